This design comes from an exercise in tuning for small area, a short achievable clock period and few clock cycles on the open sky130 flow, not from production work. Where RTL was checked, it was by simulation tests only, not by an equivalence proof against the original. Order is by start time. A run may have started before the one above it ended, and the first run may already hold edits. Not every run is shown, and edits may drop behaviour that the tests do not exercise. No functional check of the RTL was part of runs 3 to 10, 13 to 19 and 21.

[flow/design.v]
`timescale 1ns / 1ps
package tvo_pkg;
  localparam logic [7:0] SEP_RESET = 8'h7C;
  localparam logic [7:0] CHAR_EQUALS = 8'h3D;
  localparam logic [7:0] CHAR_ZERO   = 8'h30;
  localparam logic [7:0] CHAR_NINE   = 8'h39;
  localparam logic [7:0] CHAR_SPACE  = 8'h20;
  localparam logic [7:0] CHAR_TAB    = 8'h09;
  localparam logic [7:0] CHAR_CR     = 8'h0D;
  localparam logic [7:0] CHAR_PLUS   = 8'h2B;
  localparam logic [7:0] CHAR_MINUS  = 8'h2D;
  localparam logic [15:0] KEY_1  = 16'h0031;
  localparam logic [15:0] KEY_11 = 16'h3131;
  localparam logic [15:0] KEY_55 = 16'h3535;
  localparam logic [15:0] KEY_54 = 16'h3435;
  localparam logic [15:0] KEY_38 = 16'h3833;
  localparam logic [15:0] KEY_40 = 16'h3034;
  localparam logic [15:0] KEY_44 = 16'h3434;
  localparam logic [1:0] PH_SPACE  = 2'd0;
  localparam logic [1:0] PH_SIGN   = 2'd1;
  localparam logic [1:0] PH_DIGITS = 2'd2;
  localparam logic [1:0] PH_STOP   = 2'd3;
  localparam logic [2:0] SLOT_ORDER  = 3'd0;
  localparam logic [2:0] SLOT_CLIENT = 3'd1;
  localparam logic [2:0] SLOT_SIDE   = 3'd2;
  localparam logic [2:0] SLOT_QTY    = 3'd3;
  localparam logic [2:0] SLOT_KIND   = 3'd4;
  localparam logic [2:0] SLOT_PRICE  = 3'd5;
  localparam logic [2:0] SLOT_INSTR  = 3'd6;
  localparam logic [2:0] SLOT_NONE   = 3'd7;
  localparam logic [1:0] STATUS_OK       = 2'd0;
  localparam logic [1:0] STATUS_BAD_NUM  = 2'd1;
  localparam logic [1:0] STATUS_TOO_LONG = 2'd2;
  typedef struct packed {
    logic [1:0]  piece_count;
    logic        last_eq;
    logic [15:0] key_chars;
    logic [1:0]  key_len;
    logic [3:0]  val_len;
    logic [1:0]  phase;
    logic [31:0] mag;
    logic        neg;
    logic        num_err;
    logic [63:0] text;
  } field_t;
  localparam field_t FIELD_CLEAR = '0;
  typedef struct packed {
    field_t field;
    logic   emit;
  } close_t;
  typedef struct packed {
    logic [5:0][31:0] vals;
    logic [63:0]      instrument;
    logic [3:0]       instr_len;
    logic [6:0]       mask;
    logic [1:0]       status;
  } record_t;
endpackage
`timescale 1ns / 1ps
module tvo_field #(
  parameter int unsigned INSTRUMENT_BYTES = 8
) (
  input  logic            clk_i,
  input  logic            rst_ni,
  input  logic            cfg_valid_i,
  input  logic [7:0]      cfg_field_separator_i,
  output logic            cfg_ready_o,
  input  logic            in_valid_i,
  input  logic [7:0]      in_data_byte_i,
  input  logic            in_is_last_i,
  output logic            in_ready_o,
  input  logic            advance_i,
  output logic            close_valid_o,
  output tvo_pkg::close_t close_o
);
  logic [7:0]      sep_q;
  logic            in_v_q;
  logic [7:0]      byte_q;
  logic            last_q;
  tvo_pkg::field_t fld_q;
  tvo_pkg::field_t fld_d;
  logic            is_sep;
  logic            is_eq;
  logic            is_digit;
  logic            is_space;
  logic [34:0]     mag_next;
  logic            snap_v_q;
  tvo_pkg::close_t snap_q;
  assign cfg_ready_o = 1'b1;
  always_ff @(posedge clk_i or negedge rst_ni) begin
    if (!rst_ni) begin
      sep_q <= tvo_pkg::SEP_RESET;
    end else if (cfg_valid_i) begin
      sep_q <= cfg_field_separator_i;
    end
  end
  assign in_ready_o = advance_i;
  always_ff @(posedge clk_i or negedge rst_ni) begin
    if (!rst_ni) begin
      in_v_q <= 1'b0;
    end else if (advance_i) begin
      in_v_q <= in_valid_i;
    end
  end
  always_ff @(posedge clk_i) begin
    if (advance_i && in_valid_i) begin
      byte_q <= in_data_byte_i;
      last_q <= in_is_last_i;
    end
  end
  assign is_sep   = (byte_q == sep_q);
  assign is_eq    = (byte_q == tvo_pkg::CHAR_EQUALS);
  assign is_digit = (byte_q >= tvo_pkg::CHAR_ZERO) && (byte_q <= tvo_pkg::CHAR_NINE);
  assign is_space = (byte_q == tvo_pkg::CHAR_SPACE) ||
                    ((byte_q >= tvo_pkg::CHAR_TAB) && (byte_q <= tvo_pkg::CHAR_CR));
  assign mag_next = {fld_q.mag, 3'b000} + {2'b00, fld_q.mag, 1'b0} + {31'd0, byte_q[3:0]};
  always_comb begin
    fld_d = fld_q;
    if (is_sep) begin
      fld_d = tvo_pkg::FIELD_CLEAR;
    end else if (is_eq) begin
      if (fld_q.piece_count != 2'd3) begin
        fld_d.piece_count = fld_q.piece_count + 2'd1;
      end
      fld_d.last_eq = 1'b1;
    end else begin
      fld_d.last_eq = 1'b0;
      if (fld_q.piece_count == 2'd0) begin
        if (fld_q.key_len == 2'd0) begin
          fld_d.key_chars[7:0] = byte_q;
        end else if (fld_q.key_len == 2'd1) begin
          fld_d.key_chars[15:8] = byte_q;
        end
        if (fld_q.key_len != 2'd3) begin
          fld_d.key_len = fld_q.key_len + 2'd1;
        end
      end else if (fld_q.piece_count == 2'd1) begin
        for (int i = 0; i < INSTRUMENT_BYTES; i++) begin
          if (fld_q.val_len == 4'(i)) begin
            fld_d.text[i*8 +: 8] = byte_q;
          end
        end
        if (fld_q.val_len != 4'd15) begin
          fld_d.val_len = fld_q.val_len + 4'd1;
        end
        if (fld_q.phase != tvo_pkg::PH_STOP) begin
          if (is_digit) begin
            if (mag_next > 35'd2147483648) begin
              fld_d.num_err = 1'b1;
              fld_d.phase   = tvo_pkg::PH_STOP;
            end else begin
              fld_d.mag   = mag_next[31:0];
              fld_d.phase = tvo_pkg::PH_DIGITS;
            end
          end else if ((fld_q.phase == tvo_pkg::PH_SPACE) && is_space) begin
            fld_d.phase = tvo_pkg::PH_SPACE;
          end else if ((fld_q.phase == tvo_pkg::PH_SPACE) &&
                       ((byte_q == tvo_pkg::CHAR_PLUS) || (byte_q == tvo_pkg::CHAR_MINUS))) begin
            fld_d.neg   = (byte_q == tvo_pkg::CHAR_MINUS);
            fld_d.phase = tvo_pkg::PH_SIGN;
          end else begin
            if (fld_q.phase != tvo_pkg::PH_DIGITS) begin
              fld_d.num_err = 1'b1;
            end
            fld_d.phase = tvo_pkg::PH_STOP;
          end
        end
      end
    end
  end
  always_ff @(posedge clk_i or negedge rst_ni) begin
    if (!rst_ni) begin
      fld_q <= tvo_pkg::FIELD_CLEAR;
    end else if (advance_i && in_v_q) begin
      fld_q <= last_q ? tvo_pkg::FIELD_CLEAR : fld_d;
    end
  end
  always_ff @(posedge clk_i or negedge rst_ni) begin
    if (!rst_ni) begin
      snap_v_q <= 1'b0;
    end else if (advance_i) begin
      snap_v_q <= in_v_q && (is_sep || last_q);
    end
  end
  always_ff @(posedge clk_i) begin
    if (advance_i && in_v_q) begin
      snap_q.field <= is_sep ? fld_q : fld_d;
      snap_q.emit  <= last_q;
    end
  end
  assign close_valid_o = snap_v_q;
  assign close_o       = snap_q;
endmodule
`timescale 1ns / 1ps
module tvo_record #(
  parameter int unsigned INSTRUMENT_BYTES = 8
) (
  input  logic            clk_i,
  input  logic            rst_ni,
  input  logic            close_valid_i,
  input  tvo_pkg::close_t close_i,
  output logic            advance_o,
  output logic            out_valid_o,
  input  logic            out_ready_i,
  output logic [6:0]      out_present_mask_o,
  output logic [31:0]     out_order_id_o,
  output logic [31:0]     out_client_id_o,
  output logic [31:0]     out_side_code_o,
  output logic [31:0]     out_order_quantity_o,
  output logic [31:0]     out_order_kind_o,
  output logic [31:0]     out_limit_price_o,
  output logic [63:0]     out_instrument_text_o,
  output logic [3:0]      out_instrument_length_o,
  output logic [1:0]      out_status_o
);
  tvo_pkg::field_t  fld;
  logic             field_ok;
  logic [2:0]       slot;
  logic [6:0]       slot_bit;
  logic             num_bad;
  logic [31:0]      num_val;
  tvo_pkg::record_t rec_q;
  tvo_pkg::record_t rec_d;
  logic             take;
  logic             emit_new;
  logic             out_v_q;
  tvo_pkg::record_t out_q;
  logic             skid_v_q;
  tvo_pkg::record_t skid_q;
  assign fld = close_i.field;
  assign field_ok = (fld.val_len != 4'd0) &&
                    (((fld.piece_count == 2'd1) && !fld.last_eq) ||
                     ((fld.piece_count == 2'd2) && fld.last_eq));
  always_comb begin
    slot     = tvo_pkg::SLOT_NONE;
    slot_bit = 7'd0;
    if (field_ok) begin
      unique case ({fld.key_len, fld.key_chars})
        {2'd1, tvo_pkg::KEY_1}: begin
          slot     = tvo_pkg::SLOT_CLIENT;
          slot_bit = 7'b000_0010;
        end
        {2'd2, tvo_pkg::KEY_11}: begin
          slot     = tvo_pkg::SLOT_ORDER;
          slot_bit = 7'b000_0001;
        end
        {2'd2, tvo_pkg::KEY_55}: begin
          slot     = tvo_pkg::SLOT_INSTR;
          slot_bit = 7'b000_0100;
        end
        {2'd2, tvo_pkg::KEY_54}: begin
          slot     = tvo_pkg::SLOT_SIDE;
          slot_bit = 7'b000_1000;
        end
        {2'd2, tvo_pkg::KEY_38}: begin
          slot     = tvo_pkg::SLOT_QTY;
          slot_bit = 7'b001_0000;
        end
        {2'd2, tvo_pkg::KEY_40}: begin
          slot     = tvo_pkg::SLOT_KIND;
          slot_bit = 7'b010_0000;
        end
        {2'd2, tvo_pkg::KEY_44}: begin
          slot     = tvo_pkg::SLOT_PRICE;
          slot_bit = 7'b100_0000;
        end
        default: begin
          slot     = tvo_pkg::SLOT_NONE;
          slot_bit = 7'd0;
        end
      endcase
    end
  end
  assign num_bad = fld.num_err || (fld.phase == tvo_pkg::PH_SPACE) ||
                   (fld.phase == tvo_pkg::PH_SIGN) || (!fld.neg && fld.mag[31]);
  assign num_val = fld.neg ? (32'd0 - fld.mag) : fld.mag;
  always_comb begin
    rec_d = rec_q;
    if (slot == tvo_pkg::SLOT_INSTR) begin
      if (fld.val_len > 4'(INSTRUMENT_BYTES)) begin
        if (rec_q.status == tvo_pkg::STATUS_OK) begin
          rec_d.status = tvo_pkg::STATUS_TOO_LONG;
        end
      end else begin
        rec_d.instrument = fld.text;
        rec_d.instr_len  = fld.val_len;
        rec_d.mask       = rec_q.mask | slot_bit;
      end
    end else if (slot != tvo_pkg::SLOT_NONE) begin
      if (num_bad) begin
        if (rec_q.status == tvo_pkg::STATUS_OK) begin
          rec_d.status = tvo_pkg::STATUS_BAD_NUM;
        end
      end else begin
        rec_d.vals[slot] = num_val;
        rec_d.mask       = rec_q.mask | slot_bit;
      end
    end
  end
  assign take     = close_valid_i && advance_o;
  assign emit_new = take && close_i.emit;
  always_ff @(posedge clk_i or negedge rst_ni) begin
    if (!rst_ni) begin
      rec_q <= '0;
    end else if (take) begin
      rec_q <= close_i.emit ? '0 : rec_d;
    end
  end
  assign advance_o = !skid_v_q;
  always_ff @(posedge clk_i or negedge rst_ni) begin
    if (!rst_ni) begin
      out_v_q  <= 1'b0;
      skid_v_q <= 1'b0;
    end else if (out_v_q && out_ready_i) begin
      if (skid_v_q) begin
        skid_v_q <= 1'b0;
      end else begin
        out_v_q <= emit_new;
      end
    end else if (!out_v_q) begin
      out_v_q <= emit_new;
    end else if (emit_new) begin
      skid_v_q <= 1'b1;
    end
  end
  always_ff @(posedge clk_i) begin
    if (out_v_q && out_ready_i && skid_v_q) begin
      out_q <= skid_q;
    end else if ((!out_v_q || out_ready_i) && emit_new) begin
      out_q <= rec_d;
    end else if (out_v_q && !out_ready_i && emit_new) begin
      skid_q <= rec_d;
    end
  end
  assign out_valid_o             = out_v_q;
  assign out_present_mask_o      = out_q.mask;
  assign out_order_id_o          = out_q.vals[tvo_pkg::SLOT_ORDER];
  assign out_client_id_o         = out_q.vals[tvo_pkg::SLOT_CLIENT];
  assign out_side_code_o         = out_q.vals[tvo_pkg::SLOT_SIDE];
  assign out_order_quantity_o    = out_q.vals[tvo_pkg::SLOT_QTY];
  assign out_order_kind_o        = out_q.vals[tvo_pkg::SLOT_KIND];
  assign out_limit_price_o       = out_q.vals[tvo_pkg::SLOT_PRICE];
  assign out_instrument_text_o   = out_q.instrument;
  assign out_instrument_length_o = out_q.instr_len;
  assign out_status_o            = out_q.status;
endmodule
`timescale 1ns / 1ps
module tag_value_order_message_parser #(
  parameter int unsigned INSTRUMENT_BYTES = 8
) (
  input  logic        clk_i,
  input  logic        rst_ni,
  input  logic        cfg_valid_i,
  input  logic [7:0]  cfg_field_separator_i,
  output logic        cfg_ready_o,
  input  logic        in_valid_i,
  input  logic [7:0]  in_data_byte_i,
  input  logic        in_is_last_i,
  output logic        in_ready_o,
  output logic        out_valid_o,
  input  logic        out_ready_i,
  output logic [6:0]  out_present_mask_o,
  output logic [31:0] out_order_id_o,
  output logic [31:0] out_client_id_o,
  output logic [31:0] out_side_code_o,
  output logic [31:0] out_order_quantity_o,
  output logic [31:0] out_order_kind_o,
  output logic [31:0] out_limit_price_o,
  output logic [63:0] out_instrument_text_o,
  output logic [3:0]  out_instrument_length_o,
  output logic [1:0]  out_status_o
);
  logic            advance;
  logic            close_valid;
  tvo_pkg::close_t close_field;
  tvo_field #(
    .INSTRUMENT_BYTES(INSTRUMENT_BYTES)
  ) u_field (
    .clk_i                (clk_i),
    .rst_ni               (rst_ni),
    .cfg_valid_i          (cfg_valid_i),
    .cfg_field_separator_i(cfg_field_separator_i),
    .cfg_ready_o          (cfg_ready_o),
    .in_valid_i           (in_valid_i),
    .in_data_byte_i       (in_data_byte_i),
    .in_is_last_i         (in_is_last_i),
    .in_ready_o           (in_ready_o),
    .advance_i            (advance),
    .close_valid_o        (close_valid),
    .close_o              (close_field)
  );
  tvo_record #(
    .INSTRUMENT_BYTES(INSTRUMENT_BYTES)
  ) u_record (
    .clk_i                  (clk_i),
    .rst_ni                 (rst_ni),
    .close_valid_i          (close_valid),
    .close_i                (close_field),
    .advance_o              (advance),
    .out_valid_o            (out_valid_o),
    .out_ready_i            (out_ready_i),
    .out_present_mask_o     (out_present_mask_o),
    .out_order_id_o         (out_order_id_o),
    .out_client_id_o        (out_client_id_o),
    .out_side_code_o        (out_side_code_o),
    .out_order_quantity_o   (out_order_quantity_o),
    .out_order_kind_o       (out_order_kind_o),
    .out_limit_price_o      (out_limit_price_o),
    .out_instrument_text_o  (out_instrument_text_o),
    .out_instrument_length_o(out_instrument_length_o),
    .out_status_o           (out_status_o)
  );
endmodule
[flow/constraint.sdc]
create_clock -name core_clock -period 6.0 [get_ports {clk_i}]
set_input_delay 1.2000 -clock core_clock [delete_from_list [all_inputs] [get_ports {clk_i}]]
set_output_delay 1.2000 -clock core_clock [all_outputs]
set_load 0.01 [all_outputs]
[flow/config.mk]
export PLATFORM = sky130hd
export DESIGN_NAME = tag_value_order_message_parser
export DESIGN_NICKNAME = tag_value_order_message_parser
export VERILOG_FILES = /design/flow/design.v
export SDC_FILE = /design/flow/constraint.sdc
export NUM_CORES = 4
export LEC_CHECK = 0
export CAP_MARGIN = 20
export CORE_MARGIN = 2
export CORE_UTILIZATION = 40
export SLEW_MARGIN = 20
[flow/run.sh]
#!/bin/bash
# synth_recipe.tcl (not shown) runs the flow's synth.tcl, then flattens the netlist and writes it again
# the make line also repeats each setting of config.mk as NAME=value (left out here)
make -C /OpenROAD-flow-scripts/flow DESIGN_CONFIG=/design/flow/config.mk WORK_HOME=/design/flow/orfs CLKGATE_MAP_FILE= SYNTH_SCRIPT=/design/flow/synth_recipe.tcl finish
==> notes.md, run 1 <==
status complete, no violations; WL/cell 23.7 um; footprint of the multi-input gates 15900 sq um; Worst Setup Path Type register to register; FF+latch area 30300 sq um; largest net degree at the start of global routing 196; top post-synthesis cells by count 672 x edfxtp_1, 409 x mux2_2, 401 x dfrtp_1, 390 x nand2_1, 260 x a22o_1; RSZ-0062 raised after global routing no; final hold viol count 0; remaining antenna violation count 0; sequential-to-total area share from yosys stat 64.1%; Hold-fix buffers, CTS 0; Layout area overhead 18.1%; Clock Tree Buf Depth 3; full die area 121000 sq um; CTS tree done; final count of negative-setup-slack endpoints 0; layout cell share with drive strength beyond 1 18.4%; count leader, synth edfxtp_1; clock latency (worst-skew pair) 0.73 ns; Post-CTS Setup Inserts 0; Core Rows 126; final period utilization 87.1%; CP Buf/Inv Count 4; first-pass GRT wire length 196000 um; Mapped Area 47300 sq um; RR Startpoint u_field.snap_q[115]; max-cap viol count 0; DRT met1 WL 57500 um; Yosys warnings 2; initial antenna violation count 2; CP max stage delay 0.68 ns; Die Height 348 um; Synth Register Bits 1078; Clock Sinks 1078; root buffer cell clkbuf_16; top sig layer met4; worst-margin pin slew 1.09 ns; TritonCTS buffer count 113; minimum clock period 5.22 ns; Reg clk slew, reported paths 0.06 ns; Congestion Overflow GR 0; Yosys top cell by area edfxtp_1; H-tree depth 3; Detailed Route WL 129000 um; routed wl met3 7770 um; dpl cell area 52200 sq um; placed wire-length estimate 80300 um; startpoint type of the worst setup path register; Core ar. 118000 sq um; DRC Markers 0; Slew Viols, Final 0; number of synthesized flops with an enable pin 672; via count 30900; Worst Path Arrival 5.81 ns; Fmax 191 MHz; clock skew 0.0554 ns; # IOs 294; Die X-Extent 348 um; Initial Util 40.2%; CP startpoint u_field.snap_q[115]; Crit. End Element register; async set-or-reset flop fraction in the synthesized netlist 37.7%; synthesized net count 3639; max_slew headroom 27.2%; Filler Cell Count 10400; Global Route Usage Sum 21.0%; worst endpoint required time 6.59 ns; slowest stage cell on the critical path nor2_1; critical-path maximum fanout 21; router iterations before antenna repair 6; diode count 0; met2 routed WL 60300 um; mean post-synth cell area 13.4 sq um; dominant cells by area after synthesis edfxtp_1 43%, dfrtp_1 21%, mux2_2 9.7%, a22o_1 4.8%, nand2_1 3.1%; CP cell instances nor4b_1 -> nand2_1 -> nor3_1 -> nor2b_1 -> o211ai_1 -> inv_1 -> ha_1 -> ha_1 -> inv_1 -> ha_1 -> buf_4 -> nor2_1 -> inv_1 -> o21ai_0 -> mux2_2; vias in the first global route 30400; Top Family by Delay on Critical Path simple AND/OR/NAND/NOR gates; vias per cell 5.66; CTS resizes 0; RD Place Congestion 0.845; Total Nets Final 3914; synth unique cells 89; post-synthesis instance total 3541; Finished Cell Area 55900 sq um; setup tns final 0 ns; Hold WC Path Type register to register; top cell type's share of synthesized area 42.6%; DRT iter0 DRCs 2895; # port buffers 292; Synth Flop Type edfxtp_1; beginning of the worst hold path u_record.rec_q[168]
[worst paths after layout]
| kind | slack, ns | cells after the start | end |
|---|---|---|---|
| worst max-delay path | 0.78 | 15 | u_record.out_q[227] |
| worst min-delay path | 0.47 | 2 | u_record.rec_q[168] |
| worst max register to register | 0.78 | 15 | u_record.out_q[227] |
| worst min register to register | 0.47 | 2 | u_record.rec_q[168] |
| max in group asynchronous | 4.05 | 2 | u_field.fld_q[35] |
| min in group asynchronous | 0.51 | 1 | u_record.rec_q[219] |
[through the flow]
step / cells / hold slack (ns) / utilization [%] / setup WS [ns]
floorplan: 3541 / 0.442 / - / -0.0616
global placement: 5236 / 0.455 / 44.3 / 0.691
detailed placement: 5236 / 0.462 / 44.3 / 0.881
CTS: 5452 / 0.476 / 47.5 / 0.811
global route: 5453 / 0.495 / 47.5 / 0.274
finish: 5453 / 0.472 / 47.5 / 0.776
[sequential cells by signal (all words and copies together) (netlist names)]
register and flops:
u_record.out_q 269, u_field.snap_v_q 1, u_field.fld_q 125, u_record.skid_q 269
u_field.in_v_q 1, u_field.snap_q 125, u_record.rec_q 269, u_field.sep_q 8
u_field.last_q 1, u_field.byte_q 8, u_record.out_v_q 1, u_record.skid_v_q 1
[cells in the final DEF, fill, tap and decap left out, types with 7 or more instances in the layout]
cell,instances
a211oi_1,10
a21o_1,28
a21oi_1,80
a22o_1,260
a22oi_1,18
a31oi_1,31
a32o_1,82
a32oi_1,13
and2_1,23
and3_1,14
buf_12,10
buf_4,77
clkbuf_1,26
clkbuf_16,115
clkbuf_8,18
clkdlybuf4s50_1,291
clkinv_1,14
clkinv_2,25
dfrtp_1,401
edfxtp_1,672
ha_1,74
inv_1,62
mux2_2,409
nand2_1,389
nand3_1,31
nand4_1,22
nor2_1,144
nor2b_1,7
nor3_1,38
nor4_1,9
o211ai_1,10
o21a_1,11
o21ai_0,253
o21ai_1,9
o31ai_1,14
or2_2,7
or3_1,10
xnor2_1,11
xor2_1,41
[layout make-up]
| type | count | area share [%] |
|---|---|---|
| inverters | 65 | 0.463 |
| multi-input cells | 2178 | 28.5 |
| repair buffers | 380 | 6.68 |
| clock inverters | 57 | 0.893 |
| well taps | 1536 | 3.44 |
| flip-flops and latches | 1078 | 54.3 |
| clock buffers | 159 | 5.76 |
[metal layers]
metal	GRT usage [%]	vias up
met5	0	-
met4	6.31	0
met3	3.40	187
met2	33.3	1048
met1	29.7	15700
li1	-	14000
[kinds of logic (layout without fill, tap and decap cells)]
family	Yosys count	after routing	share of synthesized area, %
flip-flops	1078	1078	64.1
AO/OA/AOI/OAI	880	880	13.4
AND/OR/NAND/NOR	752	752	7.11
multiplexers	417	417	9.93
buffers and inverters	285	661	2.45
adder cells (fa/ha/maj)	76	76	2.04
XOR/XNOR	52	52	0.962
other	1	1	0.00792
[worst min-delay path, stage by stage, from the launching register on]
cell and delay (ns):
dfrtp_1 0.33, nand2_1 0.04, o21ai_0 0.06
Testbench counts, summed over its fixed seeds: cycles 68,501.
Power of run 1 is not shown: the default activity estimate is doubtful for this run.
==> run 2, diff against run 1 <==
==> flow/design.v (replaced) <==
`timescale 1ns / 1ps
package tvo_pkg;
  localparam logic [7:0] SEP_RESET = 8'h7C;
  localparam logic [7:0] CHAR_EQUALS = 8'h3D;
  localparam logic [7:0] CHAR_SPACE  = 8'h20;
  localparam logic [7:0] CHAR_TAB    = 8'h09;
  localparam logic [7:0] CHAR_CR     = 8'h0D;
  localparam logic [7:0] CHAR_PLUS   = 8'h2B;
  localparam logic [7:0] CHAR_MINUS  = 8'h2D;
  localparam logic [3:0] KS_EMPTY = 4'd0;
  localparam logic [3:0] KS_1     = 4'd1;
  localparam logic [3:0] KS_5     = 4'd2;
  localparam logic [3:0] KS_3     = 4'd3;
  localparam logic [3:0] KS_4     = 4'd4;
  localparam logic [3:0] KS_OTHER = 4'd5;
  localparam logic [3:0] KS_11    = 4'd8;
  localparam logic [3:0] KS_55    = 4'd9;
  localparam logic [3:0] KS_54    = 4'd10;
  localparam logic [3:0] KS_38    = 4'd11;
  localparam logic [3:0] KS_40    = 4'd12;
  localparam logic [3:0] KS_44    = 4'd13;
  localparam logic [1:0] PH_SPACE  = 2'd0;
  localparam logic [1:0] PH_SIGN   = 2'd1;
  localparam logic [1:0] PH_DIGITS = 2'd2;
  localparam logic [1:0] PH_STOP   = 2'd3;
  localparam logic [1:0] STATUS_OK       = 2'd0;
  localparam logic [1:0] STATUS_BAD_NUM  = 2'd1;
  localparam logic [1:0] STATUS_TOO_LONG = 2'd2;
  typedef struct packed {
    logic [1:0]  piece_count;
    logic        last_eq;
    logic [3:0]  key;
    logic [3:0]  val_len;
    logic [1:0]  phase;
    logic        neg;
    logic        num_err;
    logic [63:0] buf_q;
  } field_t;
  localparam field_t FIELD_CLEAR = '0;
endpackage
`timescale 1ns / 1ps
module tag_value_order_message_parser #(
  parameter int unsigned INSTRUMENT_BYTES = 8
) (
  input  logic        clk_i,
  input  logic        rst_ni,
  input  logic        cfg_valid_i,
  input  logic [7:0]  cfg_field_separator_i,
  output logic        cfg_ready_o,
  input  logic        in_valid_i,
  input  logic [7:0]  in_data_byte_i,
  input  logic        in_is_last_i,
  output logic        in_ready_o,
  output logic        out_valid_o,
  input  logic        out_ready_i,
  output logic [6:0]  out_present_mask_o,
  output logic [31:0] out_order_id_o,
  output logic [31:0] out_client_id_o,
  output logic [31:0] out_side_code_o,
  output logic [31:0] out_order_quantity_o,
  output logic [31:0] out_order_kind_o,
  output logic [31:0] out_limit_price_o,
  output logic [63:0] out_instrument_text_o,
  output logic [3:0]  out_instrument_length_o,
  output logic [1:0]  out_status_o
);
  logic [7:0]  sep_q;
  logic        in_v_q;
  logic [7:0]  byte_q;
  logic        last_q;
  tvo_pkg::field_t      fld_q;
  tvo_pkg::field_t      base;
  tvo_pkg::field_t      fld_d;
  logic        fresh_q;
  logic        pend_q;
  logic        emit_q;
  logic        advance;
  logic        is_sep;
  logic        is_eq;
  logic        is_digit;
  logic        is_space;
  logic        key_55;
  logic        key_num;
  logic [4:0]  digit_add;
  logic [31:0] acc_next;
  logic        acc_ovf;
  assign cfg_ready_o = 1'b1;
  always_ff @(posedge clk_i or negedge rst_ni) begin
    if (!rst_ni) begin
      sep_q <= tvo_pkg::SEP_RESET;
    end else if (cfg_valid_i) begin
      sep_q <= cfg_field_separator_i;
    end
  end
  logic out_v_q;
  assign advance    = !(pend_q && out_v_q);
  assign in_ready_o = advance;
  always_ff @(posedge clk_i or negedge rst_ni) begin
    if (!rst_ni) begin
      in_v_q <= 1'b0;
    end else if (advance) begin
      in_v_q <= in_valid_i;
    end
  end
  always_ff @(posedge clk_i) begin
    if (advance) begin
      byte_q <= in_data_byte_i;
      last_q <= in_is_last_i;
    end
  end
  assign is_sep   = (byte_q == sep_q);
  assign is_eq    = (byte_q == tvo_pkg::CHAR_EQUALS);
  assign is_digit = (byte_q[7:4] == 4'h3) && (byte_q[3:0] <= 4'd9);
  assign is_space = (byte_q == tvo_pkg::CHAR_SPACE) || ((byte_q >= tvo_pkg::CHAR_TAB) && (byte_q <= tvo_pkg::CHAR_CR));
  assign base = fresh_q ? tvo_pkg::FIELD_CLEAR : fld_q;
  assign key_55  = (base.key == tvo_pkg::KS_55);
  assign key_num = (base.key == tvo_pkg::KS_1) || (base.key == tvo_pkg::KS_11) || (base.key == tvo_pkg::KS_54) ||
                   (base.key == tvo_pkg::KS_38) || (base.key == tvo_pkg::KS_40) || (base.key == tvo_pkg::KS_44);
  assign digit_add = {1'b0, byte_q[3:0]} + (base.neg ? 5'd9 : 5'd0);
  assign acc_next  = {base.buf_q[28:0], 3'b000} + {base.buf_q[30:0], 1'b0} + {27'd0, digit_add};
  assign acc_ovf   = !base.buf_q[31] &&
                     ((base.buf_q[30:0] > 31'd214748364) ||
                      ((base.buf_q[30:0] == 31'd214748364) && (digit_add >= 5'd8)) ||
                      ((base.buf_q[30:0] == 31'd214748363) && (digit_add == 5'd18)));
  always_comb begin
    fld_d = base;
    if (is_eq) begin
      if (base.piece_count != 2'd3) begin
        fld_d.piece_count = base.piece_count + 2'd1;
      end
      fld_d.last_eq = 1'b1;
    end else begin
      fld_d.last_eq = 1'b0;
      if (base.piece_count == 2'd0) begin
        unique case (base.key)
          tvo_pkg::KS_EMPTY: begin
            unique case (byte_q)
              8'h31:   fld_d.key = tvo_pkg::KS_1;
              8'h35:   fld_d.key = tvo_pkg::KS_5;
              8'h33:   fld_d.key = tvo_pkg::KS_3;
              8'h34:   fld_d.key = tvo_pkg::KS_4;
              default: fld_d.key = tvo_pkg::KS_OTHER;
            endcase
          end
          tvo_pkg::KS_1:    fld_d.key = (byte_q == 8'h31) ? tvo_pkg::KS_11 : tvo_pkg::KS_OTHER;
          tvo_pkg::KS_5:    fld_d.key = (byte_q == 8'h35) ? tvo_pkg::KS_55 :
                               (byte_q == 8'h34) ? tvo_pkg::KS_54 : tvo_pkg::KS_OTHER;
          tvo_pkg::KS_3:    fld_d.key = (byte_q == 8'h38) ? tvo_pkg::KS_38 : tvo_pkg::KS_OTHER;
          tvo_pkg::KS_4:    fld_d.key = (byte_q == 8'h30) ? tvo_pkg::KS_40 :
                               (byte_q == 8'h34) ? tvo_pkg::KS_44 : tvo_pkg::KS_OTHER;
          default: fld_d.key = tvo_pkg::KS_OTHER;
        endcase
      end else if (base.piece_count == 2'd1) begin
        if (base.val_len != 4'd15) begin
          fld_d.val_len = base.val_len + 4'd1;
        end
        if (key_55) begin
          for (int i = 0; i < INSTRUMENT_BYTES; i++) begin
            if (base.val_len == 4'(i)) begin
              fld_d.buf_q[i*8 +: 8] = byte_q;
            end
          end
        end
        if (key_num && (base.phase != tvo_pkg::PH_STOP)) begin
          if (is_digit) begin
            if (acc_ovf) begin
              fld_d.num_err = 1'b1;
              fld_d.phase   = tvo_pkg::PH_STOP;
            end else begin
              fld_d.buf_q[31:0] = acc_next;
              fld_d.phase       = tvo_pkg::PH_DIGITS;
            end
          end else if ((base.phase == tvo_pkg::PH_SPACE) && is_space) begin
            fld_d.phase = tvo_pkg::PH_SPACE;
          end else if ((base.phase == tvo_pkg::PH_SPACE) &&
                       ((byte_q == tvo_pkg::CHAR_PLUS) || (byte_q == tvo_pkg::CHAR_MINUS))) begin
            fld_d.neg   = (byte_q == tvo_pkg::CHAR_MINUS);
            fld_d.buf_q[31:0] = (byte_q == tvo_pkg::CHAR_MINUS) ? 32'hFFFF_FFFF : 32'd0;
            fld_d.phase = tvo_pkg::PH_SIGN;
          end else begin
            if (base.phase != tvo_pkg::PH_DIGITS) begin
              fld_d.num_err = 1'b1;
            end
            fld_d.phase = tvo_pkg::PH_STOP;
          end
        end
      end
    end
  end
  always_ff @(posedge clk_i) begin
    if (advance && in_v_q) begin
      fld_q  <= is_sep ? base : fld_d;
      emit_q <= last_q;
    end
  end
  always_ff @(posedge clk_i or negedge rst_ni) begin
    if (!rst_ni) begin
      fresh_q <= 1'b1;
      pend_q  <= 1'b0;
    end else if (advance) begin
      if (in_v_q) begin
        fresh_q <= is_sep || last_q;
        pend_q  <= is_sep || last_q;
      end else begin
        pend_q  <= 1'b0;
      end
    end
  end
  logic        close;
  logic        take;
  logic        clr_q;
  logic        clear;
  logic        hasval;
  logic        taken;
  logic        num_bad;
  logic        wr_instr;
  logic        err_long;
  logic [5:0]  wr_num;
  logic        err_num;
  logic [31:0] num_val;
  logic [5:0][31:0] vals_q;
  logic [63:0] instr_q;
  logic [3:0]  ilen_q;
  logic [6:0]  mask_q;
  logic [1:0]  status_q;
  logic [6:0]  mask_set;
  assign close = pend_q && !out_v_q;
  assign take  = out_v_q && out_ready_i;
  assign clear = take || clr_q;
  assign hasval  = (fld_q.val_len != 4'd0);
  assign taken   = hasval && (((fld_q.piece_count == 2'd1) && !fld_q.last_eq) ||
                              ((fld_q.piece_count == 2'd2) && fld_q.last_eq));
  assign num_bad = fld_q.num_err || (fld_q.phase == tvo_pkg::PH_SPACE) || (fld_q.phase == tvo_pkg::PH_SIGN);
  assign num_val = fld_q.buf_q[31:0] ^ {32{fld_q.neg}};
  logic [5:0] key_slot;
  assign key_slot = {fld_q.key == tvo_pkg::KS_44, fld_q.key == tvo_pkg::KS_40, fld_q.key == tvo_pkg::KS_38,
                     fld_q.key == tvo_pkg::KS_54, fld_q.key == tvo_pkg::KS_1,  fld_q.key == tvo_pkg::KS_11};
  assign wr_instr = close && taken && (fld_q.key == tvo_pkg::KS_55) &&
                    (fld_q.val_len <= 4'(INSTRUMENT_BYTES));
  assign err_long = close && taken && (fld_q.key == tvo_pkg::KS_55) &&
                    (fld_q.val_len > 4'(INSTRUMENT_BYTES));
  assign wr_num   = (close && taken && !num_bad) ? key_slot : 6'd0;
  assign err_num  = close && taken && num_bad && (key_slot != 6'd0);
  assign mask_set = {wr_num[5], wr_num[4], wr_num[3], wr_num[2], wr_instr, wr_num[1], wr_num[0]};
  always_ff @(posedge clk_i or negedge rst_ni) begin
    if (!rst_ni) begin
      clr_q   <= 1'b1;
      out_v_q <= 1'b0;
    end else begin
      clr_q <= 1'b0;
      if (take) begin
        out_v_q <= 1'b0;
      end else if (close && emit_q) begin
        out_v_q <= 1'b1;
      end
    end
  end
  always_ff @(posedge clk_i) begin
    if (clear) begin
      mask_q   <= '0;
      status_q <= tvo_pkg::STATUS_OK;
    end else begin
      mask_q <= mask_q | mask_set;
      if (status_q == tvo_pkg::STATUS_OK) begin
        if (err_num) begin
          status_q <= tvo_pkg::STATUS_BAD_NUM;
        end else if (err_long) begin
          status_q <= tvo_pkg::STATUS_TOO_LONG;
        end
      end
    end
  end
  always_ff @(posedge clk_i) begin
    if (clear) begin
      instr_q <= '0;
      ilen_q  <= '0;
    end else if (wr_instr) begin
      instr_q <= fld_q.buf_q;
      ilen_q  <= fld_q.val_len;
    end
  end
  for (genvar s = 0; s < 6; s++) begin : g_slot
    always_ff @(posedge clk_i) begin
      if (clear) begin
        vals_q[s] <= '0;
      end else if (wr_num[s]) begin
        vals_q[s] <= num_val;
      end
    end
  end
  assign out_valid_o             = out_v_q;
  assign out_present_mask_o      = mask_q;
  assign out_order_id_o          = vals_q[0];
  assign out_client_id_o         = vals_q[1];
  assign out_side_code_o         = vals_q[2];
  assign out_order_quantity_o    = vals_q[3];
  assign out_order_kind_o        = vals_q[4];
  assign out_limit_price_o       = vals_q[5];
  assign out_instrument_text_o   = instr_q;
  assign out_instrument_length_o = ilen_q;
  assign out_status_o            = status_q;
endmodule
==> run 2 against run 1 <==
  * Still clean
  * Non-clock buffer count down 61
  * Sequential cell count decreased by 707
  * Sequential share of layout area decreased by 16 points
  * Hold slack worse by 0.020 ns
==> notes.md, run 2 <==
status complete, no violations; Synth Flop Type dfxtp_1; top cell type's share of synthesized area 30.8%; async set-or-reset flop fraction in the synthesized netlist 3.50%; footprint of the multi-input gates 8460 sq um; max_slew headroom 34.0%; Fmax 187 MHz; Post-CTS Setup Inserts 0; full die area 45400 sq um; placed wire-length estimate 39800 um; Clock Sinks 371; vias per cell 5.57; Core ar. 43100 sq um; final period utilization 89.0%; Core Rows 76; Filler Cell Count 4094; Hold WC Path Type register to register; mean post-synth cell area 9.03 sq um; remaining antenna violation count 0; most common cell after layout, fill and taps aside clkdlybuf4s50_1; DRT iter0 DRCs 1456; Slew Viols, Final 0; Core Util, Final 51.5%; Yosys top cell by area dfxtp_1; CTS resizes 0; CP max stage delay 0.86 ns; clock skew 0.0225 ns; worst endpoint required time 6.32 ns; CTS tree done; via count 15400; RSZ-0062 raised after global routing no; minimum clock period 5.34 ns; vias in the first global route 14100; final hold viol count 0; Worst Path Arrival 5.66 ns; Worst Setup Path Type register to register; top flop regs vals_q: 192 flops, fld_q: 79 flops, instr_q: 64 flops; router iterations before antenna repair 7; CP cell instances nor2b_1 -> ha_1 -> nand3_1 -> xor2_1 -> inv_1 -> fa_1 -> ha_1 -> a211oi_1 -> o21ai_0 -> a21boi_0 -> buf_4 -> o21ai_0 -> a221oi_1 -> o21bai_1 -> a311oi_1 -> xnor2_1 -> o31a_1; Initial Util 40.6%; root buffer cell clkbuf_16; TritonCTS buffer count 41; Global Route Usage Sum 24.4%; critical-path maximum fanout 22; # IOs 294; initial antenna violation count 0; # port buffers 292; final count of negative-setup-slack endpoints 0; clock latency (worst-skew pair) 0.57 ns; WL/cell 20.5 um; Hold-fix buffers, CTS 0; largest net degree at the start of global routing 139; setup tns final 0 ns; diode count 0; first-pass GRT wire length 86000 um; synth unique cells 76; layout cell share with drive strength beyond 1 6.20%; Layout area overhead 27.0%; H-tree depth 2; commonest cells after routing, fill and taps aside 292 x clkdlybuf4s50_1, 269 x dfxtp_1, 266 x nor2_1; Yosys warnings 1; DRC Markers 0; FF+latch area 8390 sq um; startpoint type of the worst setup path register; dominant cells by area after synthesis dfxtp_1 31%, edfxtp_1 15%, a211oi_1 9.0%, nor2_1 5.8%, ha_1 4.6%; Congestion Overflow GR 0; count leader, synth dfxtp_1; Die X-Extent 213 um; Detailed Route WL 56600 um; Biggest register vals_q; synthesized net count 2025; Crit. End Element register; Mapped Area 17500 sq um; post-synthesis instance total 1936; max-cap viol count 0; Die Height 213 um; max reg flops 192; Top Family by Delay on Critical Path compound AO/OA/AOI/OAI gates; Clock Tree Buf Depth 3; Total Nets Final 2237; Synth Register Bits 371; Reg clk slew, reported paths 0.06 ns; CP Buf/Inv Count 2; top post-synthesis cells by count 269 x dfxtp_1, 268 x nor2_1, 212 x nand2_1, 210 x a211oi_1, 135 x a21oi_1; number of synthesized flops with an enable pin 89; RD Place Congestion 0.924; worst-margin pin slew 0.983 ns; slowest stage cell on the critical path dfstp_2; sequential-to-total area share from yosys stat 48.0%
## run 2: cell types whose count changed after synthesis, sizes merged, moves of 118 or more
cell,delta
nand2,-178
dfxtp,+269
a211oi,+200
nor2,+118
edfxtp,-583
o21ai,-184
dfrtp,-395
a22o,-263
mux2,-402
## run 2: cell type report
| cell class | instances | share of cell area, % |
|---|---|---|
| sequential | 371 | 37.8 |
| inverter | 31 | 0.524 |
| multi-input combinational | 1384 | 38.1 |
| timing repair buffer | 319 | 14.1 |
| tap | 585 | 3.30 |
| clock buffer | 61 | 5.65 |
| clock inverter | 11 | 0.524 |
## run 2: logic make-up (layout without fill, tap and decap cells)
family | count (synthesis) | in the layout | share of synthesized area [%]
AOI/OAI and AO/OA | 567 | 567 | 21.6
muxes | 26 | 26 | 1.57
other | 2 | 2 | 0.0430
buffers and inverters | 181 | 422 | 4.01
and+or+nand+nor | 650 | 650 | 16.2
DFF | 371 | 371 | 48.0
xor gates and xnor gates | 71 | 71 | 3.56
adders and majority gates | 68 | 68 | 4.98
## run 2: metal layers
layer	up-vias	part of all wire (%)	track usage, %
met5	-	0	0
met4	0	2.6	7.09
met3	90	7.1	4.57
met1	7317	47	35.3
met2	560	44	37.0
li1	7411	-	-
## run 2: per-stage QoR
step                instances  instance area, sq um  hold WS (ns)  setup slack [ns]
floorplan                1936                 17500         0.427             0.463
global placement         2690                 20800         0.443             0.877
detailed placement       2690                 20800         0.447             0.749
CTS                      2762                 22200         0.455             0.725
global route             2762                 22200         0.467             0.321
finish                   2762                 22200         0.452             0.657
## run 2: final timing paths
check	slack, ns	end	start	cells after the start
worst max-delay path	0.66	fld_q[25]	fresh_q	17
worst max register to register	0.66	fld_q[25]	fresh_q	17
max in group asynchronous	4.60	sep_q[7]	rst_ni	1
min in group asynchronous	1.01	sep_q[0]	rst_ni	1
worst min-delay path	0.45	instr_q[49]	instr_q[49]	2
worst min register to register	0.45	instr_q[49]	instr_q[49]	2
## run 2: worst register-to-register path, cell delays in order (launching register included)
cell and delay, ns:
dfstp_2 0.86, nor2b_1 0.14, ha_1 0.23, nand3_1 0.10, xor2_1 0.35, inv_1 0.10, fa_1 0.51, ha_1 0.34
a211oi_1 0.28, o21ai_0 0.13, a21boi_0 0.18, buf_4 0.16, o21ai_0 0.15, a221oi_1 0.63, o21bai_1 0.23, a311oi_1 0.37
xnor2_1 0.10, o31a_1 0.24
Testbench counts for the RTL of run 2, summed over its fixed seeds: cycles 68,500.
Power of run 2 is not shown: the default activity estimate is doubtful for this run.
==> run 3, diff against run 2 <==
--- a/flow/design.v
+++ b/flow/design.v
@@ -93,7 +93,8 @@
     end
   end
   logic out_v_q;
-  assign advance    = !(pend_q && out_v_q);
+  logic clr_q;
+  assign advance    = !(pend_q && (out_v_q || clr_q));
   assign in_ready_o = advance;
   always_ff @(posedge clk_i or negedge rst_ni) begin
     if (!rst_ni) begin
@@ -113,17 +114,21 @@
   assign is_digit = (byte_q[7:4] == 4'h3) && (byte_q[3:0] <= 4'd9);
   assign is_space = (byte_q == tvo_pkg::CHAR_SPACE) || ((byte_q >= tvo_pkg::CHAR_TAB) && (byte_q <= tvo_pkg::CHAR_CR));
   assign base = fresh_q ? tvo_pkg::FIELD_CLEAR : fld_q;
-  assign key_55  = (base.key == tvo_pkg::KS_55);
-  assign key_num = (base.key == tvo_pkg::KS_1) || (base.key == tvo_pkg::KS_11) || (base.key == tvo_pkg::KS_54) ||
-                   (base.key == tvo_pkg::KS_38) || (base.key == tvo_pkg::KS_40) || (base.key == tvo_pkg::KS_44);
-  assign digit_add = {1'b0, byte_q[3:0]} + (base.neg ? 5'd9 : 5'd0);
-  assign acc_next  = {base.buf_q[28:0], 3'b000} + {base.buf_q[30:0], 1'b0} + {27'd0, digit_add};
-  assign acc_ovf   = !base.buf_q[31] &&
-                     ((base.buf_q[30:0] > 31'd214748364) ||
-                      ((base.buf_q[30:0] == 31'd214748364) && (digit_add >= 5'd8)) ||
-                      ((base.buf_q[30:0] == 31'd214748363) && (digit_add == 5'd18)));
+  logic in_value;
+  assign in_value = !fresh_q && (fld_q.piece_count == 2'd1) && !is_eq;
+  assign key_55  = (fld_q.key == tvo_pkg::KS_55);
+  assign key_num = (fld_q.key == tvo_pkg::KS_1) || (fld_q.key == tvo_pkg::KS_11) ||
+                   (fld_q.key == tvo_pkg::KS_54) || (fld_q.key == tvo_pkg::KS_38) ||
+                   (fld_q.key == tvo_pkg::KS_40) || (fld_q.key == tvo_pkg::KS_44);
+  assign digit_add = {1'b0, byte_q[3:0]} + (fld_q.neg ? 5'd9 : 5'd0);
+  assign acc_next  = {fld_q.buf_q[28:0], 3'b000} + {fld_q.buf_q[30:0], 1'b0} + {27'd0, digit_add};
+  assign acc_ovf   = !fld_q.buf_q[31] &&
+                     ((fld_q.buf_q[30:0] > 31'd214748364) ||
+                      ((fld_q.buf_q[30:0] == 31'd214748364) && (digit_add >= 5'd8)) ||
+                      ((fld_q.buf_q[30:0] == 31'd214748363) && (digit_add == 5'd18)));
   always_comb begin
     fld_d = base;
+    fld_d.buf_q = fresh_q ? 64'd0 : fld_q.buf_q;
     if (is_eq) begin
       if (base.piece_count != 2'd3) begin
         fld_d.piece_count = base.piece_count + 2'd1;
@@ -150,39 +155,40 @@
                                (byte_q == 8'h34) ? tvo_pkg::KS_44 : tvo_pkg::KS_OTHER;
           default: fld_d.key = tvo_pkg::KS_OTHER;
         endcase
-      end else if (base.piece_count == 2'd1) begin
-        if (base.val_len != 4'd15) begin
-          fld_d.val_len = base.val_len + 4'd1;
-        end
-        if (key_55) begin
-          for (int i = 0; i < INSTRUMENT_BYTES; i++) begin
-            if (base.val_len == 4'(i)) begin
-              fld_d.buf_q[i*8 +: 8] = byte_q;
-            end
+      end
+    end
+    if (in_value) begin
+      if (fld_q.val_len != 4'd15) begin
+        fld_d.val_len = fld_q.val_len + 4'd1;
+      end
+      if (key_55) begin
+        for (int i = 0; i < INSTRUMENT_BYTES; i++) begin
+          if (fld_q.val_len == 4'(i)) begin
+            fld_d.buf_q[i*8 +: 8] = byte_q;
           end
         end
-        if (key_num && (base.phase != tvo_pkg::PH_STOP)) begin
-          if (is_digit) begin
-            if (acc_ovf) begin
-              fld_d.num_err = 1'b1;
-              fld_d.phase   = tvo_pkg::PH_STOP;
-            end else begin
-              fld_d.buf_q[31:0] = acc_next;
-              fld_d.phase       = tvo_pkg::PH_DIGITS;
-            end
-          end else if ((base.phase == tvo_pkg::PH_SPACE) && is_space) begin
-            fld_d.phase = tvo_pkg::PH_SPACE;
-          end else if ((base.phase == tvo_pkg::PH_SPACE) &&
-                       ((byte_q == tvo_pkg::CHAR_PLUS) || (byte_q == tvo_pkg::CHAR_MINUS))) begin
-            fld_d.neg   = (byte_q == tvo_pkg::CHAR_MINUS);
-            fld_d.buf_q[31:0] = (byte_q == tvo_pkg::CHAR_MINUS) ? 32'hFFFF_FFFF : 32'd0;
-            fld_d.phase = tvo_pkg::PH_SIGN;
+      end
+      if (key_num && (fld_q.phase != tvo_pkg::PH_STOP)) begin
+        if (is_digit) begin
+          if (acc_ovf) begin
+            fld_d.num_err = 1'b1;
+            fld_d.phase   = tvo_pkg::PH_STOP;
           end else begin
-            if (base.phase != tvo_pkg::PH_DIGITS) begin
-              fld_d.num_err = 1'b1;
-            end
-            fld_d.phase = tvo_pkg::PH_STOP;
+            fld_d.buf_q[31:0] = acc_next;
+            fld_d.phase       = tvo_pkg::PH_DIGITS;
+          end
+        end else if ((fld_q.phase == tvo_pkg::PH_SPACE) && is_space) begin
+          fld_d.phase = tvo_pkg::PH_SPACE;
+        end else if ((fld_q.phase == tvo_pkg::PH_SPACE) &&
+                     ((byte_q == tvo_pkg::CHAR_PLUS) || (byte_q == tvo_pkg::CHAR_MINUS))) begin
+          fld_d.neg         = (byte_q == tvo_pkg::CHAR_MINUS);
+          fld_d.buf_q[31:0] = (byte_q == tvo_pkg::CHAR_MINUS) ? 32'hFFFF_FFFF : 32'd0;
+          fld_d.phase       = tvo_pkg::PH_SIGN;
+        end else begin
+          if (fld_q.phase != tvo_pkg::PH_DIGITS) begin
+            fld_d.num_err = 1'b1;
           end
+          fld_d.phase = tvo_pkg::PH_STOP;
         end
       end
     end
@@ -208,8 +214,6 @@
   end
   logic        close;
   logic        take;
-  logic        clr_q;
-  logic        clear;
   logic        hasval;
   logic        taken;
   logic        num_bad;
@@ -224,9 +228,8 @@
   logic [6:0]  mask_q;
   logic [1:0]  status_q;
   logic [6:0]  mask_set;
-  assign close = pend_q && !out_v_q;
+  assign close = pend_q && !out_v_q && !clr_q;
   assign take  = out_v_q && out_ready_i;
-  assign clear = take || clr_q;
   assign hasval  = (fld_q.val_len != 4'd0);
   assign taken   = hasval && (((fld_q.piece_count == 2'd1) && !fld_q.last_eq) ||
                               ((fld_q.piece_count == 2'd2) && fld_q.last_eq));
@@ -247,7 +250,7 @@
       clr_q   <= 1'b1;
       out_v_q <= 1'b0;
     end else begin
-      clr_q <= 1'b0;
+      clr_q <= take;
       if (take) begin
         out_v_q <= 1'b0;
       end else if (close && emit_q) begin
@@ -256,7 +259,7 @@
     end
   end
   always_ff @(posedge clk_i) begin
-    if (clear) begin
+    if (clr_q) begin
       mask_q   <= '0;
       status_q <= tvo_pkg::STATUS_OK;
     end else begin
@@ -271,7 +274,7 @@
     end
   end
   always_ff @(posedge clk_i) begin
-    if (clear) begin
+    if (clr_q) begin
       instr_q <= '0;
       ilen_q  <= '0;
     end else if (wr_instr) begin
@@ -281,7 +284,7 @@
   end
   for (genvar s = 0; s < 6; s++) begin : g_slot
     always_ff @(posedge clk_i) begin
-      if (clear) begin
+      if (clr_q) begin
         vals_q[s] <= '0;
       end else if (wr_num[s]) begin
         vals_q[s] <= num_val;
==> run 3 against run 2 <==
  * Hold slack improved by 0.0015 ns
  * Critical path depth is 1 lower
  * Clock-buffer cell count increased by 1
  * Still clean on timing, DRC and antenna
  * Synthesized area about the same
==> notes.md, run 3 <==
status complete, no violations; CTS resizes 0; largest net degree at the start of global routing 105; Fmax 218 MHz; Global Route Usage Sum 24.9%; Crit. End Element register; full die area 45400 sq um; final count of negative-setup-slack endpoints 0; CP max stage delay 0.64 ns; TritonCTS buffer count 42; FF-to-FF End fld_q[30]; clock latency (worst-skew pair) 0.57 ns; worst-margin pin slew 1.11 ns; synth unique cells 78; sequential-to-total area share from yosys stat 48.0%; Slew Viols, Final 0; RD Place Congestion 0.929; Synth Flop Type dfxtp_1; CP Buf/Inv Count 2; H-tree depth 2; max-cap viol count 0; vias per cell 5.52; worst hold path endpoint instr_q[0]; RR Startpoint byte_q[0]; number of synthesized flops with an enable pin 89; Hold WC Path Type register to register; top cell type's share of synthesized area 30.8%; startpoint type of the worst setup path register; final period utilization 76.4%; hold slack 0.453 ns; router iterations before antenna repair 5; FF-to-FF setup slack 1.42 ns; post-synthesis instance total 1966; via count 15400; worst endpoint required time 6.32 ns; Yosys warnings 1; Hold-fix buffers, CTS 0; Mapped Area 17500 sq um; Finished Cell Area 22200 sq um; Worst Setup Path Type register to register; diode count 0; Yosys top cell by area dfxtp_1; remaining antenna violation count 0; Total Nets Final 2263; Core ar. 43100 sq um; root buffer cell clkbuf_16; max reg flops 192; clock skew 0.0144 ns; # IOs 294; layout cell share with drive strength beyond 1 6.18%; setup tns final 0 ns; DRT iter0 DRCs 1228; WL/cell 20.7 um; dpl cell area 20800 sq um; Layout area overhead 27.0%; initial antenna violation count 0; async set-or-reset flop fraction in the synthesized netlist 3.50%; slowest stage cell on the critical path o31ai_1; first-pass GRT wire length 87200 um; RSZ-0062 raised after global routing no; Reg2Reg Depth 16; Congestion Overflow GR 0; Clock Sinks 371; top post-synthesis cells by count 322 x nor2_1, 269 x dfxtp_1, 225 x nand2_1, 201 x a211oi_1, 174 x a21oi_1; most common cell after layout, fill and taps aside nor2_1; Worst Path Arrival 4.90 ns; Top Family by Delay on Critical Path compound AO/OA/AOI/OAI gates; DRC Markers 0; beginning of the worst hold path instr_q[0]; # port buffers 292; final hold viol count 0; Detailed Route WL 57700 um; Core Rows 76; Clock Tree Buf Depth 3; Biggest register vals_q; Synth Register Bits 371; dominant cells by area after synthesis dfxtp_1 31%, edfxtp_1 15%, a211oi_1 8.6%, nor2_1 6.9%, a21oi_1 5.0%; Die Height 213 um; top flop regs vals_q: 192 flops, fld_q: 79 flops, instr_q: 64 flops; max_slew headroom 26.2%; CTS tree done; critical-path maximum fanout 24; CP cell instances buf_4 -> ha_1 -> nand3_1 -> xnor2_1 -> inv_1 -> fa_1 -> fa_1 -> nor2b_1 -> o2111ai_1 -> nand2_1 -> a31oi_1 -> o31ai_1 -> a31oi_1 -> o211ai_1 -> xnor2_1 -> a2bb2oi_1; synthesized net count 2055; Hold Path Cell Cnt 2; count leader, synth nor2_1; minimum clock period 4.58 ns; mean post-synth cell area 8.89 sq um; commonest cells after routing, fill and taps aside 320 x nor2_1, 292 x clkdlybuf4s50_1, 269 x dfxtp_1; Reg clk slew, reported paths 0.06 ns; Initial Util 40.6%; vias in the first global route 14600; placed wire-length estimate 39900 um; Die X-Extent 213 um; Post-CTS Setup Inserts 0
-- run 3: layer usage --
| layer | part of all wire (%) | wire length [um] | global-route usage (%) |
|---|---|---|---|
| met3 | 7.7 | 4430 | 5.96 |
| met2 | 43 | 24600 | 37.2 |
| met4 | 3.0 | 1750 | 8.66 |
| met5 | 0 | 0 | 0.334 |
| met1 | 47 | 26900 | 35.1 |
-- run 3: final cells by class --
cell class              instances  area (sq um)
repair buffers                318          3120
flip-flops and latches        371          8400
clock buffers                  62          1240
clock inverters                10           121
inverters                      23          86.3
fillers                      4028         20900
well taps                     585           732
multi-input cells            1418          8510
-- run 3: worst reg2reg max path, stage by stage (launching register included) --
cell and delay [ns]:
edfxtp_1 0.32, buf_4 0.30, ha_1 0.24, nand3_1 0.10, xnor2_1 0.26, inv_1 0.11
fa_1 0.49, fa_1 0.47, nor2b_1 0.19, o2111ai_1 0.12, nand2_1 0.16, a31oi_1 0.17
o31ai_1 0.64, a31oi_1 0.27, o211ai_1 0.27, xnor2_1 0.15, a2bb2oi_1 0.08
-- run 3: cells by family (layout without fill, tap and decap cells) --
family                     count (synthesis)  after routing  share of synthesized area (%)
other                                      1              1                         0.0214
DFF                                      371            371                           48.0
and+or+nand+nor                          721            721                           18.3
buffers and inverters                    177            413                           3.83
adders and majority gates                 67             67                           4.92
AOI/OAI and AO/OA                        547            547                           20.6
xor gates and xnor gates                  69             69                           3.46
muxes                                     13             13                          0.816
-- run 3: through the flow --
stage	setup slack (ns)	instances	utilization (%)
finish	1.42	2787	51.6
global route	1.16	2787	51.6
CTS	1.44	2787	51.5
detailed placement	1.46	2715	48.4
global placement	1.57	2715	48.4
floorplan	0.0855	1966	-
-- run 3: worst max-delay path by stage --
stage / startpoint / endpoint / slack, ns / cells past startpoint
global placement: byte_q[3] / fld_q[30] / 1.57 / 15
detailed placement: byte_q[0] / fld_q[30] / 1.46 / 16
global route: byte_q[0] / fld_q[23] / 1.16 / 17
finish: byte_q[0] / fld_q[30] / 1.42 / 16
floorplan: clr_q / fld_q[0] / 0.09 / 4
CTS: byte_q[0] / fld_q[30] / 1.44 / 16
Power of run 3 is not shown: the default activity estimate is doubtful for this run.
==> run 4, diff against run 3 <==
--- a/flow/config.mk
+++ b/flow/config.mk
@@ -8,4 +8,5 @@
 export CAP_MARGIN = 20
 export CORE_MARGIN = 2
 export CORE_UTILIZATION = 40
+export SETUP_SLACK_MARGIN = 3.5
 export SLEW_MARGIN = 20
==> run 4 against run 3 <==
  * Clock-buffer cell count stayed put
  * Global-route usage is 2.5 points higher
  * Design area is 7.3% higher
  * Clock skew is 0.0086 ns higher
  * Wire length is 13% higher
  * Maximum frequency is 19% higher
  * Register-to-register slack better by 0.72 ns
  * Critical path depth stayed put
  * First-iteration DRC count is 41% higher
  * Sequential share of layout area is 2.6 points lower
  * Utilization is 3.7 points higher
  * Cell count is 4.1% higher
  * Critical endpoint unchanged
  * Largest cell class unchanged
  * Highest routed layer is now met5
==> notes.md, run 4 <==
status complete, no violations; clock latency (worst-skew pair) 0.57 ns; Finished Cell Area 23800 sq um; top post-synthesis cells by count 322 x nor2_1, 269 x dfxtp_1, 225 x nand2_1, 201 x a211oi_1, 174 x a21oi_1; Hold WC Path Type register to register; count leader, synth nor2_1; Worst Path Arrival 4.17 ns; Layout area overhead 36.2%; router iterations before antenna repair 6; RD Place Congestion 0.942; Biggest register vals_q; Reg clk slew, reported paths 0.06 ns; mean post-synth cell area 8.89 sq um; Crit. End Element register; Synth Flop Type dfxtp_1; dpl cell area 21000 sq um; commonest cells after routing, fill and taps aside 308 x nor2_1, 268 x dfxtp_1, 267 x dlygate4sd2_1; RSZ-0062 raised after global routing yes; largest net degree at the start of global routing 229; sequential-to-total area share from yosys stat 48.0%; max reg flops 192; root buffer cell clkbuf_16; placed wire-length estimate 40000 um; # port buffers 292; dominant cells by area after synthesis dfxtp_1 31%, edfxtp_1 15%, a211oi_1 8.6%, nor2_1 6.9%, a21oi_1 5.0%; H-tree depth 2; dpl ws 1.43 ns; async set-or-reset flop fraction in the synthesized netlist 3.50%; top flop regs vals_q: 192 flops, fld_q: 79 flops, instr_q: 64 flops; max_slew headroom 18.4%; max-cap viol count 0; slowest stage cell on the critical path fa_1; most common cell after layout, fill and taps aside nor2_1; Global Route Usage Sum 27.4%; diode count 0; Core Rows 76; Slew Viols, Final 0; CP max stage delay 0.45 ns; critical-path maximum fanout 3; vias per cell 5.68; Total Nets Final 2375; post-synthesis instance total 1966; top cell type's share of synthesized area 30.8%; Synth Register Bits 371; vias in the first global route 15200; Clock Tree Buf Depth 3; final hold viol count 0; WL/cell 22.5 um; Yosys top cell by area dfxtp_1; CTS tree done; DRT iter0 DRCs 1734; Fmax 259 MHz; Congestion Overflow GR 0; worst endpoint required time 6.30 ns; Mapped Area 17500 sq um; Die Height 213 um; minimum clock period 3.86 ns; Worst Setup Path Type register to register; Hold-fix buffers, CTS 0; Yosys warnings 1; first-pass GRT wire length 94800 um; worst-margin pin slew 1.22 ns; final count of negative-setup-slack endpoints 0; TritonCTS buffer count 41; Die X-Extent 213 um; Core ar. 43100 sq um; clock skew 0.0229 ns; setup tns final 0 ns; number of synthesized flops with an enable pin 89; # IOs 294; Clock Sinks 371; initial antenna violation count 1; synthesized net count 2055; Initial Util 40.6%; Worst Slack Setup Final 2.14 ns; final period utilization 64.4%; layout cell share with drive strength beyond 1 15.0%; DRC Markers 0; via count 16500; CP cell instances buf_12 -> ha_4 -> xnor2_4 -> inv_2 -> fa_1 -> buf_4 -> fa_2 -> nor2b_4 -> o2111ai_2 -> nand2_2 -> a31oi_4 -> o31ai_4 -> a31oi_2 -> o211ai_1 -> xnor2_1 -> a2bb2oi_2; synth unique cells 78; startpoint type of the worst setup path register; full die area 45400 sq um; hold slack 0.450 ns; Detailed Route WL 65400 um; remaining antenna violation count 0
-- run 4: cell counts after synthesis --
Identical to the previous run, type by type.
-- run 4: repair_timing --
action,CTS,global route
gates cloned,13,4
gates resized for setup,382,76
setup endpoints to repair,682,404
pin swaps,55,60
setup buffers,62,37
-- run 4: worst max-delay path: cells and delay by family, from the launching register on --
kind / cells / cell delay [ns]
fa+ha+maj: 3 / 1.15
compound gates: 6 / 1.05
flops: 1 / 0.44
buf+inv: 3 / 0.37
xor+xnor: 2 / 0.30
simple gates: 2 / 0.29
-- run 4: path summary, 6_finish.rpt --
| kind | endpoint | from | slack [ns] | cells past startpoint |
|---|---|---|---|---|
| worst min register to register | instr_q[38] | instr_q[38] | 0.45 | 2 |
| worst max-delay path | fld_q[30] | fld_q[65] | 2.14 | 16 |
| worst min-delay path | instr_q[38] | instr_q[38] | 0.45 | 2 |
| min in group asynchronous | pend_q | rst_ni | 1.00 | 1 |
| worst max register to register | fld_q[30] | fld_q[65] | 2.14 | 16 |
| max in group asynchronous | out_v_q | rst_ni | 4.57 | 1 |
-- run 4: cell type report --
class                           instances  area [sq um]
Clock inverter                         12          73.8
Multi-Input combinational cell       1425          9280
Clock buffer                           62          1230
Timing Repair Buffer                  424          4020
Sequential cell                       371          8400
Inverter                               23          87.6
Fill cell                            3974         19300
Tap cell                              585           732
-- run 4: cell families after synthesis --
| logic type | after synthesis | synth area share [%] |
|---|---|---|
| simple gates | 721 | 18.3 |
| compound gates | 547 | 20.6 |
| flops | 371 | 48.0 |
| buf+inv | 177 | 3.83 |
| xor+xnor | 69 | 3.46 |
| fa+ha+maj | 67 | 4.92 |
| mux | 13 | 0.816 |
| other cells | 1 | 0.0214 |
-- run 4: stage by stage --
step | cells | utilization, %
after CTS | 2861 | 53.8
after detailed placement | 2712 | 48.8
after floorplan | 1966 | -
after global routing | 2902 | 55.3
after global placement | 2712 | 48.8
final | 2902 | 55.3
-- run 4: per-layer routing --
| metal | track usage [%] | vias to the layer above | routed length (um) |
|---|---|---|---|
| met5 | 0 | - | 13 |
| met1 | 39.1 | 7890 | 29000 |
| met3 | 4.77 | 132 | 5150 |
| li1 | - | 7719 | - |
| met4 | 8.25 | 2 | 1960 |
| met2 | 42.4 | 740 | 29200 |
Power of run 4 is not shown: the default activity estimate is doubtful for this run.
==> run 5, diff against run 4 <==
--- a/flow/design.v
+++ b/flow/design.v
@@ -67,6 +67,7 @@
   logic [7:0]  sep_q;
   logic        in_v_q;
   logic [7:0]  byte_q;
+  logic [4:0]  dig9_q;
   logic        last_q;
   tvo_pkg::field_t      fld_q;
   tvo_pkg::field_t      base;
@@ -106,6 +107,7 @@
   always_ff @(posedge clk_i) begin
     if (advance) begin
       byte_q <= in_data_byte_i;
+      dig9_q <= {1'b0, in_data_byte_i[3:0]} + 5'd9;
       last_q <= in_is_last_i;
     end
   end
@@ -120,8 +122,19 @@
   assign key_num = (fld_q.key == tvo_pkg::KS_1) || (fld_q.key == tvo_pkg::KS_11) ||
                    (fld_q.key == tvo_pkg::KS_54) || (fld_q.key == tvo_pkg::KS_38) ||
                    (fld_q.key == tvo_pkg::KS_40) || (fld_q.key == tvo_pkg::KS_44);
-  assign digit_add = {1'b0, byte_q[3:0]} + (fld_q.neg ? 5'd9 : 5'd0);
-  assign acc_next  = {fld_q.buf_q[28:0], 3'b000} + {fld_q.buf_q[30:0], 1'b0} + {27'd0, digit_add};
+  logic [31:0] acc_x;
+  logic [31:0] acc_y;
+  logic [31:0] acc_z;
+  logic [31:0] acc_s;
+  logic [31:0] acc_k;
+  assign digit_add = fld_q.neg ? dig9_q : {1'b0, byte_q[3:0]};
+  assign acc_x     = {fld_q.buf_q[28:0], 3'b000};
+  assign acc_y     = {fld_q.buf_q[30:0], 1'b0};
+  assign acc_z     = {27'd0, digit_add};
+  assign acc_s     = acc_x ^ acc_y ^ acc_z;
+  assign acc_k     = {(acc_x[30:0] & acc_y[30:0]) | (acc_x[30:0] & acc_z[30:0]) |
+                      (acc_y[30:0] & acc_z[30:0]), 1'b0};
+  assign acc_next  = acc_s + acc_k;
   assign acc_ovf   = !fld_q.buf_q[31] &&
                      ((fld_q.buf_q[30:0] > 31'd214748364) ||
                       ((fld_q.buf_q[30:0] == 31'd214748364) && (digit_add >= 5'd8)) ||
@@ -170,12 +183,12 @@
       end
       if (key_num && (fld_q.phase != tvo_pkg::PH_STOP)) begin
         if (is_digit) begin
+          fld_d.buf_q[31:0] = acc_next;
           if (acc_ovf) begin
             fld_d.num_err = 1'b1;
             fld_d.phase   = tvo_pkg::PH_STOP;
           end else begin
-            fld_d.buf_q[31:0] = acc_next;
-            fld_d.phase       = tvo_pkg::PH_DIGITS;
+            fld_d.phase   = tvo_pkg::PH_DIGITS;
           end
         end else if ((fld_q.phase == tvo_pkg::PH_SPACE) && is_space) begin
           fld_d.phase = tvo_pkg::PH_SPACE;
==> run 5 against run 4 <==
  * Setup slack better by 0.17 ns
  * Critical path depth is 1 lower
  * Sequential cell count is 5 higher
  * First-iteration DRC count is 9.3% higher
  * Hold slack better by 0.0019 ns
  * Critical endpoint is now fld_q[20]
  * Register-to-register slack better by 0.17 ns
  * Clock-buffer cell count is 5 lower
  * Via count is 5.3% higher
  * Synthesized area is 2.8% higher
  * Maximum frequency is 4.6% higher
  * Synthesized cell count is 0.25% higher
  * Sequential share of layout area is 1.4 points lower
  * Highest routed layer is now met4
==> notes.md, run 5 <==
status complete, no violations; Hold WC Path Type register to register; Worst Setup Path Type register to register; Yosys top cell by area dfxtp_1; slowest stage cell on the critical path edfxtp_1; top cell type's share of synthesized area 30.0%; Crit. End Element register; FF+latch area 8550 sq um; compound-cell area share of the yosys netlist 20.8%; max-cap viol count 0; DRC Markers 0; dominant cells by area after synthesis dfxtp_1 30%, edfxtp_1 16%, a211oi_1 9.0%, nor2_1 6.1%, a21oi_1 4.8%; async set-or-reset flop fraction in the synthesized netlist 3.46%; placed wire-length estimate 40900 um; H-tree depth 2; remaining antenna violation count 0; critical-path maximum fanout 4; top flop regs vals_q: 192 flops, fld_q: 79 flops, instr_q: 64 flops; Synth Register Bits 376; Worst Slack Setup Final 2.30 ns; post-synthesis adder-cell area fraction 4.65%; CP most frequent cell ha_4; TritonCTS buffer count 41; Mapped Area 18000 sq um; Detailed Route WL 71500 um; Total Nets Final 2431; # port buffers 292; multiplexer share of the synthesized area 1.54%; Filler Cell Count 3917; Core Rows 77; combinational family with the most area after synthesis compound AO/OA/AOI/OAI gates; RD Place Congestion 0.884; Reg clk slew, reported paths 0.07 ns; Core ar. 44300 sq um; Yosys warnings 1; Finished Cell Area 25200 sq um; final count of negative-setup-slack endpoints 0; setup tns final 0 ns; Hold-fix buffers, CTS 0; RSZ-0062 raised after global routing yes; top post-synthesis cells by count 291 x nor2_1, 269 x dfxtp_1, 216 x a211oi_1, 216 x nand2_1, 171 x a21oi_1; root buffer cell clkbuf_16; full die area 46700 sq um; post-synthesis instance total 1971; Clock Tree Buf Depth 3; largest net degree at the start of global routing 99; dpl ws 1.89 ns; Die X-Extent 216 um; CTS tree done; Layout area overhead 40.3%; WL/cell 24.1 um; layout cell share with drive strength beyond 1 20.7%; clock latency (worst-skew pair) 0.58 ns; max_slew headroom 30.8%; Worst Path Arrival 4.01 ns; via count 17300; CP cell instances buf_6 -> buf_12 -> mux2_4 -> ha_4 -> ha_4 -> inv_4 -> fa_2 -> nor2b_2 -> o31a_1 -> a21o_1 -> o21a_1 -> or3_1 -> xor2_1 -> a221oi_1 -> nor3_1; synth unique cells 93; startpoint type of the worst setup path register; CP max stage delay 0.47 ns; Simple-Gate Fraction of Synth Area 17.7%; worst endpoint required time 6.32 ns; DRT iter0 DRCs 1895; minimum clock period 3.70 ns; Slew Viols, Final 0; footprint of the multi-input gates 9810 sq um; vias in the first global route 16200; Core Util, Final 56.9%; vias per cell 5.85; Global Route Usage Sum 28.2%; FF-to-FF setup slack 2.30 ns; Clock Sinks 376; Biggest register vals_q; mean post-synth cell area 9.12 sq um; clock skew 0.0257 ns; synthesized net count 2058; final period utilization 61.6%; commonest cells after routing, fill and taps aside 280 x nor2_1, 267 x dfxtp_1, 264 x dlygate4sd2_1; final hold viol count 0; worst-margin pin slew 1.03 ns; # IOs 294; Congestion Overflow GR 0; first-pass GRT wire length 102000 um; dpl cell area 21200 sq um; Initial Util 40.6%; Die Height 216 um; diode count 0; sequential-to-total area share from yosys stat 47.5%; number of synthesized flops with an enable pin 94; Fmax 271 MHz; max reg flops 192; post-synthesis xor/xnor area fraction 3.17%; Synth Flop Type dfxtp_1; most common cell after layout, fill and taps aside nor2_1; count leader, synth nor2_1; initial antenna violation count 0; router iterations before antenna repair 5
run 5: cell count changes in the layout (fill, tap and decap cells not counted), moves of 17 or more:
cell	before	now
nor3b_1	46	14
nor2_1	308	280
nand2_1	221	204
a211oi_1	197	175
nor3b_2	0	26
a211oi_2	3	41
buf_4	84	112
run 5: final timing paths:
path / start / to / depth (start not counted)
worst min-delay path: instr_q[58] / instr_q[58] / 2
worst max register to register: fld_q[65] / fld_q[20] / 15
min in group asynchronous: rst_ni / sep_q[1] / 1
worst min register to register: instr_q[58] / instr_q[58] / 2
max in group asynchronous: rst_ni / out_v_q / 1
worst max-delay path: fld_q[65] / fld_q[20] / 15
run 5: cell type report:
cell class / count / share of cell area, %
multi-input cells: 1430 / 38.9
flip-flops and latches: 376 / 33.9
repair buffers: 477 / 18.9
clock buffers: 57 / 4.68
well taps: 592 / 2.94
clock inverters: 15 / 0.447
inverters: 18 / 0.278
run 5: logic make-up (layout without fill, tap and decap cells):
kind of cell / after synthesis / in the layout
compound gates: 567 / 568
fa+ha+maj: 65 / 65
simple gates: 695 / 705
mux: 26 / 26
other cells: 1 / 1
xor+xnor: 65 / 65
flops: 376 / 376
buf+inv: 176 / 567
run 5: worst max-delay path: cells and delay by family (launching register included):
family | cells | cell delay, ns
AO/OA/AOI/OAI | 4 | 1.07
flip-flops | 1 | 0.47
multiplexers | 1 | 0.32
XOR/XNOR | 1 | 0.16
buffers and inverters | 3 | 0.33
AND/OR/NAND/NOR | 3 | 0.54
adder cells (fa/ha/maj) | 3 | 0.55
run 5: what timing repair did:
action | in CTS | in global routing
gates resized for setup | 424 | 168
cloned | 15 | 17
setup buffers | 99 | 46
pin swaps | 69 | 64
setup endpoints to repair | 683 | 360
run 5: per-stage QoR:
stage,cells,hold slack [ns]
4_1_cts,2902,0.453
6_report,2965,0.452
5_1_grt,2965,0.468
3_3_place_gp,2715,0.443
3_5_place_dp,2716,0.448
2_1_floorplan,1971,0.439
run 5: metal layers:
metal  GRT usage (%)  part of all wire, %  vias up
met3            5.24                  8.9      138
li1                -                    -     7871
met5               0                    0        -
met2            44.6                   45      901
met1            39.6                   43     8439
met4            7.17                  2.9        0
Power of run 5 is not shown: the default activity estimate is doubtful for this run.
==> run 6, diff against run 5 <==
--- a/flow/config.mk
+++ b/flow/config.mk
@@ -7,6 +7,6 @@
 export LEC_CHECK = 0
 export CAP_MARGIN = 20
 export CORE_MARGIN = 2
-export CORE_UTILIZATION = 40
-export SETUP_SLACK_MARGIN = 3.5
+export CORE_UTILIZATION = 60
+export SETUP_SLACK_MARGIN = 4.0
 export SLEW_MARGIN = 20
==> run 6 against run 5 <==
  * The run now fails in clock tree synthesis
  * Synthesized cell count is the same
  * Synthesized area is the same
==> notes.md, run 6 <==
async set-or-reset flop fraction in the synthesized netlist 3.46%; TritonCTS buffer count 40; placed wire-length estimate 38900 um; Die X-Extent 177 um; H-tree depth 2; synthesized net count 2058; Initial Util 60.8%; RD Place Congestion 0.951; Yosys top cell by area dfxtp_1; Mapped Area 18000 sq um; Die Height 177 um; Yosys warnings 1; status did not finish; # port buffers 292; # IOs 294; Clock Sinks 376; Log Error [ERROR DPL-0038] Utilization greater than 100%, impossible to legalize; Fail Step clock tree synthesis; sequential-to-total area share from yosys stat 47.5%; count leader, synth nor2_1; Post-CTS Setup Inserts 384; post-synthesis instance total 1971; CTS resizes 2307; Core Rows 63; Synth Register Bits 376; synth unique cells 93; top post-synthesis cells by count 291 x nor2_1, 269 x dfxtp_1, 216 x a211oi_1, 216 x nand2_1, 171 x a21oi_1; number of synthesized flops with an enable pin 94; top cell type's share of synthesized area 30.0%; Synth Flop Type dfxtp_1; root buffer cell clkbuf_16; mean post-synth cell area 9.12 sq um; Hold-fix buffers, CTS 0; dominant cells by area after synthesis dfxtp_1 30%, edfxtp_1 16%, a211oi_1 9.0%, nor2_1 6.1%, a21oi_1 4.8%; Clock Tree Buf Depth 3
## run 6: cell counts after synthesis
No cell type changed its count.
## run 6: how the worst max path moves through the flow
stage,from,cells past startpoint,endpoint
floorplan,byte_q[3],12,fld_q[27]
global placement,byte_q[3],12,fld_q[30]
detailed placement,byte_q[3],12,fld_q[30]
## run 6: per-stage QoR
step / worst slack (ns) / cell area, sq um / hold WS [ns] / instances / utilization, %
2_1_floorplan: 2.71 / 19100 / 0.439 / 1971 / -
3_3_place_gp: 2.04 / 21700 / 0.442 / 2508 / 73.3
3_5_place_dp: 1.99 / 21700 / 0.446 / 2508 / 73.3
## run 6: kinds of logic after synthesis
kind of cell	Yosys count	share of synthesized area, %
flops	376	47.5
simple gates	695	17.7
mux	26	1.54
other cells	1	0.0209
buf+inv	176	4.59
fa+ha+maj	65	4.65
compound gates	567	20.8
xor+xnor	65	3.17
==> run 7, diff against run 6 <==
--- a/flow/design.v
+++ b/flow/design.v
@@ -67,7 +67,8 @@
   logic [7:0]  sep_q;
   logic        in_v_q;
   logic [7:0]  byte_q;
-  logic [4:0]  dig9_q;
+  logic [4:0]  dig_q;
+  logic        neg_next;
   logic        last_q;
   tvo_pkg::field_t      fld_q;
   tvo_pkg::field_t      base;
@@ -107,7 +108,7 @@
   always_ff @(posedge clk_i) begin
     if (advance) begin
       byte_q <= in_data_byte_i;
-      dig9_q <= {1'b0, in_data_byte_i[3:0]} + 5'd9;
+      dig_q  <= {1'b0, in_data_byte_i[3:0]} + (neg_next ? 5'd9 : 5'd0);
       last_q <= in_is_last_i;
     end
   end
@@ -122,12 +123,13 @@
   assign key_num = (fld_q.key == tvo_pkg::KS_1) || (fld_q.key == tvo_pkg::KS_11) ||
                    (fld_q.key == tvo_pkg::KS_54) || (fld_q.key == tvo_pkg::KS_38) ||
                    (fld_q.key == tvo_pkg::KS_40) || (fld_q.key == tvo_pkg::KS_44);
+  assign neg_next = in_v_q ? fld_d.neg : fld_q.neg;
   logic [31:0] acc_x;
   logic [31:0] acc_y;
   logic [31:0] acc_z;
   logic [31:0] acc_s;
   logic [31:0] acc_k;
-  assign digit_add = fld_q.neg ? dig9_q : {1'b0, byte_q[3:0]};
+  assign digit_add = dig_q;
   assign acc_x     = {fld_q.buf_q[28:0], 3'b000};
   assign acc_y     = {fld_q.buf_q[30:0], 1'b0};
   assign acc_z     = {27'd0, digit_add};
--- a/flow/config.mk
+++ b/flow/config.mk
@@ -7,6 +7,6 @@
 export LEC_CHECK = 0
 export CAP_MARGIN = 20
 export CORE_MARGIN = 2
-export CORE_UTILIZATION = 60
-export SETUP_SLACK_MARGIN = 4.0
+export CORE_UTILIZATION = 40
+export SETUP_SLACK_MARGIN = 3.5
 export SLEW_MARGIN = 20
==> run 7 against run 6 <==
  * Now clean on timing, DRC and antenna
  * Synthesized area down 2.7%
  * Synthesized cell count down 0.96%
==> notes.md, run 7 <==
status complete, no violations; Core Rows 76; vias in the first global route 15700; top post-synthesis cells by count 290 x nor2_1, 269 x dfxtp_1, 245 x nand2_1, 198 x a21oi_1, 170 x a211oi_1; post-synthesis instance total 1952; # IOs 294; Total Nets Final 2409; full die area 45400 sq um; # port buffers 292; number of synthesized flops with an enable pin 94; Fmax 292 MHz; Reg clk slew, reported paths 0.06 ns; setup tns final 0 ns; Layout area overhead 39.9%; Global Route Usage Sum 28.6%; via count 16900; mean post-synth cell area 8.96 sq um; clock skew 0.0246 ns; Yosys top cell by area dfxtp_1; max_slew headroom 27.6%; dominant cells by area after synthesis dfxtp_1 31%, edfxtp_1 16%, a211oi_1 7.3%, nor2_1 6.2%, a21oi_1 5.7%; largest net degree at the start of global routing 110; RSZ-0062 raised after global routing yes; Die X-Extent 213 um; minimum clock period 3.43 ns; vias per cell 5.73; startpoint type of the worst setup path register; TritonCTS buffer count 43; Detailed Route WL 67900 um; synth unique cells 85; remaining antenna violation count 0; Clock Sinks 376; final hold viol count 0; Crit. End Element register; most common cell after layout, fill and taps aside nor2_1; Yosys warnings 1; Clock Tree Buf Depth 3; Worst Path Arrival 3.84 ns; router iterations before antenna repair 6; max-cap viol count 0; final count of negative-setup-slack endpoints 0; worst-margin pin slew 1.08 ns; H-tree depth 2; final period utilization 57.1%; root buffer cell clkbuf_16; first-pass GRT wire length 98400 um; Mapped Area 17500 sq um; layout cell share with drive strength beyond 1 19.0%; RD Place Congestion 0.964; Hold WC Path Type register to register; Core ar. 43200 sq um; count leader, synth nor2_1; Biggest register vals_q; Die Height 213 um; commonest cells after routing, fill and taps aside 283 x nor2_1, 267 x dfxtp_1, 263 x dlygate4sd2_1; DRC Markers 0; top flop regs vals_q: 192 flops, fld_q: 79 flops, instr_q: 64 flops; top cell type's share of synthesized area 30.8%; synthesized net count 2041; placed wire-length estimate 40600 um; Initial Util 40.5%; WL/cell 23.1 um; initial antenna violation count 0; DRT iter0 DRCs 1935; worst endpoint required time 6.41 ns; Worst Setup Path Type register to register; Congestion Overflow GR 0; Synth Register Bits 376; Hold-fix buffers, CTS 0; sequential-to-total area share from yosys stat 48.8%; Synth Flop Type dfxtp_1; Slew Viols, Final 0; CTS tree done; max reg flops 192; async set-or-reset flop fraction in the synthesized netlist 3.46%; clock latency (worst-skew pair) 0.59 ns; critical-path maximum fanout 4; diode count 0
-- run 7: cell count changes after synthesis, moves of 12 or more --
cell and delta:
nor3b_1 -35, o21ai_0 +12, buf_2 -29, nand2_1 +29, nand3_1 +37, a21oi_1 +27, clkbuf_1 +26, a211oi_1 -46
-- run 7: worst paths after layout --
path	from	end	slack [ns]	cells after the start
min in group asynchronous	rst_ni	sep_q[1]	1.00	1
min	mask_q[5]	mask_q[5]	0.45	2
min reg2reg	mask_q[5]	mask_q[5]	0.45	2
max in group asynchronous	rst_ni	out_v_q	4.59	1
max	dig_q[4]	fld_q[18]	2.57	12
max reg2reg	dig_q[4]	fld_q[18]	2.57	12
-- run 7: worst max-delay path, cell delays in order, from the launching register on --
cell and delay (ns):
edfxtp_1 0.51, fa_2 0.52, ha_4 0.33, a21oi_4 0.06, o211ai_1 0.43, a21oi_2 0.15, buf_4 0.16, buf_6 0.12
a21oi_4 0.20, o21ai_2 0.08, xor2_1 0.17, o311a_1 0.38, a211oi_2 0.15
-- run 7: layer usage --
layer	routed length, um	GRT usage (%)	vias up
met3	5970	4.85	148
met4	2470	10.3	0
li1	-	-	7736
met5	0	0	-
met1	28500	39.0	8146
met2	31000	45.7	827
-- run 7: cell families after synthesis --
kind of cell,after synthesis,synth area share [%]
multiplexers,15,0.937
buffers and inverters,168,3.88
XOR/XNOR,67,3.35
adder cells (fa/ha/maj),67,4.92
AO/OA/AOI/OAI,556,20.6
flip-flops,376,48.8
other,1,0.0214
AND/OR/NAND/NOR,702,17.5
-- run 7: final cells by class --
cell class	instances	area [sq um]
Clock buffer	59	1250
Clock inverter	21	166
Fill cell	3933	18700
Inverter	21	81.3
Multi-Input combinational cell	1415	9420
Sequential cell	376	8550
Tap cell	585	732
Timing Repair Buffer	463	4290
-- run 7: per-stage QoR --
stage / std cells / util, % / setup slack (ns) / hold WS [ns] / instance area (sq um)
2_1_floorplan: 1952 / - / 2.96 / 0.439 / 17700
3_3_place_gp: 2701 / 48.5 / 2.24 / 0.432 / 20900
3_5_place_dp: 2701 / 48.5 / 2.24 / 0.443 / 20900
5_1_grt: 2940 / 56.7 / 2.54 / 0.467 / 24500
6_report: 2940 / 56.7 / 2.57 / 0.448 / 24500
4_1_cts: 2898 / 54.8 / 2.59 / 0.451 / 23700
-- run 7: repair_timing --
action / in CTS / in global routing
resized for setup: 397 / 102
hold endpoints to repair: 0 / 0
setup endpoints to repair: 688 / 367
pin swaps: 53 / 49
setup buffers: 107 / 39
cloned: 10 / 3
Power of run 7 is not shown: the default activity estimate is doubtful for this run.
==> run 8, diff against run 7 <==
--- a/flow/config.mk
+++ b/flow/config.mk
@@ -10,3 +10,4 @@
 export CORE_UTILIZATION = 40
 export SETUP_SLACK_MARGIN = 3.5
 export SLEW_MARGIN = 20
+export TNS_END_PERCENT = 5
==> run 8 against run 7 <==
  * Still clean
  * Sequential share of layout area up 2.1 points
  * Synthesized cell count unchanged
  * Clock-buffer cell count up 5
  * Cell count down 2.8%
  * Design area down 5.7%
  * Non-clock buffer count down 74
  * Hold slack worse by 0.0010 ns
  * Synthesized area unchanged
  * Die area unchanged
  * Via count down 6.1%
  * Critical path type unchanged
  * Critical endpoint is now dig_q[4]
==> notes.md, run 8 <==
# IOs 294; placed wire-length estimate 39600 um; most common cell after layout, fill and taps aside clkdlybuf4s50_1; synthesized net count 2041; Simple-Gate Fraction of Synth Area 17.5%; final hold viol count 0; compound-cell area share of the yosys netlist 20.6%; Filler Cell Count 4083; worst hold path endpoint mask_q[5]; max_slew headroom 25.9%; combinational family with the most area after synthesis compound AO/OA/AOI/OAI gates; Synth Register Bits 376; Slew Viols, Final 0; FF-to-FF End dig_q[4]; DRC Markers 0; Total Nets Final 2329; post-synthesis instance total 1952; CTS tree done; commonest cells after routing, fill and taps aside 292 x clkdlybuf4s50_1, 288 x nor2_1, 269 x dfxtp_1; Reg2Reg Depth 10; Die X-Extent 213 um; H-tree depth 2; worst-margin pin slew 1.11 ns; Hold WC Path Type register to register; Crit. End Element register; layout cell share with drive strength beyond 1 11.3%; DRT iter0 DRCs 1579; Synth Flop Type dfxtp_1; Global Route Usage Sum 25.4%; router iterations before antenna repair 5; remaining antenna violation count 0; hold slack 0.447 ns; multiplexer share of the synthesized area 0.937%; CP most frequent cell ha_1; synth unique cells 85; Core Rows 76; dominant cells by area after synthesis dfxtp_1 31%, edfxtp_1 16%, a211oi_1 7.3%, nor2_1 6.2%, a21oi_1 5.7%; via count 15800; FF+latch area 8550 sq um; post-synthesis adder-cell area fraction 4.92%; clock latency (worst-skew pair) 0.56 ns; top flop regs vals_q: 192 flops, fld_q: 79 flops, instr_q: 64 flops; RSZ-0062 raised after global routing yes; Worst Setup Path Type register to register; setup tns final 0 ns; Hold Path Cell Cnt 2; top post-synthesis cells by count 290 x nor2_1, 269 x dfxtp_1, 245 x nand2_1, 198 x a21oi_1, 170 x a211oi_1; TritonCTS buffer count 42; Die Height 213 um; Core ar. 43200 sq um; worst endpoint required time 6.31 ns; Fmax 295 MHz; Biggest register vals_q; WL/cell 20.9 um; first-pass GRT wire length 88500 um; CP cell instances or3b_1 -> a21oi_1 -> o21ai_0 -> buf_4 -> or4_1 -> mux2i_1 -> mux2_2 -> ha_1 -> ha_1 -> a31o_2; final period utilization 56.4%; Clock Tree Buf Depth 3; CP max stage delay 0.56 ns; vias in the first global route 14500; Initial Util 40.5%; slowest stage cell on the critical path or4_1; count leader, synth nor2_1; FF-to-FF setup slack 2.62 ns; max reg flops 192; root buffer cell clkbuf_16; post-synthesis xor/xnor area fraction 3.35%; Worst Path Arrival 3.70 ns; clock skew 0.0142 ns; largest net degree at the start of global routing 101; initial antenna violation count 0; critical-path maximum fanout 12; Clock Sinks 376; RR Startpoint fld_q[75]; mean post-synth cell area 8.96 sq um; number of synthesized flops with an enable pin 94; Layout area overhead 31.9%; footprint of the multi-input gates 8680 sq um; Reg clk slew, reported paths 0.06 ns; Detailed Route WL 59800 um; async set-or-reset flop fraction in the synthesized netlist 3.46%; Mapped Area 17500 sq um; diode count 0; full die area 45400 sq um; fin cells 2858; minimum clock period 3.38 ns; beginning of the worst hold path mask_q[5]; startpoint type of the worst setup path register; vias per cell 5.54; top cell type's share of synthesized area 30.8%; placed instance count 2707; Hold-fix buffers, CTS 0; Yosys warnings 1; Congestion Overflow GR 0; # port buffers 292; RD Place Congestion 0.924; Yosys top cell by area dfxtp_1; max-cap viol count 0; sequential-to-total area share from yosys stat 48.8%; final count of negative-setup-slack endpoints 0; status complete, no violations
==> run 8: repair_timing <==
action / CTS / global route
setup buffers: 49 / 22
setup endpoints to repair: 688 / 637
gates resized for setup: 32 / 19
cloned: 1 / 2
pin swaps: 15 / 13
==> run 8: layout make-up <==
type | count | share of cell area [%]
multi-input cells | 1410 | 37.6
flip-flops and latches | 376 | 37.0
repair buffers | 389 | 16.1
clock buffers | 64 | 5.31
well taps | 585 | 3.17
clock inverters | 13 | 0.455
inverters | 21 | 0.341
==> run 8: cell families after synthesis <==
group | after synthesis
AOI/OAI and AO/OA | 556
xor gates and xnor gates | 67
DFF | 376
buffers and inverters | 168
other | 1
and+or+nand+nor | 702
adders and majority gates | 67
muxes | 15
==> run 8: metal layers <==
metal	track usage, %	vias up	wire length (um)
li1	-	7579	-
met2	39.6	602	26500
met5	0	-	0
met3	4.94	89	5030
met4	6.20	0	1340
met1	36.2	7558	26900
==> run 8: worst max-delay path: cells and delay by family (launching register included) <==
family / cells / cell delay, ns
and+or+nand+nor: 2 / 0.96
adders and majority gates: 2 / 0.42
AOI/OAI and AO/OA: 3 / 0.53
DFF: 1 / 0.55
muxes: 2 / 0.46
buffers and inverters: 1 / 0.21
==> run 8: how the worst max path moves through the flow <==
stage	slack, ns	start	end	cells after the start
finish	2.62	fld_q[75]	dig_q[4]	10
global placement	2.23	fld_q[2]	fld_q[19]	10
floorplan	2.96	fld_q[2]	fld_q[30]	10
CTS	2.60	byte_q[4]	dig_q[4]	9
detailed placement	2.22	fld_q[2]	fld_q[19]	10
global route	2.53	fld_q[0]	fld_q[29]	10
==> run 8: metrics by stage <==
| stage | setup WS (ns) | utilization (%) | instance area [sq um] |
|---|---|---|---|
| 4_1_cts | 2.60 | 52.8 | 22800 |
| 3_3_place_gp | 2.23 | 48.4 | 20900 |
| 3_5_place_dp | 2.22 | 48.4 | 20900 |
| 5_1_grt | 2.53 | 53.5 | 23100 |
| 2_1_floorplan | 2.96 | - | 17600 |
| 6_report | 2.62 | 53.5 | 23100 |
Power of run 8 is not shown: the default activity estimate is doubtful for this run.
==> run 9, diff against run 8 <==
--- a/flow/design.v
+++ b/flow/design.v
@@ -96,8 +96,9 @@
   end
   logic out_v_q;
   logic clr_q;
+  logic rdy_q;
   assign advance    = !(pend_q && (out_v_q || clr_q));
-  assign in_ready_o = advance;
+  assign in_ready_o = rdy_q;
   always_ff @(posedge clk_i or negedge rst_ni) begin
     if (!rst_ni) begin
       in_v_q <= 1'b0;
@@ -123,7 +124,8 @@
   assign key_num = (fld_q.key == tvo_pkg::KS_1) || (fld_q.key == tvo_pkg::KS_11) ||
                    (fld_q.key == tvo_pkg::KS_54) || (fld_q.key == tvo_pkg::KS_38) ||
                    (fld_q.key == tvo_pkg::KS_40) || (fld_q.key == tvo_pkg::KS_44);
-  assign neg_next = in_v_q ? fld_d.neg : fld_q.neg;
+  assign neg_next = (in_v_q && (byte_q == tvo_pkg::CHAR_MINUS)) ||
+                    (!(in_v_q && (byte_q == tvo_pkg::CHAR_PLUS)) && !fresh_q && fld_q.neg);
   logic [31:0] acc_x;
   logic [31:0] acc_y;
   logic [31:0] acc_z;
@@ -260,6 +262,17 @@
   assign wr_num   = (close && taken && !num_bad) ? key_slot : 6'd0;
   assign err_num  = close && taken && num_bad && (key_slot != 6'd0);
   assign mask_set = {wr_num[5], wr_num[4], wr_num[3], wr_num[2], wr_instr, wr_num[1], wr_num[0]};
+  logic pend_n;
+  logic out_v_n;
+  assign pend_n  = advance ? (in_v_q && (is_sep || last_q)) : pend_q;
+  assign out_v_n = take ? 1'b0 : ((close && emit_q) ? 1'b1 : out_v_q);
+  always_ff @(posedge clk_i or negedge rst_ni) begin
+    if (!rst_ni) begin
+      rdy_q <= 1'b1;
+    end else begin
+      rdy_q <= !(pend_n && (out_v_n || take));
+    end
+  end
   always_ff @(posedge clk_i or negedge rst_ni) begin
     if (!rst_ni) begin
       clr_q   <= 1'b1;
==> flow/flow/run.sh (new file) <==
#!/bin/bash
# The standard layout, with the port buffers made of buf_2 cells in place of the
# delay buffer buffer_ports picks on its own. Each tool's output goes to standard.log.
set -euo pipefail
export BUFFER_PORTS_ARGS="-buffer_cell sky130_fd_sc_hd__buf_2"
bash standard.sh finish > standard.log 2>&1
==> flow/standard.sh (new file) <==
#!/bin/bash
# synth_recipe.tcl (not shown) runs the flow's synth.tcl, then flattens the netlist and writes it again
# the make line also repeats each setting of config.mk as NAME=value (left out here)
make -C /OpenROAD-flow-scripts/flow DESIGN_CONFIG=/design/flow/config.mk WORK_HOME=/design/flow/orfs CLKGATE_MAP_FILE= SYNTH_SCRIPT=/design/flow/synth_recipe.tcl "${@:-finish}"
removed: flow/run.sh
==> run 9 against run 8 <==
  * Still clean
  * Setup slack worse by 0.070 ns
  * Hold slack worse by 0.0018 ns
  * Non-clock buffer count stayed put
  * Sequential cell count increased by 1
  * Cell count up 7.0%
  * Clock skew is 0.011 ns higher
  * Critical path type unchanged
  * Highest routed layer unchanged
==> notes.md, run 9 <==
Global Route Usage Sum 25.4%; Worst Path Arrival 3.84 ns; RD Place Congestion 0.929; Finished Cell Area 22000 sq um; Filler Cell Count 4255; DRT iter0 DRCs 1712; top cell type's share of synthesized area 30.1%; startpoint type of the worst setup path register; worst-margin pin slew 1.08 ns; most common cell after layout, fill and taps aside nand2_1; Fmax 289 MHz; worst endpoint required time 6.38 ns; Synth Flop Type dfxtp_1; full die area 46400 sq um; vias per cell 5.55; setup tns final 0 ns; Core ar. 44200 sq um; beginning of the worst hold path vals_q[142]; Total Nets Final 2524; remaining antenna violation count 0; final period utilization 57.6%; Slew Viols, Final 0; final count of negative-setup-slack endpoints 0; initial antenna violation count 0; via count 17000; DRC Markers 0; FF+latch area 8580 sq um; minimum clock period 3.45 ns; diode count 0; Clock Sinks 377; RSZ-0062 raised after global routing yes; max reg flops 192; final hold viol count 0; TritonCTS buffer count 42; vias in the first global route 15900; top post-synthesis cells by count 611 x nand2_1, 386 x a21oi_1, 269 x dfxtp_1, 131 x clkbuf_1, 100 x nor2_1; FF-to-FF End fld_q[24]; status complete, no violations; Biggest register vals_q; layout cell share with drive strength beyond 1 21.9%; router iterations before antenna repair 5; clock latency (worst-skew pair) 0.56 ns; clock skew 0.0251 ns; Core Rows 77; Detailed Route WL 63100 um; sequential-to-total area share from yosys stat 47.9%; Reg clk slew, reported paths 0.06 ns; Reg2Reg Depth 12; RR Startpoint dig_q[3]; dominant cells by area after synthesis dfxtp_1 30%, edfxtp_1 16%, nand2_1 13%, a21oi_1 11%, ha_1 4.5%; commonest cells after routing, fill and taps aside 609 x nand2_1, 382 x a21oi_1, 292 x buf_2; Synth Register Bits 377; critical-path maximum fanout 4; async set-or-reset flop fraction in the synthesized netlist 3.71%; Yosys top cell by area dfxtp_1; largest net degree at the start of global routing 106; count leader, synth nand2_1; post-synthesis instance total 2154; CTS tree done; Initial Util 40.5%; synthesized net count 2243; Hold WC Path Type register to register; first-pass GRT wire length 93000 um; Clock Tree Buf Depth 3; footprint of the multi-input gates 8930 sq um; Crit. End Element register; Worst Setup Path Type register to register; Congestion Overflow GR 0; Hold-fix buffers, CTS 0; mean post-synth cell area 8.31 sq um; # IOs 294; crit path to fld_q[24]; max_slew headroom 27.8%; H-tree depth 2; Die Height 215 um; FF-to-FF setup slack 2.55 ns; placed wire-length estimate 40700 um; hold slack 0.445 ns; # port buffers 292; max-cap viol count 0; CP startpoint dig_q[3]; number of synthesized flops with an enable pin 94; Mapped Area 17900 sq um; Layout area overhead 23.0%; dpl cell area 19800 sq um; WL/cell 20.6 um; root buffer cell clkbuf_16; synth unique cells 84; Die X-Extent 215 um; Yosys warnings 1; top flop regs vals_q: 192 flops, fld_q: 79 flops, instr_q: 64 flops
-- run 9: changes by cell type after synthesis, sizes merged, moves of 7 or more --
cell / change
a21oi: +186
buf: -25
clkbuf: +33
o21ai: -11
xor2: +33
xnor2: -30
a211oi: -154
nor2: -187
o211ai: -7
nand2: +358
nand3: -9
-- run 9: what timing repair did --
action                     CTS  global route
hold endpoints to repair     0             0
pin swaps                    5            28
setup endpoints to repair  402           421
gates resized for setup      6            48
gates cloned                 1             4
setup buffers               11            58
-- run 9: per-layer routing --
layer  GRT usage [%]  vias to the layer above  share of wire (%)
met4            7.22                        0                2.4
li1                -                     7992                  -
met3            5.93                      111                8.7
met1            35.3                     8107                 45
met5               0                        -                  0
met2            39.4                      749                 44
-- run 9: worst min-delay path by stage --
stage                   to  cells past startpoint
4_1_cts        vals_q[142]                      2
3_3_place_gp   vals_q[142]                      2
5_1_grt        instr_q[45]                      2
3_5_place_dp   vals_q[102]                      2
2_1_floorplan       emit_q                      0
6_report       vals_q[142]                      2
-- run 9: worst max-delay path: stages, from the launching register on --
cell      delay, ns
edfxtp_1       0.45
fa_1           0.55
fa_2           0.38
a211oi_2       0.24
o21bai_1       0.13
a31o_2         0.30
a22o_4         0.27
a31oi_4        0.19
buf_4          0.15
o21ai_1        0.09
xor2_1         0.23
a21oi_1        0.13
nor4_1         0.19
-- run 9: layout make-up --
cell class              count  area share [%]
multi-input cells        1606            40.6
flip-flops and latches    377            39.0
repair buffers            389            10.5
clock buffers              65            5.73
well taps                 592            3.37
clock inverters            10           0.506
inverters                  19           0.341
-- run 9: metrics by stage --
step           setup WS [ns]  cells  util, %
2_1_floorplan           2.93   2154        -
4_1_cts                 2.59   2996     48.1
6_report                2.55   3058     49.8
3_3_place_gp            2.41   2909     44.6
5_1_grt                 2.44   3058     49.8
3_5_place_dp            2.34   2909     44.7
-- run 9: logic make-up (layout without fill, tap and decap cells) --
| family | after synthesis | after routing | synth area share [%] |
|---|---|---|---|
| AOI/OAI and AO/OA | 565 | 566 | 18.0 |
| xor gates and xnor gates | 70 | 70 | 3.43 |
| adders and majority gates | 67 | 67 | 4.81 |
| buffers and inverters | 174 | 483 | 3.86 |
| DFF | 377 | 377 | 47.9 |
| muxes | 13 | 13 | 0.811 |
| other | 1 | 1 | 0.0210 |
| and+or+nand+nor | 887 | 889 | 21.1 |
Power of run 9 is not shown: the default activity estimate is doubtful for this run.
==> run 10, diff against run 9 <==
==> flow/run.sh (new file) <==
#!/bin/bash
# synth_recipe.tcl (not shown) runs the flow's synth.tcl, then flattens the netlist and writes it again
# the make line also repeats each setting of config.mk as NAME=value (left out here)
make -C /OpenROAD-flow-scripts/flow DESIGN_CONFIG=/design/flow/config.mk WORK_HOME=/design/flow/orfs CLKGATE_MAP_FILE= SYNTH_SCRIPT=/design/flow/synth_recipe.tcl finish
removed: flow/flow/run.sh
removed: flow/standard.sh
==> run 10 against run 9 <==
  * Still clean on timing, DRC and antenna
  * Clock-buffer cell count unchanged
  * Die area unchanged
  * Via count down 1.2%
  * Clock skew down 0.0046 ns
  * Register-to-register slack worse by 0.02 ns
  * Highest routed layer unchanged
==> notes.md, run 10 <==
Yosys top cell by area dfxtp_1; via count 16800; Simple-Gate Fraction of Synth Area 21.1%; remaining antenna violation count 0; synthesized net count 2243; Synth Register Bits 377; vias in the first global route 15700; CP cell instances fa_1 -> fa_2 -> a211oi_2 -> o21bai_2 -> a31o_2 -> buf_4 -> buf_4 -> a21oi_1 -> nor2b_1 -> nor2_1 -> xnor2_1 -> a221oi_1 -> o22ai_1; most crowded layer after global routing met2; mean post-synth cell area 8.31 sq um; post-synthesis xor/xnor area fraction 3.43%; DRC Markers 0; RSZ-0062 raised after global routing yes; Clock Sinks 377; # IOs 294; Yosys warnings 1; clock latency (worst-skew pair) 0.58 ns; compound-cell area share of the yosys netlist 18.0%; layout cell share with drive strength beyond 1 9.54%; Reg2Reg Depth 13; Congestion Overflow GR 0; TritonCTS buffer count 41; number of synthesized flops with an enable pin 94; commonest cells after routing, fill and taps aside 606 x nand2_1, 380 x a21oi_1, 292 x clkdlybuf4s50_1; post-synthesis adder-cell area fraction 4.81%; first-pass GRT wire length 93800 um; Slew Viols, Final 0; Biggest register vals_q; top cell type's share of synthesized area 30.1%; Hold Path Cell Cnt 2; full die area 46400 sq um; final period utilization 57.8%; max reg flops 192; slowest stage cell on the critical path fa_1; Die Height 215 um; Synth Flop Type dfxtp_1; initial antenna violation count 0; Worst Setup Path Type register to register; CTS tree done; dominant cells by area after synthesis dfxtp_1 30%, edfxtp_1 16%, nand2_1 13%, a21oi_1 11%, ha_1 4.5%; Worst Path Arrival 3.76 ns; Layout area overhead 30.2%; synth unique cells 84; combinational family with the most area after synthesis simple AND/OR/NAND/NOR gates; largest net degree at the start of global routing 105; met2 usage 40.8%; Fmax 288 MHz; post-synthesis instance total 2154; Initial Util 40.5%; # port buffers 292; worst endpoint required time 6.29 ns; vias per cell 5.52; max_slew headroom 24.3%; minimum clock period 3.47 ns; DRT iter0 DRCs 1461; most common cell after layout, fill and taps aside nand2_1; Core Rows 77; diode count 0; startpoint type of the worst setup path register; final count of negative-setup-slack endpoints 0; CP max stage delay 0.55 ns; Mapped Area 17900 sq um; top post-synthesis cells by count 611 x nand2_1, 386 x a21oi_1, 269 x dfxtp_1, 131 x clkbuf_1, 100 x nor2_1; async set-or-reset flop fraction in the synthesized netlist 3.71%; sequential-to-total area share from yosys stat 47.9%; H-tree depth 2; status complete, no violations; Hold WC Path Type register to register; top flop regs vals_q: 192 flops, fld_q: 79 flops, instr_q: 64 flops; Core ar. 44200 sq um; Hold-fix buffers, CTS 0; max-cap viol count 0; Total Nets Final 2500; WL/cell 21.2 um; count leader, synth nand2_1; Die X-Extent 215 um; grt met3 use 5.44%; clock skew 0.0205 ns; Detailed Route WL 64500 um; RD Place Congestion 0.891; placed wire-length estimate 40900 um; router iterations before antenna repair 7; CP most frequent cell buf_4; worst-margin pin slew 1.13 ns; final hold viol count 0; critical-path maximum fanout 4; Global Route Usage Sum 25.8%; setup tns final 0 ns; met1 Use GR 35.8%; Clock Tree Buf Depth 3; Crit. End Element register; root buffer cell clkbuf_16; Reg clk slew, reported paths 0.06 ns; multiplexer share of the synthesized area 0.811%
## run 10: cell counts after synthesis
Identical to the previous run, type by type.
## run 10: layout make-up
cell class,count,area [sq um]
clock inverter,10,83.8
clock buffer,65,1230
timing repair buffer,365,3600
tap,592,741
sequential,377,8570
inverter,19,71.3
fill,4164,20900
multi-input combinational,1607,8990
## run 10: kinds of logic (layout without fill, tap and decap cells)
kind of cell             Yosys count  in the layout
AND/OR/NAND/NOR                  887            890
other                              1              1
flip-flops                       377            377
XOR/XNOR                          70             70
buffers and inverters            174            459
adder cells (fa/ha/maj)           67             67
multiplexers                      13             13
AO/OA/AOI/OAI                    565            566
## run 10: worst paths after layout
path / endpoint / startpoint / slack, ns
worst max-delay path: fld_q[12] / fld_q[2] / 2.53
worst min-delay path: vals_q[44] / vals_q[44] / 0.45
worst max register to register: fld_q[12] / fld_q[2] / 2.53
worst min register to register: vals_q[44] / vals_q[44] / 0.45
max in group asynchronous: sep_q[1] / rst_ni / 4.57
min in group asynchronous: sep_q[7] / rst_ni / 1.02
## run 10: what timing repair did
action / 4_1_cts / 5_1_grt
pin swaps: 15 / 27
gates cloned: 2 / 3
endpoints found under the setup margin: 689 / 684
setup buffers: 28 / 20
gates resized for setup: 23 / 45
## run 10: critical path: cells and delay by family (launching register included)
family,cells,cell delay (ns)
flip-flops,1,0.47
buffers and inverters,2,0.27
XOR/XNOR,1,0.10
AO/OA/AOI/OAI,6,1.25
adder cells (fa/ha/maj),2,0.93
AND/OR/NAND/NOR,2,0.18
## run 10: routing by layer
| metal | vias up | part of all wire (%) |
|---|---|---|
| met3 | 119 | 7.8 |
| met1 | 8036 | 44 |
| li1 | 7922 | - |
| met4 | 0 | 3.0 |
| met5 | - | 0 |
| met2 | 675 | 45 |
## run 10: stage by stage
stage	worst slack, ns	utilization, %	hold slack (ns)	std cells	instance area [sq um]
floorplan	2.93	-	0.439	2154	18000
global placement	2.36	47.9	0.438	2907	21200
detailed placement	2.34	47.9	0.443	2907	21200
CTS	2.64	51.7	0.451	3012	22900
global route	2.42	52.7	0.464	3035	23300
finish	2.53	52.7	0.449	3035	23300
Power of run 10 is not shown: the default activity estimate is doubtful for this run.
==> run 11, diff against run 10 <==
--- a/flow/design.v
+++ b/flow/design.v
@@ -68,7 +68,6 @@
   logic        in_v_q;
   logic [7:0]  byte_q;
   logic [4:0]  dig_q;
-  logic        neg_next;
   logic        last_q;
   tvo_pkg::field_t      fld_q;
   tvo_pkg::field_t      base;
@@ -83,7 +82,6 @@
   logic        is_space;
   logic        key_55;
   logic        key_num;
-  logic [4:0]  digit_add;
   logic [31:0] acc_next;
   logic        acc_ovf;
   assign cfg_ready_o = 1'b1;
@@ -109,7 +107,8 @@
   always_ff @(posedge clk_i) begin
     if (advance) begin
       byte_q <= in_data_byte_i;
-      dig_q  <= {1'b0, in_data_byte_i[3:0]} + (neg_next ? 5'd9 : 5'd0);
+      dig_q  <= {in_data_byte_i[3], in_data_byte_i[3] ? 3'd7 : in_data_byte_i[2:0],
+                 in_data_byte_i[3] && in_data_byte_i[0]};
       last_q <= in_is_last_i;
     end
   end
@@ -124,25 +123,14 @@
   assign key_num = (fld_q.key == tvo_pkg::KS_1) || (fld_q.key == tvo_pkg::KS_11) ||
                    (fld_q.key == tvo_pkg::KS_54) || (fld_q.key == tvo_pkg::KS_38) ||
                    (fld_q.key == tvo_pkg::KS_40) || (fld_q.key == tvo_pkg::KS_44);
-  assign neg_next = (in_v_q && (byte_q == tvo_pkg::CHAR_MINUS)) ||
-                    (!(in_v_q && (byte_q == tvo_pkg::CHAR_PLUS)) && !fresh_q && fld_q.neg);
-  logic [31:0] acc_x;
-  logic [31:0] acc_y;
-  logic [31:0] acc_z;
-  logic [31:0] acc_s;
-  logic [31:0] acc_k;
-  assign digit_add = dig_q;
-  assign acc_x     = {fld_q.buf_q[28:0], 3'b000};
-  assign acc_y     = {fld_q.buf_q[30:0], 1'b0};
-  assign acc_z     = {27'd0, digit_add};
-  assign acc_s     = acc_x ^ acc_y ^ acc_z;
-  assign acc_k     = {(acc_x[30:0] & acc_y[30:0]) | (acc_x[30:0] & acc_z[30:0]) |
-                      (acc_y[30:0] & acc_z[30:0]), 1'b0};
-  assign acc_next  = acc_s + acc_k;
-  assign acc_ovf   = !fld_q.buf_q[31] &&
-                     ((fld_q.buf_q[30:0] > 31'd214748364) ||
-                      ((fld_q.buf_q[30:0] == 31'd214748364) && (digit_add >= 5'd8)) ||
-                      ((fld_q.buf_q[30:0] == 31'd214748363) && (digit_add == 5'd18)));
+  logic [2:0] dig_lo;
+  logic       dig_8;
+  logic       dig_cin;
+  assign {dig_8, dig_lo, dig_cin} = dig_q;
+  assign acc_next  = {fld_q.buf_q[28:0], dig_lo} + {fld_q.buf_q[30:0], dig_8} + {31'd0, dig_cin};
+  assign acc_ovf   = (fld_q.buf_q[31:0] > 32'd214748364) ||
+                     ((fld_q.buf_q[31:0] == 32'd214748364) &&
+                      (dig_8 && (dig_cin || !fld_q.neg)));
   always_comb begin
     fld_d = base;
     fld_d.buf_q = fresh_q ? 64'd0 : fld_q.buf_q;
@@ -198,9 +186,8 @@
           fld_d.phase = tvo_pkg::PH_SPACE;
         end else if ((fld_q.phase == tvo_pkg::PH_SPACE) &&
                      ((byte_q == tvo_pkg::CHAR_PLUS) || (byte_q == tvo_pkg::CHAR_MINUS))) begin
-          fld_d.neg         = (byte_q == tvo_pkg::CHAR_MINUS);
-          fld_d.buf_q[31:0] = (byte_q == tvo_pkg::CHAR_MINUS) ? 32'hFFFF_FFFF : 32'd0;
-          fld_d.phase       = tvo_pkg::PH_SIGN;
+          fld_d.neg   = (byte_q == tvo_pkg::CHAR_MINUS);
+          fld_d.phase = tvo_pkg::PH_SIGN;
         end else begin
           if (fld_q.phase != tvo_pkg::PH_DIGITS) begin
             fld_d.num_err = 1'b1;
@@ -251,7 +238,7 @@
   assign taken   = hasval && (((fld_q.piece_count == 2'd1) && !fld_q.last_eq) ||
                               ((fld_q.piece_count == 2'd2) && fld_q.last_eq));
   assign num_bad = fld_q.num_err || (fld_q.phase == tvo_pkg::PH_SPACE) || (fld_q.phase == tvo_pkg::PH_SIGN);
-  assign num_val = fld_q.buf_q[31:0] ^ {32{fld_q.neg}};
+  assign num_val = fld_q.neg ? (32'd0 - fld_q.buf_q[31:0]) : fld_q.buf_q[31:0];
   logic [5:0] key_slot;
   assign key_slot = {fld_q.key == tvo_pkg::KS_44, fld_q.key == tvo_pkg::KS_40, fld_q.key == tvo_pkg::KS_38,
                      fld_q.key == tvo_pkg::KS_54, fld_q.key == tvo_pkg::KS_1,  fld_q.key == tvo_pkg::KS_11};
==> flow/flow/run.sh (new file) <==
#!/bin/bash
# The standard layout, with the port buffers made of buf_2 cells in place of the
# delay buffer buffer_ports picks on its own. Each tool's output goes to standard.log.
set -euo pipefail
export BUFFER_PORTS_ARGS="-buffer_cell sky130_fd_sc_hd__buf_2"
bash standard.sh finish > standard.log 2>&1
==> flow/standard.sh (new file) <==
#!/bin/bash
# synth_recipe.tcl (not shown) runs the flow's synth.tcl, then flattens the netlist and writes it again
# the make line also repeats each setting of config.mk as NAME=value (left out here)
make -C /OpenROAD-flow-scripts/flow DESIGN_CONFIG=/design/flow/config.mk WORK_HOME=/design/flow/orfs CLKGATE_MAP_FILE= SYNTH_SCRIPT=/design/flow/synth_recipe.tcl "${@:-finish}"
removed: flow/run.sh
==> run 11 against run 10 <==
  * Still clean on timing, DRC and antenna
  * Maximum frequency shrank 2.1%
  * Register-to-register slack worse by 0.07 ns
  * Non-clock buffer count is 50 higher
  * Setup slack got worse by 0.075 ns
  * Wire length shrank 11%
  * Cell count is 6.3% lower
  * Synthesized area fell by 4.8%
  * Global-route usage decreased by 1.3 points
  * Clock-buffer cell count fell by 3
  * Sequential cell count fell by 1
  * Design area is 7.0% lower
  * Die area fell by 4.8%
==> notes.md, run 11 <==
router iterations before antenna repair 6; vias per cell 5.54; Synth Register Bits 376; Worst Setup Path Type register to register; Synth Flop Type dfxtp_1; post-synthesis xor/xnor area fraction 3.38%; # IOs 294; RR Startpoint fld_q[3]; Crit path depth 9; clock latency (worst-skew pair) 0.57 ns; multiplexer share of the synthesized area 0.897%; Layout area overhead 27.2%; final count of negative-setup-slack endpoints 0; Initial Util 40.6%; Clock Sinks 376; H-tree depth 2; Hold-fix buffers, CTS 0; minimum clock period 3.54 ns; number of synthesized flops with an enable pin 93; # port buffers 292; final hold viol count 0; critical-path maximum fanout 6; top cell type's share of synthesized area 31.6%; vias in the first global route 14500; Congestion Overflow GR 0; slowest stage cell on the critical path or4_4; Hold WC Path Type register to register; startpoint type of the worst setup path register; Core Rows 75; full die area 44200 sq um; RSZ-0062 raised after global routing yes; largest net degree at the start of global routing 98; Yosys warnings 1; top post-synthesis cells by count 355 x nor2_1, 269 x dfxtp_1, 237 x nand2_1, 180 x a21oi_1, 143 x clkbuf_1; combinational family with the most area after synthesis simple AND/OR/NAND/NOR gates; Die Height 210 um; Simple-Gate Fraction of Synth Area 21.0%; diode count 0; top flop regs vals_q: 192 flops, fld_q: 79 flops, instr_q: 64 flops; CP Buf/Inv Count 1; Slew Viols, Final 0; dominant cells by area after synthesis dfxtp_1 32%, edfxtp_1 16%, nor2_1 7.8%, a211oi_1 5.8%, a21oi_1 5.3%; max_slew headroom 31.3%; sequential-to-total area share from yosys stat 50.2%; WL/cell 20.2 um; Worst Path Arrival 4.02 ns; mean post-synth cell area 8.68 sq um; commonest cells after routing, fill and taps aside 349 x nor2_1, 292 x buf_2, 269 x dfxtp_1; crit path to vals_q[28]; via count 15800; CTS tree done; CP cell instances or3_4 -> or3_4 -> or4_4 -> or4_4 -> or4_4 -> o31ai_4 -> xor2_4 -> buf_12 -> a211oi_2; Top Family by Delay on Critical Path simple AND/OR/NAND/NOR gates; Hold Path Cell Cnt 2; count leader, synth nor2_1; FF-to-FF setup slack 2.46 ns; remaining antenna violation count 0; layout cell share with drive strength beyond 1 26.6%; worst endpoint required time 6.47 ns; beginning of the worst hold path instr_q[25]; post-synthesis instance total 1962; FF-to-FF End vals_q[28]; max reg flops 192; Fmax 282 MHz; final period utilization 59.1%; CP max stage delay 0.48 ns; worst-margin pin slew 1.03 ns; Core ar. 41900 sq um; Crit. End Element register; Total Nets Final 2332; DRT iter0 DRCs 1372; Biggest register vals_q; compound-cell area share of the yosys netlist 17.9%; Yosys top cell by area dfxtp_1; CP startpoint fld_q[3]; Reg2Reg Depth 9; synth unique cells 71; status complete, no violations; Clock Tree Buf Depth 3; TritonCTS buffer count 43; Detailed Route WL 57500 um; Die X-Extent 210 um; clock skew 0.0202 ns; max-cap viol count 0; Mapped Area 17000 sq um; root buffer cell clkbuf_16; RD Place Congestion 0.893; initial antenna violation count 0; placed wire-length estimate 36900 um; setup tns final 0 ns; Global Route Usage Sum 24.5%; DRC Markers 0; most common cell after layout, fill and taps aside nor2_1; first-pass GRT wire length 85200 um; Reg clk slew, reported paths 0.06 ns; async set-or-reset flop fraction in the synthesized netlist 3.72%; post-synthesis adder-cell area fraction 2.87%; synthesized net count 2021; CP most frequent cell or4_4
==> run 11: timing repair <==
item	4_1_cts	5_1_grt
cloned	2	1
resized for setup	44	89
pin swaps	31	19
setup buffers	27	77
endpoints found under the setup margin	411	412
==> run 11: kinds of logic (layout without fill, tap and decap cells) <==
logic type               after synthesis  in the layout
AND/OR/NAND/NOR                      827            830
buffers and inverters                167            506
flip-flops                           376            376
adder cells (fa/ha/maj)               38             38
AO/OA/AOI/OAI                        475            475
XOR/XNOR                              64             64
other                                  1              1
multiplexers                          14             14
==> run 11: final cells by class <==
cell class              instances  area, sq um
clock buffers                  62         1240
clock inverters                14          121
fillers                      3956        20300
inverters                      15         56.3
multi-input cells            1422         8550
flip-flops and latches        376         8540
well taps                     539          674
repair buffers                415         2470
==> run 11: layer usage <==
layer	GRT usage [%]	routed length, um	up-vias
met3	5.15	4470	82
met1	33.4	25200	7526
met5	0	0	-
li1	-	-	7546
met2	40.0	26800	606
met4	5.82	1150	0
==> run 11: worst reg2reg max path, cell delays in order, from the launching register on <==
cell and delay (ns):
edfxtp_1 0.47, or3_4 0.42, or3_4 0.34, or4_4 0.46
or4_4 0.46, or4_4 0.48, o31ai_4 0.32, xor2_4 0.12
buf_12 0.16, a211oi_2 0.21
==> run 11: worst min-delay path by stage <==
| stage | to |
|---|---|
| floorplan | emit_q |
| CTS | vals_q[64] |
| finish | instr_q[25] |
| detailed placement | vals_q[64] |
| global placement | vals_q[0] |
| global route | instr_q[14] |
==> run 11: per-stage QoR <==
stage | setup WS (ns) | hold WS [ns] | std cells | utilization [%] | area [sq um]
floorplan | 2.70 | 0.439 | 1962 | - | 17100
global placement | 2.29 | 0.440 | 2660 | 44.8 | 18800
detailed placement | 2.22 | 0.445 | 2660 | 44.8 | 18800
CTS | 2.48 | 0.453 | 2765 | 49.1 | 20600
global route | 2.40 | 0.474 | 2843 | 51.6 | 21700
finish | 2.46 | 0.452 | 2843 | 51.6 | 21700
Testbench counts for the RTL of run 11, summed over its fixed seeds: cycles 68,502.
Power of run 11 is not shown: the default activity estimate is doubtful for this run.
==> run 12, diff against run 11 <==
==> flow/flow/run.sh (replaced) <==
#!/bin/bash
# The standard layout, with two changes: the port buffers are buf_2 cells in place of
# the delay buffer buffer_ports picks on its own, and synthesis leaves adders to ABC
# (no full/half adder cells), which gives a faster accumulator. Each tool's output
# goes to standard.log.
set -euo pipefail
export BUFFER_PORTS_ARGS="-buffer_cell sky130_fd_sc_hd__buf_2"
export ADDER_MAP_FILE=
bash standard.sh finish > standard.log 2>&1
==> run 12 against run 11 <==
  * Sequential share of layout area fell by 2.1 points
  * Cell count up 5.5%
  * Setup slack improved by 0.36 ns
  * Wire length rose by 11%
  * Clock-buffer cell count unchanged
  * Register-to-register slack better by 0.36 ns
  * Critical endpoint is now vals_q[62]
  * Highest routed layer unchanged
==> notes.md, run 12 <==
status complete, no violations; via count 17300; minimum clock period 3.19 ns; RD Place Congestion 0.875; Core Rows 78; clock latency (worst-skew pair) 0.58 ns; diode count 0; initial antenna violation count 0; synthesized net count 2142; CP most frequent cell or4_4; RSZ-0062 raised after global routing yes; met2 usage 38.1%; most crowded layer after global routing met2; worst-margin pin slew 1.09 ns; max-cap viol count 0; Layout area overhead 24.6%; max reg flops 192; largest net degree at the start of global routing 201; max_slew headroom 27.3%; Die X-Extent 218 um; number of synthesized flops with an enable pin 93; # port buffers 292; Hold WC Path Type register to register; vias in the first global route 15700; sequential-to-total area share from yosys stat 46.6%; slowest stage cell on the critical path or4_4; Congestion Overflow GR 0; Reg clk slew, reported paths 0.06 ns; vias per cell 5.78; TritonCTS buffer count 44; router iterations before antenna repair 6; synth unique cells 84; Slew Viols, Final 0; Global Route Usage Sum 24.8%; H-tree depth 2; Die Height 218 um; remaining antenna violation count 0; Total Nets Final 2386; dominant cells by area after synthesis dfxtp_1 29%, edfxtp_1 15%, a211oi_1 7.6%, nor2_1 6.3%, a21oi_1 4.7%; count leader, synth nor2_1; placed wire-length estimate 40100 um; setup tns final 0 ns; Core ar. 45300 sq um; # IOs 294; most common cell after layout, fill and taps aside nor2_1; critical-path maximum fanout 6; Detailed Route WL 63800 um; CP Buf/Inv Count 0; Synth Flop Type dfxtp_1; mean post-synth cell area 8.65 sq um; DRC Markers 0; clock skew 0.0217 ns; post-synthesis instance total 2120; CP max stage delay 0.54 ns; final count of negative-setup-slack endpoints 0; Biggest register vals_q; first-pass GRT wire length 92800 um; CP cell instances or4_4 -> or4_4 -> or4_4 -> or3_4 -> o31ai_4 -> xor2_4 -> a211oi_2; grt met3 use 5.66%; root buffer cell clkbuf_16; Yosys warnings 1; commonest cells after routing, fill and taps aside 302 x nor2_1, 292 x buf_2, 269 x dfxtp_1; WL/cell 21.3 um; Clock Tree Buf Depth 3; Worst Path Arrival 3.58 ns; worst endpoint required time 6.40 ns; Clock Sinks 376; Fmax 314 MHz; DRT iter0 DRCs 1764; top post-synthesis cells by count 307 x nor2_1, 269 x dfxtp_1, 205 x nand2_1, 185 x a211oi_1, 179 x clkbuf_1; async set-or-reset flop fraction in the synthesized netlist 3.72%; Yosys top cell by area dfxtp_1; hold slack 0.451 ns; met1 Use GR 34.3%; Mapped Area 18300 sq um; final hold viol count 0; Initial Util 40.5%; top cell type's share of synthesized area 29.4%; final period utilization 53.1%; CTS tree done; Crit. End Element register; Worst Setup Path Type register to register; layout cell share with drive strength beyond 1 24.1%; Synth Register Bits 376; startpoint type of the worst setup path register; top flop regs vals_q: 192 flops, fld_q: 79 flops, instr_q: 64 flops; Filler Cell Count 4316; full die area 47600 sq um; Top Family by Delay on Critical Path simple AND/OR/NAND/NOR gates
-- run 12: changes by cell type after synthesis, moves of 26 or more --
cell and delta:
a211oi_1 +54, nor2_1 -48, xnor2_1 +27, nor3_1 -35, nand2_1 -32, mux2i_1 +26, clkbuf_1 +36, nand3_1 -36
o21ai_0 +48, ha_1 -35, nor3b_1 +46
-- run 12: cell type report --
class	count	area, sq um	share of cell area (%)
inverters	26	97.6	0.427
clock buffers	62	1290	5.64
repair buffers	395	2460	10.8
clock inverters	18	179	0.783
well taps	600	751	3.28
multi-input cells	1521	9530	41.7
flip-flops and latches	376	8550	37.4
-- run 12: path summary, 6_finish.rpt --
kind                       depth (start not counted)   startpoint  slack (ns)     endpoint
max                                                7     fld_q[0]        2.81   vals_q[62]
min                                                2  instr_q[11]        0.45  instr_q[11]
max reg2reg                                        7     fld_q[0]        2.81   vals_q[62]
min reg2reg                                        2  instr_q[11]        0.45  instr_q[11]
max in group asynchronous                          1       rst_ni        5.20     sep_q[2]
min in group asynchronous                          1       rst_ni        0.51     sep_q[1]
-- run 12: what timing repair did --
| item | 4_1_cts | 5_1_grt |
|---|---|---|
| hold buffers | 0 | 0 |
| endpoints found under the setup margin | 415 | 415 |
| pin swaps | 13 | 12 |
| cloned | 1 | 2 |
| setup buffers | 18 | 59 |
| gates resized for setup | 32 | 70 |
-- run 12: logic make-up (layout without fill, tap and decap cells) --
kind of cell    Yosys count  count (layout)  share of synthesized area, %
xor+xnor                 93              93                          4.48
fa+ha+maj                 3               3                         0.164
compound gates          623             624                          22.4
other cells               1               1                        0.0204
flops                   376             376                          46.6
simple gates            759             760                          19.5
buf+inv                 225             501                          4.63
mux                      40              40                          2.25
-- run 12: worst register-to-register path, stage by stage, from the launching register on --
cell and delay [ns]:
edfxtp_1 0.44, or4_4 0.54, or4_4 0.48, or4_4 0.48, or3_4 0.39, o31ai_4 0.31, xor2_4 0.26, a211oi_2 0.12
-- run 12: stage by stage --
| step | instance area [sq um] | util (%) | cells | worst slack (ns) |
|---|---|---|---|---|
| global route | 22900 | 50.5 | 2998 | 2.74 |
| CTS | 21900 | 48.4 | 2937 | 2.77 |
| global placement | 20100 | 44.4 | 2838 | 2.20 |
| finish | 22900 | 50.5 | 2998 | 2.81 |
| detailed placement | 20100 | 44.4 | 2838 | 2.11 |
| floorplan | 18400 | - | 2120 | 2.94 |
-- run 12: metal layers --
layer  vias to the layer above  wire (um)
li1                       8145          -
met1                      8299      27700
met2                       786      28800
met3                       110       5710
met4                         0       1650
met5                         -          0
Power of run 12 is not shown: the default activity estimate is doubtful for this run.
==> run 13, diff against run 12 <==
--- a/flow/design.v
+++ b/flow/design.v
@@ -34,8 +34,13 @@
     logic [1:0]  phase;
     logic        neg;
     logic        num_err;
+    logic [3:0]  sig_cnt;
+    logic [1:0]  sig_cmp;
     logic [63:0] buf_q;
   } field_t;
+  localparam logic [1:0] CMP_EQ = 2'd0;
+  localparam logic [1:0] CMP_LT = 2'd1;
+  localparam logic [1:0] CMP_GT = 2'd2;
   localparam field_t FIELD_CLEAR = '0;
 endpackage
 `timescale 1ns / 1ps
@@ -128,9 +133,24 @@
   logic       dig_cin;
   assign {dig_8, dig_lo, dig_cin} = dig_q;
   assign acc_next  = {fld_q.buf_q[28:0], dig_lo} + {fld_q.buf_q[30:0], dig_8} + {31'd0, dig_cin};
-  assign acc_ovf   = (fld_q.buf_q[31:0] > 32'd214748364) ||
-                     ((fld_q.buf_q[31:0] == 32'd214748364) &&
-                      (dig_8 && (dig_cin || !fld_q.neg)));
+  logic [3:0] dig_val;
+  logic [3:0] lim_dig;
+  logic       sig_lead0;
+  logic [1:0] cmp_next;
+  logic [3:0] sig_next;
+  assign dig_val   = byte_q[3:0];
+  localparam logic [39:0] LIMIT_DIGITS = 40'h8463847412;
+  assign lim_dig = (fld_q.sig_cnt > 4'd9) ? 4'd8 : LIMIT_DIGITS[fld_q.sig_cnt * 4 +: 4];
+  assign sig_lead0 = (fld_q.sig_cnt == 4'd0) && (dig_val == 4'd0);
+  assign cmp_next  = (fld_q.sig_cmp != tvo_pkg::CMP_EQ) ? fld_q.sig_cmp :
+                     (dig_val < lim_dig) ? tvo_pkg::CMP_LT :
+                     (dig_val == lim_dig) ? tvo_pkg::CMP_EQ : tvo_pkg::CMP_GT;
+  assign sig_next  = fld_q.sig_cnt + 4'd1;
+  assign acc_ovf   = !sig_lead0 &&
+                     ((fld_q.sig_cnt == 4'd10) ||
+                      ((fld_q.sig_cnt == 4'd9) &&
+                       ((cmp_next == tvo_pkg::CMP_GT) ||
+                        ((cmp_next == tvo_pkg::CMP_EQ) && !fld_q.neg))));
   always_comb begin
     fld_d = base;
     fld_d.buf_q = fresh_q ? 64'd0 : fld_q.buf_q;
@@ -176,6 +196,10 @@
       if (key_num && (fld_q.phase != tvo_pkg::PH_STOP)) begin
         if (is_digit) begin
           fld_d.buf_q[31:0] = acc_next;
+          if (!sig_lead0) begin
+            fld_d.sig_cnt = sig_next;
+            fld_d.sig_cmp = cmp_next;
+          end
           if (acc_ovf) begin
             fld_d.num_err = 1'b1;
             fld_d.phase   = tvo_pkg::PH_STOP;
==> run 13 against run 12 <==
  * Synthesized cell count increased by 1.4%
  * Via count increased by 2.1%
  * Hold slack got worse by 0.00054 ns
  * Wire length decreased by 1.2%
  * Synthesized area increased by 1.5%
  * Non-clock buffer count increased by 66
  * Critical path type unchanged
  * Maximum frequency increased by 0.28%
  * Cell count increased by 3.3%
  * Critical path depth increased by 2
  * Design area increased by 3.6%
  * Still clean on timing, DRC and antenna
  * Register-to-register slack about the same
==> notes.md, run 13 <==
status complete, no violations; top post-synthesis cells by count 294 x nor2_1, 269 x dfxtp_1, 240 x nand2_1, 188 x a211oi_1, 161 x clkbuf_1; CP max stage delay 0.56 ns; setup tns final 0 ns; beginning of the worst hold path instr_q[53]; commonest cells after routing, fill and taps aside 293 x buf_2, 287 x nor2_1, 269 x dfxtp_1; synthesized net count 2171; top cell type's share of synthesized area 28.9%; # IOs 294; largest net degree at the start of global routing 96; final hold viol count 0; sequential-to-total area share from yosys stat 46.8%; Filler Cell Count 4319; count leader, synth nor2_1; number of synthesized flops with an enable pin 99; root buffer cell clkbuf_16; max-cap viol count 0; final count of negative-setup-slack endpoints 0; most crowded layer after global routing met2; final period utilization 53.0%; via count 17700; Reg clk slew, reported paths 0.06 ns; Total Nets Final 2479; Core ar. 46300 sq um; WL/cell 20.3 um; critical-path maximum fanout 6; Die X-Extent 220 um; full die area 48300 sq um; Mapped Area 18600 sq um; met1 Use GR 34.7%; placed instance count 2873; remaining antenna violation count 0; Worst Path Arrival 3.65 ns; worst-margin pin slew 1.06 ns; dominant cells by area after synthesis dfxtp_1 29%, edfxtp_1 16%, a211oi_1 7.6%, nor2_1 5.9%, nand2_1 4.8%; startpoint type of the worst setup path register; worst endpoint required time 6.47 ns; FF-to-FF setup slack 2.82 ns; post-synthesis instance total 2149; Synth Register Bits 382; most common cell after layout, fill and taps aside buf_2; router iterations before antenna repair 6; Layout area overhead 27.1%; Fmax 315 MHz; Clock Sinks 382; slowest stage cell on the critical path or4_4; Worst Setup Path Type register to register; initial antenna violation count 0; Global Route Usage Sum 24.6%; Crit. End Element register; Reg2Reg Depth 9; top flop regs vals_q: 192 flops, fld_q: 85 flops, instr_q: 64 flops; Core Rows 79; Detailed Route WL 63000 um; mean post-synth cell area 8.66 sq um; Hold Path Cell Cnt 2; Biggest register vals_q; RD Place Congestion 0.859; CP startpoint fld_q[4]; fin cells 3096; grt met3 use 4.42%; # port buffers 292; CP cell instances nor4_4 -> nand3_2 -> or4_4 -> buf_6 -> or4_4 -> buf_6 -> o31ai_4 -> xnor2_4 -> a211oi_2; max reg flops 192; footprint of the multi-input gates 9780 sq um; diode count 0; RR Startpoint fld_q[4]; clock latency (worst-skew pair) 0.58 ns; met2 usage 38.7%; RSZ-0062 raised after global routing yes; async set-or-reset flop fraction in the synthesized netlist 3.66%; Yosys warnings 1; H-tree depth 2; Synth Flop Type dfxtp_1; synth unique cells 83; Initial Util 40.2%; max_slew headroom 29.6%; layout cell share with drive strength beyond 1 27.9%; DRC Markers 0; clock skew 0.0236 ns; FF+latch area 8730 sq um; Yosys top cell by area dfxtp_1; placed wire-length estimate 38800 um; Clock Tree Buf Depth 3; Hold WC Path Type register to register; minimum clock period 3.18 ns; DRT iter0 DRCs 1626; vias in the first global route 16100; Hold-fix buffers, CTS 0; Slew Viols, Final 0; vias per cell 5.72; Congestion Overflow GR 0; CTS tree done; TritonCTS buffer count 43; first-pass GRT wire length 94400 um; Die Height 220 um
## run 13: changes by cell type after synthesis, moves of 8 or more
cell,delta
nand2_1,+35
nor3b_1,-31
a21oi_1,-21
mux2i_1,-21
clkbuf_1,-18
a221oi_1,+17
nor3_1,-15
o21ai_0,+15
buf_2,+14
nand3b_1,+13
nor2_1,-13
and3b_1,-8
nor4_1,-8
## run 13: through the flow
stage                     setup slack [ns]  util, %  hold slack (ns)  cell area, sq um
final                                 2.82     51.2            0.450             23700
after global routing                  2.73     51.2            0.469             23700
after CTS                             2.82     48.7            0.454             22500
after detailed placement              2.20     43.9            0.446             20300
after global placement                2.23     43.9            0.442             20300
after floorplan                       3.18        -            0.439             18600
## run 13: path summary, 6_finish.rpt
path	end
hold reg to reg	instr_q[53]
max in group asynchronous	sep_q[3]
min in group asynchronous	sep_q[7]
hold / removal	instr_q[53]
setup / recovery	vals_q[56]
setup reg to reg	vals_q[56]
## run 13: worst max-delay path, delay by kind of cell (launching register included)
kind / cells / cell delay (ns)
xor gates and xnor gates: 1 / 0.20
and+or+nand+nor: 4 / 1.51
AOI/OAI and AO/OA: 2 / 0.56
DFF: 1 / 0.48
buffers and inverters: 2 / 0.30
## run 13: logic make-up after synthesis
kind of cell             share of synthesized area (%)
other                                           0.0201
XOR/XNOR                                          4.89
buffers and inverters                             4.99
adder cells (fa/ha/maj)                          0.161
AND/OR/NAND/NOR                                   18.9
multiplexers                                      1.15
AO/OA/AOI/OAI                                     23.0
flip-flops                                        46.8
## run 13: what timing repair did
item,in CTS,in global routing
resized for setup,59,123
setup buffers,71,68
gates cloned,4,3
endpoints found under the setup margin,413,415
pin swaps,20,40
## run 13: final cells by class
cell class	count	share of cell area, %
Tap cell	607	3.21
Sequential cell	382	36.9
Inverter	33	0.523
Clock inverter	17	0.433
Clock buffer	60	4.99
Multi-Input combinational cell	1536	41.3
Timing Repair Buffer	461	12.7
## run 13: layer usage
metal | vias up | share of wire, % | wire [um]
met5 | - | 0 | 0
met4 | 0 | 2.4 | 1520
met3 | 121 | 8.0 | 5010
met2 | 730 | 46 | 28800
met1 | 8505 | 44 | 27700
li1 | 8340 | - | -
Power of run 13 is not shown: the default activity estimate is doubtful for this run.
==> run 14, diff against run 13 <==
--- a/flow/design.v
+++ b/flow/design.v
@@ -36,6 +36,8 @@
     logic        num_err;
     logic [3:0]  sig_cnt;
     logic [1:0]  sig_cmp;
+    logic        c16;
+    logic [31:0] car;
     logic [63:0] buf_q;
   } field_t;
   localparam logic [1:0] CMP_EQ = 2'd0;
@@ -73,6 +75,8 @@
   logic        in_v_q;
   logic [7:0]  byte_q;
   logic [4:0]  dig_q;
+  logic        neg_next;
+  logic [4:0]  dig_add;
   logic        last_q;
   tvo_pkg::field_t      fld_q;
   tvo_pkg::field_t      base;
@@ -100,20 +104,23 @@
   logic out_v_q;
   logic clr_q;
   logic rdy_q;
+  logic vsep_q;
+  logic in_adv;
   assign advance    = !(pend_q && (out_v_q || clr_q));
+  assign in_adv     = advance && !vsep_q;
   assign in_ready_o = rdy_q;
   always_ff @(posedge clk_i or negedge rst_ni) begin
     if (!rst_ni) begin
       in_v_q <= 1'b0;
-    end else if (advance) begin
+    end else if (in_adv) begin
       in_v_q <= in_valid_i;
     end
   end
   always_ff @(posedge clk_i) begin
-    if (advance) begin
+    if (in_adv) begin
       byte_q <= in_data_byte_i;
-      dig_q  <= {in_data_byte_i[3], in_data_byte_i[3] ? 3'd7 : in_data_byte_i[2:0],
-                 in_data_byte_i[3] && in_data_byte_i[0]};
+      dig_q  <= {dig_add >= 5'd8, dig_add >= 5'd16,
+                 (dig_add >= 5'd16) ? 3'(dig_add - 5'd12) : dig_add[2:0]};
       last_q <= in_is_last_i;
     end
   end
@@ -128,11 +135,30 @@
   assign key_num = (fld_q.key == tvo_pkg::KS_1) || (fld_q.key == tvo_pkg::KS_11) ||
                    (fld_q.key == tvo_pkg::KS_54) || (fld_q.key == tvo_pkg::KS_38) ||
                    (fld_q.key == tvo_pkg::KS_40) || (fld_q.key == tvo_pkg::KS_44);
-  logic [2:0] dig_lo;
-  logic       dig_8;
-  logic       dig_cin;
-  assign {dig_8, dig_lo, dig_cin} = dig_q;
-  assign acc_next  = {fld_q.buf_q[28:0], dig_lo} + {fld_q.buf_q[30:0], dig_8} + {31'd0, dig_cin};
+  assign neg_next = (in_v_q && (byte_q == tvo_pkg::CHAR_MINUS)) ||
+                    (!(in_v_q && (byte_q == tvo_pkg::CHAR_PLUS)) && !fresh_q && fld_q.neg);
+  assign dig_add  = {1'b0, in_data_byte_i[3:0]} + (neg_next ? 5'd9 : 5'd0);
+  logic [31:0] csa_a;
+  logic [31:0] csa_b;
+  logic [31:0] csa_c;
+  logic [31:0] csa_d;
+  logic [31:0] csa_x1;
+  logic [31:0] csa_y1;
+  logic [31:0] csa_y1s;
+  logic [31:0] csa_x2;
+  logic [31:0] csa_y2;
+  logic [31:0] acc_car;
+  assign csa_a   = {fld_q.buf_q[28:0], dig_q[2:0]};
+  assign csa_b   = {fld_q.buf_q[30:0], 1'b0};
+  assign csa_c   = {fld_q.car[28:1], dig_q[4:3], 2'b00};
+  assign csa_d   = {fld_q.car[30:0], 1'b0};
+  assign csa_x1  = csa_a ^ csa_b ^ csa_c;
+  assign csa_y1  = (csa_a & csa_b) | (csa_a & csa_c) | (csa_b & csa_c);
+  assign csa_y1s = {csa_y1[30:0], 1'b0};
+  assign csa_x2  = csa_x1 ^ csa_y1s ^ csa_d;
+  assign csa_y2  = (csa_x1 & csa_y1s) | (csa_x1 & csa_d) | (csa_y1s & csa_d);
+  assign acc_next = csa_x2;
+  assign acc_car  = {csa_y2[30:0], 1'b0};
   logic [3:0] dig_val;
   logic [3:0] lim_dig;
   logic       sig_lead0;
@@ -196,6 +222,7 @@
       if (key_num && (fld_q.phase != tvo_pkg::PH_STOP)) begin
         if (is_digit) begin
           fld_d.buf_q[31:0] = acc_next;
+          fld_d.car         = acc_car;
           if (!sig_lead0) begin
             fld_d.sig_cnt = sig_next;
             fld_d.sig_cmp = cmp_next;
@@ -210,8 +237,9 @@
           fld_d.phase = tvo_pkg::PH_SPACE;
         end else if ((fld_q.phase == tvo_pkg::PH_SPACE) &&
                      ((byte_q == tvo_pkg::CHAR_PLUS) || (byte_q == tvo_pkg::CHAR_MINUS))) begin
-          fld_d.neg   = (byte_q == tvo_pkg::CHAR_MINUS);
-          fld_d.phase = tvo_pkg::PH_SIGN;
+          fld_d.neg         = (byte_q == tvo_pkg::CHAR_MINUS);
+          fld_d.buf_q[31:0] = (byte_q == tvo_pkg::CHAR_MINUS) ? 32'hFFFF_FFFF : 32'd0;
+          fld_d.phase       = tvo_pkg::PH_SIGN;
         end else begin
           if (fld_q.phase != tvo_pkg::PH_DIGITS) begin
             fld_d.num_err = 1'b1;
@@ -221,9 +249,24 @@
       end
     end
   end
+  tvo_pkg::field_t fld_c;
+  always_comb begin
+    fld_c                         = fld_q;
+    {fld_c.c16, fld_c.buf_q[15:0]} = {1'b0, fld_q.buf_q[15:0]} + {1'b0, fld_q.car[15:0]};
+    fld_c.car[15:0]               = 16'd0;
+  end
+  logic need_vsep;
+  logic pend_n;
+  logic vsep_n;
+  assign need_vsep = !fresh_q && key_num;
+  assign pend_n    = vsep_q ? 1'b1 :
+                     in_adv ? (in_v_q && (is_sep || (last_q && !need_vsep))) : pend_q;
+  assign vsep_n    = !vsep_q && in_adv && in_v_q && !is_sep && last_q && need_vsep;
   always_ff @(posedge clk_i) begin
-    if (advance && in_v_q) begin
-      fld_q  <= is_sep ? base : fld_d;
+    if (vsep_q) begin
+      fld_q  <= fld_c;
+    end else if (in_adv && in_v_q) begin
+      fld_q  <= is_sep ? (fresh_q ? tvo_pkg::FIELD_CLEAR : fld_c) : fld_d;
       emit_q <= last_q;
     end
   end
@@ -231,12 +274,12 @@
     if (!rst_ni) begin
       fresh_q <= 1'b1;
       pend_q  <= 1'b0;
-    end else if (advance) begin
-      if (in_v_q) begin
+      vsep_q  <= 1'b0;
+    end else begin
+      pend_q <= pend_n;
+      vsep_q <= vsep_n;
+      if (in_adv && in_v_q) begin
         fresh_q <= is_sep || last_q;
-        pend_q  <= is_sep || last_q;
-      end else begin
-        pend_q  <= 1'b0;
       end
     end
   end
@@ -262,7 +305,8 @@
   assign taken   = hasval && (((fld_q.piece_count == 2'd1) && !fld_q.last_eq) ||
                               ((fld_q.piece_count == 2'd2) && fld_q.last_eq));
   assign num_bad = fld_q.num_err || (fld_q.phase == tvo_pkg::PH_SPACE) || (fld_q.phase == tvo_pkg::PH_SIGN);
-  assign num_val = fld_q.neg ? (32'd0 - fld_q.buf_q[31:0]) : fld_q.buf_q[31:0];
+  assign num_val = {fld_q.buf_q[31:16] + fld_q.car[31:16] + {15'd0, fld_q.c16},
+                    fld_q.buf_q[15:0]} ^ {32{fld_q.neg}};
   logic [5:0] key_slot;
   assign key_slot = {fld_q.key == tvo_pkg::KS_44, fld_q.key == tvo_pkg::KS_40, fld_q.key == tvo_pkg::KS_38,
                      fld_q.key == tvo_pkg::KS_54, fld_q.key == tvo_pkg::KS_1,  fld_q.key == tvo_pkg::KS_11};
@@ -273,15 +317,13 @@
   assign wr_num   = (close && taken && !num_bad) ? key_slot : 6'd0;
   assign err_num  = close && taken && num_bad && (key_slot != 6'd0);
   assign mask_set = {wr_num[5], wr_num[4], wr_num[3], wr_num[2], wr_instr, wr_num[1], wr_num[0]};
-  logic pend_n;
   logic out_v_n;
-  assign pend_n  = advance ? (in_v_q && (is_sep || last_q)) : pend_q;
   assign out_v_n = take ? 1'b0 : ((close && emit_q) ? 1'b1 : out_v_q);
   always_ff @(posedge clk_i or negedge rst_ni) begin
     if (!rst_ni) begin
       rdy_q <= 1'b1;
     end else begin
-      rdy_q <= !(pend_n && (out_v_n || take));
+      rdy_q <= !(pend_n && (out_v_n || take)) && !vsep_n;
     end
   end
   always_ff @(posedge clk_i or negedge rst_ni) begin
==> run 14 against run 13 <==
  * Design area rose by 7.8%
  * Largest cell class unchanged
  * Setup slack gained 0.43 ns
  * Clock skew is 0.041 ns higher
  * Register-to-register slack better by 0.43 ns
  * Non-clock buffer count fell by 6
  * Die area up 9.1%
  * Critical path depth unchanged
  * Synthesized cell count is 6.3% higher
  * First-iteration DRC count rose by 9.7%
  * Utilization fell by 0.32 points
  * Hold slack got worse by 0.00065 ns
==> notes.md, run 14 <==
vias in the first global route 17100; synth unique cells 75; commonest cells after routing, fill and taps aside 293 x buf_2, 284 x dfxtp_1, 275 x nor2_1; Crit. End Element register; Finished Cell Area 25500 sq um; router iterations before antenna repair 7; Synth Flop Type dfxtp_1; Congestion Overflow GR 0; synthesized net count 2307; mean post-synth cell area 8.90 sq um; full die area 52700 sq um; final period utilization 45.9%; Reg2Reg Depth 9; Initial Util 40.5%; via count 18600; FF-to-FF setup slack 3.25 ns; Worst Path Arrival 3.12 ns; max reg flops 192; dpl cell area 22100 sq um; RR Startpoint fld_q[5]; top cell type's share of synthesized area 28.0%; FF-to-FF End fld_q[10]; TritonCTS buffer count 47; vias per cell 5.64; clock skew 0.0649 ns; first-pass GRT wire length 103000 um; WL/cell 21.2 um; max_slew headroom 21.6%; worst-margin pin slew 1.17 ns; DRC Markers 0; Die Height 230 um; Layout area overhead 25.4%; async set-or-reset flop fraction in the synthesized netlist 3.61%; layout cell share with drive strength beyond 1 25.2%; DRT iter0 DRCs 1783; Clock Sinks 415; most common cell after layout, fill and taps aside buf_2; top flop regs vals_q: 192 flops, fld_q: 118 flops, instr_q: 64 flops; Synth Register Bits 415; Fmax 363 MHz; root buffer cell clkbuf_16; Worst Setup Path Type register to register; Hold-fix buffers, CTS 0; met2 usage 37.9%; number of synthesized flops with an enable pin 115; final hold viol count 0; # IOs 294; Filler Cell Count 4742; post-synthesis instance total 2285; top post-synthesis cells by count 290 x nor2_1, 285 x dfxtp_1, 269 x nand2_1, 206 x a21oi_1, 179 x a211oi_1; RD Place Congestion 0.875; setup tns final 0 ns; worst endpoint required time 6.37 ns; CTS tree done; Detailed Route WL 69700 um; initial antenna violation count 0; placed wire-length estimate 43200 um; Total Nets Final 2603; count leader, synth nor2_1; worst hold path endpoint vals_q[60]; Reg clk slew, reported paths 0.06 ns; Slew Viols, Final 0; Global Route Usage Sum 24.8%; sequential-to-total area share from yosys stat 46.9%; final count of negative-setup-slack endpoints 0; Yosys top cell by area dfxtp_1; most crowded layer after global routing met2; Core ar. 50200 sq um; met1 Use GR 34.9%; remaining antenna violation count 0; Biggest register vals_q; startpoint type of the worst setup path register; largest net degree at the start of global routing 195; CP startpoint fld_q[5]; Die X-Extent 230 um; minimum clock period 2.75 ns; diode count 0; Clock Tree Buf Depth 3; fin cells 3290; H-tree depth 2; Yosys warnings 1; # port buffers 292; grt met3 use 5.48%; Mapped Area 20300 sq um; critical-path maximum fanout 4; RSZ-0062 raised after global routing yes; Hold Path Cell Cnt 2; dominant cells by area after synthesis dfxtp_1 28%, edfxtp_1 17%, a211oi_1 6.6%, xnor2_1 6.4%, nor2_1 5.4%; clock latency (worst-skew pair) 0.62 ns; Core Rows 82; max-cap viol count 0; beginning of the worst hold path vals_q[60]; Hold WC Path Type register to register; placed instance count 3061; status complete, no violations
==> run 14: cell count changes after synthesis, moves of 22 or more <==
cell	delta
o21ai_0	-71
maj3_1	+55
xnor2_1	+91
nand2_1	+29
o21ai_1	+22
a21oi_1	+56
==> run 14: through the flow <==
step	setup WS, ns	util, %	hold slack, ns
global placement	2.26	44.0	0.442
CTS	3.25	49.3	0.451
global route	3.14	50.8	0.470
floorplan	3.20	-	0.461
finish	3.25	50.8	0.449
detailed placement	2.12	44.1	0.443
==> run 14: repair_timing <==
item,in CTS,in global routing
setup buffers,80,52
pin swaps,20,25
setup endpoints to repair,455,445
gates cloned,6,5
gates resized for setup,56,70
==> run 14: critical path, stage by stage, from the launching register on <==
cell	delay (ns)
edfxtp_1	0.49
a22o_4	0.29
a221oi_2	0.23
o22ai_1	0.14
and2_4	0.18
maj3_2	0.32
maj3_2	0.32
maj3_2	0.31
xor2_1	0.14
o21ai_1	0.07
==> run 14: cell families after synthesis <==
group | Yosys count | synth area share (%)
other | 1 | 0.0184
AND/OR/NAND/NOR | 736 | 15.8
buffers and inverters | 238 | 4.73
XOR/XNOR | 196 | 8.51
flip-flops | 415 | 46.9
adder cells (fa/ha/maj) | 62 | 3.08
AO/OA/AOI/OAI | 607 | 19.4
multiplexers | 30 | 1.54
==> run 14: final cells by class <==
| type | instances | area, sq um | share of cell area [%] |
|---|---|---|---|
| Tap cell | 672 | 841 | 3.30 |
| Clock inverter | 26 | 258 | 1.01 |
| Sequential cell | 415 | 9550 | 37.4 |
| Timing Repair Buffer | 455 | 2950 | 11.6 |
| Inverter | 24 | 92.6 | 0.363 |
| Clock buffer | 60 | 1330 | 5.21 |
| Multi-Input combinational cell | 1638 | 10500 | 41.1 |
==> run 14: layer usage <==
metal  up-vias  share of wire (%)
met5         -                  0
met4         0                2.9
met3       137                8.9
met2       805                 44
met1      8923                 44
li1       8692                  -
==> run 14: worst max path at each step <==
stage                            end  slack [ns]  depth (start not counted)
after floorplan           fld_q[100]        3.20                          5
after global placement     fld_q[67]        2.26                          8
after detailed placement   fld_q[66]        2.12                          8
after CTS                  fld_q[10]        3.25                          9
after global routing       fld_q[10]        3.14                          9
final                      fld_q[10]        3.25                          9
Power of run 14 is not shown: the default activity estimate is doubtful for this run.
==> run 15, diff against run 14 <==
--- a/flow/config.mk
+++ b/flow/config.mk
@@ -7,7 +7,8 @@
 export LEC_CHECK = 0
 export CAP_MARGIN = 20
 export CORE_MARGIN = 2
-export CORE_UTILIZATION = 40
-export SETUP_SLACK_MARGIN = 3.5
+export CORE_UTILIZATION = 55
+export CTS_BUF_LIST = sky130_fd_sc_hd__clkbuf_8
+export SETUP_SLACK_MARGIN = 4.0
 export SLEW_MARGIN = 20
-export TNS_END_PERCENT = 5
+export TNS_END_PERCENT = 10
==> run 15 against run 14 <==
  * Setup slack lost 0.12 ns
  * Critical endpoint unchanged
  * Register-to-register slack worse by 0.12 ns
  * Still clean
  * Synthesized area stayed put
  * Cell count up 0.33%
  * Largest cell class unchanged
  * Maximum frequency shrank 4.2%
  * Sequential share of layout area shrank 4.2 points
  * Sequential cell count did not move
  * Critical path depth is 1 higher
  * Wire length is 18% higher
  * Hold slack lost 0.015 ns
  * Synthesized cell count is the same
==> notes.md, run 15 <==
# port buffers 292; clock skew 0.0339 ns; async set-or-reset flop fraction in the synthesized netlist 3.61%; RSZ-0062 raised after global routing yes; Clock Tree Buf Depth 3; setup tns final 0 ns; Congestion Overflow GR 0; layout cell share with drive strength beyond 1 37.6%; root buffer cell clkbuf_8; top post-synthesis cells by count 290 x nor2_1, 285 x dfxtp_1, 269 x nand2_1, 206 x a21oi_1, 179 x a211oi_1; status complete, no violations; top flop regs vals_q: 192 flops, fld_q: 118 flops, instr_q: 64 flops; max_slew headroom 18.6%; Top Family by Delay on Critical Path adder cells; most common cell after layout, fill and taps aside buf_2; Hold-fix buffers, CTS 0; # IOs 294; CP max stage delay 0.48 ns; vias per cell 6.38; largest net degree at the start of global routing 103; sequential-to-total area share from yosys stat 46.9%; CP Buf/Inv Count 1; synthesized net count 2307; Slew Viols, Final 0; post-synthesis instance total 2285; FF-to-FF setup slack 3.13 ns; mean post-synth cell area 8.90 sq um; CP startpoint fld_q[4]; Worst Path Arrival 3.29 ns; CTS tree done; RR Startpoint fld_q[4]; top cell type's share of synthesized area 28.0%; Synth Flop Type dfxtp_1; FF-to-FF End fld_q[10]; placed wire-length estimate 41700 um; final hold viol count 0; Clock Sinks 415; Finished Cell Area 28700 sq um; vias in the first global route 18400; Filler Cell Count 2408; worst-margin pin slew 1.21 ns; full die area 38500 sq um; RD Place Congestion 0.878; Die X-Extent 196 um; max reg flops 192; CP most frequent cell maj3_2; Detailed Route WL 82400 um; minimum clock period 2.87 ns; Hold WC Path Type input pin to async pin; slowest stage cell on the critical path edfxtp_1; hold slack 0.434 ns; first-pass GRT wire length 108000 um; Core Rows 70; dpl cell area 21800 sq um; DRC Markers 0; final count of negative-setup-slack endpoints 0; critical-path maximum fanout 6; max-cap viol count 0; Biggest register vals_q; Global Route Usage Sum 36.1%; Core ar. 36500 sq um; Crit path depth 10; CP cell instances buf_6 -> o22a_1 -> a221oi_2 -> nor2_1 -> and2_4 -> maj3_2 -> maj3_2 -> maj3_2 -> xor2_1 -> o21ai_1; commonest cells after routing, fill and taps aside 292 x buf_2, 285 x dfxtp_1, 244 x nand2_1; crit path to fld_q[10]; synth unique cells 75; final period utilization 47.9%; Fmax 348 MHz; Yosys warnings 1; via count 21000; Worst Setup Path Type register to register; Reg2Reg Depth 10; startpoint type of the worst setup path register; worst endpoint required time 6.41 ns; remaining antenna violation count 0; TritonCTS buffer count 72; footprint of the multi-input gates 12100 sq um; Die Height 196 um; dominant cells by area after synthesis dfxtp_1 28%, edfxtp_1 17%, a211oi_1 6.6%, xnor2_1 6.4%, nor2_1 5.4%; initial antenna violation count 0; diode count 0; Yosys top cell by area dfxtp_1; number of synthesized flops with an enable pin 115; DRT iter0 DRCs 2629; clock latency (worst-skew pair) 0.67 ns; Reg clk slew, reported paths 0.06 ns; Synth Register Bits 415; Mapped Area 20300 sq um; Layout area overhead 41.1%; router iterations before antenna repair 14; count leader, synth nor2_1; H-tree depth 3; Crit. End Element register; FF+latch area 9550 sq um; Initial Util 55.7%; WL/cell 25.0 um; Total Nets Final 2805
-- run 15: cell counts after synthesis --
No cell type changed its count.
-- run 15: metal layers --
metal / GRT usage [%] / wire length, um / vias to the layer above
met2: 58.5 / 37300 / 1382
li1: - / - / 9137
met5: 0 / 0 / -
met4: 14.9 / 5200 / 0
met3: 6.58 / 8920 / 408
met1: 47.8 / 31000 / 10100
-- run 15: through the flow --
stage | std cells | worst slack, ns | util [%]
2_1_floorplan | 2285 | 3.20 | -
3_3_place_gp | 2857 | 2.20 | 59.6
3_5_place_dp | 2858 | 2.40 | 59.7
4_1_cts | 3162 | 3.19 | 70.8
5_1_grt | 3301 | 3.00 | 78.6
6_report | 3301 | 3.13 | 78.6
-- run 15: logic make-up after synthesis --
logic type	count (synthesis)	share of synthesized area, %
multiplexers	30	1.54
adder cells (fa/ha/maj)	62	3.08
AND/OR/NAND/NOR	736	15.8
XOR/XNOR	196	8.51
buffers and inverters	238	4.73
other	1	0.0184
flip-flops	415	46.9
AO/OA/AOI/OAI	607	19.4
-- run 15: repair_timing --
action,CTS,global route
endpoints found under the setup margin,768,749
setup buffers,160,113
resized for setup,210,333
gates cloned,20,26
pin swaps,71,126
-- run 15: layout make-up --
class                           count  share of cell area, %
Multi-Input combinational cell   1654                   42.3
Sequential cell                   415                   33.3
Timing Repair Buffer              616                   17.2
Clock buffer                       89                   4.27
Tap cell                          468                   2.04
Clock inverter                     35                  0.558
Inverter                           24                  0.375
-- run 15: how the worst min path moves through the flow --
stage	endpoint	slack [ns]	cells past startpoint	startpoint
global placement	instr_q[22]	0.44	2	instr_q[22]
finish	pend_q	0.43	1	rst_ni
CTS	vsep_q	0.44	1	rst_ni
detailed placement	instr_q[23]	0.45	2	instr_q[23]
floorplan	emit_q	0.46	0	last_q
global route	in_v_q	0.46	1	rst_ni
-- run 15: worst register-to-register path: stages, from the launching register on --
cell and delay [ns]:
edfxtp_1 0.48, buf_6 0.18, o22a_1 0.23, a221oi_2 0.25, nor2_1 0.12, and2_4 0.15
maj3_2 0.32, maj3_2 0.33, maj3_2 0.32, xor2_1 0.15, o21ai_1 0.08
Power of run 15 is not shown: the default activity estimate is doubtful for this run.
==> run 16, diff against run 15 <==
--- a/flow/config.mk
+++ b/flow/config.mk
@@ -9,6 +9,6 @@
 export CORE_MARGIN = 2
 export CORE_UTILIZATION = 55
 export CTS_BUF_LIST = sky130_fd_sc_hd__clkbuf_8
-export SETUP_SLACK_MARGIN = 4.0
+export SETUP_SLACK_MARGIN = 3.5
 export SLEW_MARGIN = 20
-export TNS_END_PERCENT = 10
+export TNS_END_PERCENT = 5
==> run 16 against run 15 <==
  * Still clean
  * Die area stayed put
  * Sequential cell count stayed put
  * Maximum frequency is 1.6% higher
  * Critical path type unchanged
==> notes.md, run 16 <==
status complete, no violations; Core Rows 70; Crit path depth 10; Filler Cell Count 3009; startpoint type of the worst setup path register; dpl cell area 21800 sq um; final hold viol count 0; Worst Path Arrival 3.23 ns; Biggest register vals_q; max_slew headroom 24.5%; router iterations before antenna repair 6; CP most frequent cell maj3_2; Worst Setup Path Type register to register; CP cell instances buf_6 -> o22a_1 -> a221oi_2 -> nor2_1 -> and2_4 -> maj3_2 -> maj3_2 -> maj3_2 -> xor2_1 -> o21ai_1; Finished Cell Area 24900 sq um; Die X-Extent 196 um; slowest stage cell on the critical path edfxtp_1; final count of negative-setup-slack endpoints 0; async set-or-reset flop fraction in the synthesized netlist 3.61%; via count 18700; Clock Sinks 415; Reg2Reg Depth 10; Mapped Area 20300 sq um; clock latency (worst-skew pair) 0.65 ns; vias per cell 6.01; minimum clock period 2.83 ns; synth unique cells 75; Synth Flop Type dfxtp_1; Total Nets Final 2618; DRC Markers 0; Yosys warnings 1; Core ar. 36500 sq um; full die area 38500 sq um; diode count 0; TritonCTS buffer count 72; WL/cell 21.9 um; Hold-fix buffers, CTS 0; DRT iter0 DRCs 1732; Clock Tree Buf Depth 3; RD Place Congestion 0.878; # port buffers 292; RSZ-0062 raised after global routing yes; root buffer cell clkbuf_8; worst endpoint required time 6.40 ns; count leader, synth nor2_1; Slew Viols, Final 0; critical-path maximum fanout 6; layout cell share with drive strength beyond 1 25.1%; Yosys top cell by area dfxtp_1; H-tree depth 3; largest net degree at the start of global routing 103; mean post-synth cell area 8.90 sq um; Global Route Usage Sum 32.4%; dominant cells by area after synthesis dfxtp_1 28%, edfxtp_1 17%, a211oi_1 6.6%, xnor2_1 6.4%, nor2_1 5.4%; Reg clk slew, reported paths 0.06 ns; max-cap viol count 0; worst-margin pin slew 1.12 ns; post-synthesis instance total 2285; first-pass GRT wire length 98000 um; vias in the first global route 17000; Synth Register Bits 415; max reg flops 192; top flop regs vals_q: 192 flops, fld_q: 118 flops, instr_q: 64 flops; placed wire-length estimate 41700 um; top cell type's share of synthesized area 28.0%; Detailed Route WL 68100 um; Crit. End Element register; top post-synthesis cells by count 290 x nor2_1, 285 x dfxtp_1, 269 x nand2_1, 206 x a21oi_1, 179 x a211oi_1; remaining antenna violation count 0; # IOs 294; most common cell after layout, fill and taps aside buf_2; clock skew 0.0285 ns; CP Buf/Inv Count 1; CP max stage delay 0.48 ns; Top Family by Delay on Critical Path adder cells; CTS tree done; Congestion Overflow GR 0; sequential-to-total area share from yosys stat 46.9%; Hold WC Path Type input pin to async pin; initial antenna violation count 0; synthesized net count 2307; final period utilization 47.1%; Layout area overhead 22.5%; commonest cells after routing, fill and taps aside 293 x buf_2, 285 x dfxtp_1, 280 x nor2_1; setup tns final 0 ns; Initial Util 55.7%; number of synthesized flops with an enable pin 115; Fmax 354 MHz; Die Height 196 um
run 16: cell counts after synthesis:
Identical to the previous run, type by type.
run 16: timing repair:
action | CTS | global route
resized for setup | 53 | 77
gates cloned | 3 | 14
endpoints found under the hold margin | 0 | 0
setup buffers | 61 | 54
setup endpoints to repair | 490 | 419
pin swaps | 18 | 32
run 16: stage by stage:
step                worst slack [ns]  hold WS, ns  cells  utilization [%]
floorplan                       3.20        0.461   2285                -
global placement                2.20        0.442   2857             59.6
detailed placement              2.40        0.446   2858             59.7
CTS                             3.19        0.439   3046             65.7
global route                    3.10        0.468   3114             68.2
finish                          3.17        0.451   3114             68.2
run 16: worst paths after layout:
path / startpoint / endpoint / slack [ns]
worst max-delay path: fld_q[4] / fld_q[10] / 3.17
worst min-delay path: rst_ni / pend_q / 0.45
worst max register to register: fld_q[4] / fld_q[10] / 3.17
worst min register to register: instr_q[0] / instr_q[0] / 0.45
max in group asynchronous: rst_ni / sep_q[6] / 5.22
min in group core_clock: instr_q[0] / instr_q[0] / 0.45
run 16: area by class of cell:
| cell class | count | area, sq um | share of cell area, % |
|---|---|---|---|
| timing repair buffer | 440 | 2810 | 11.3 |
| inverter | 24 | 90.1 | 0.361 |
| sequential | 415 | 9550 | 38.3 |
| clock inverter | 35 | 160 | 0.643 |
| clock buffer | 89 | 1220 | 4.91 |
| multi-input combinational | 1643 | 10500 | 42.1 |
| tap | 468 | 586 | 2.35 |
run 16: kinds of logic (layout without fill, tap and decap cells):
family | after synthesis | count (layout) | share of synthesized area [%]
AND/OR/NAND/NOR | 736 | 747 | 15.8
other | 1 | 1 | 0.0184
AO/OA/AOI/OAI | 607 | 607 | 19.4
XOR/XNOR | 196 | 196 | 8.51
adder cells (fa/ha/maj) | 62 | 62 | 3.08
flip-flops | 415 | 415 | 46.9
multiplexers | 30 | 30 | 1.54
buffers and inverters | 238 | 588 | 4.73
run 16: worst reg2reg max path, delay by kind of cell (launching register included):
family | cells | cell delay [ns]
and+or+nand+nor | 2 | 0.28
adders and majority gates | 3 | 0.96
buffers and inverters | 1 | 0.18
DFF | 1 | 0.48
xor gates and xnor gates | 1 | 0.16
AOI/OAI and AO/OA | 3 | 0.52
run 16: per-layer routing:
metal	global-route usage, %	vias to the layer above	routed length (um)
li1	-	8734	-
met1	44.2	8944	28600
met2	51.4	907	31300
met3	6.67	131	6410
met4	11.0	0	1870
met5	0	-	0
Power of run 16 is not shown: the default activity estimate is doubtful for this run.
==> run 17, diff against run 16 <==
--- a/flow/config.mk
+++ b/flow/config.mk
@@ -7,8 +7,7 @@
 export LEC_CHECK = 0
 export CAP_MARGIN = 20
 export CORE_MARGIN = 2
-export CORE_UTILIZATION = 55
-export CTS_BUF_LIST = sky130_fd_sc_hd__clkbuf_8
-export SETUP_SLACK_MARGIN = 3.5
+export CORE_UTILIZATION = 40
+export SETUP_SLACK_MARGIN = 4.0
 export SLEW_MARGIN = 20
 export TNS_END_PERCENT = 5
==> run 17 against run 16 <==
  * Clock skew increased by 0.034 ns
  * Die area grew 37%
  * Still clean on timing, DRC and antenna
  * Clock-buffer cell count down 29
  * Utilization decreased by 14 points
  * First-iteration DRC count up 27%
  * Global-route usage decreased by 6.6 points
==> notes.md, run 17 <==
clock skew 0.0622 ns; max reg flops 192; Die Height 230 um; vias per cell 5.78; worst-margin pin slew 1.09 ns; number of synthesized flops with an enable pin 115; Reg2Reg Depth 9; Clock Sinks 415; Hold Path Cell Cnt 2; most common cell after layout, fill and taps aside buf_2; commonest cells after routing, fill and taps aside 292 x buf_2, 284 x dfxtp_1, 259 x nand2_1; final period utilization 46.7%; Worst Setup Path Type register to register; synthesized net count 2307; Clock Tree Buf Depth 3; final count of negative-setup-slack endpoints 0; RR Startpoint fld_q[5]; FF-to-FF setup slack 3.20 ns; H-tree depth 2; CP max stage delay 0.49 ns; Yosys top cell by area dfxtp_1; Top Family by Delay on Critical Path adder cells; sequential-to-total area share from yosys stat 46.9%; Core Rows 82; Synth Flop Type dfxtp_1; Yosys warnings 1; top flop regs vals_q: 192 flops, fld_q: 118 flops, instr_q: 64 flops; CP cell instances or2_4 -> a221oi_2 -> o22ai_1 -> and2_4 -> maj3_2 -> maj3_2 -> maj3_2 -> xor2_1 -> o21ai_1; RSZ-0062 raised after global routing yes; placed wire-length estimate 43200 um; Layout area overhead 34.1%; via count 19400; worst endpoint required time 6.37 ns; dominant cells by area after synthesis dfxtp_1 28%, edfxtp_1 17%, a211oi_1 6.6%, xnor2_1 6.4%, nor2_1 5.4%; startpoint type of the worst setup path register; Hold-fix buffers, CTS 0; Total Nets Final 2662; Die X-Extent 230 um; # IOs 294; critical-path maximum fanout 4; Initial Util 40.5%; status complete, no violations; diode count 0; Filler Cell Count 4475; TritonCTS buffer count 47; worst hold path endpoint vals_q[60]; final hold viol count 0; Mapped Area 20300 sq um; top post-synthesis cells by count 290 x nor2_1, 285 x dfxtp_1, 269 x nand2_1, 206 x a21oi_1, 179 x a211oi_1; post-synthesis instance total 2285; vias in the first global route 17700; Global Route Usage Sum 25.8%; DRT iter0 DRCs 2194; CP most frequent cell maj3_2; Slew Viols, Final 0; synth unique cells 75; FF-to-FF End fld_q[10]; max-cap viol count 0; Hold WC Path Type register to register; WL/cell 22.2 um; layout cell share with drive strength beyond 1 31.0%; setup tns final 0 ns; hold slack 0.450 ns; beginning of the worst hold path vals_q[60]; router iterations before antenna repair 8; remaining antenna violation count 0; top cell type's share of synthesized area 28.0%; Reg clk slew, reported paths 0.07 ns; clock latency (worst-skew pair) 0.62 ns; Worst Path Arrival 3.17 ns; CP Buf/Inv Count 0; largest net degree at the start of global routing 195; RD Place Congestion 0.875; async set-or-reset flop fraction in the synthesized netlist 3.61%; minimum clock period 2.80 ns; CTS tree done; Core ar. 50200 sq um; first-pass GRT wire length 107000 um; Congestion Overflow GR 0; Detailed Route WL 74400 um; max_slew headroom 26.8%; DRC Markers 0; count leader, synth nor2_1; Biggest register vals_q; full die area 52700 sq um; initial antenna violation count 0; Synth Register Bits 415; mean post-synth cell area 8.90 sq um; Fmax 357 MHz; root buffer cell clkbuf_16; # port buffers 292; slowest stage cell on the critical path edfxtp_1; Crit. End Element register
[run 17: cell counts after synthesis]
No cell type changed its count.
[run 17: how the worst max path moves through the flow]
stage | depth (start not counted) | slack, ns | startpoint | end
after floorplan | 5 | 3.20 | clr_q | fld_q[100]
after global placement | 8 | 2.26 | byte_q[1] | fld_q[67]
after detailed placement | 8 | 2.12 | byte_q[1] | fld_q[66]
after CTS | 9 | 3.25 | fld_q[5] | fld_q[10]
after global routing | 9 | 3.11 | fld_q[5] | fld_q[10]
final | 9 | 3.20 | fld_q[5] | fld_q[10]
[run 17: through the flow]
step                      setup slack, ns  std cells  instance area, sq um  util, %
after floorplan                      3.20       2285                 20400        -
after global placement               2.26       3059                 22100     44.0
after detailed placement             2.12       3061                 22100     44.1
after CTS                            3.25       3275                 25700     51.2
after global routing                 3.11       3349                 27300     54.4
final                                3.20       3349                 27300     54.4
[run 17: metal layers]
metal | track usage [%] | wire [um]
met1 | 36.0 | 31100
met2 | 39.9 | 33100
met3 | 5.33 | 7460
met4 | 7.95 | 2700
met5 | 0 | 0
[run 17: kinds of logic after synthesis]
| kind of cell | Yosys count | share of synthesized area (%) |
|---|---|---|
| xor+xnor | 196 | 8.51 |
| mux | 30 | 1.54 |
| fa+ha+maj | 62 | 3.08 |
| simple gates | 736 | 15.8 |
| flops | 415 | 46.9 |
| compound gates | 607 | 19.4 |
| other cells | 1 | 0.0184 |
| buf+inv | 238 | 4.73 |
[run 17: layout make-up]
class / count / area, sq um / share of cell area (%)
clock buffers: 60 / 1330 / 4.87
inverters: 24 / 92.6 / 0.339
well taps: 672 / 841 / 3.08
clock inverters: 26 / 258 / 0.945
flip-flops and latches: 415 / 9550 / 35.0
repair buffers: 510 / 3810 / 14.0
multi-input cells: 1642 / 11400 / 41.8
[run 17: tightest hold or removal path, stage by stage (launching register included)]
cell,delay (ns)
dfxtp_1,0.30
nand2_1,0.05
a21oi_1,0.05
[run 17: timing repair]
action,in CTS,in global routing
gates cloned,11,16
endpoints found under the setup margin,768,749
resized for setup,166,170
setup buffers,117,58
pin swaps,53,65
hold endpoints to repair,0,0
Power of run 17 is not shown: the default activity estimate is doubtful for this run.
==> run 18, diff against run 17 <==
--- a/flow/design.v
+++ b/flow/design.v
@@ -255,13 +255,37 @@
     {fld_c.c16, fld_c.buf_q[15:0]} = {1'b0, fld_q.buf_q[15:0]} + {1'b0, fld_q.car[15:0]};
     fld_c.car[15:0]               = 16'd0;
   end
-  logic need_vsep;
   logic pend_n;
   logic vsep_n;
-  assign need_vsep = !fresh_q && key_num;
-  assign pend_n    = vsep_q ? 1'b1 :
-                     in_adv ? (in_v_q && (is_sep || (last_q && !need_vsep))) : pend_q;
-  assign vsep_n    = !vsep_q && in_adv && in_v_q && !is_sep && last_q && need_vsep;
+  assign pend_n    = vsep_q ? 1'b1 : in_adv ? (in_v_q && is_sep) : pend_q;
+  assign vsep_n    = !vsep_q && in_adv && in_v_q && !is_sep && last_q;
+  logic       cl_hasval;
+  logic       cl_taken;
+  logic       cl_bad;
+  logic [5:0] cl_slot;
+  logic [8:0] dec_d;
+  logic [8:0] dec_q;
+  assign cl_hasval = (fld_q.val_len != 4'd0);
+  assign cl_taken  = cl_hasval && (((fld_q.piece_count == 2'd1) && !fld_q.last_eq) ||
+                                   ((fld_q.piece_count == 2'd2) && fld_q.last_eq));
+  assign cl_bad    = fld_q.num_err || (fld_q.phase == tvo_pkg::PH_SPACE) ||
+                     (fld_q.phase == tvo_pkg::PH_SIGN);
+  assign cl_slot   = {fld_q.key == tvo_pkg::KS_44, fld_q.key == tvo_pkg::KS_40,
+                      fld_q.key == tvo_pkg::KS_38, fld_q.key == tvo_pkg::KS_54,
+                      fld_q.key == tvo_pkg::KS_1,  fld_q.key == tvo_pkg::KS_11};
+  assign dec_d     = {(cl_taken && !cl_bad) ? cl_slot : 6'd0,
+                      cl_taken && (fld_q.key == tvo_pkg::KS_55) &&
+                      (fld_q.val_len <= 4'(INSTRUMENT_BYTES)),
+                      cl_taken && cl_bad && (cl_slot != 6'd0),
+                      cl_taken && (fld_q.key == tvo_pkg::KS_55) &&
+                      (fld_q.val_len > 4'(INSTRUMENT_BYTES))};
+  always_ff @(posedge clk_i) begin
+    if (vsep_q) begin
+      dec_q <= dec_d;
+    end else if (in_adv && in_v_q && is_sep) begin
+      dec_q <= fresh_q ? 9'd0 : dec_d;
+    end
+  end
   always_ff @(posedge clk_i) begin
     if (vsep_q) begin
       fld_q  <= fld_c;
@@ -285,9 +309,6 @@
   end
   logic        close;
   logic        take;
-  logic        hasval;
-  logic        taken;
-  logic        num_bad;
   logic        wr_instr;
   logic        err_long;
   logic [5:0]  wr_num;
@@ -301,21 +322,12 @@
   logic [6:0]  mask_set;
   assign close = pend_q && !out_v_q && !clr_q;
   assign take  = out_v_q && out_ready_i;
-  assign hasval  = (fld_q.val_len != 4'd0);
-  assign taken   = hasval && (((fld_q.piece_count == 2'd1) && !fld_q.last_eq) ||
-                              ((fld_q.piece_count == 2'd2) && fld_q.last_eq));
-  assign num_bad = fld_q.num_err || (fld_q.phase == tvo_pkg::PH_SPACE) || (fld_q.phase == tvo_pkg::PH_SIGN);
   assign num_val = {fld_q.buf_q[31:16] + fld_q.car[31:16] + {15'd0, fld_q.c16},
                     fld_q.buf_q[15:0]} ^ {32{fld_q.neg}};
-  logic [5:0] key_slot;
-  assign key_slot = {fld_q.key == tvo_pkg::KS_44, fld_q.key == tvo_pkg::KS_40, fld_q.key == tvo_pkg::KS_38,
-                     fld_q.key == tvo_pkg::KS_54, fld_q.key == tvo_pkg::KS_1,  fld_q.key == tvo_pkg::KS_11};
-  assign wr_instr = close && taken && (fld_q.key == tvo_pkg::KS_55) &&
-                    (fld_q.val_len <= 4'(INSTRUMENT_BYTES));
-  assign err_long = close && taken && (fld_q.key == tvo_pkg::KS_55) &&
-                    (fld_q.val_len > 4'(INSTRUMENT_BYTES));
-  assign wr_num   = (close && taken && !num_bad) ? key_slot : 6'd0;
-  assign err_num  = close && taken && num_bad && (key_slot != 6'd0);
+  assign wr_num   = close ? dec_q[8:3] : 6'd0;
+  assign wr_instr = close && dec_q[2];
+  assign err_num  = close && dec_q[1];
+  assign err_long = close && dec_q[0];
   assign mask_set = {wr_num[5], wr_num[4], wr_num[3], wr_num[2], wr_instr, wr_num[1], wr_num[0]};
   logic out_v_n;
   assign out_v_n = take ? 1'b0 : ((close && emit_q) ? 1'b1 : out_v_q);
--- a/flow/config.mk
+++ b/flow/config.mk
@@ -8,6 +8,6 @@
 export CAP_MARGIN = 20
 export CORE_MARGIN = 2
 export CORE_UTILIZATION = 40
-export SETUP_SLACK_MARGIN = 4.0
+export SETUP_SLACK_MARGIN = 3.5
 export SLEW_MARGIN = 20
 export TNS_END_PERCENT = 5
==> run 18 against run 17 <==
  * Cell count down 0.96%
  * Synthesized cell count up 2.1%
  * Still clean
  * Critical path type unchanged
  * Die area up 1.4%
  * Critical path depth up 2
  * Design area down 5.9%
  * Global-route usage down 1.5 points
  * Setup slack worse by 0.25 ns
==> notes.md, run 18 <==
status complete, no violations; largest net degree at the start of global routing 102; Simple-Gate Fraction of Synth Area 17.2%; remaining antenna violation count 0; worst endpoint required time 6.33 ns; Congestion Overflow GR 0; Synth Register Bits 424; Crit. End Element register; CP cell instances buf_4 -> xnor2_4 -> nor4_4 -> and3_1 -> o211a_4 -> o41ai_4 -> a31oi_2 -> maj3_2 -> maj3_2 -> xor2_2 -> o22ai_2; post-synthesis xor/xnor area fraction 8.75%; synth unique cells 79; vias per cell 5.55; Die X-Extent 231 um; Slew Viols, Final 0; Reg clk slew, reported paths 0.06 ns; clock skew 0.0249 ns; RR Startpoint fld_q[9]; Core Rows 83; initial antenna violation count 0; dominant cells by area after synthesis dfxtp_1 28%, edfxtp_1 18%, xnor2_1 6.5%, nand2_1 6.4%, a21oi_1 5.3%; combinational family with the most area after synthesis compound AO/OA/AOI/OAI gates; final period utilization 51.0%; placed wire-length estimate 42900 um; full die area 53400 sq um; number of synthesized flops with an enable pin 124; layout cell share with drive strength beyond 1 24.2%; Yosys top cell by area dfxtp_1; # IOs 294; Layout area overhead 24.5%; Synth Flop Type dfxtp_1; final hold viol count 0; Clock Sinks 424; final count of negative-setup-slack endpoints 0; async set-or-reset flop fraction in the synthesized netlist 3.54%; CP max stage delay 0.38 ns; commonest cells after routing, fill and taps aside 344 x nand2_1, 292 x buf_2, 280 x dfxtp_1; Clock Tree Buf Depth 3; sequential-to-total area share from yosys stat 47.6%; synthesized net count 2354; root buffer cell clkbuf_16; clock latency (worst-skew pair) 0.61 ns; Total Nets Final 2621; Core ar. 51200 sq um; FF-to-FF setup slack 2.94 ns; mean post-synth cell area 8.85 sq um; diode count 0; top flop regs vals_q: 192 flops, fld_q: 118 flops, instr_q: 64 flops; slowest stage cell on the critical path edfxtp_1; Die Height 231 um; RSZ-0062 raised after global routing yes; CP most frequent cell maj3_2; setup tns final 0 ns; placed instance count 3117; CP startpoint fld_q[9]; Detailed Route WL 66800 um; via count 18400; top cell type's share of synthesized area 27.7%; count leader, synth nand2_1; Fmax 327 MHz; post-synthesis instance total 2332; Initial Util 40.3%; H-tree depth 2; most common cell after layout, fill and taps aside nand2_1; Worst Setup Path Type register to register; DRT iter0 DRCs 1510; Worst Path Arrival 3.39 ns; compound-cell area share of the yosys netlist 17.5%; critical-path maximum fanout 4; max-cap viol count 0; DRC Markers 0; Global Route Usage Sum 24.2%; minimum clock period 3.06 ns; vias in the first global route 17300; top post-synthesis cells by count 351 x nand2_1, 285 x dfxtp_1, 266 x nor2_1, 219 x a21oi_1, 182 x clkbuf_1; WL/cell 20.1 um; fin cells 3317; crit path to fld_q[15]; router iterations before antenna repair 6; Biggest register vals_q; max reg flops 192; Reg2Reg Depth 11; hold slack 0.450 ns; Hold-fix buffers, CTS 0; RD Place Congestion 0.873; first-pass GRT wire length 102000 um; CTS tree done; multiplexer share of the synthesized area 1.19%; TritonCTS buffer count 48; FF-to-FF End fld_q[15]; post-synthesis adder-cell area fraction 3.30%; # port buffers 292; Mapped Area 20600 sq um; startpoint type of the worst setup path register; worst-margin pin slew 1.12 ns; Hold WC Path Type register to register; max_slew headroom 25.0%; Yosys warnings 1
[run 18: changes by cell type after synthesis, moves of 16 or more]
cell and change:
a211oi_1 -40, clkbuf_1 +20, nand2_1 +82, nor2_1 -24
nor3_1 +16, o21ai_0 +16, o21ai_1 -17
[run 18: cell families (layout without fill, tap and decap cells)]
kind of cell               count (synthesis)  in the layout
muxes                                     23             23
buffers and inverters                    238            540
AOI/OAI and AO/OA                        566            566
and+or+nand+nor                          812            815
adders and majority gates                 67             67
other                                      1              1
xor gates and xnor gates                 201            201
DFF                                      424            424
[run 18: cell type report]
cell class	count	area (sq um)
fill	4793	25500
tap	680	851
multi-input combinational	1673	10500
inverter	24	90.1
sequential	424	9820
timing repair buffer	428	2770
clock inverter	20	248
clock buffer	68	1410
[run 18: what timing repair did]
| item | CTS | global route |
|---|---|---|
| gates cloned | 7 | 0 |
| setup buffers | 81 | 23 |
| resized for setup | 80 | 46 |
| hold endpoints to repair | 0 | 0 |
| pin swaps | 32 | 29 |
| endpoints found under the setup margin | 485 | 413 |
[run 18: metal layers]
metal / share of wire, % / global-route usage [%]
met1: 44 / 32.9
met2: 47 / 39.7
met3: 6.6 / 4.05
met4: 2.6 / 7.02
met5: 0 / 0
[run 18: worst max-delay path, delay by kind of cell, from the launching register on]
kind                       cells  cell delay [ns]
buffers and inverters          1             0.17
adders and majority gates      2             0.70
xor gates and xnor gates       2             0.37
and+or+nand+nor                2             0.27
DFF                            1             0.38
AOI/OAI and AO/OA              4             0.88
[run 18: worst min path at each step]
stage | start | end | slack, ns | cells past startpoint
final | instr_q[35] | instr_q[35] | 0.45 | 2
after floorplan | last_q | emit_q | 0.44 | 0
after detailed placement | instr_q[5] | instr_q[5] | 0.44 | 2
after global placement | vals_q[149] | vals_q[149] | 0.44 | 2
after CTS | instr_q[5] | instr_q[5] | 0.45 | 2
after global routing | vals_q[90] | vals_q[90] | 0.46 | 2
[run 18: per-stage QoR]
stage	cell area, sq um	util (%)	setup slack [ns]
2_1_floorplan	20700	-	3.06
3_3_place_gp	22400	43.8	2.07
3_5_place_dp	22400	43.8	1.88
4_1_cts	25300	49.3	2.96
5_1_grt	25700	50.1	2.86
6_report	25700	50.1	2.94
Power of run 18 is not shown: the default activity estimate is doubtful for this run.
==> run 19, diff against run 18 <==
--- a/flow/config.mk
+++ b/flow/config.mk
@@ -10,4 +10,4 @@
 export CORE_UTILIZATION = 40
 export SETUP_SLACK_MARGIN = 3.5
 export SLEW_MARGIN = 20
-export TNS_END_PERCENT = 5
+export TNS_END_PERCENT = 2
==> run 19 against run 18 <==
  * Synthesized area unchanged
  * Largest cell class unchanged
  * Via count is 0.56% lower
  * Critical path type unchanged
  * Setup slack lost 0.0014 ns
  * Hold slack about the same
  * Cell count is 0.21% lower
  * Synthesized cell count did not move
  * Die area unchanged
  * Still clean on timing, DRC and antenna
==> notes.md, run 19 <==
Synth Flop Type dfxtp_1; # IOs 294; slowest stage cell on the critical path edfxtp_1; Total Nets Final 2614; FF-to-FF End fld_q[15]; Synth Register Bits 424; # port buffers 292; worst endpoint required time 6.33 ns; CP cell instances buf_4 -> xnor2_4 -> nor4_4 -> and3_1 -> o211a_4 -> o41ai_4 -> a31oi_2 -> maj3_2 -> maj3_2 -> xor2_2 -> o22ai_2; worst-margin pin slew 1.13 ns; largest net degree at the start of global routing 102; Hold WC Path Type register to register; H-tree depth 2; CP max stage delay 0.39 ns; Layout area overhead 23.7%; Crit. End Element register; RR Startpoint fld_q[9]; RSZ-0062 raised after global routing yes; root buffer cell clkbuf_16; Congestion Overflow GR 0; Worst Path Arrival 3.39 ns; full die area 53400 sq um; Yosys warnings 1; Mapped Area 20600 sq um; count leader, synth nand2_1; diode count 0; Reg clk slew, reported paths 0.06 ns; max-cap viol count 0; setup tns final 0 ns; WL/cell 20.1 um; CP most frequent cell maj3_2; Global Route Usage Sum 24.2%; minimum clock period 3.06 ns; synthesized net count 2354; most common cell after layout, fill and taps aside nand2_1; clock skew 0.0260 ns; Clock Sinks 424; top post-synthesis cells by count 351 x nand2_1, 285 x dfxtp_1, 266 x nor2_1, 219 x a21oi_1, 182 x clkbuf_1; final count of negative-setup-slack endpoints 0; DRT iter0 DRCs 1560; clock latency (worst-skew pair) 0.61 ns; dominant cells by area after synthesis dfxtp_1 28%, edfxtp_1 18%, xnor2_1 6.5%, nand2_1 6.4%, a21oi_1 5.3%; via count 18300; synth unique cells 79; Filler Cell Count 4802; max reg flops 192; Initial Util 40.3%; worst hold path endpoint instr_q[35]; number of synthesized flops with an enable pin 124; Die Height 231 um; vias in the first global route 17300; Die X-Extent 231 um; status complete, no violations; vias per cell 5.53; Core Util, Final 49.8%; FF-to-FF setup slack 2.94 ns; sequential-to-total area share from yosys stat 47.6%; Core ar. 51200 sq um; final hold viol count 0; initial antenna violation count 0; Clock Tree Buf Depth 3; RD Place Congestion 0.873; Worst Setup Path Type register to register; beginning of the worst hold path instr_q[35]; max_slew headroom 24.3%; Core Rows 83; DRC Markers 0; placed wire-length estimate 42900 um; critical-path maximum fanout 4; Hold-fix buffers, CTS 0; Biggest register vals_q; Hold Path Cell Cnt 2; Reg2Reg Depth 11; remaining antenna violation count 0; TritonCTS buffer count 48; Yosys top cell by area dfxtp_1; commonest cells after routing, fill and taps aside 344 x nand2_1, 292 x buf_2, 280 x dfxtp_1; post-synthesis instance total 2332; Slew Viols, Final 0; async set-or-reset flop fraction in the synthesized netlist 3.54%; Fmax 327 MHz; final period utilization 51.0%; CTS tree done; top cell type's share of synthesized area 27.7%; router iterations before antenna repair 8; startpoint type of the worst setup path register; first-pass GRT wire length 102000 um; mean post-synth cell area 8.85 sq um; layout cell share with drive strength beyond 1 23.5%; top flop regs vals_q: 192 flops, fld_q: 118 flops, instr_q: 64 flops; Detailed Route WL 66700 um
==> run 19: cell counts after synthesis <==
Identical to the previous run, type by type.
==> run 19: cell type report <==
class | count | area [sq um] | area share (%)
inverter | 24 | 90.1 | 0.353
clock inverter | 20 | 248 | 0.971
multi-input combinational | 1673 | 10400 | 40.8
timing repair buffer | 421 | 2690 | 10.6
sequential | 424 | 9820 | 38.5
clock buffer | 68 | 1410 | 5.52
tap | 680 | 851 | 3.33
==> run 19: worst max-delay path by stage <==
stage / cells after the start / end / startpoint
floorplan: 11 / fld_q[15] / fld_q[8]
global placement: 8 / fld_q[67] / byte_q[6]
detailed placement: 8 / fld_q[68] / byte_q[6]
CTS: 10 / fld_q[15] / fld_q[10]
global route: 10 / fld_q[15] / fld_q[1]
finish: 11 / fld_q[15] / fld_q[9]
==> run 19: kinds of logic after synthesis <==
family | count (synthesis) | synth area share, %
muxes | 23 | 1.19
AOI/OAI and AO/OA | 566 | 17.5
other | 1 | 0.0182
and+or+nand+nor | 812 | 17.2
xor gates and xnor gates | 201 | 8.75
DFF | 424 | 47.6
adders and majority gates | 67 | 3.30
buffers and inverters | 238 | 4.51
==> run 19: repair_timing <==
action / in CTS / in global routing
setup endpoints to repair: 485 / 415
pin swaps: 28 / 21
gates resized for setup: 68 / 36
cloned: 7 / 0
setup buffers: 76 / 21
==> run 19: per-stage QoR <==
stage / cells / worst slack (ns) / hold WS (ns) / cell area [sq um]
3_3_place_gp: 3117 / 2.07 / 0.441 / 22400
4_1_cts: 3288 / 2.96 / 0.450 / 25200
3_5_place_dp: 3117 / 1.88 / 0.444 / 22400
6_report: 3310 / 2.94 / 0.450 / 25500
2_1_floorplan: 2332 / 3.06 / 0.444 / 20700
5_1_grt: 3310 / 2.86 / 0.463 / 25500
==> run 19: per-layer routing <==
layer  global-route usage [%]  part of all wire [%]  vias up
li1                         -                     -     8688
met1                     32.9                    44     8800
met2                     39.8                    47      691
met3                     3.96                   6.8      115
met4                     6.61                   2.4        0
met5                        0                     0        -
==> run 19: critical path: cells and delay by family (launching register included) <==
| kind | cells | cell delay, ns |
|---|---|---|
| compound gates | 4 | 0.88 |
| xor+xnor | 2 | 0.37 |
| fa+ha+maj | 2 | 0.70 |
| buf+inv | 1 | 0.17 |
| flops | 1 | 0.39 |
| simple gates | 2 | 0.27 |
Power of run 19 is not shown: the default activity estimate is doubtful for this run.
==> run 20, diff against run 19 <==
--- a/flow/design.v
+++ b/flow/design.v
@@ -77,6 +77,7 @@
   logic [4:0]  dig_q;
   logic        neg_next;
   logic [4:0]  dig_add;
+  logic [4:0]  dig_m12;
   logic        last_q;
   tvo_pkg::field_t      fld_q;
   tvo_pkg::field_t      base;
@@ -120,7 +121,7 @@
     if (in_adv) begin
       byte_q <= in_data_byte_i;
       dig_q  <= {dig_add >= 5'd8, dig_add >= 5'd16,
-                 (dig_add >= 5'd16) ? 3'(dig_add - 5'd12) : dig_add[2:0]};
+                 (dig_add >= 5'd16) ? dig_m12[2:0] : dig_add[2:0]};
       last_q <= in_is_last_i;
     end
   end
@@ -138,6 +139,7 @@
   assign neg_next = (in_v_q && (byte_q == tvo_pkg::CHAR_MINUS)) ||
                     (!(in_v_q && (byte_q == tvo_pkg::CHAR_PLUS)) && !fresh_q && fld_q.neg);
   assign dig_add  = {1'b0, in_data_byte_i[3:0]} + (neg_next ? 5'd9 : 5'd0);
+  assign dig_m12  = dig_add - 5'd12;
   logic [31:0] csa_a;
   logic [31:0] csa_b;
   logic [31:0] csa_c;
@@ -255,37 +257,13 @@
     {fld_c.c16, fld_c.buf_q[15:0]} = {1'b0, fld_q.buf_q[15:0]} + {1'b0, fld_q.car[15:0]};
     fld_c.car[15:0]               = 16'd0;
   end
+  logic need_vsep;
   logic pend_n;
   logic vsep_n;
-  assign pend_n    = vsep_q ? 1'b1 : in_adv ? (in_v_q && is_sep) : pend_q;
-  assign vsep_n    = !vsep_q && in_adv && in_v_q && !is_sep && last_q;
-  logic       cl_hasval;
-  logic       cl_taken;
-  logic       cl_bad;
-  logic [5:0] cl_slot;
-  logic [8:0] dec_d;
-  logic [8:0] dec_q;
-  assign cl_hasval = (fld_q.val_len != 4'd0);
-  assign cl_taken  = cl_hasval && (((fld_q.piece_count == 2'd1) && !fld_q.last_eq) ||
-                                   ((fld_q.piece_count == 2'd2) && fld_q.last_eq));
-  assign cl_bad    = fld_q.num_err || (fld_q.phase == tvo_pkg::PH_SPACE) ||
-                     (fld_q.phase == tvo_pkg::PH_SIGN);
-  assign cl_slot   = {fld_q.key == tvo_pkg::KS_44, fld_q.key == tvo_pkg::KS_40,
-                      fld_q.key == tvo_pkg::KS_38, fld_q.key == tvo_pkg::KS_54,
-                      fld_q.key == tvo_pkg::KS_1,  fld_q.key == tvo_pkg::KS_11};
-  assign dec_d     = {(cl_taken && !cl_bad) ? cl_slot : 6'd0,
-                      cl_taken && (fld_q.key == tvo_pkg::KS_55) &&
-                      (fld_q.val_len <= 4'(INSTRUMENT_BYTES)),
-                      cl_taken && cl_bad && (cl_slot != 6'd0),
-                      cl_taken && (fld_q.key == tvo_pkg::KS_55) &&
-                      (fld_q.val_len > 4'(INSTRUMENT_BYTES))};
-  always_ff @(posedge clk_i) begin
-    if (vsep_q) begin
-      dec_q <= dec_d;
-    end else if (in_adv && in_v_q && is_sep) begin
-      dec_q <= fresh_q ? 9'd0 : dec_d;
-    end
-  end
+  assign need_vsep = !fresh_q && key_num;
+  assign pend_n    = vsep_q ? 1'b1 :
+                     in_adv ? (in_v_q && (is_sep || (last_q && !need_vsep))) : pend_q;
+  assign vsep_n    = !vsep_q && in_adv && in_v_q && !is_sep && last_q && need_vsep;
   always_ff @(posedge clk_i) begin
     if (vsep_q) begin
       fld_q  <= fld_c;
@@ -309,6 +287,9 @@
   end
   logic        close;
   logic        take;
+  logic        hasval;
+  logic        taken;
+  logic        num_bad;
   logic        wr_instr;
   logic        err_long;
   logic [5:0]  wr_num;
@@ -322,12 +303,21 @@
   logic [6:0]  mask_set;
   assign close = pend_q && !out_v_q && !clr_q;
   assign take  = out_v_q && out_ready_i;
+  assign hasval  = (fld_q.val_len != 4'd0);
+  assign taken   = hasval && (((fld_q.piece_count == 2'd1) && !fld_q.last_eq) ||
+                              ((fld_q.piece_count == 2'd2) && fld_q.last_eq));
+  assign num_bad = fld_q.num_err || (fld_q.phase == tvo_pkg::PH_SPACE) || (fld_q.phase == tvo_pkg::PH_SIGN);
   assign num_val = {fld_q.buf_q[31:16] + fld_q.car[31:16] + {15'd0, fld_q.c16},
                     fld_q.buf_q[15:0]} ^ {32{fld_q.neg}};
-  assign wr_num   = close ? dec_q[8:3] : 6'd0;
-  assign wr_instr = close && dec_q[2];
-  assign err_num  = close && dec_q[1];
-  assign err_long = close && dec_q[0];
+  logic [5:0] key_slot;
+  assign key_slot = {fld_q.key == tvo_pkg::KS_44, fld_q.key == tvo_pkg::KS_40, fld_q.key == tvo_pkg::KS_38,
+                     fld_q.key == tvo_pkg::KS_54, fld_q.key == tvo_pkg::KS_1,  fld_q.key == tvo_pkg::KS_11};
+  assign wr_instr = close && taken && (fld_q.key == tvo_pkg::KS_55) &&
+                    (fld_q.val_len <= 4'(INSTRUMENT_BYTES));
+  assign err_long = close && taken && (fld_q.key == tvo_pkg::KS_55) &&
+                    (fld_q.val_len > 4'(INSTRUMENT_BYTES));
+  assign wr_num   = (close && taken && !num_bad) ? key_slot : 6'd0;
+  assign err_num  = close && taken && num_bad && (key_slot != 6'd0);
   assign mask_set = {wr_num[5], wr_num[4], wr_num[3], wr_num[2], wr_instr, wr_num[1], wr_num[0]};
   logic out_v_n;
   assign out_v_n = take ? 1'b0 : ((close && emit_q) ? 1'b1 : out_v_q);
--- a/flow/config.mk
+++ b/flow/config.mk
@@ -10,4 +10,4 @@
 export CORE_UTILIZATION = 40
 export SETUP_SLACK_MARGIN = 3.5
 export SLEW_MARGIN = 20
-export TNS_END_PERCENT = 2
+export TNS_END_PERCENT = 5
==> run 20 against run 19 <==
  * Synthesized cell count is 1.8% lower
  * Wire length is 2.5% higher
  * Register-to-register slack better by 0.07 ns
  * Still clean on timing, DRC and antenna
  * Largest cell class unchanged
  * Critical path depth is 1 lower
  * Setup slack better by 0.066 ns
  * Via count is 1.7% higher
==> notes.md, run 20 <==
Yosys top cell by area dfxtp_1; Reg2Reg Depth 10; critical-path maximum fanout 4; met2 routed WL 31200 um; initial antenna violation count 2; Total Nets Final 2625; first-pass GRT wire length 103000 um; final period utilization 49.9%; # IOs 294; minimum clock period 2.99 ns; top sig layer met4; Initial Util 40.5%; Top Family by Delay on Critical Path compound AO/OA/AOI/OAI gates; sequential-to-total area share from yosys stat 47.2%; DRT met1 WL 29900 um; FF+latch area 9610 sq um; Synth Register Bits 417; max_slew headroom 25.9%; CP max stage delay 0.45 ns; Core Util, Final 51.4%; Slew Viols, Final 0; DRC Markers 0; combinational family with the most area after synthesis compound AO/OA/AOI/OAI gates; Layout area overhead 26.8%; async set-or-reset flop fraction in the synthesized netlist 3.60%; placed wire-length estimate 43800 um; top flop regs vals_q: 192 flops, fld_q: 118 flops, instr_q: 64 flops; remaining antenna violation count 0; Yosys warnings 1; setup tns final 0 ns; clock skew 0.0314 ns; synth unique cells 77; DRT iter0 DRCs 1596; CP Buf/Inv Count 1; Hold WC Path Type register to register; # port buffers 292; Reg clk slew, reported paths 0.06 ns; TritonCTS buffer count 47; Worst Setup Path Type register to register; Detailed Route WL 68300 um; max reg flops 192; router iterations before antenna repair 6; Hold Path Cell Cnt 2; mean post-synth cell area 8.88 sq um; compound-cell area share of the yosys netlist 19.2%; top post-synthesis cells by count 328 x nor2_1, 285 x dfxtp_1, 232 x nand2_1, 222 x a21oi_1, 187 x clkbuf_1; Clock Tree Buf Depth 3; Congestion Overflow GR 0; WL/cell 20.6 um; Clock Sinks 417; Die X-Extent 229 um; final hold viol count 0; max-cap viol count 0; vias in the first global route 17500; largest net degree at the start of global routing 109; H-tree depth 2; Crit path depth 10; worst-margin pin slew 1.11 ns; Hold-fix buffers, CTS 0; via count 18600; Core Rows 82; CP most frequent cell maj3_1; dominant cells by area after synthesis dfxtp_1 28%, edfxtp_1 17%, xnor2_1 6.1%, nor2_1 6.1%, a21oi_1 5.5%; Synth Flop Type dfxtp_1; RD Place Congestion 0.859; Mapped Area 20300 sq um; CP cell instances o211ai_1 -> a31oi_2 -> buf_4 -> nor3_1 -> o31ai_2 -> and2_1 -> maj3_1 -> maj3_1 -> a2111oi_1 -> a211o_1; count leader, synth nor2_1; Crit. End Element register; multiplexer share of the synthesized area 0.646%; status complete, no violations; post-synthesis instance total 2291; startpoint type of the worst setup path register; Die Height 229 um; post-synthesis adder-cell area fraction 3.46%; root buffer cell clkbuf_16; vias per cell 5.61; Simple-Gate Fraction of Synth Area 16.5%; layout cell share with drive strength beyond 1 26.3%; full die area 52700 sq um; routed wl met3 5560 um; synthesized net count 2313; worst endpoint required time 6.46 ns; Core ar. 50200 sq um; Fmax 334 MHz; commonest cells after routing, fill and taps aside 314 x nor2_1, 294 x buf_2, 282 x dfxtp_1; number of synthesized flops with an enable pin 117; footprint of the multi-input gates 10600 sq um; RSZ-0062 raised after global routing yes; Global Route Usage Sum 24.5%; Worst Path Arrival 3.46 ns; clock latency (worst-skew pair) 0.60 ns; post-synthesis xor/xnor area fraction 8.57%; CTS tree done; slowest stage cell on the critical path edfxtp_1; top cell type's share of synthesized area 28.1%; Filler Cell Count 4613; final count of negative-setup-slack endpoints 0; most common cell after layout, fill and taps aside nor2_1; Biggest register vals_q
run 20: logic make-up (layout without fill, tap and decap cells):
| logic type | count (synthesis) | in the layout |
|---|---|---|
| xor gates and xnor gates | 198 | 198 |
| muxes | 12 | 12 |
| buffers and inverters | 230 | 580 |
| and+or+nand+nor | 756 | 757 |
| other | 1 | 2 |
| adders and majority gates | 70 | 70 |
| DFF | 417 | 417 |
| AOI/OAI and AO/OA | 607 | 607 |
run 20: worst register-to-register path: cells and delay by family, from the launching register on:
family,cells,cell delay [ns]
AOI/OAI and AO/OA,5,1.06
adders and majority gates,2,0.82
DFF,1,0.45
and+or+nand+nor,2,0.38
buffers and inverters,1,0.16
run 20: final timing paths:
kind                                    end  slack, ns         from
worst max register to register    fld_q[10]       3.01     fld_q[1]
max in group asynchronous          sep_q[2]       5.18       rst_ni
min in group asynchronous            in_v_q       0.52       rst_ni
worst min register to register  instr_q[56]       0.45  instr_q[56]
worst max-delay path              fld_q[10]       3.01     fld_q[1]
worst min-delay path            instr_q[56]       0.45  instr_q[56]
run 20: area by class of cell:
cell class | count | share of cell area, %
multi-input cells | 1645 | 41.0
flip-flops and latches | 417 | 37.3
repair buffers | 476 | 11.8
clock buffers | 68 | 5.22
well taps | 672 | 3.26
clock inverters | 20 | 1.13
inverters | 16 | 0.247
diodes | 1 | 0.00970
run 20: repair_timing:
| item | CTS | global route |
|---|---|---|
| gates cloned | 2 | 0 |
| resized for setup | 81 | 79 |
| pin swaps | 31 | 42 |
| setup buffers | 99 | 52 |
| endpoints found under the setup margin | 461 | 457 |
| hold endpoints to repair | 0 | 0 |
run 20: stage by stage:
stage | hold WS, ns | instances | setup WS [ns] | instance area [sq um]
after floorplan | 0.461 | 2291 | 3.17 | 20400
after global placement | 0.442 | 3071 | 1.89 | 22200
after detailed placement | 0.444 | 3072 | 1.69 | 22200
after CTS | 0.453 | 3261 | 3.02 | 25100
after global routing | 0.463 | 3314 | 2.86 | 25800
final | 0.451 | 3315 | 3.01 | 25800
run 20: routing by layer:
| metal | GRT usage [%] | vias up |
|---|---|---|
| met5 | 0 | - |
| met2 | 39.0 | 785 |
| met3 | 4.72 | 113 |
| li1 | - | 8759 |
| met1 | 33.6 | 8946 |
| met4 | 7.24 | 0 |
Testbench counts for the RTL of run 20, summed over its fixed seeds: cycles 69,120.
Power of run 20 is not shown: the default activity estimate is doubtful for this run.
==> run 21, diff against run 20 <==
--- a/flow/design.v
+++ b/flow/design.v
@@ -257,13 +257,37 @@
     {fld_c.c16, fld_c.buf_q[15:0]} = {1'b0, fld_q.buf_q[15:0]} + {1'b0, fld_q.car[15:0]};
     fld_c.car[15:0]               = 16'd0;
   end
-  logic need_vsep;
   logic pend_n;
   logic vsep_n;
-  assign need_vsep = !fresh_q && key_num;
-  assign pend_n    = vsep_q ? 1'b1 :
-                     in_adv ? (in_v_q && (is_sep || (last_q && !need_vsep))) : pend_q;
-  assign vsep_n    = !vsep_q && in_adv && in_v_q && !is_sep && last_q && need_vsep;
+  assign pend_n    = vsep_q ? 1'b1 : in_adv ? (in_v_q && is_sep) : pend_q;
+  assign vsep_n    = !vsep_q && in_adv && in_v_q && !is_sep && last_q;
+  logic       cl_hasval;
+  logic       cl_taken;
+  logic       cl_bad;
+  logic [5:0] cl_slot;
+  logic [8:0] dec_d;
+  logic [8:0] dec_q;
+  assign cl_hasval = (fld_q.val_len != 4'd0);
+  assign cl_taken  = cl_hasval && (((fld_q.piece_count == 2'd1) && !fld_q.last_eq) ||
+                                   ((fld_q.piece_count == 2'd2) && fld_q.last_eq));
+  assign cl_bad    = fld_q.num_err || (fld_q.phase == tvo_pkg::PH_SPACE) ||
+                     (fld_q.phase == tvo_pkg::PH_SIGN);
+  assign cl_slot   = {fld_q.key == tvo_pkg::KS_44, fld_q.key == tvo_pkg::KS_40,
+                      fld_q.key == tvo_pkg::KS_38, fld_q.key == tvo_pkg::KS_54,
+                      fld_q.key == tvo_pkg::KS_1,  fld_q.key == tvo_pkg::KS_11};
+  assign dec_d     = {(cl_taken && !cl_bad) ? cl_slot : 6'd0,
+                      cl_taken && (fld_q.key == tvo_pkg::KS_55) &&
+                      (fld_q.val_len <= 4'(INSTRUMENT_BYTES)),
+                      cl_taken && cl_bad && (cl_slot != 6'd0),
+                      cl_taken && (fld_q.key == tvo_pkg::KS_55) &&
+                      (fld_q.val_len > 4'(INSTRUMENT_BYTES))};
+  always_ff @(posedge clk_i) begin
+    if (vsep_q) begin
+      dec_q <= dec_d;
+    end else if (in_adv && in_v_q && is_sep) begin
+      dec_q <= fresh_q ? 9'd0 : dec_d;
+    end
+  end
   always_ff @(posedge clk_i) begin
     if (vsep_q) begin
       fld_q  <= fld_c;
@@ -287,9 +311,6 @@
   end
   logic        close;
   logic        take;
-  logic        hasval;
-  logic        taken;
-  logic        num_bad;
   logic        wr_instr;
   logic        err_long;
   logic [5:0]  wr_num;
@@ -303,21 +324,12 @@
   logic [6:0]  mask_set;
   assign close = pend_q && !out_v_q && !clr_q;
   assign take  = out_v_q && out_ready_i;
-  assign hasval  = (fld_q.val_len != 4'd0);
-  assign taken   = hasval && (((fld_q.piece_count == 2'd1) && !fld_q.last_eq) ||
-                              ((fld_q.piece_count == 2'd2) && fld_q.last_eq));
-  assign num_bad = fld_q.num_err || (fld_q.phase == tvo_pkg::PH_SPACE) || (fld_q.phase == tvo_pkg::PH_SIGN);
   assign num_val = {fld_q.buf_q[31:16] + fld_q.car[31:16] + {15'd0, fld_q.c16},
                     fld_q.buf_q[15:0]} ^ {32{fld_q.neg}};
-  logic [5:0] key_slot;
-  assign key_slot = {fld_q.key == tvo_pkg::KS_44, fld_q.key == tvo_pkg::KS_40, fld_q.key == tvo_pkg::KS_38,
-                     fld_q.key == tvo_pkg::KS_54, fld_q.key == tvo_pkg::KS_1,  fld_q.key == tvo_pkg::KS_11};
-  assign wr_instr = close && taken && (fld_q.key == tvo_pkg::KS_55) &&
-                    (fld_q.val_len <= 4'(INSTRUMENT_BYTES));
-  assign err_long = close && taken && (fld_q.key == tvo_pkg::KS_55) &&
-                    (fld_q.val_len > 4'(INSTRUMENT_BYTES));
-  assign wr_num   = (close && taken && !num_bad) ? key_slot : 6'd0;
-  assign err_num  = close && taken && num_bad && (key_slot != 6'd0);
+  assign wr_num   = close ? dec_q[8:3] : 6'd0;
+  assign wr_instr = close && dec_q[2];
+  assign err_num  = close && dec_q[1];
+  assign err_long = close && dec_q[0];
   assign mask_set = {wr_num[5], wr_num[4], wr_num[3], wr_num[2], wr_instr, wr_num[1], wr_num[0]};
   logic out_v_n;
   assign out_v_n = take ? 1'b0 : ((close && emit_q) ? 1'b1 : out_v_q);
==> run 21 against run 20 <==
  * Die area is 3.3% higher
  * Wire length increased by 1.6%
  * Critical path depth fell by 1
  * Register-to-register slack better by 0.32 ns
  * Utilization shrank 0.24 points
  * Non-clock buffer count grew 8
  * Sequential cell count is 9 higher
  * Cell count is 2.5% higher
  * Hold slack about the same
  * Critical path type unchanged
  * Critical endpoint is now vals_q[157]
==> notes.md, run 21 <==
Mapped Area 21000 sq um; DRC Markers 0; synth unique cells 82; # IOs 294; max reg flops 192; worst endpoint required time 6.51 ns; top cell type's share of synthesized area 27.1%; Yosys top cell by area dfxtp_1; Worst Setup Path Type register to register; vias per cell 5.61; worst-margin pin slew 1.08 ns; hold slack 0.451 ns; TritonCTS buffer count 47; FF-to-FF setup slack 3.33 ns; full die area 54400 sq um; Crit. End Element register; Synth Flop Type dfxtp_1; Core Rows 84; Total Nets Final 2693; top flop regs vals_q: 192 flops, fld_q: 118 flops, instr_q: 64 flops; # port buffers 292; dominant cells by area after synthesis dfxtp_1 27%, edfxtp_1 18%, a211oi_1 6.9%, xnor2_1 6.1%, nor2_1 5.3%; DRT iter0 DRCs 1787; top post-synthesis cells by count 297 x nor2_1, 286 x nand2_1, 285 x dfxtp_1, 194 x a211oi_1, 192 x a21oi_1; Clock Sinks 426; post-synthesis instance total 2363; crit path to vals_q[157]; final hold viol count 0; Worst Path Arrival 3.19 ns; Reg2Reg Depth 9; synthesized net count 2385; Global Route Usage Sum 24.0%; status complete, no violations; most common cell after layout, fill and taps aside buf_2; number of synthesized flops with an enable pin 126; Finished Cell Area 26700 sq um; Slew Viols, Final 0; dpl cell area 22700 sq um; router iterations before antenna repair 6; async set-or-reset flop fraction in the synthesized netlist 3.52%; setup tns final 0 ns; via count 19100; count leader, synth nor2_1; FF-to-FF End vals_q[157]; mean post-synth cell area 8.90 sq um; clock skew 0.0294 ns; clock latency (worst-skew pair) 0.60 ns; Reg clk slew, reported paths 0.06 ns; commonest cells after routing, fill and taps aside 293 x buf_2, 285 x nor2_1, 283 x dfxtp_1; critical-path maximum fanout 6; Layout area overhead 27.1%; max-cap viol count 0; Biggest register vals_q; Detailed Route WL 69400 um; CP startpoint fld_q[16]; placed wire-length estimate 43400 um; final period utilization 44.6%; Die Height 233 um; max_slew headroom 28.1%; largest net degree at the start of global routing 101; Clock Tree Buf Depth 3; H-tree depth 2; WL/cell 20.4 um; RR Startpoint fld_q[16]; Yosys warnings 1; final count of negative-setup-slack endpoints 0; Die X-Extent 233 um; layout cell share with drive strength beyond 1 27.3%; CTS tree done; sequential-to-total area share from yosys stat 47.0%; RD Place Congestion 0.923; Fmax 374 MHz; RSZ-0062 raised after global routing yes; Congestion Overflow GR 0; Hold-fix buffers, CTS 0; Initial Util 40.2%; startpoint type of the worst setup path register; Core ar. 52200 sq um; vias in the first global route 17400; Synth Register Bits 426; Hold WC Path Type register to register; root buffer cell clkbuf_16; diode count 0; minimum clock period 2.67 ns; first-pass GRT wire length 103000 um; remaining antenna violation count 0; initial antenna violation count 2
## run 21: cell types whose count changed after synthesis, sizes merged, moves of 18 or more
cell,previous run,this run
nor2,328,299
nand2,232,286
nor3,16,34
buf,27,45
a21oi,222,195
a211oi,140,194
## run 21: per-layer routing
layer	wire, um	vias to the layer above	GRT usage (%)
met4	2460	2	7.86
met5	11	-	0
li1	-	8937	-
met2	31300	880	38.4
met1	29500	9056	32.3
met3	6130	184	4.90
## run 21: stage by stage
| step | util [%] | cells | setup slack, ns |
|---|---|---|---|
| floorplan | - | 2363 | 3.05 |
| CTS | 48.6 | 3309 | 3.34 |
| detailed placement | 43.5 | 3143 | 1.96 |
| global placement | 43.4 | 3142 | 2.09 |
| finish | 51.2 | 3398 | 3.33 |
| global route | 51.2 | 3398 | 3.22 |
## run 21: repair_timing
item / CTS / global route
setup buffers: 74 / 87
cloned: 4 / 2
setup endpoints to repair: 433 / 421
pin swaps: 22 / 54
resized for setup: 62 / 120
## run 21: cell families after synthesis
kind of cell	Yosys count	share of synthesized area [%]
simple gates	806	17.3
fa+ha+maj	71	3.42
buf+inv	251	4.73
flops	426	47.0
mux	18	0.958
compound gates	591	18.2
other cells	1	0.0178
xor+xnor	199	8.45
## run 21: how the worst min path moves through the flow
stage	from	endpoint	slack [ns]	depth (start not counted)
5_1_grt	instr_q[21]	instr_q[21]	0.47	2
2_1_floorplan	last_q	emit_q	0.44	0
6_report	instr_q[12]	instr_q[12]	0.45	2
3_5_place_dp	vals_q[182]	vals_q[182]	0.44	2
4_1_cts	vals_q[182]	vals_q[182]	0.45	2
3_3_place_gp	vals_q[88]	vals_q[88]	0.44	2
## run 21: layout make-up
cell class | instances | area [sq um]
clock buffer | 74 | 1570
tap | 688 | 861
inverter | 23 | 90.1
clock inverter | 14 | 165
multi-input combinational | 1689 | 11000
sequential | 426 | 9880
fill | 4756 | 25500
timing repair buffer | 484 | 3180
## run 21: critical path, stage by stage (launching register included)
cell and delay (ns):
edfxtp_1 0.42, maj3_2 0.37, a21oi_4 0.19, a2111o_1 0.21, nand4_4 0.13, o31a_4 0.40
maj3_4 0.36, xnor2_4 0.16, buf_12 0.15, a211oi_1 0.18
Power of run 21 is not shown: the default activity estimate is doubtful for this run.
==> run 22, diff against run 21 <==
==> flow/design.v: back to that of run 11 <==
==> flow/flow/run.sh (replaced) <==
#!/bin/bash
# The standard layout, with two changes: the port buffers are buf_1 cells in place of
# the delay buffer buffer_ports picks on its own, and synthesis leaves adders to ABC
# (no full/half adder cells), which gives a faster accumulator. Each tool's output
# goes to standard.log.
set -euo pipefail
export BUFFER_PORTS_ARGS="-buffer_cell sky130_fd_sc_hd__buf_1"
export ADDER_MAP_FILE=
bash standard.sh finish > standard.log 2>&1
--- a/flow/config.mk
+++ b/flow/config.mk
@@ -7,7 +7,8 @@
 export LEC_CHECK = 0
 export CAP_MARGIN = 20
 export CORE_MARGIN = 2
-export CORE_UTILIZATION = 40
+export CORE_UTILIZATION = 55
+export CTS_BUF_LIST = sky130_fd_sc_hd__clkbuf_8
 export SETUP_SLACK_MARGIN = 3.5
 export SLEW_MARGIN = 20
 export TNS_END_PERCENT = 5
==> run 22 against run 21 <==
  * Non-clock buffer count fell by 48
  * Sequential cell count fell by 50
  * Register-to-register slack got worse by 0.45 ns
  * Highest routed layer is now met4
  * Utilization rose by 18 points
  * Maximum frequency fell by 14%
==> notes.md, run 22 <==
FF-to-FF End vals_q[158]; CP max stage delay 0.55 ns; layout cell share with drive strength beyond 1 15.4%; first-pass GRT wire length 90100 um; remaining antenna violation count 0; DRT iter0 DRCs 1964; Detailed Route WL 62600 um; DRC Markers 0; Top Family by Delay on Critical Path simple AND/OR/NAND/NOR gates; sequential-to-total area share from yosys stat 46.6%; Clock Sinks 376; compound-cell area share of the yosys netlist 22.4%; via count 17900; Reg clk slew, reported paths 0.06 ns; Synth Flop Type dfxtp_1; Core ar. 32700 sq um; worst-margin pin slew 1.13 ns; Hold-fix buffers, CTS 0; mean post-synth cell area 8.65 sq um; WL/cell 21.5 um; Crit path depth 7; worst endpoint required time 6.42 ns; post-synthesis adder-cell area fraction 0.164%; Hold WC Path Type register to register; RR Startpoint fld_q[0]; # port buffers 292; vias in the first global route 15600; RSZ-0062 raised after global routing yes; final period utilization 52.0%; critical-path maximum fanout 6; Synth Register Bits 376; H-tree depth 3; top cell type's share of synthesized area 29.4%; diode count 0; DRT met1 WL 25900 um; Worst Setup Path Type register to register; largest net degree at the start of global routing 253; Simple-Gate Fraction of Synth Area 19.5%; root buffer cell clkbuf_8; Slew Viols, Final 0; Total Nets Final 2453; CP startpoint fld_q[0]; full die area 34800 sq um; number of synthesized flops with an enable pin 93; dominant cells by area after synthesis dfxtp_1 29%, edfxtp_1 15%, a211oi_1 7.6%, nor2_1 6.3%, a21oi_1 4.7%; max-cap viol count 0; post-synthesis xor/xnor area fraction 4.48%; slowest stage cell on the critical path or4_4; max reg flops 192; count leader, synth nor2_1; FF-to-FF setup slack 2.88 ns; async set-or-reset flop fraction in the synthesized netlist 3.72%; combinational family with the most area after synthesis compound AO/OA/AOI/OAI gates; TritonCTS buffer count 68; Fmax 320 MHz; RD Place Congestion 0.935; status complete, no violations; CP most frequent cell or4_4; Die X-Extent 187 um; Biggest register vals_q; Yosys warnings 1; met2 routed WL 28200 um; commonest cells after routing, fill and taps aside 301 x nor2_1, 292 x buf_1, 269 x dfxtp_1; minimum clock period 3.12 ns; initial antenna violation count 1; crit path to vals_q[158]; routed wl met3 6000 um; Congestion Overflow GR 0; post-synthesis instance total 2120; Clock Tree Buf Depth 3; max_slew headroom 23.9%; Core Rows 66; CP Buf/Inv Count 0; Crit. End Element register; vias per cell 6.14; fin cells 2915; startpoint type of the worst setup path register; top post-synthesis cells by count 307 x nor2_1, 269 x dfxtp_1, 205 x nand2_1, 185 x a211oi_1, 179 x clkbuf_1; CP cell instances or4_4 -> or4_4 -> or4_4 -> or3_4 -> o31ai_4 -> xor2_2 -> a211oi_1; Global Route Usage Sum 32.3%; top flop regs vals_q: 192 flops, fld_q: 79 flops, instr_q: 64 flops; Initial Util 56.1%; clock skew 0.0330 ns; router iterations before antenna repair 8; synth unique cells 84; Mapped Area 18300 sq um; CTS tree done; clock latency (worst-skew pair) 0.60 ns; Worst Path Arrival 3.54 ns; synthesized net count 2142; final hold viol count 0; Reg2Reg Depth 7; Yosys top cell by area dfxtp_1; top sig layer met4; multiplexer share of the synthesized area 2.25%; final count of negative-setup-slack endpoints 0; # IOs 294; Layout area overhead 23.3%; placed instance count 2684; placed wire-length estimate 38600 um; Die Height 187 um; most common cell after layout, fill and taps aside nor2_1; setup tns final 0 ns
## run 22: cell count changes after synthesis, sizes merged, moves of 16 or more
cell    before  now
a21oi      195  171
buf         45   19
dfxtp      285  269
edfxtp     126   93
maj3        71    3
mux2i        1   30
nand2      286  205
nand3       48   23
nor3b       36   53
o21ai       83  102
xnor2      149   59
xor2        50   34
## run 22: logic make-up (layout without fill, tap and decap cells)
logic type	Yosys count	in the layout
xor gates and xnor gates	93	93
and+or+nand+nor	759	762
AOI/OAI and AO/OA	623	624
muxes	40	40
DFF	376	376
adders and majority gates	3	3
other	1	1
buffers and inverters	225	574
## run 22: worst min-delay path by stage
| stage | slack (ns) | end | startpoint | depth (start not counted) |
|---|---|---|---|---|
| final | 0.45 | instr_q[56] | instr_q[56] | 2 |
| after global routing | 0.47 | instr_q[45] | instr_q[45] | 2 |
| after CTS | 0.45 | instr_q[9] | instr_q[9] | 2 |
| after detailed placement | 0.45 | instr_q[9] | instr_q[9] | 2 |
| after global placement | 0.44 | instr_q[12] | instr_q[12] | 2 |
| after floorplan | 0.44 | emit_q | last_q | 0 |
## run 22: repair_timing
action                                  4_1_cts  5_1_grt
hold endpoints to repair                      0        0
setup buffers                                18       90
cloned                                        1        9
endpoints found under the setup margin      413      415
resized for setup                            29       91
pin swaps                                    14       28
## run 22: final cells by class
| cell class | count | area [sq um] |
|---|---|---|
| fill | 2718 | 10100 |
| multi-input combinational | 1523 | 9650 |
| sequential | 376 | 8540 |
| timing repair buffer | 436 | 2470 |
| clock buffer | 80 | 1100 |
| tap | 442 | 553 |
| clock inverter | 32 | 208 |
| inverter | 26 | 97.6 |
## run 22: worst reg2reg max path, stage by stage, from the launching register on
cell and delay, ns:
edfxtp_1 0.41, or4_4 0.55, or4_4 0.48, or4_4 0.48, or3_4 0.40, o31ai_4 0.23
xor2_2 0.29, a211oi_1 0.12
## run 22: per-layer routing
metal	up-vias	GRT usage, %
met5	-	0
met4	0	12.3
met3	156	6.64
met2	962	50.2
met1	8502	44.5
li1	8272	-
## run 22: per-stage QoR
stage | cell area [sq um] | utilization (%) | worst slack, ns | hold WS (ns)
floorplan | 18400 | - | 2.94 | 0.439
global placement | 19600 | 59.8 | 2.22 | 0.440
detailed placement | 19600 | 59.8 | 2.13 | 0.446
CTS | 21200 | 64.9 | 2.81 | 0.453
global route | 22600 | 69.2 | 2.79 | 0.467
finish | 22600 | 69.2 | 2.88 | 0.451
Testbench counts for the RTL of run 22, summed over its fixed seeds: cycles 68,502.
Power of run 22 is not shown: the default activity estimate is doubtful for this run.
==> run 23, diff against run 22 <==
--- a/flow/config.mk
+++ b/flow/config.mk
@@ -9,6 +9,6 @@
 export CORE_MARGIN = 2
 export CORE_UTILIZATION = 55
 export CTS_BUF_LIST = sky130_fd_sc_hd__clkbuf_8
-export SETUP_SLACK_MARGIN = 3.5
+export SETUP_SLACK_MARGIN = 2.5
 export SLEW_MARGIN = 20
 export TNS_END_PERCENT = 5
==> run 23 against run 22 <==
  * First-iteration DRC count is 25% lower
  * Clock-buffer cell count stayed put
  * Non-clock buffer count is 106 lower
  * Sequential cell count stayed put
  * Die area stayed put
  * Global-route usage is 0.65 points lower
  * Synthesized area stayed put
  * Utilization is 5.1 points lower
  * Cell count is 3.4% lower
==> notes.md, run 23 <==
final period utilization 61.2%; RD Place Congestion 0.942; CP startpoint fld_q[8]; Hold WC Path Type register to register; DRT iter0 DRCs 1477; clock latency (worst-skew pair) 0.60 ns; FF-to-FF End vals_q[30]; max_slew headroom 25.6%; top post-synthesis cells by count 307 x nor2_1, 269 x dfxtp_1, 205 x nand2_1, 185 x a211oi_1, 179 x clkbuf_1; Hold-fix buffers, CTS 0; H-tree depth 3; Total Nets Final 2343; mean post-synth cell area 8.65 sq um; RSZ-0062 raised after global routing yes; dominant cells by area after synthesis dfxtp_1 29%, edfxtp_1 15%, a211oi_1 7.6%, nor2_1 6.3%, a21oi_1 4.7%; dpl ws 2.08 ns; Yosys warnings 1; post-synthesis instance total 2120; Core Rows 66; max reg flops 192; final count of negative-setup-slack endpoints 0; router iterations before antenna repair 5; top cell type's share of synthesized area 29.4%; Synth Flop Type dfxtp_1; count leader, synth nor2_1; synthesized net count 2142; remaining antenna violation count 0; synth unique cells 84; top flop regs vals_q: 192 flops, fld_q: 79 flops, instr_q: 64 flops; layout cell share with drive strength beyond 1 8.51%; RR Startpoint fld_q[8]; Fmax 272 MHz; Die X-Extent 187 um; status complete, no violations; crit path to vals_q[30]; Finished Cell Area 20900 sq um; Global Route Usage Sum 31.7%; Core ar. 32700 sq um; Die Height 187 um; FF-to-FF setup slack 2.33 ns; largest net degree at the start of global routing 201; Crit. End Element register; Congestion Overflow GR 0; dpl cell area 19600 sq um; Yosys top cell by area dfxtp_1; # port buffers 292; Initial Util 56.1%; via count 16800; startpoint type of the worst setup path register; DRC Markers 0; worst-margin pin slew 1.12 ns; fin cells 2817; Reg clk slew, reported paths 0.06 ns; worst endpoint required time 6.42 ns; WL/cell 20.4 um; Hold Path Cell Cnt 2; vias in the first global route 15300; final hold viol count 0; CTS tree done; Reg2Reg Depth 7; Biggest register vals_q; sequential-to-total area share from yosys stat 46.6%; Clock Tree Buf Depth 3; max-cap viol count 0; root buffer cell clkbuf_8; clock skew 0.0302 ns; Slew Viols, Final 0; commonest cells after routing, fill and taps aside 305 x nor2_1, 292 x buf_1, 269 x dfxtp_1; Worst Slack Setup Final 2.33 ns; minimum clock period 3.67 ns; placed instance count 2688; Detailed Route WL 57400 um; number of synthesized flops with an enable pin 93; async set-or-reset flop fraction in the synthesized netlist 3.72%; critical-path maximum fanout 25; most common cell after layout, fill and taps aside nor2_1; setup tns final 0 ns; Mapped Area 18300 sq um; initial antenna violation count 0; placed wire-length estimate 38300 um; Worst Path Arrival 4.10 ns; Filler Cell Count 2987; Layout area overhead 14.2%; Worst Setup Path Type register to register; Clock Sinks 376; diode count 0; first-pass GRT wire length 88400 um; vias per cell 5.96; Synth Register Bits 376; # IOs 294; TritonCTS buffer count 67; full die area 34800 sq um
[run 23: layout make-up]
class,instances,area [sq um],share of cell area (%)
tap,442,553,2.64
sequential,376,8540,40.8
clock buffer,80,1100,5.26
multi-input combinational,1520,9070,43.3
clock inverter,43,189,0.902
inverter,26,97.6,0.466
timing repair buffer,330,1390,6.65
[run 23: metal layers]
metal | global-route usage [%] | vias up | share of wire [%]
li1 | - | 8059 | -
met1 | 44.3 | 7907 | 44
met2 | 48.2 | 719 | 45
met3 | 7.30 | 112 | 8.7
met4 | 11.0 | 0 | 3.0
met5 | 0 | - | 0
[run 23: worst max-delay path, cell delays in order, from the launching register on]
cell and delay, ns:
edfxtp_1 0.73, nor4_1 0.92, nand4_1 0.26, or4_4 0.52, or3_4 0.39, o31ai_4 0.22
xor2_2 0.33, a211oi_1 0.13
[run 23: through the flow]
stage / utilization (%) / hold WS [ns]
global placement: 59.8 / 0.440
finish: 64.1 / 0.452
floorplan: - / 0.439
global route: 64.1 / 0.475
detailed placement: 59.8 / 0.446
CTS: 63.9 / 0.453
[run 23: worst min-delay path by stage]
| stage | slack [ns] | end | start |
|---|---|---|---|
| floorplan | 0.44 | emit_q | last_q |
| global placement | 0.44 | instr_q[12] | instr_q[12] |
| global route | 0.48 | instr_q[45] | instr_q[45] |
| finish | 0.45 | instr_q[51] | instr_q[51] |
| detailed placement | 0.45 | instr_q[37] | instr_q[37] |
| CTS | 0.45 | instr_q[37] | instr_q[37] |
[run 23: cell families (layout without fill, tap and decap cells)]
family                   after synthesis  in the layout  share of synthesized area (%)
AND/OR/NAND/NOR                      759            760                           19.5
flip-flops                           376            376                           46.6
multiplexers                          40             40                           2.25
adder cells (fa/ha/maj)                3              3                          0.164
other                                  1              1                         0.0204
XOR/XNOR                              93             93                           4.48
buffers and inverters                225            479                           4.63
AO/OA/AOI/OAI                        623            623                           22.4
[run 23: repair_timing]
action                                  4_1_cts  5_1_grt
resized for setup                             4        3
cloned                                        0        1
setup buffers                                 2        2
endpoints found under the setup margin       98      193
pin swaps                                     0        1
Power of run 23 is not shown: the default activity estimate is doubtful for this run.
==> run 24, diff against run 23 <==
--- a/flow/config.mk
+++ b/flow/config.mk
@@ -9,6 +9,6 @@
 export CORE_MARGIN = 2
 export CORE_UTILIZATION = 55
 export CTS_BUF_LIST = sky130_fd_sc_hd__clkbuf_8
-export SETUP_SLACK_MARGIN = 2.5
+export SETUP_SLACK_MARGIN = 3.0
 export SLEW_MARGIN = 20
 export TNS_END_PERCENT = 5
==> run 24 against run 23 <==
  * Sequential cell count is the same
  * Sequential share of layout area down 1.3 points
  * Non-clock buffer count is 32 higher
  * Register-to-register slack better by 0.56 ns
  * Clock skew decreased by 0.0063 ns
  * Via count rose by 4.2%
==> notes.md, run 24 <==
mean post-synth cell area 8.65 sq um; placed wire-length estimate 38700 um; startpoint type of the worst setup path register; post-synthesis instance total 2120; dominant cells by area after synthesis dfxtp_1 29%, edfxtp_1 15%, a211oi_1 7.6%, nor2_1 6.3%, a21oi_1 4.7%; Hold Path Cell Cnt 2; Biggest register vals_q; TritonCTS buffer count 66; clock latency (worst-skew pair) 0.62 ns; Fmax 322 MHz; Synth Flop Type dfxtp_1; clock skew 0.0239 ns; critical-path maximum fanout 23; Yosys top cell by area dfxtp_1; diode count 0; commonest cells after routing, fill and taps aside 303 x nor2_1, 292 x buf_1, 269 x dfxtp_1; # port buffers 292; Die Height 187 um; Reg2Reg Depth 7; CP cell instances or4_4 -> or4_4 -> or3_4 -> o31ai_4 -> xor2_2 -> buf_6 -> a211oi_2; Crit. End Element register; Detailed Route WL 60300 um; most common cell after layout, fill and taps aside nor2_1; count leader, synth nor2_1; Yosys warnings 1; RD Place Congestion 0.916; Clock Tree Buf Depth 3; router iterations before antenna repair 6; max-cap viol count 0; CP max stage delay 0.73 ns; Slew Viols, Final 0; worst-margin pin slew 0.990 ns; Reg clk slew, reported paths 0.06 ns; top cell type's share of synthesized area 29.4%; initial antenna violation count 0; Hold-fix buffers, CTS 0; Initial Util 56.1%; synthesized net count 2142; Clock Sinks 376; DRT iter0 DRCs 1754; Congestion Overflow GR 0; Hold WC Path Type register to register; first-pass GRT wire length 92300 um; Worst Path Arrival 3.57 ns; Worst Setup Path Type register to register; number of synthesized flops with an enable pin 93; CP startpoint fld_q[5]; final hold viol count 0; Core ar. 32700 sq um; setup tns final 0 ns; top flop regs vals_q: 192 flops, fld_q: 79 flops, instr_q: 64 flops; final count of negative-setup-slack endpoints 0; max_slew headroom 33.5%; Global Route Usage Sum 33.2%; slowest stage cell on the critical path edfxtp_1; largest net degree at the start of global routing 91; # IOs 294; max reg flops 192; FF-to-FF End vals_q[158]; worst hold path endpoint instr_q[9]; Mapped Area 18300 sq um; sequential-to-total area share from yosys stat 46.6%; async set-or-reset flop fraction in the synthesized netlist 3.72%; full die area 34800 sq um; Die X-Extent 187 um; root buffer cell clkbuf_8; remaining antenna violation count 0; layout cell share with drive strength beyond 1 11.1%; FF-to-FF setup slack 2.89 ns; minimum clock period 3.11 ns; synth unique cells 84; RR Startpoint fld_q[5]; Layout area overhead 17.9%; RSZ-0062 raised after global routing yes; vias in the first global route 15900; status complete, no violations; worst endpoint required time 6.46 ns; final period utilization 51.8%; DRC Markers 0; beginning of the worst hold path instr_q[9]; Synth Register Bits 376; CTS tree done; CP most frequent cell or4_4; WL/cell 21.2 um; H-tree depth 3; top post-synthesis cells by count 307 x nor2_1, 269 x dfxtp_1, 205 x nand2_1, 185 x a211oi_1, 179 x clkbuf_1; via count 17500; Total Nets Final 2373; vias per cell 6.16; Core Rows 66
run 24: cell counts after synthesis:
Identical to the previous run, type by type.
run 24: layout make-up:
type                    instances  area [sq um]
clock buffers                  76          1050
clock inverters                39           309
fillers                      2844         11100
inverters                      26          97.6
multi-input cells            1519          9350
flip-flops and latches        376          8540
well taps                     442           553
repair buffers                362          1720
run 24: cell families after synthesis:
family	Yosys count	synth area share [%]
and+or+nand+nor	759	19.5
AOI/OAI and AO/OA	623	22.4
DFF	376	46.6
buffers and inverters	225	4.63
xor gates and xnor gates	93	4.48
muxes	40	2.25
adders and majority gates	3	0.164
other	1	0.0204
run 24: timing repair:
action | 4_1_cts | 5_1_grt
pin swaps | 7 | 6
setup endpoints to repair | 306 | 320
setup buffers | 16 | 17
resized for setup | 35 | 26
run 24: how the worst max path moves through the flow:
stage	slack [ns]	to
after CTS	2.85	fld_q[65]
after floorplan	2.94	vals_q[126]
after global routing	2.82	vals_q[91]
after global placement	2.22	vals_q[62]
after detailed placement	2.14	vals_q[158]
final	2.89	vals_q[158]
run 24: layer usage:
layer,vias to the layer above,wire length [um],track usage [%]
li1,8122,-,-
met1,8335,25800,46.0
met2,900,27100,51.5
met3,150,5300,6.66
met4,0,2020,12.1
met5,-,0,0
run 24: stage by stage:
| step | hold slack [ns] | worst slack, ns | utilization [%] | cells | cell area, sq um |
|---|---|---|---|---|---|
| 4_1_cts | 0.454 | 2.85 | 65.1 | 2822 | 21300 |
| 6_report | 0.452 | 2.89 | 66.1 | 2840 | 21600 |
| 5_1_grt | 0.471 | 2.82 | 66.1 | 2840 | 21600 |
| 3_5_place_dp | 0.446 | 2.14 | 59.9 | 2691 | 19600 |
| 2_1_floorplan | 0.439 | 2.94 | - | 2120 | 18400 |
| 3_3_place_gp | 0.440 | 2.22 | 59.9 | 2691 | 19600 |
run 24: critical path: cells and delay by family, from the launching register on:
family / cells / cell delay (ns)
xor+xnor: 1 / 0.18
compound gates: 2 / 0.29
buf+inv: 1 / 0.16
simple gates: 3 / 1.59
flops: 1 / 0.73
Power of run 24 is not shown: the default activity estimate is doubtful for this run.
==> run 25, diff against run 24 <==
--- a/flow/config.mk
+++ b/flow/config.mk
@@ -9,6 +9,6 @@
 export CORE_MARGIN = 2
 export CORE_UTILIZATION = 55
 export CTS_BUF_LIST = sky130_fd_sc_hd__clkbuf_8
-export SETUP_SLACK_MARGIN = 3.0
+export SETUP_SLACK_MARGIN = 3.25
 export SLEW_MARGIN = 20
 export TNS_END_PERCENT = 5
==> run 25 against run 24 <==
  * Still clean on timing, DRC and antenna
  * Via count is 0.14% higher
  * Synthesized cell count unchanged
  * Clock-buffer cell count increased by 4
  * Die area stayed put
==> notes.md, run 25 <==
status complete, no violations; final period utilization 51.9%; Hold WC Path Type register to register; fin cells 2870; Core Rows 66; mean post-synth cell area 8.65 sq um; sequential-to-total area share from yosys stat 46.6%; CP most frequent cell or4_4; # port buffers 292; DRC Markers 0; Die X-Extent 187 um; top cell type's share of synthesized area 29.4%; Synth Register Bits 376; minimum clock period 3.11 ns; number of synthesized flops with an enable pin 93; layout cell share with drive strength beyond 1 13.1%; commonest cells after routing, fill and taps aside 302 x nor2_1, 292 x buf_1, 269 x dfxtp_1; Layout area overhead 20.0%; Biggest register vals_q; Core ar. 32700 sq um; router iterations before antenna repair 6; Finished Cell Area 22000 sq um; final count of negative-setup-slack endpoints 0; Yosys top cell by area dfxtp_1; top flop regs vals_q: 192 flops, fld_q: 79 flops, instr_q: 64 flops; Fmax 321 MHz; slowest stage cell on the critical path or4_4; Global Route Usage Sum 32.3%; # IOs 294; clock skew 0.0349 ns; largest net degree at the start of global routing 253; vias in the first global route 15600; max_slew headroom 17.8%; CP cell instances or4_4 -> or4_4 -> or4_4 -> or3_4 -> o31ai_4 -> xor2_2 -> a211oi_1; Congestion Overflow GR 0; vias per cell 6.11; Mapped Area 18300 sq um; TritonCTS buffer count 68; Worst Setup Path Type register to register; via count 17500; Worst Path Arrival 3.53 ns; startpoint type of the worst setup path register; synthesized net count 2142; first-pass GRT wire length 90100 um; count leader, synth nor2_1; remaining antenna violation count 0; hold slack 0.451 ns; placed wire-length estimate 38600 um; worst endpoint required time 6.42 ns; Hold Path Cell Cnt 2; async set-or-reset flop fraction in the synthesized netlist 3.72%; Initial Util 56.1%; diode count 0; Die Height 187 um; placed instance count 2684; Clock Sinks 376; post-synthesis instance total 2120; CTS tree done; Synth Flop Type dfxtp_1; Yosys warnings 1; H-tree depth 3; clock latency (worst-skew pair) 0.60 ns; Total Nets Final 2408; most common cell after layout, fill and taps aside nor2_1; Slew Viols, Final 0; full die area 34800 sq um; final hold viol count 0; RD Place Congestion 0.935; setup tns final 0 ns; max reg flops 192; root buffer cell clkbuf_8; Hold-fix buffers, CTS 0; worst-margin pin slew 1.22 ns; dpl cell area 19600 sq um; dominant cells by area after synthesis dfxtp_1 29%, edfxtp_1 15%, a211oi_1 7.6%, nor2_1 6.3%, a21oi_1 4.7%; max-cap viol count 0; Clock Tree Buf Depth 3; WL/cell 21.1 um; Detailed Route WL 60600 um; Reg2Reg Depth 7; Crit. End Element register; CP max stage delay 0.55 ns; RSZ-0062 raised after global routing yes; synth unique cells 84; critical-path maximum fanout 6; Reg clk slew, reported paths 0.06 ns; DRT iter0 DRCs 1638; top post-synthesis cells by count 307 x nor2_1, 269 x dfxtp_1, 205 x nand2_1, 185 x a211oi_1, 179 x clkbuf_1; initial antenna violation count 1
## run 25: cell counts after synthesis
No cell type changed its count.
## run 25: layout make-up
type	count	area (sq um)
clock buffers	80	1100
clock inverters	32	208
fillers	2788	10700
inverters	26	97.6
multi-input cells	1522	9450
flip-flops and latches	376	8540
well taps	442	553
repair buffers	392	2060
## run 25: worst paths after layout
kind / start / to / slack (ns)
min in group asynchronous: rst_ni / pend_q / 0.65
worst min register to register: instr_q[56] / instr_q[56] / 0.45
worst max register to register: fld_q[0] / vals_q[158] / 2.89
worst min-delay path: instr_q[56] / instr_q[56] / 0.45
worst max-delay path: fld_q[0] / vals_q[158] / 2.89
max in group asynchronous: rst_ni / in_v_q / 4.86
## run 25: per-stage QoR
step	worst slack (ns)	util [%]
detailed placement	2.13	59.8
global route	2.79	67.3
CTS	2.81	64.8
finish	2.89	67.3
global placement	2.22	59.8
floorplan	2.94	-
## run 25: worst max-delay path: cells and delay by family (launching register included)
family | cells | cell delay [ns]
AOI/OAI and AO/OA | 2 | 0.35
DFF | 1 | 0.41
xor gates and xnor gates | 1 | 0.29
and+or+nand+nor | 4 | 1.91
## run 25: logic make-up (layout without fill, tap and decap cells)
logic type | count (synthesis) | count (layout) | share of synthesized area, %
buffers and inverters | 225 | 530 | 4.63
adder cells (fa/ha/maj) | 3 | 3 | 0.164
AND/OR/NAND/NOR | 759 | 761 | 19.5
XOR/XNOR | 93 | 93 | 4.48
multiplexers | 40 | 40 | 2.25
other | 1 | 1 | 0.0204
AO/OA/AOI/OAI | 623 | 624 | 22.4
flip-flops | 376 | 376 | 46.6
## run 25: routing by layer
metal	global-route usage (%)	part of all wire [%]	up-vias
met1	44.4	42	8265
li1	-	-	8175
met4	12.3	3.5	0
met2	50.2	45	933
met3	6.66	9.3	159
met5	0	0	-
## run 25: what timing repair did
item | 4_1_cts | 5_1_grt
setup buffers | 18 | 51
setup endpoints to repair | 374 | 411
gates resized for setup | 25 | 58
pin swaps | 13 | 17
gates cloned | 1 | 3
Power of run 25 is not shown: the default activity estimate is doubtful for this run.
==> run 26, diff against run 25 <==
--- a/flow/config.mk
+++ b/flow/config.mk
@@ -9,6 +9,6 @@
 export CORE_MARGIN = 2
 export CORE_UTILIZATION = 55
 export CTS_BUF_LIST = sky130_fd_sc_hd__clkbuf_8
-export SETUP_SLACK_MARGIN = 3.25
+export SETUP_SLACK_MARGIN = 2.75
 export SLEW_MARGIN = 20
 export TNS_END_PERCENT = 5
==> run 26 against run 25 <==
  * Critical path depth up 1
  * Design area shrank 3.6%
  * Hold slack barely moved
  * Die area stayed put
  * Wire length fell by 4.4%
  * Clock-buffer cell count did not move
  * Clock skew is essentially flat
  * Via count fell by 3.2%
  * Utilization down 2.4 points
  * Still clean
==> notes.md, run 26 <==
status complete, no violations; worst endpoint required time 6.43 ns; Biggest register vals_q; WL/cell 20.5 um; Synth Flop Type dfxtp_1; Layout area overhead 15.8%; Slew Viols, Final 0; TritonCTS buffer count 67; Core Rows 66; mean post-synth cell area 8.65 sq um; remaining antenna violation count 0; Yosys warnings 1; full die area 34800 sq um; final period utilization 55.7%; critical-path maximum fanout 6; dominant cells by area after synthesis dfxtp_1 29%, edfxtp_1 15%, a211oi_1 7.6%, nor2_1 6.3%, a21oi_1 4.7%; slowest stage cell on the critical path or4_4; synthesized net count 2142; DRC Markers 0; count leader, synth nor2_1; Die Height 187 um; CP cell instances buf_12 -> or4_4 -> or4_4 -> or4_4 -> or3_4 -> o31ai_4 -> xor2_4 -> a211oi_1; Hold-fix buffers, CTS 0; via count 17000; final count of negative-setup-slack endpoints 0; top cell type's share of synthesized area 29.4%; initial antenna violation count 0; setup tns final 0 ns; CTS tree done; Crit. End Element register; minimum clock period 3.34 ns; Global Route Usage Sum 32.2%; clock latency (worst-skew pair) 0.61 ns; # IOs 294; DRT iter0 DRCs 1616; worst-margin pin slew 1.08 ns; Clock Sinks 376; Core ar. 32700 sq um; Clock Tree Buf Depth 3; router iterations before antenna repair 5; vias in the first global route 15400; sequential-to-total area share from yosys stat 46.6%; Worst Setup Path Type register to register; clock skew 0.0350 ns; Die X-Extent 187 um; Synth Register Bits 376; startpoint type of the worst setup path register; Yosys top cell by area dfxtp_1; Congestion Overflow GR 0; largest net degree at the start of global routing 201; most common cell after layout, fill and taps aside nor2_1; CP most frequent cell or4_4; commonest cells after routing, fill and taps aside 304 x nor2_1, 292 x buf_1, 269 x dfxtp_1; Fmax 299 MHz; final hold viol count 0; RSZ-0062 raised after global routing yes; Hold WC Path Type register to register; first-pass GRT wire length 90000 um; diode count 0; top post-synthesis cells by count 307 x nor2_1, 269 x dfxtp_1, 205 x nand2_1, 185 x a211oi_1, 179 x clkbuf_1; RD Place Congestion 0.942; Worst Path Arrival 3.77 ns; max_slew headroom 28.1%; placed wire-length estimate 38300 um; layout cell share with drive strength beyond 1 9.72%; max reg flops 192; max-cap viol count 0; post-synthesis instance total 2120; CP max stage delay 0.51 ns; Mapped Area 18300 sq um; synth unique cells 84; number of synthesized flops with an enable pin 93; # port buffers 292; top flop regs vals_q: 192 flops, fld_q: 79 flops, instr_q: 64 flops; root buffer cell clkbuf_8; async set-or-reset flop fraction in the synthesized netlist 3.72%; Reg clk slew, reported paths 0.06 ns; Total Nets Final 2356; vias per cell 6.00; H-tree depth 3; Detailed Route WL 58000 um; Initial Util 56.1%
==> run 26: cell counts after synthesis <==
Identical to the previous run, type by type.
==> run 26: final timing paths <==
kind | start | cells after the start | slack (ns) | to
max reg2reg | fld_q[0] | 8 | 2.66 | vals_q[30]
min reg2reg | instr_q[11] | 2 | 0.45 | instr_q[11]
min | instr_q[11] | 2 | 0.45 | instr_q[11]
min in group asynchronous | rst_ni | 1 | 0.66 | pend_q
max | fld_q[0] | 8 | 2.66 | vals_q[30]
max in group asynchronous | rst_ni | 1 | 4.87 | sep_q[0]
==> run 26: final cells by class <==
cell class | instances | area, sq um
fill | 2958 | 11500
tap | 442 | 553
timing repair buffer | 343 | 1550
clock buffer | 80 | 1100
clock inverter | 43 | 189
multi-input combinational | 1520 | 9200
inverter | 26 | 97.6
sequential | 376 | 8540
==> run 26: per-layer routing <==
layer | vias to the layer above | wire [um] | GRT usage (%)
met5 | - | 0 | 0
met4 | 0 | 1540 | 10.7
met3 | 103 | 5160 | 6.68
met2 | 755 | 26100 | 49.6
met1 | 8029 | 25200 | 45.2
li1 | 8091 | - | -
==> run 26: cells by family after synthesis <==
logic type | Yosys count | synth area share, %
muxes | 40 | 2.25
adders and majority gates | 3 | 0.164
xor gates and xnor gates | 93 | 4.48
buffers and inverters | 225 | 4.63
AOI/OAI and AO/OA | 623 | 22.4
and+or+nand+nor | 759 | 19.5
DFF | 376 | 46.6
other | 1 | 0.0204
==> run 26: what timing repair did <==
action / CTS / global route
gates resized for setup: 22 / 11
gates cloned: 2 / 0
pin swaps: 12 / 4
endpoints found under the setup margin: 218 / 276
setup buffers: 11 / 5
==> run 26: worst max-delay path: cells and delay by family, from the launching register on <==
kind	cells	cell delay [ns]
AND/OR/NAND/NOR	4	1.86
AO/OA/AOI/OAI	2	0.44
flip-flops	1	0.42
XOR/XNOR	1	0.29
buffers and inverters	1	0.16
==> run 26: through the flow <==
stage               util (%)  std cells  instance area, sq um  hold WS [ns]  worst slack [ns]
finish                  64.9       2830                 21200         0.452              2.66
global route            64.9       2830                 21200         0.475              2.56
CTS                     64.5       2824                 21100         0.453              2.52
detailed placement      59.8       2688                 19600         0.446              2.08
global placement        59.8       2688                 19600         0.440              2.17
floorplan                  -       2120                 18400         0.439              2.77
Power of run 26 is not shown: the default activity estimate is doubtful for this run.
==> run 27, diff against run 26 <==
--- a/flow/config.mk
+++ b/flow/config.mk
@@ -7,8 +7,8 @@
 export LEC_CHECK = 0
 export CAP_MARGIN = 20
 export CORE_MARGIN = 2
-export CORE_UTILIZATION = 55
+export CORE_UTILIZATION = 45
 export CTS_BUF_LIST = sky130_fd_sc_hd__clkbuf_8
-export SETUP_SLACK_MARGIN = 2.75
+export SETUP_SLACK_MARGIN = 3.0
 export SLEW_MARGIN = 20
 export TNS_END_PERCENT = 5
==> run 27 against run 26 <==
  * Clock-buffer cell count down 2
  * Design area is 1.5% higher
  * Still clean on timing, DRC and antenna
  * Wire length rose by 5.8%
  * Hold slack got worse by 0.0022 ns
  * Register-to-register slack improved by 0.097 ns
  * Sequential cell count did not move
  * Via count is 1.0% higher
  * Critical path type unchanged
  * Cell count rose by 3.5%
  * Highest routed layer unchanged
  * Critical path depth is the same
==> notes.md, run 27 <==
status complete, no violations; Crit. End Element register; top flop regs vals_q: 192 flops, fld_q: 79 flops, instr_q: 64 flops; Worst Setup Path Type register to register; dominant cells by area after synthesis dfxtp_1 29%, edfxtp_1 15%, a211oi_1 7.6%, nor2_1 6.3%, a21oi_1 4.7%; H-tree depth 3; slowest stage cell on the critical path or4_4; Yosys warnings 1; clock skew 0.0221 ns; Detailed Route WL 61300 um; max reg flops 192; Core ar. 40000 sq um; worst-margin pin slew 1.19 ns; mean post-synth cell area 8.65 sq um; placed wire-length estimate 39400 um; WL/cell 20.9 um; root buffer cell clkbuf_8; DRT iter0 DRCs 1695; Hold-fix buffers, CTS 0; initial antenna violation count 0; Synth Register Bits 376; largest net degree at the start of global routing 218; top post-synthesis cells by count 307 x nor2_1, 269 x dfxtp_1, 205 x nand2_1, 185 x a211oi_1, 179 x clkbuf_1; async set-or-reset flop fraction in the synthesized netlist 3.72%; sequential-to-total area share from yosys stat 46.6%; Initial Util 45.8%; count leader, synth nor2_1; layout cell share with drive strength beyond 1 10.8%; Die Height 206 um; Reg clk slew, reported paths 0.06 ns; setup tns final 0 ns; synthesized net count 2142; Fmax 308 MHz; Die X-Extent 206 um; Hold Path Cell Cnt 2; Clock Tree Buf Depth 3; first-pass GRT wire length 91100 um; synth unique cells 84; Synth Flop Type dfxtp_1; startpoint type of the worst setup path register; CP most frequent cell or4_4; critical-path maximum fanout 6; Slew Viols, Final 0; number of synthesized flops with an enable pin 93; DRC Markers 0; Core Rows 73; vias in the first global route 15500; Hold WC Path Type register to register; Layout area overhead 17.5%; Congestion Overflow GR 0; Global Route Usage Sum 27.5%; TritonCTS buffer count 68; Top Family by Delay on Critical Path simple AND/OR/NAND/NOR gates; via count 17200; RD Place Congestion 0.899; CTS tree done; Clock Sinks 376; router iterations before antenna repair 6; final hold viol count 0; Yosys top cell by area dfxtp_1; remaining antenna violation count 0; commonest cells after routing, fill and taps aside 302 x nor2_1, 292 x buf_1, 269 x dfxtp_1; top cell type's share of synthesized area 29.4%; diode count 0; clock latency (worst-skew pair) 0.64 ns; Worst Path Arrival 3.70 ns; Filler Cell Count 3827; # IOs 294; Biggest register vals_q; final period utilization 54.1%; Reg2Reg Depth 8; # port buffers 292; max-cap viol count 0; full die area 42400 sq um; Mapped Area 18300 sq um; CP max stage delay 0.53 ns; CP cell instances buf_12 -> or4_4 -> or4_4 -> or4_4 -> or3_4 -> o31ai_4 -> xor2_2 -> a211oi_1; Crit path depth 8; max_slew headroom 20.5%; minimum clock period 3.25 ns; CP Buf/Inv Count 1; worst endpoint required time 6.46 ns; most common cell after layout, fill and taps aside nor2_1; vias per cell 5.86; final count of negative-setup-slack endpoints 0; post-synthesis instance total 2120; Total Nets Final 2383; RSZ-0062 raised after global routing yes
[run 27: final cells by class]
type | count | area [sq um] | share of cell area, %
Timing Repair Buffer | 370 | 1790 | 8.30
Inverter | 26 | 97.6 | 0.453
Tap cell | 525 | 657 | 3.05
Clock inverter | 34 | 155 | 0.720
Sequential cell | 376 | 8540 | 39.6
Clock buffer | 78 | 1070 | 4.98
Multi-Input combinational cell | 1519 | 9230 | 42.8
[run 27: repair_timing]
action,4_1_cts,5_1_grt
cloned,1,0
gates resized for setup,21,23
endpoints found under the setup margin,322,367
setup buffers,11,37
pin swaps,11,2
[run 27: final timing paths]
check,start,slack [ns],endpoint
hold reg to reg,instr_q[7],0.45,instr_q[7]
hold / removal,instr_q[7],0.45,instr_q[7]
min in group asynchronous,rst_ni,0.62,in_v_q
setup reg to reg,fld_q[0],2.75,vals_q[126]
max in group asynchronous,rst_ni,4.91,sep_q[7]
setup / recovery,fld_q[0],2.75,vals_q[126]
[run 27: cells by family after synthesis]
family                     count (synthesis)  share of synthesized area, %
AOI/OAI and AO/OA                        623                          22.4
and+or+nand+nor                          759                          19.5
DFF                                      376                          46.6
other                                      1                        0.0204
xor gates and xnor gates                  93                          4.48
buffers and inverters                    225                          4.63
adders and majority gates                  3                         0.164
muxes                                     40                          2.25
[run 27: routing by layer]
layer  part of all wire (%)  GRT usage [%]  wire [um]  vias to the layer above
met5                      0              0          0                        -
li1                       -              -          -                     8155
met3                    8.4           6.34       5150                      122
met4                    2.8           9.21       1690                        0
met1                     45           39.3      27800                     8131
met2                     43           40.9      26700                      747
[run 27: stage by stage]
stage          std cells  utilization (%)  setup slack (ns)  area, sq um  hold slack, ns
6_report            2928             53.9              2.75        21500           0.450
5_1_grt             2928             53.9              2.69        21500           0.468
4_1_cts             2891             52.8              2.72        21100           0.453
3_5_place_dp        2767             49.1              2.07        19700           0.446
3_3_place_gp        2767             49.1              2.18        19700           0.442
2_1_floorplan       2120                -              2.94        18400           0.439
[run 27: worst register-to-register path, delay by kind of cell (launching register included)]
kind                      cells  cell delay [ns]
DFF                           1             0.43
AOI/OAI and AO/OA             2             0.33
buffers and inverters         1             0.16
and+or+nand+nor               4             1.87
xor gates and xnor gates      1             0.28
Power of run 27 is not shown: the default activity estimate is doubtful for this run.

-- afterwards: timing with drivers on the ports --
In the flow no input, the clock included, has a driving cell. The finished layouts below were timed again as built, in two steps. Step 1, drivers: a clkbuf_16 drives clk_i and a buf_2 each remaining input, both assumed. Step 2 moves the port delays by t, midway between the first and last clock arrival at a register: inputs arrive t later, outputs are due t later. That takes back most of the time a late clock gives input paths. Slacks: no drivers / after step 1 / after step 2; pairs: no drivers / after step 1.
| run | shift t [ns] | setup WS [ns] | slew at the worst register clock pin (ns) | worst data-port slew with drivers (ns) | pins driven straight from the clock port |
|---|---|---|---|---|---|
| run 1 | 0.772 | 0.776 / 0.776 / 0.776 | 0.07 / 0.07 | 0.14 | 1 |
| run 2 | 0.613 | 0.657 / 0.657 / 0.657 | 0.06 / 0.06 | 0.04 | 1 |
| run 3 | 0.617 | 1.418 / 1.418 / 1.418 | 0.07 / 0.07 | 0.05 | 1 |
| run 4 | 0.615 | 2.136 / 2.136 / 2.136 | 0.06 / 0.06 | 0.06 | 1 |
| run 5 | 0.627 | 2.304 / 2.304 / 2.304 | 0.07 / 0.07 | 0.05 | 1 |
| run 7 | 0.637 | 2.572 / 2.572 / 2.572 | 0.07 / 0.07 | 0.03 | 1 |
| run 8 | 0.612 | 2.616 / 2.616 / 2.616 | 0.07 / 0.07 | 0.03 | 1 |
| run 9 | 0.613 | 2.546 / 2.546 / 2.546 | 0.06 / 0.06 | 0.04 | 1 |
| run 10 | 0.623 | 2.530 / 2.530 / 2.530 | 0.06 / 0.06 | 0.04 | 1 |
| run 11 | 0.623 | 2.455 / 2.455 / 2.455 | 0.07 / 0.07 | 0.03 | 1 |
| run 12 | 0.632 | 2.813 / 2.813 / 2.813 | 0.06 / 0.06 | 0.03 | 1 |
| run 13 | 0.622 | 2.822 / 2.822 / 2.822 | 0.06 / 0.06 | 0.03 | 1 |
| run 14 | 0.649 | 3.249 / 3.249 / 3.249 | 0.07 / 0.07 | 0.04 | 1 |
| run 15 | 0.708 | 3.127 / 3.127 / 3.127 | 0.07 / 0.07 | 0.04 | 1 |
| run 16 | 0.686 | 3.171 / 3.171 / 3.171 | 0.07 / 0.07 | 0.03 | 1 |
| run 17 | 0.643 | 3.197 / 3.197 / 3.197 | 0.07 / 0.07 | 0.04 | 1 |
| run 18 | 0.655 | 2.942 / 2.942 / 2.942 | 0.07 / 0.07 | 0.05 | 1 |
| run 19 | 0.653 | 2.941 / 2.941 / 2.941 | 0.07 / 0.07 | 0.05 | 1 |
| run 20 | 0.650 | 3.006 / 3.006 / 3.006 | 0.07 / 0.07 | 0.04 | 1 |
| run 21 | 0.652 | 3.326 / 3.326 / 3.326 | 0.07 / 0.07 | 0.06 | 1 |
| run 22 | 0.634 | 2.878 / 2.878 / 2.878 | 0.07 / 0.07 | 0.03 | 1 |
| run 23 | 0.635 | 2.328 / 2.328 / 2.328 | 0.06 / 0.06 | 0.03 | 1 |
| run 24 | 0.658 | 2.892 / 2.892 / 2.892 | 0.07 / 0.07 | 0.04 | 1 |
| run 25 | 0.631 | 2.887 / 2.887 / 2.887 | 0.06 / 0.06 | 0.03 | 1 |
| run 26 | 0.639 | 2.656 / 2.656 / 2.656 | 0.07 / 0.07 | 0.03 | 1 |
| run 27 | 0.680 | 2.753 / 2.753 / 2.753 | 0.07 / 0.07 | 0.06 | 1 |
After both steps setup and hold are still met in every run listed.
